This is an optimization exercise on Yosys and OpenROAD, whose aim is small area, not a production implementation. Where RTL was checked, it was by simulation tests only, not by an equivalence proof against the original. Runs are listed by start time; runs that overlapped did not see each other's results, and the first one shown may already differ from the original design. Not every run is shown, and edits may drop behaviour that the tests do not exercise. For run 2, only the layout was checked, not whether the RTL still works. No activity file was given, so power comes from the tool's default toggle rates. The flow treats the clock pin as an ideal source, which a real chip does not have.

$ cat design/flow/run.sh
#!/bin/bash
# synth_recipe.tcl (not shown) runs the flow's synth.tcl, then flattens the netlist and writes it again
# the make line also repeats each setting of config.mk as NAME=value (left out here)
make -C /OpenROAD-flow-scripts/flow DESIGN_CONFIG=/design/flow/config.mk WORK_HOME=/design/flow/orfs CLKGATE_MAP_FILE= SYNTH_SCRIPT=/design/flow/synth_recipe.tcl finish
$ cat design/flow/config.mk
export PLATFORM = sky130hd
export DESIGN_NAME = dmem_responder
export DESIGN_NICKNAME = dmem_responder
export VERILOG_FILES = /design/flow/design.v
export SDC_FILE = /design/flow/constraint.sdc
export NUM_CORES = 4
export LEC_CHECK = 0
export CAP_MARGIN = 20
export CORE_MARGIN = 2
export CORE_UTILIZATION = 40
export SLEW_MARGIN = 20
$ cat design/flow/constraint.sdc
create_clock -name core_clock -period 8.0 [get_ports {clk}]
set_input_delay 1.6000 -clock core_clock [delete_from_list [all_inputs] [get_ports {clk}]]
set_output_delay 1.6000 -clock core_clock [all_outputs]
set_load 0.01 [all_outputs]
$ cat design/flow/design.v
package dmem_pkg;
  typedef struct packed {
    logic [31:0] addr;
    logic [31:0] data;
  } log_entry_t;
  localparam logic [31:0] PASS_ADDR = 32'd108;
  localparam logic [31:0] PASS_DATA = 32'hABCDE7D5;
  localparam logic [31:0] DEFAULT_MMIO_BASE = 32'h0000_0400;
endpackage
module store_log_fifo #(
  parameter int FIFO_DEPTH = 4
) (
  input  logic       clk_i,
  input  logic       rst_ni,
  input  logic       push_i,
  input  dmem_pkg::log_entry_t data_i,
  input  logic       pop_i,
  output dmem_pkg::log_entry_t head_o,
  output logic       empty_o,
  output logic       overflow_o
);
  localparam int PW = $clog2(FIFO_DEPTH);
  localparam logic [PW:0] FULL_CNT = (PW+1)'(FIFO_DEPTH);
  logic [63:0] mem_q [FIFO_DEPTH];
  logic [PW-1:0] wr_q, wr_d, rd_q, rd_d;
  logic [PW:0] cnt_q, cnt_d;
  logic full, do_push, do_pop;
  always_comb begin
    empty_o = cnt_q == '0;
    full = cnt_q == FULL_CNT;
    do_pop = pop_i && !empty_o;
    do_push = push_i && (!full || do_pop);
    overflow_o = push_i && !do_push;
    wr_d = do_push ? wr_q + 1'b1 : wr_q;
    rd_d = do_pop ? rd_q + 1'b1 : rd_q;
    cnt_d = cnt_q + (PW+1)'(do_push) - (PW+1)'(do_pop);
    head_o = mem_q[rd_q];
  end
  always_ff @(posedge clk_i) if (do_push) mem_q[wr_q] <= data_i;
  always_ff @(posedge clk_i or negedge rst_ni)
    if (!rst_ni) begin
      wr_q <= '0;
      rd_q <= '0;
      cnt_q <= '0;
    end else begin
      wr_q <= wr_d;
      rd_q <= rd_d;
      cnt_q <= cnt_d;
    end
endmodule
module dmem_responder #(
  parameter int          DEPTH_WORDS = 64,
  parameter logic [31:0] MMIO_BASE   = dmem_pkg::DEFAULT_MMIO_BASE,
  parameter int          FIFO_DEPTH  = 4
) (
  input  logic        clk,
  input  logic        rst,
  input  logic        mem_write,
  input  logic [31:0] address,
  input  logic [31:0] write_data,
  output logic [31:0] read_data,
  output logic        log_valid,
  input  logic        log_ready,
  output logic [31:0] log_addr,
  output logic [31:0] log_data,
  output logic        log_overflow,
  output logic        misaligned,
  output logic        done
);
  localparam int AW = $clog2(DEPTH_WORDS);
  logic [31:0] ram_q [DEPTH_WORDS];
  logic [AW-1:0] idx;
  logic is_mmio, aligned, ram_we, log_push, fifo_empty, fifo_ovf;
  logic ovf_q, ovf_d, mis_q, mis_d;
  dmem_pkg::log_entry_t head;
  always_comb begin
    idx = address[AW+1:2];
    is_mmio = address >= MMIO_BASE;
    aligned = address[1:0] == 2'b00;
    ram_we = mem_write && aligned && !is_mmio;
    log_push = mem_write && aligned && is_mmio;
    read_data = is_mmio ? '0 : ram_q[idx];
    ovf_d = ovf_q || fifo_ovf;
    mis_d = mis_q || (mem_write && !aligned);
    log_valid = !fifo_empty;
    log_addr = head.addr;
    log_data = head.data;
    log_overflow = ovf_q;
    misaligned = mis_q;
  end
  always_ff @(posedge clk) if (ram_we) ram_q[idx] <= write_data;
  always_ff @(posedge clk or negedge rst)
    if (!rst) begin
      ovf_q <= 1'b0;
      mis_q <= 1'b0;
    end else begin
      ovf_q <= ovf_d;
      mis_q <= mis_d;
    end
  store_log_fifo #(.FIFO_DEPTH(FIFO_DEPTH)) u_fifo (
    .clk_i      (clk),
    .rst_ni     (rst),
    .push_i     (log_push),
    .data_i     ({address, write_data}),
    .pop_i      (log_valid && log_ready),
    .head_o     (head),
    .empty_o    (fifo_empty),
    .overflow_o (fifo_ovf)
  );
  logic done_q, done_d;
  always_comb done_d = done_q || (mem_write && address == dmem_pkg::PASS_ADDR && write_data == dmem_pkg::PASS_DATA);
  always_ff @(posedge clk or negedge rst)
    if (!rst) done_q <= 1'b0;
    else done_q <= done_d;
  assign done = done_q;
endmodule
==> results of run 1 <==
-- how the worst max path moves through the flow --
stage | endpoint | slack (ns) | cells after the start | startpoint
detailed placement | read_data[24] | 0.41 | 9 | address[7]
global placement | read_data[24] | -0.31 | 10 | address[5]
floorplan | ram_q[27][0] | 1.51 | 4 | address[26]
CTS | read_data[24] | 0.35 | 9 | address[7]
finish | read_data[24] | 0.18 | 9 | address[7]
global route | read_data[24] | 0.12 | 9 | address[7]
-- per-stage QoR --
| step | worst slack [ns] | setup TNS (ns) | cells |
|---|---|---|---|
| finish | 0.183 | 0 | 7927 |
| global route | 0.122 | 0 | 7920 |
| CTS | 0.352 | 0 | 7919 |
| detailed placement | 0.405 | 0 | 7515 |
| global placement | -0.315 | -0.514 | 7513 |
| floorplan | 1.51 | 0 | 4483 |
-- sequential cells by signal, indices dropped and copies added (netlist names) --
signal and flops:
done_q 1, mis_q 1, ovf_q 1, ram_q 2048, u_fifo.cnt_q 3, u_fifo.mem_q 256
u_fifo.rd_q 2, u_fifo.wr_q 2
-- layout by cell type, fill, tap and decap left out, types with 14 or more instances in the layout --
cell	instances
edfxtp_1	2304
mux4_2	290
buf_4	244
o22ai_1	237
clkbuf_16	226
mux2_2	154
mux2i_1	149
o21ai_0	138
clkdlybuf4s50_1	132
nand2_1	122
o221ai_1	122
a21oi_1	120
nor2_1	104
clkinv_1	68
nor2_4	63
clkbuf_1	55
a22oi_1	41
clkinv_2	36
buf_12	35
buf_2	32
nor3_1	29
a211oi_1	21
nor4_1	18
o22a_1	18
a221oi_1	17
a2bb2oi_1	14
-- worst max-delay path, delay by kind of cell --
kind | cells | cell delay (ns)
buffers and inverters | 5 | 2.05
and+or+nand+nor | 2 | 1.05
AOI/OAI and AO/OA | 2 | 1.50
-- cell usage after synthesis (11+ instances only) --
cell type,count
a31oi_1,13
o22ai_1,237
nand3_1,15
o21ai_0,138
nand2_1,125
nand2b_1,11
nor2b_1,11
clkbuf_1,105
mux2i_1,149
nor4_1,20
nor3_1,31
a211oi_1,21
buf_2,95
a2111oi_0,15
edfxtp_1,2304
o22a_1,18
a22oi_1,41
buf_4,42
mux2_2,154
a2bb2oi_1,14
inv_1,11
a21oi_1,120
o221ai_1,122
mux4_2,290
buf_1,42
a221oi_1,17
nor2_1,170
-- kinds of logic after synthesis --
kind of cell,synth area share
buffers and inverters,0.0160
DFF,0.786
adders and majority gates,0.00108
AOI/OAI and AO/OA,0.0625
and+or+nand+nor,0.0234
xor gates and xnor gates,0.000496
muxes,0.110
-- per-layer routing --
metal / GRT usage / vias to the layer above
li1: - / 19500
met5: 0 / -
met1: 0.351 / 26100
met2: 0.375 / 3521
met4: 0.0886 / 14
met3: 0.0796 / 611
-- cell type report --
class | count | area [sq um]
diodes | 8 | 20.0
fillers | 18300 | 118000
flip-flops and latches | 2314 | 69400
clock buffers | 281 | 5860
repair buffers | 448 | 4100
multi-input cells | 1871 | 18100
clock inverters | 123 | 845
well taps | 2871 | 3590
inverters | 11 | 47.5
-- power groups by stage --
stage	Sequential, uW	Clock (uW)	Combinational, uW
5_1_grt	13600	10500	2350
6_report	13600	9920	2270
3_3_place_gp	13900	0	2220
3_5_place_dp	13900	0	2240
4_1_cts	13600	9980	2250
2_1_floorplan	13700	0	1170
==> flow_summary_export.csv, run 1 <==
group,metric,value,unit
logic_synthesis,synth_top_area_frac,0.783,
clock_tree,hold_buffers,0,
timing,skew,0.00755,ns
floorplan,die_w,474,um
power,power_leakage,0.0317,uW
setup_path,startpoint_type,"primary input",
logic_synthesis,yosys_warnings,2,
layout,areaGrowthSynthToFinish,15.5,%
clock_tree,cts.path.max_buffers,3,
timing,max_freq,128,MHz
global_routing,antenna_found_initial,25,
logic_synthesis,ys.flop_type,"edfxtp_1",
global_routing,grt_pass1_wl,392000,um
power,p_per_area,253,mW/mm^2
clock_tree,cts_root_buf,"clkbuf_16",
power,p_switching,5980,uW
placement,place_congestion,0.911,
setup_path,slowest_stage,"a2111oi_1",
logic_synthesis,yosysUniqueCellTypes,72,
timing,min_period_over_period,0.977,
floorplan,start_util,0.402,
logic_synthesis,synthArstFlopShare,0.00432,
logic_synthesis,synth_area_per_cell,19.7,sq um
power,ir_worst_vdd,229,uV
setup_path,crit_arrival,6.22,ns
setup_path,rrSetupSlack,5.13,ns
power,seqPwrFrac,0.527,
power,intPower,19800,uW
routing,avgRoutedWirePerCell,36.4,um
flow_run,maxCapViolations,0,
floorplan,die-area,0.225,sq mm
timing,worstMarginPinSlew,1.22,ns
setup_path,required,6.40,ns
setup_path,cp_cell_sequence,"clkdlybuf4s50_1 > buf_4 > nor3b_2 > buf_4 > nand2_1 > o2111ai_1 > a2111oi_1 > buf_4 > clkdlybuf4s50_1",
clock_tree,tritoncts,"built",
logic_synthesis,synth_edf_count,2304,
setup_path,path_class,"in2out",
routing,drt_wl_total,289000,um
logic_synthesis,synthTopCellsByArea,"edfxtp_1 (78%), mux4_2 (7.4%), mux2_2 (2.0%), mux2i_1 (1.7%), o22ai_1 (1.7%)",
routing,drtPass1Iterations,6,
clock_tree,clk-insertion-delay-late,0.84,ns
global_routing,grt_max_degree,73,
layout,layout-drive-gt1-share,0.228,
logic_synthesis,synth-seq-cells,2314,
layout,final_area,0.102,sq mm
layout,nNetsFinal,4943,
timing,rsz0062_at_grt,"no",
setup_path,path_common_cell,"buf_4",
clock_tree,htree_levels,4,
logic_synthesis,synth-seq-area-share,0.786,
placement,hpwl,173000,um
floorplan,io_pins,168,
run_status,status,"finished clean",
clock_tree,clock_sinks,2314,
routing,top_layer_used,"met5",
min_path,hold_depth,1,
routing,route.met3.wl,38000,um
placement,io_buffers,167,
routing,first_iter_violations,8439,
logic_synthesis,syn_inst,4483,
routing,vias_per_cell,6.28,
power,p_total,25800,uW
timing,fin_hold_ws,0.464,ns
power,swShare,0.232,
setup_path,cp_max_fo,18,
setup_path,max_stage_delay,0.97,ns
min_path,min-delay-start,"done_q",
global_routing,grt_usage,0.253,
timing,period_needed,7.82,ns
clock_tree,cts_inserted_buffers,222,
setup_path,endpoint_kind,"output pin",
setup_path,r2r-end,"u_fifo.mem_q[1][31]",
setup_path,worstReg2RegStart,"u_fifo.cnt_q[2]",
global_routing,grt_pass1_vias,47300,
setup_path,reg2reg_depth,4,
floorplan,die_h,474,um
clock_tree,clk_pin_slew,0.06,ns
power,p_clk_frac,0.385,
clock_tree,cts_setup_buffers,0,
timing,finalSetupViolCount,0,
clock_tree,cts_resized,0,
timing,finalHoldViolations,0,
logic_synthesis,synth_area,0.0883,sq mm
routing,wl_met2,127000,um
min_path,hold_path_end,"done_q",
layout,fin_util,0.465,
placement,place_area,0.0953,sq mm
min_path,hp-class,"reg2reg",
logic_synthesis,synth_top_cell_by_area,"edfxtp_1",
power,comb_power_share,0.088,
timing,maxSlewHeadroom,0.183,
floorplan,core,0.220,sq mm
floorplan,rows,172,
timing,maxSlewViolCount,0,
global_routing,gr-total-overflow,0,
routing,vias,49800,
routing,drc,0,
routing,ant_nets,0,
routing,wl_met1,112000,um
==> run 2, diff against run 1 <==
==> design/flow/design.v (replaced) <==
package dmem_pkg;
  localparam logic [31:0] PASS_ADDR = 32'd108;
  localparam logic [31:0] PASS_DATA = 32'hABCDE7D5;
endpackage
module store_log_fifo (
  input  logic        clk_i,
  input  logic        rst_ni,
  input  logic        push_i,
  input  logic [61:0] data_i,
  input  logic        pop_i,
  output logic [61:0] head_o,
  output logic        empty_o,
  output logic        overflow_o
);
  logic [61:0] mem_q [4];
  logic [61:0] z01, z23;
  logic [1:0] wr_q, rd_q;
  logic [2:0] cnt_q;
  logic full, do_push, do_pop;
  logic [3:0] we, rs;
  always_comb begin
    empty_o = cnt_q == 3'd0;
    full = cnt_q[2];
    do_pop = pop_i && !empty_o;
    do_push = push_i && (!full || do_pop);
    overflow_o = push_i && !do_push;
    for (int i = 0; i < 4; i++) begin
      we[i] = do_push && wr_q == 2'(i);
      rs[i] = rd_q == 2'(i);
    end
  end
  for (genvar i = 0; i < 4; i++) begin : g_entry
    hold_word #(.W(62)) u_entry (.clk(clk_i), .we(we[i]), .nwe(!we[i]), .wd(data_i), .q(mem_q[i]));
  end
  aoi22_w #(.W(62)) u_h01 (.a(mem_q[0]), .sa(rs[0]), .b(mem_q[1]), .sb(rs[1]), .y(z01));
  aoi22_w #(.W(62)) u_h23 (.a(mem_q[2]), .sa(rs[2]), .b(mem_q[3]), .sb(rs[3]), .y(z23));
  nand2_w #(.W(62)) u_h (.a(z01), .b(z23), .y(head_o));
  always_ff @(posedge clk_i or negedge rst_ni)
    if (!rst_ni) begin
      wr_q <= '0;
      rd_q <= '0;
      cnt_q <= '0;
    end else begin
      wr_q <= wr_q + 2'(do_push);
      rd_q <= rd_q + 2'(do_pop);
      cnt_q <= cnt_q + 3'(do_push) - 3'(do_pop);
    end
endmodule
module hold_word #(
  parameter int W = 32
) (
  input  logic         clk,
  input  logic         we,
  input  logic         nwe,
  input  logic [W-1:0] wd,
  output logic [W-1:0] q
);
  always_ff @(posedge clk) q <= (q & {W{nwe}}) | (wd & {W{we}});
endmodule
module aoi222_w #(
  parameter int W = 32
) (
  input  logic [W-1:0] a, b, c,
  input  logic         sa, sb, sc,
  output logic [W-1:0] y
);
  assign y = ~((a & {W{sa}}) | (b & {W{sb}}) | (c & {W{sc}}));
endmodule
module aoi22_w #(
  parameter int W = 32
) (
  input  logic [W-1:0] a, b,
  input  logic         sa, sb,
  output logic [W-1:0] y
);
  assign y = ~((a & {W{sa}}) | (b & {W{sb}}));
endmodule
module nand4_w #(
  parameter int W = 32
) (
  input  logic [W-1:0] a, b, c, d,
  output logic [W-1:0] y
);
  assign y = ~(a & b & c & d);
endmodule
module nand2_w #(
  parameter int W = 32
) (
  input  logic [W-1:0] a, b,
  output logic [W-1:0] y
);
  assign y = ~(a & b);
endmodule
module nor3_w #(
  parameter int W = 32
) (
  input  logic [W-1:0] a, b, c,
  output logic [W-1:0] y
);
  assign y = ~(a | b | c);
endmodule
module dmem_responder (
  input  logic        clk,
  input  logic        rst,
  input  logic        mem_write,
  input  logic [31:0] address,
  input  logic [31:0] write_data,
  output logic [31:0] read_data,
  output logic        log_valid,
  input  logic        log_ready,
  output logic [31:0] log_addr,
  output logic [31:0] log_data,
  output logic        log_overflow,
  output logic        misaligned,
  output logic        done
);
  logic [31:0] ram_q [64];
  logic [5:0] idx;
  logic is_mmio, aligned, ram_we, log_push, fifo_empty, fifo_ovf;
  logic ovf_q, mis_q, done_q;
  logic [63:0] wsel, rsel;
  logic [61:0] head;
  logic [31:0] z [22];
  logic [31:0] o [6];
  logic [31:0] m0, m1;
  always_comb begin
    idx = address[7:2];
    is_mmio = |address[31:10];
    aligned = address[1:0] == 2'b00;
    ram_we = mem_write && aligned && !is_mmio;
    log_push = mem_write && aligned && is_mmio;
    for (int w = 0; w < 64; w++) begin
      wsel[w] = ram_we && idx == 6'(w);
      rsel[w] = !is_mmio && idx == 6'(w);
    end
    log_valid = !fifo_empty;
    log_addr = {head[61:32], 2'b00};
    log_data = head[31:0];
    log_overflow = ovf_q;
    misaligned = mis_q;
    done = done_q;
  end
  for (genvar w = 0; w < 64; w++) begin : g_word
    hold_word #(.W(32)) u_word (.clk(clk), .we(wsel[w]), .nwe(!wsel[w]), .wd(write_data), .q(ram_q[w]));
  end
  for (genvar g = 0; g < 20; g++) begin : g_rd3
    aoi222_w #(.W(32)) u_aoi (.a(ram_q[3*g]), .sa(rsel[3*g]), .b(ram_q[3*g+1]), .sb(rsel[3*g+1]),
                              .c(ram_q[3*g+2]), .sc(rsel[3*g+2]), .y(z[g]));
  end
  aoi22_w #(.W(32)) u_rd60 (.a(ram_q[60]), .sa(rsel[60]), .b(ram_q[61]), .sb(rsel[61]), .y(z[20]));
  aoi22_w #(.W(32)) u_rd62 (.a(ram_q[62]), .sa(rsel[62]), .b(ram_q[63]), .sb(rsel[63]), .y(z[21]));
  for (genvar k = 0; k < 5; k++) begin : g_rd4
    nand4_w #(.W(32)) u_nand (.a(z[4*k]), .b(z[4*k+1]), .c(z[4*k+2]), .d(z[4*k+3]), .y(o[k]));
  end
  nand2_w #(.W(32)) u_rd_n5 (.a(z[20]), .b(z[21]), .y(o[5]));
  nor3_w #(.W(32)) u_rd_m0 (.a(o[0]), .b(o[1]), .c(o[2]), .y(m0));
  nor3_w #(.W(32)) u_rd_m1 (.a(o[3]), .b(o[4]), .c(o[5]), .y(m1));
  nand2_w #(.W(32)) u_rd_out (.a(m0), .b(m1), .y(read_data));
  always_ff @(posedge clk or negedge rst)
    if (!rst) begin
      ovf_q <= 1'b0;
      mis_q <= 1'b0;
      done_q <= 1'b0;
    end else begin
      ovf_q <= ovf_q || fifo_ovf;
      mis_q <= mis_q || (mem_write && !aligned);
      done_q <= done_q || (mem_write && address == dmem_pkg::PASS_ADDR && write_data == dmem_pkg::PASS_DATA);
    end
  store_log_fifo u_fifo (
    .clk_i      (clk),
    .rst_ni     (rst),
    .push_i     (log_push),
    .data_i     ({address[31:2], write_data}),
    .pop_i      (log_valid && log_ready),
    .head_o     (head),
    .empty_o    (fifo_empty),
    .overflow_o (fifo_ovf)
  );
endmodule
--- a/design/flow/config.mk
+++ b/design/flow/config.mk
@@ -9,3 +9,4 @@
 export CORE_MARGIN = 2
 export CORE_UTILIZATION = 40
 export SLEW_MARGIN = 20
+export SYNTH_HIERARCHICAL = 1
==> run 2 against run 1 <==
Net effect:
- the layout now fails its checks (negative setup slack)
- critical path depth is 4 higher
- synthesized area is 2.9% lower
- cell area is 6.5% lower
- count of clock-buffer cells in the layout is 35 higher
- non-clock buffer count is 68 higher
- sequential cell count is 8 lower
- die area is 2.9% lower
- sequential power is 7% lower
- synthesized cell count is 51% higher
- maximum frequency is 4.2% lower
- critical path type unchanged
- critical endpoint is now read_data[8]
==> flow_summary_export.csv, run 2 <==
group,metric,value,unit
power,ir_worst_vdd,367,uV
logic_synthesis,synthArstFlopShare,0.00434,
placement,pre_cts_slack,-0.338,ns
clock_tree,cts_inserted_buffers,225,
run_status,so_faults,"negative setup slack",
timing,worstMarginPinSlew,1.27,ns
logic_synthesis,ys.flop_type,"dfxtp_1",
setup_path,required,6.40,ns
timing,skew,0.0406,ns
logic_synthesis,synth_top_cell_by_area,"dfxtp_1",
clock_tree,cts_root_buf,"clkbuf_16",
timing,maxSlewHeadroom,0.140,
routing,drt_wl_total,324000,um
global_routing,grt_pass1_wl,464000,um
floorplan,die_h,467,um
layout,layout-drive-gt1-share,0.175,
clock_tree,cts_setup_buffers,0,
power,p_total,26600,uW
placement,place_congestion,0.907,
global_routing,gr-total-overflow,0,
global_routing,grt_usage,0.283,
floorplan,die-area,0.218,sq mm
layout,layout_commonest_cell,"dfxtp_1",
logic_synthesis,synth_area,0.0858,sq mm
power,power_leakage,0.0356,uW
timing,fin_hold_ws,0.475,ns
timing,period_needed,8.16,ns
routing,vias,67700,
routing,drtPass1Iterations,12,
floorplan,rows,169,
timing,finalSetupViolCount,3,
timing,timing.final.ws_setup,-0.160,ns
clock_tree,htree_levels,4,
layout,fillerInstances,19300,
layout,largest_reg_flops,2048,
setup_path,cp_max_fo,26,
layout,reg.largest.list,"g_word.u_word.q (2048), u_fifo.g_entry.u_entry.q (248), u_fifo.cnt_q (3)",
clock_tree,hold_buffers,0,
timing,rsz0062_at_grt,"no",
layout,top_register,"g_word.u_word.q",
layout,nNetsFinal,6915,
timing,maxSlewViolCount,0,
clock_tree,tritoncts,"built",
setup_path,startpoint_type,"primary input",
logic_synthesis,yosys_warnings,14,
routing,vias_per_cell,6.87,
logic_synthesis,yosysUniqueCellTypes,49,
routing,avgRoutedWirePerCell,32.9,um
power,p_per_area,279,mW/mm^2
run_status,status,"complete, but fails checks",
floorplan,io_pins,168,
logic_synthesis,synth_commonest_cells,"dfxtp_1 (2296), a22o_1 (2168), a222oi_1 (640)",
placement,hpwl,193000,um
setup_path,path_class,"in2out",
setup_path,crit_arrival,6.56,ns
logic_synthesis,synth-seq-cells,2306,
logic_synthesis,synth_top_area_frac,0.536,
floorplan,start_util,0.403,
logic_synthesis,synth_edf_count,0,
global_routing,grt_max_degree,69,
floorplan,die_w,467,um
global_routing,grt_pass1_vias,64100,
logic_synthesis,synth_area_per_cell,12.6,sq um
clock_tree,clk-insertion-delay-late,0.91,ns
routing,first_iter_violations,11800,
global_routing,antenna_found_initial,7,
clock_tree,clk_pin_slew,0.06,ns
timing,min_period_over_period,1.02,
logic_synthesis,synth-seq-area-share,0.539,
layout,final_cells,9849,
routing,ant_nets,0,
floorplan,core,0.213,sq mm
clock_tree,clock_sinks,2306,
clock_tree,cts.path.max_buffers,3,
layout,areaGrowthSynthToFinish,11.1,%
placement,io_buffers,165,
logic_synthesis,yosysMostFrequentCell,"dfxtp_1",
timing,max_freq,123,MHz
logic_synthesis,syn_inst,6787,
routing,drc,0,
placement,numPlacedInstances,9435,
timing,finalHoldViolations,0,
setup_path,endpoint_kind,"output pin",
flow_run,maxCapViolations,0,
layout,layout_common_cells,"dfxtp_1 (2296), a22o_1 (2168), a222oi_1 (640)",
logic_synthesis,synthTopCellsByArea,"dfxtp_1 (54%), a22o_1 (22%), buf_6 (7.8%), a222oi_1 (7.5%), a22oi_2 (1.8%)",
min_path,hp-class,"reg2reg",
[run 2: cell types whose count changed in the layout (fill, tap and decap cells not counted), sizes merged, moves of 78 or more]
cell	delta
dfxtp	+2296
a222oi	+638
mux2	-154
edfxtp	-2304
a22o	+2286
a21oi	-119
nand2	+78
nand4	+160
a22oi	+147
mux2i	-149
o21ai	-136
o221ai	-122
o22ai	-237
mux4	-290
[run 2: power breakdown]
part / internal [uW] / leakage, uW / switching [uW]
combinational: 1340 / 0.0130 / 1470
sequential: 12100 / 0.0187 / 457
clock: 6470 / 0.00386 / 4750
total: 19900 / 0.0356 / 6670
[run 2: through the flow]
| step | area (sq um) | setup TNS (ns) | util |
|---|---|---|---|
| after CTS | 95200 | 0 | 0.448 |
| final | 95300 | -0.217 | 0.448 |
| after floorplan | 85800 | 0 | - |
| after global routing | 95300 | 0 | 0.448 |
| after detailed placement | 87300 | -0.567 | 0.410 |
| after global placement | 87100 | -1.40 | 0.410 |
[run 2: worst max-delay path, stage by stage]
cell and delay (ns):
clkdlybuf4s50_1 0.63, nor4_1 0.13, and3_1 0.35, nand3_2 0.21, buf_6 0.21, nor2_2 0.04, buf_4 0.26, buf_4 0.22
a222oi_1 0.75, nand4_1 0.64, nor3_4 0.69, nand2_2 0.23, clkdlybuf4s50_1 0.53
[run 2: cell families (layout without fill, tap and decap cells)]
kind of cell,after synthesis,after routing,synth area share
xor gates and xnor gates,5,5,0.000510
adders and majority gates,3,3,0.000525
buffers and inverters,691,928,0.0834
AOI/OAI and AO/OA,3131,3131,0.335
other,1,5,0.0000437
DFF,2306,2306,0.539
and+or+nand+nor,650,650,0.0417
[run 2: per-layer routing]
layer	global-route usage	wire length (um)
met2	0.417	140000
met5	0	43
met1	0.379	131000
met3	0.0776	36200
met4	0.142	17000
[run 2: per-module statistics from Yosys, one instance, submodules excluded, excerpt]
module,flops+latches,copies in the design
dmem_responder,3,1
store_log_fifo,7,1
[run 2: layout make-up]
class,instances,area (sq um),area share
diodes,3,7.51,0.0000787
clock buffers,316,6500,0.0682
clock inverters,92,1400,0.0147
inverters,4,15.0,0.000157
multi-input cells,3791,32900,0.345
flip-flops and latches,2306,46200,0.485
well taps,2821,3530,0.0370
repair buffers,516,4760,0.0500
[run 2: timing repair]
item	in CTS	in global routing
pin swaps	5	4
setup endpoints to repair	3	15
resized for setup	7	16
[run 2: path summary, 6_finish.rpt]
check                           startpoint                              end  slack [ns]  depth (start not counted)
max                            address[22]                     read_data[8]       -0.16                         13
min                                  ovf_q                            ovf_q        0.48                          1
max reg2reg                u_fifo.cnt_q[2]  u_fifo.g_entry[0].u_entry.q[49]        4.99                          6
min reg2reg                          ovf_q                            ovf_q        0.48                          1
max in group asynchronous              rst                   u_fifo.rd_q[0]        6.37                          1
min in group asynchronous              rst                           done_q        1.13                          1
==> run 3, diff against run 2 <==
--- a/design/flow/design.v
+++ b/design/flow/design.v
@@ -13,7 +13,7 @@
   output logic        overflow_o
 );
   logic [61:0] mem_q [4];
-  logic [61:0] z01, z23;
+  logic [61:0] z012, n3;
   logic [1:0] wr_q, rd_q;
   logic [2:0] cnt_q;
   logic full, do_push, do_pop;
@@ -32,9 +32,9 @@
   for (genvar i = 0; i < 4; i++) begin : g_entry
     hold_word #(.W(62)) u_entry (.clk(clk_i), .we(we[i]), .nwe(!we[i]), .wd(data_i), .q(mem_q[i]));
   end
-  aoi22_w #(.W(62)) u_h01 (.a(mem_q[0]), .sa(rs[0]), .b(mem_q[1]), .sb(rs[1]), .y(z01));
-  aoi22_w #(.W(62)) u_h23 (.a(mem_q[2]), .sa(rs[2]), .b(mem_q[3]), .sb(rs[3]), .y(z23));
-  nand2_w #(.W(62)) u_h (.a(z01), .b(z23), .y(head_o));
+  aoi222_w #(.W(62)) u_h012 (.a(mem_q[0]), .sa(rs[0]), .b(mem_q[1]), .sb(rs[1]), .c(mem_q[2]), .sc(rs[2]), .y(z012));
+  nand2_w #(.W(62)) u_h3 (.a(mem_q[3]), .b({62{rs[3]}}), .y(n3));
+  nand2_w #(.W(62)) u_h (.a(z012), .b(n3), .y(head_o));
   always_ff @(posedge clk_i or negedge rst_ni)
     if (!rst_ni) begin
       wr_q <= '0;
@@ -66,15 +66,6 @@
 );
   assign y = ~((a & {W{sa}}) | (b & {W{sb}}) | (c & {W{sc}}));
 endmodule
-module aoi22_w #(
-  parameter int W = 32
-) (
-  input  logic [W-1:0] a, b,
-  input  logic         sa, sb,
-  output logic [W-1:0] y
-);
-  assign y = ~((a & {W{sa}}) | (b & {W{sb}}));
-endmodule
 module nand4_w #(
   parameter int W = 32
 ) (
@@ -91,13 +82,21 @@
 );
   assign y = ~(a & b);
 endmodule
-module nor3_w #(
+module nor2_w #(
+  parameter int W = 32
+) (
+  input  logic [W-1:0] a, b,
+  output logic [W-1:0] y
+);
+  assign y = ~(a | b);
+endmodule
+module nand3_w #(
   parameter int W = 32
 ) (
   input  logic [W-1:0] a, b, c,
   output logic [W-1:0] y
 );
-  assign y = ~(a | b | c);
+  assign y = ~(a & b & c);
 endmodule
 module dmem_responder (
   input  logic        clk,
@@ -122,7 +121,9 @@
   logic [61:0] head;
   logic [31:0] z [22];
   logic [31:0] o [6];
-  logic [31:0] m0, m1;
+  logic [31:0] m0, m1, m2;
+  logic phase_q, rd_inv;
+  logic [31:0] wdx, rd_raw;
   always_comb begin
     idx = address[7:2];
     is_mmio = |address[31:10];
@@ -133,6 +134,9 @@
       wsel[w] = ram_we && idx == 6'(w);
       rsel[w] = !is_mmio && idx == 6'(w);
     end
+    wdx = write_data ^ {32{phase_q}};
+    rd_inv = phase_q && !is_mmio;
+    read_data = rd_raw ^ {32{rd_inv}};
     log_valid = !fifo_empty;
     log_addr = {head[61:32], 2'b00};
     log_data = head[31:0];
@@ -141,21 +145,22 @@
     done = done_q;
   end
   for (genvar w = 0; w < 64; w++) begin : g_word
-    hold_word #(.W(32)) u_word (.clk(clk), .we(wsel[w]), .nwe(!wsel[w]), .wd(write_data), .q(ram_q[w]));
+    flip_word #(.W(32)) u_word (.clk(clk), .we(wsel[w]), .nwe(!wsel[w]), .wdx(wdx), .q(ram_q[w]));
   end
-  for (genvar g = 0; g < 20; g++) begin : g_rd3
+  for (genvar g = 0; g < 21; g++) begin : g_rd3
     aoi222_w #(.W(32)) u_aoi (.a(ram_q[3*g]), .sa(rsel[3*g]), .b(ram_q[3*g+1]), .sb(rsel[3*g+1]),
                               .c(ram_q[3*g+2]), .sc(rsel[3*g+2]), .y(z[g]));
   end
-  aoi22_w #(.W(32)) u_rd60 (.a(ram_q[60]), .sa(rsel[60]), .b(ram_q[61]), .sb(rsel[61]), .y(z[20]));
-  aoi22_w #(.W(32)) u_rd62 (.a(ram_q[62]), .sa(rsel[62]), .b(ram_q[63]), .sb(rsel[63]), .y(z[21]));
+  nand2_w #(.W(32)) u_rd63 (.a(ram_q[63]), .b({32{rsel[63]}}), .y(z[21]));
   for (genvar k = 0; k < 5; k++) begin : g_rd4
     nand4_w #(.W(32)) u_nand (.a(z[4*k]), .b(z[4*k+1]), .c(z[4*k+2]), .d(z[4*k+3]), .y(o[k]));
   end
   nand2_w #(.W(32)) u_rd_n5 (.a(z[20]), .b(z[21]), .y(o[5]));
-  nor3_w #(.W(32)) u_rd_m0 (.a(o[0]), .b(o[1]), .c(o[2]), .y(m0));
-  nor3_w #(.W(32)) u_rd_m1 (.a(o[3]), .b(o[4]), .c(o[5]), .y(m1));
-  nand2_w #(.W(32)) u_rd_out (.a(m0), .b(m1), .y(read_data));
+  nor2_w #(.W(32)) u_rd_m0 (.a(o[0]), .b(o[1]), .y(m0));
+  nor2_w #(.W(32)) u_rd_m1 (.a(o[2]), .b(o[3]), .y(m1));
+  nor2_w #(.W(32)) u_rd_m2 (.a(o[4]), .b(o[5]), .y(m2));
+  nand3_w #(.W(32)) u_rd_out (.a(m0), .b(m1), .c(m2), .y(rd_raw));
+  always_ff @(posedge clk) phase_q <= !phase_q;
   always_ff @(posedge clk or negedge rst)
     if (!rst) begin
       ovf_q <= 1'b0;
@@ -177,3 +182,14 @@
     .overflow_o (fifo_ovf)
   );
 endmodule
+module flip_word #(
+  parameter int W = 32
+) (
+  input  logic         clk,
+  input  logic         we,
+  input  logic         nwe,
+  input  logic [W-1:0] wdx,
+  output logic [W-1:0] q
+);
+  always_ff @(posedge clk) q <= ~((q | {W{we}}) & (wdx | {W{nwe}}));
+endmodule
==> design/flow/flow/run.sh (new file) <==
#!/bin/bash
# The standard layout, with plain buffers on the ports and a clock tree
# without dummy loads.
set -euo pipefail
export BUFFER_PORTS_ARGS="-buffer_cell sky130_fd_sc_hd__buf_2"
export CTS_ARGS="-sink_clustering_enable -repair_clock_nets -sink_clustering_size 25 -sink_clustering_max_diameter 60 -dont_use_dummy_load"
bash standard.sh > standard_flow.log 2>&1
==> design/flow/standard.sh (new file) <==
#!/bin/bash
# synth_recipe.tcl (not shown) runs the flow's synth.tcl, then flattens the netlist and writes it again
# the make line also repeats each setting of config.mk as NAME=value (left out here)
make -C /OpenROAD-flow-scripts/flow DESIGN_CONFIG=/design/flow/config.mk WORK_HOME=/design/flow/orfs CLKGATE_MAP_FILE= SYNTH_SCRIPT=/design/flow/synth_recipe.tcl "${@:-finish}"
--- a/design/flow/config.mk
+++ b/design/flow/config.mk
@@ -7,6 +7,6 @@
 export LEC_CHECK = 0
 export CAP_MARGIN = 20
 export CORE_MARGIN = 2
-export CORE_UTILIZATION = 40
+export CORE_UTILIZATION = 60
 export SLEW_MARGIN = 20
 export SYNTH_HIERARCHICAL = 1
removed: design/flow/run.sh
==> run 3 against run 2 <==
Net effect:
- now clean on timing, DRC and antenna
- clock skew is 0.0077 ns higher
- largest power group unchanged
- global-route usage is 14 points higher
- highest routed layer unchanged
- cell area is 13% lower
- largest cell class unchanged
==> flow_summary_export.csv, run 3 <==
group,metric,value,unit
power,p_total,21600,uW
setup_path,required,6.40,ns
logic_synthesis,synthTopCellsByArea,"dfxtp_1 (58%), o22ai_1 (16%), a222oi_1 (9.3%), buf_6 (5.5%), a22o_1 (2.7%)",
logic_synthesis,yosys_warnings,14,
routing,drc,0,
timing,period_needed,7.68,ns
clock_tree,cts.path.max_buffers,3,
routing,vias_per_cell,7.97,
clock_tree,cts_setup_buffers,0,
timing,finalHoldViolations,0,
layout,final_area,0.0830,sq mm
logic_synthesis,synth_commonest_cells,"dfxtp_1 (2297), o22ai_1 (2048), a222oi_1 (734)",
setup_path,rrSetupSlack,4.48,ns
placement,hpwl,164000,um
placement,place_congestion,0.934,
flow_run,maxCapViolations,0,
logic_synthesis,synth_top_area_frac,0.582,
setup_path,crit_arrival,6.08,ns
clock_tree,clk-insertion-delay-late,0.81,ns
layout,layout-drive-gt1-share,0.115,
placement,io_buffers,165,
timing,finalSetupViolCount,0,
logic_synthesis,synth-seq-cells,2307,
clock_tree,cts_root_buf,"clkbuf_16",
setup_path,startpoint_type,"primary input",
layout,layout_common_cells,"dfxtp_1 (2296), o22ai_1 (2048), a222oi_1 (734)",
setup_path,reg2reg_depth,4,
clock_tree,clock_sinks,2307,
placement,place_area,0.0794,sq mm
layout,reg.largest.list,"g_word.u_word.q (2048), u_fifo.g_entry.u_entry.q (248), u_fifo.cnt_q (3)",
logic_synthesis,synth_edf_count,0,
logic_synthesis,synth_area,0.0790,sq mm
min_path,hold_depth,1,
clock_tree,cts_resized,0,
global_routing,grt_pass1_vias,64100,
setup_path,cp_max_fo,32,
floorplan,die_h,367,um
power,p_per_area,261,mW/mm^2
power,ir_worst_vdd,244,uV
routing,drt_wl_total,298000,um
setup_path,r2r-end,"g_word[43].u_word.q[21]",
layout,largest_reg_flops,2048,
timing,maxSlewHeadroom,0.172,
logic_synthesis,syn_inst,6888,
clock_tree,cts_inserted_buffers,142,
timing,skew,0.0483,ns
timing,min_period_over_period,0.959,
layout,fillerInstances,10900,
clock_tree,hold_buffers,0,
global_routing,antenna_found_initial,13,
clock_tree,clk_pin_slew,0.07,ns
floorplan,die_w,367,um
routing,first_iter_violations,13600,
logic_synthesis,synth-seq-area-share,0.585,
logic_synthesis,synth_area_per_cell,11.5,sq um
clock_tree,htree_levels,4,
clock_tree,tritoncts,"built",
timing,setup_tns,0,ns
setup_path,worstReg2RegStart,"phase_q",
floorplan,core,0.131,sq mm
power,power_leakage,0.0300,uW
logic_synthesis,yosysMostFrequentCell,"dfxtp_1",
timing,max_freq,130,MHz
global_routing,gr-total-overflow,0,
logic_synthesis,synth_top_cell_by_area,"dfxtp_1",
min_path,hold_path_end,"g_word[63].u_word.q[4]",
routing,vias,68000,
floorplan,rows,133,
layout,nNetsFinal,6841,
logic_synthesis,ys.flop_type,"dfxtp_1",
layout,areaGrowthSynthToFinish,4.99,%
routing,avgRoutedWirePerCell,35.0,um
global_routing,grt_pass1_wl,431000,um
run_status,status,"finished clean",
logic_synthesis,yosysUniqueCellTypes,54,
layout,layout_commonest_cell,"dfxtp_1",
timing,maxSlewViolCount,0,
logic_synthesis,synthArstFlopShare,0.00433,
layout,top_register,"g_word.u_word.q",
timing,rsz0062_at_grt,"no",
floorplan,start_util,0.603,
global_routing,grt_max_degree,65,
setup_path,path_class,"in2out",
timing,worstMarginPinSlew,1.24,ns
routing,ant_nets,0,
setup_path,endpoint_kind,"output pin",
floorplan,die-area,0.135,sq mm
min_path,min-delay-start,"g_word[63].u_word.q[4]",
floorplan,io_pins,168,
global_routing,grt_usage,0.423,
min_path,hp-class,"reg2reg",
routing,drtPass1Iterations,13,
-- run 3: final cells by class --
cell class	count	area [sq um]	share of cell area
Sequential cell	2307	46200	0.557
Multi-Input combinational cell	3893	28000	0.337
Clock buffer	142	3550	0.0428
Timing Repair Buffer	420	2980	0.0359
Tap cell	1755	2200	0.0265
Inverter	6	22.5	0.000271
Antenna cell	7	17.5	0.000211
-- run 3: worst max-delay path: stages --
cell and delay [ns]:
buf_2 0.14, nor4_4 0.40, and4_1 0.83, nand3_1 0.81, nor2_2 0.24, buf_4 0.48, a222oi_1 0.18, nand4_1 0.30
nor2_1 0.22, nand3_1 0.44, xnor2_1 0.17, buf_2 0.18
-- run 3: worst max path at each step --
stage                           start             to  slack, ns  depth (start not counted)
after floorplan           address[14]   read_data[0]       2.35                         11
after global routing      address[14]  read_data[26]       0.25                         12
final                     address[14]  read_data[26]       0.32                         12
after CTS                 address[14]  read_data[29]       0.53                         12
after global placement    address[14]  read_data[24]       0.60                         12
after detailed placement  address[14]  read_data[29]       0.55                         12
-- run 3: metal layers --
metal / part of all wire / global-route usage / wire length [um] / up-vias
met5: 0.00017 / 0 / 52 / -
met4: 0.058 / 0.230 / 17200 / 10
met3: 0.14 / 0.133 / 41200 / 866
met2: 0.42 / 0.612 / 126000 / 5124
met1: 0.38 / 0.562 / 114000 / 33900
li1: - / - / - / 28100
-- run 3: kinds of logic after synthesis --
group | share of synthesized area
AO/OA/AOI/OAI | 0.283
flip-flops | 0.585
AND/OR/NAND/NOR | 0.0489
buffers and inverters | 0.0743
XOR/XNOR | 0.00765
adder cells (fa/ha/maj) | 0.000570
other | 0.0000475
-- run 3: through the flow --
stage / worst slack (ns) / cells / hold slack, ns / util
2_1_floorplan: 2.35 / 6889 / 0.421 / -
4_1_cts: 0.532 / 8523 / 0.445 / 0.632
3_3_place_gp: 0.595 / 8380 / 0.428 / 0.605
5_1_grt: 0.249 / 8529 / 0.454 / 0.633
6_report: 0.325 / 8530 / 0.445 / 0.633
3_5_place_dp: 0.551 / 8381 / 0.436 / 0.605
-- run 3: modules after synthesis, one instance, submodules excluded, a selection --
module | cell area, sq um | flops+latches | copies in the design
dmem_responder | 2350 | 4 | 1
store_log_fifo | 455 | 7 | 1
-- run 3: where the power goes --
part / leakage (uW) / total, uW / switching [uW] / internal, uW
logic: 0.00725 / 2290 / 1280 / 1010
registers: 0.0210 / 12500 / 356 / 12100
clock network: 0.00175 / 6870 / 3720 / 3150
==> run 4, diff against run 3 <==
==> design/flow/flow/run.sh (replaced) <==
#!/bin/bash
# The standard layout, with plain buffers on the ports and a clock tree
# without dummy loads.
set -euo pipefail
export BUFFER_PORTS_ARGS="-buffer_cell sky130_fd_sc_hd__buf_2"
export CTS_ARGS="-sink_clustering_enable -repair_clock_nets -sink_clustering_size 30 -sink_clustering_max_diameter 60 -dont_use_dummy_load"
bash standard.sh > standard_flow.log 2>&1
--- a/design/flow/config.mk
+++ b/design/flow/config.mk
@@ -5,8 +5,8 @@
 export SDC_FILE = /design/flow/constraint.sdc
 export NUM_CORES = 4
 export LEC_CHECK = 0
-export CAP_MARGIN = 20
+export CAP_MARGIN = 10
 export CORE_MARGIN = 2
 export CORE_UTILIZATION = 60
-export SLEW_MARGIN = 20
+export SLEW_MARGIN = 10
 export SYNTH_HIERARCHICAL = 1
==> run 4 against run 3 <==
Net effect:
- still clean
- clock skew is 0.0072 ns lower
- core utilization barely moved
- final cell count stayed put
- combinational power hardly changed
- die area unchanged
- largest cell class unchanged
- largest power group unchanged
- highest routed layer unchanged
==> flow_summary_export.csv, run 4 <==
group,metric,value,unit
setup_path,crit_arrival,6.06,ns
setup_path,reg2reg_depth,4,
clock_tree,hold_buffers,0,
timing,max_freq,130,MHz
min_path,hp-class,"reg2reg",
logic_synthesis,syn_inst,6888,
layout,layout-drive-gt1-share,0.115,
layout,layout_commonest_cell,"dfxtp_1",
routing,drt_wl_total,298000,um
logic_synthesis,synth_area_per_cell,11.5,sq um
power,ir_worst_vdd,269,uV
run_status,status,"finished clean",
logic_synthesis,synth-seq-cells,2307,
setup_path,crit_start,"address[14]",
layout,layout_common_cells,"dfxtp_1 (2296), o22ai_1 (2048), a222oi_1 (734)",
logic_synthesis,yosysUniqueCellTypes,54,
setup_path,crit_end,"read_data[26]",
global_routing,grt_pass1_wl,430000,um
setup_path,startpoint_type,"primary input",
layout,multiInputGateArea,0.0280,sq mm
logic_synthesis,synth_top_cell_by_area,"dfxtp_1",
setup_path,critical_path_depth,12,
layout,largest_reg_flops,2048,
clock_tree,cts_inserted_buffers,143,
floorplan,die_w,367,um
layout,reg.largest.list,"g_word.u_word.q (2048), u_fifo.g_entry.u_entry.q (248), u_fifo.cnt_q (3)",
timing,period_needed,7.66,ns
layout,areaGrowthSynthToFinish,5.02,%
setup_path,slowest_stage,"nor2_2",
global_routing,antenna_found_initial,15,
power,power_leakage,0.0300,uW
routing,vias_per_cell,7.92,
logic_synthesis,yosys_warnings,14,
logic_synthesis,synth_top_area_frac,0.582,
layout,fillerInstances,10900,
routing,ant_nets,0,
setup_path,cp_max_fo,14,
clock_tree,clk-insertion-delay-late,0.82,ns
routing,vias,67600,
global_routing,grt_usage,0.422,
routing,drtPass1Iterations,17,
placement,numPlacedInstances,8380,
layout,final_cells,8530,
placement,place_congestion,0.934,
global_routing,grt_max_degree,65,
timing,maxSlewHeadroom,0.178,
global_routing,grt_pass1_vias,63800,
floorplan,die_h,367,um
timing,finalSetupViolCount,0,
floorplan,rows,133,
setup_path,endpoint_kind,"output pin",
clock_tree,cts_root_buf,"clkbuf_16",
timing,maxSlewViolCount,0,
setup_path,critical_path.top_delay_family,"simple AND/OR/NAND/NOR gates",
global_routing,gr-total-overflow,0,
layout,nNetsFinal,6842,
flow_run,maxCapViolations,0,
floorplan,die-area,0.135,sq mm
logic_synthesis,ys.flop_type,"dfxtp_1",
clock_tree,cts.path.max_buffers,3,
floorplan,start_util,0.603,
logic_synthesis,yosysMostFrequentCell,"dfxtp_1",
timing,min_period_over_period,0.958,
power,p_total,21700,uW
logic_synthesis,synth_area,0.0790,sq mm
logic_synthesis,synth_commonest_cells,"dfxtp_1 (2297), o22ai_1 (2048), a222oi_1 (734)",
clock_tree,htree_levels,4,
clock_tree,clk_pin_slew,0.06,ns
timing,setup_tns,0,ns
setup_path,path_buf_inv,3,
clock_tree,tritoncts,"built",
layout,seq_area,0.0462,sq mm
power,p_per_area,261,mW/mm^2
routing,avgRoutedWirePerCell,34.9,um
setup_path,max_stage_delay,0.89,ns
setup_path,rrSetupSlack,4.49,ns
setup_path,required,6.40,ns
logic_synthesis,synthArstFlopShare,0.00433,
routing,drc,0,
timing,rsz0062_at_grt,"no",
setup_path,cp_cell_sequence,"buf_2 > nor4_4 > and4_1 > nand3_1 > nor2_2 > buf_4 > a222oi_1 > nand4_1 > nor2_1 > nand3_1 > xnor2_1 > buf_2",
logic_synthesis,synthTopCellsByArea,"dfxtp_1 (58%), o22ai_1 (16%), a222oi_1 (9.3%), buf_6 (5.5%), a22o_1 (2.7%)",
setup_path,worstReg2RegStart,"phase_q",
placement,io_buffers,165,
floorplan,io_pins,168,
routing,first_iter_violations,13500,
timing,finalHoldViolations,0,
clock_tree,cts_resized,0,
logic_synthesis,synth-seq-area-share,0.585,
timing,worstMarginPinSlew,1.23,ns
floorplan,core,0.131,sq mm
setup_path,r2r-end,"g_word[8].u_word.q[21]",
placement,hpwl,164000,um
timing,skew,0.0411,ns
clock_tree,cts_setup_buffers,0,
layout,top_register,"g_word.u_word.q",
clock_tree,clock_sinks,2307,
setup_path,path_class,"in2out",
logic_synthesis,synth_edf_count,0,
run 4: cell types whose count changed in the layout (fill, tap and decap cells not counted), sizes merged:
cell    change
clkbuf      +1
diode       -1
run 4: Yosys stat by module (local to each module, per instance), excerpt:
module	copies in the design	cell area, sq um	flops+latches
store_log_fifo	1	455	7
dmem_responder	1	2350	4
run 4: worst reg2reg max path: stages (launching register included):
cell and delay [ns]:
dfxtp_4 0.93, buf_4 0.87, xor2_4 0.64, buf_4 0.67
o22ai_1 0.24
run 4: layout make-up:
| cell class | instances | area share |
|---|---|---|
| antenna | 6 | 0.000181 |
| inverter | 6 | 0.000271 |
| tap | 1755 | 0.0265 |
| timing repair buffer | 420 | 0.0359 |
| sequential | 2307 | 0.557 |
| clock buffer | 143 | 0.0431 |
| multi-input combinational | 3893 | 0.337 |
run 4: worst min-delay path by stage:
stage	slack, ns	cells after the start	to	from
5_1_grt	0.45	1	g_word[0].u_word.q[9]	g_word[0].u_word.q[9]
6_report	0.44	1	g_word[46].u_word.q[16]	g_word[46].u_word.q[16]
3_5_place_dp	0.44	1	g_word[54].u_word.q[4]	g_word[54].u_word.q[4]
4_1_cts	0.45	1	g_word[40].u_word.q[16]	g_word[40].u_word.q[16]
2_1_floorplan	0.42	1	g_word[10].u_word.q[0]	g_word[10].u_word.q[0]
3_3_place_gp	0.43	1	g_word[54].u_word.q[26]	g_word[54].u_word.q[26]
run 4: logic make-up (layout without fill, tap and decap cells):
logic type / after synthesis / in the layout / share of synthesized area
adders and majority gates: 3 / 3 / 0.000570
buffers and inverters: 689 / 569 / 0.0743
other: 1 / 8 / 0.0000475
AOI/OAI and AO/OA: 3037 / 3037 / 0.283
xor gates and xnor gates: 69 / 69 / 0.00765
DFF: 2307 / 2307 / 0.585
and+or+nand+nor: 782 / 782 / 0.0489
run 4: metrics by stage:
step	setup slack [ns]	area [sq um]	utilization	hold slack, ns
CTS	0.557	82900	0.633	0.445
global route	0.243	83000	0.633	0.452
global placement	0.595	79400	0.605	0.428
detailed placement	0.568	79400	0.605	0.436
finish	0.336	83000	0.633	0.444
floorplan	2.35	79000	-	0.421
run 4: power by group:
| part | total [uW] | internal [uW] | switching, uW |
|---|---|---|---|
| combinational | 2290 | 1010 | 1290 |
| sequential | 12500 | 12100 | 355 |
| clock | 6900 | 3170 | 3730 |
| total | 21700 | 16300 | 5370 |
run 4: routing by layer:
layer	track usage	up-vias	share of wire
li1	-	28100	-
met1	0.556	33600	0.38
met2	0.610	4985	0.42
met3	0.142	849	0.14
met4	0.228	12	0.055
met5	0	-	0.00026
==> run 5, diff against run 4 <==
==> design/flow/flow/run.sh (replaced) <==
#!/bin/bash
# The standard layout, with plain buffers on the ports and a clock tree
# without dummy loads.
set -euo pipefail
export BUFFER_PORTS_ARGS="-buffer_cell sky130_fd_sc_hd__buf_2"
export CTS_ARGS="-sink_clustering_enable -repair_clock_nets -sink_clustering_size 28 -sink_clustering_max_diameter 150 -dont_use_dummy_load"
bash standard.sh > standard_flow.log 2>&1
==> design/flow/config.mk (replaced) <==
export PLATFORM = sky130hd
export DESIGN_NAME = dmem_responder
export DESIGN_NICKNAME = dmem_responder
export VERILOG_FILES = /design/flow/design.v
export SDC_FILE = /design/flow/constraint.sdc
export NUM_CORES = 4
export LEC_CHECK = 0
export CAP_MARGIN = 20
export CORE_MARGIN = 2
export CORE_UTILIZATION = 70
export SLEW_MARGIN = 20
export SYNTH_HIERARCHICAL = 1
==> run 5 against run 4 <==
Net effect:
- sequential power barely moved
- non-clock buffer count is 6 lower
- total power is 6.3% lower
- synthesized cell count unchanged
- routed wire length is 4.3% lower
- worst setup slack worse by 0.036 ns
- highest routed layer unchanged
==> flow_summary_export.csv, run 5 <==
group,metric,value,unit
routing,ant_nets,0,
setup_path,path_common_cell,"buf_2",
clock_tree,cts_root_buf,"clkbuf_16",
logic_synthesis,ys.flop_type,"dfxtp_1",
timing,period_needed,7.70,ns
logic_synthesis,synth_edf_count,0,
logic_synthesis,synth-seq-area-share,0.585,
routing,avgRoutedWirePerCell,34.7,um
setup_path,cp_max_fo,18,
clock_tree,cts.path.max_buffers,3,
global_routing,grt_max_degree,65,
power,intPower,15200,uW
routing,vias_per_cell,8.28,
routing,drtPass1Iterations,11,
power,swShare,0.251,
routing,drc,0,
power,p_per_area,249,mW/mm^2
placement,place_congestion,0.951,
logic_synthesis,yosysUniqueCellTypes,54,
clock_tree,clk-insertion-delay-late,0.76,ns
setup_path,endpoint_kind,"output pin",
setup_path,crit_arrival,6.10,ns
power,seqPwrFrac,0.615,
logic_synthesis,synthArstFlopShare,0.00433,
logic_synthesis,synth_area,0.0790,sq mm
run_status,status,"finished clean",
layout,reg.largest.list,"g_word.u_word.q (2048), u_fifo.g_entry.u_entry.q (248), u_fifo.cnt_q (3)",
global_routing,gr-usage-met1,0.611,
layout,layout_common_cells,"dfxtp_1 (2296), o22ai_1 (2048), a222oi_1 (734)",
setup_path,cp_cell_sequence,"buf_2 > nor4_4 > and4_1 > nand3_2 > nor2_2 > buf_4 > a222oi_1 > nand4_1 > nor2_1 > nand3_1 > xnor2_1 > buf_2",
logic_synthesis,yosys_warnings,14,
placement,numPlacedInstances,8119,
timing,setup_tns,0,ns
timing,min_period_over_period,0.963,
clock_tree,cts_resized,0,
setup_path,slowest_stage,"nor2_2",
floorplan,die-area,0.116,sq mm
timing,max_freq,130,MHz
timing,rsz0062_at_grt,"no",
global_routing,grt_pass1_vias,64300,
global_routing,globalRouteMet2Util,0.670,
floorplan,die_h,340,um
logic_synthesis,synth_area_per_cell,11.5,sq um
layout,layout-drive-gt1-share,0.109,
min_path,hp-class,"reg2reg",
routing,first_iter_violations,15200,
power,p_clk_frac,0.272,
timing,finalSetupViolCount,0,
layout,nNetsFinal,6785,
timing,timing.final.ws_setup,0.300,ns
timing,maxSlewViolCount,0,
timing,maxSlewHeadroom,0.191,
power,p_switching,5100,uW
global_routing,gr-total-overflow,0,
global_routing,use_met3,0.176,
power,comb_power_share,0.113,
timing,skew,0.0527,ns
clock_tree,tritoncts,"built",
floorplan,start_util,0.704,
setup_path,path_class,"in2out",
layout,areaGrowthSynthToFinish,2.94,%
timing,finalHoldViolations,0,
flow_run,maxCapViolations,0,
placement,pre_cts_slack,0.556,ns
layout,layout_commonest_cell,"dfxtp_1",
setup_path,startpoint_type,"primary input",
power,ir_worst_vdd,290,uV
clock_tree,cts_inserted_buffers,92,
layout,fin_util,0.725,
routing,vias,68000,
logic_synthesis,synth_commonest_cells,"dfxtp_1 (2297), o22ai_1 (2048), a222oi_1 (734)",
logic_synthesis,yosysMostFrequentCell,"dfxtp_1",
clock_tree,clock_sinks,2307,
power,power_leakage,0.0293,uW
placement,hpwl,163000,um
logic_synthesis,synthTopCellsByArea,"dfxtp_1 (58%), o22ai_1 (16%), a222oi_1 (9.3%), buf_6 (5.5%), a22o_1 (2.7%)",
floorplan,die_w,340,um
layout,final_cells,8219,
global_routing,grt_usage,0.471,
floorplan,io_pins,168,
setup_path,required,6.40,ns
global_routing,antenna_found_initial,17,
layout,largest_reg_flops,2048,
clock_tree,cts_setup_buffers,0,
timing,worstMarginPinSlew,1.21,ns
clock_tree,clk_pin_slew,0.10,ns
logic_synthesis,synth_top_cell_by_area,"dfxtp_1",
logic_synthesis,syn_inst,6888,
logic_synthesis,synth-seq-cells,2307,
setup_path,max_stage_delay,0.96,ns
floorplan,core,0.112,sq mm
global_routing,busiest_layer,"met2",
clock_tree,htree_levels,3,
clock_tree,hold_buffers,0,
global_routing,grt_pass1_wl,416000,um
timing,fin_hold_ws,0.448,ns
placement,io_buffers,165,
floorplan,rows,123,
routing,drt_wl_total,285000,um
logic_synthesis,synth_top_area_frac,0.582,
layout,top_register,"g_word.u_word.q",
run 5: routing by layer:
layer | wire length, um | part of all wire | vias to the layer above
met1 | 102000 | 0.36 | 33100
li1 | - | - | 28000
met2 | 118000 | 0.41 | 5826
met3 | 45700 | 0.16 | 1066
met5 | 337 | 0.0012 | -
met4 | 18900 | 0.066 | 24
run 5: layout make-up:
type / count / area, sq um
clock buffers: 92 / 2300
inverters: 6 / 22.5
fillers: 8085 / 30900
flip-flops and latches: 2307 / 46200
repair buffers: 414 / 2870
diodes: 7 / 17.5
multi-input cells: 3893 / 28000
well taps: 1500 / 1880
run 5: cell families after synthesis:
| logic type | share of synthesized area |
|---|---|
| buffers and inverters | 0.0743 |
| AO/OA/AOI/OAI | 0.283 |
| AND/OR/NAND/NOR | 0.0489 |
| XOR/XNOR | 0.00765 |
| adder cells (fa/ha/maj) | 0.000570 |
| flip-flops | 0.585 |
| other | 0.0000475 |
run 5: power groups by stage:
stage          sequential (uW)  clock (uW)  combinational (uW)
6_report                 12500        5530                2290
3_3_place_gp             12700           0                2220
4_1_cts                  12400        5490                2260
5_1_grt                  12500        5890                2420
3_5_place_dp             12700           0                2250
2_1_floorplan            12600           0                1560
run 5: per-module statistics from Yosys, one instance, submodules excluded, a selection:
| module | flip-flops and latches | copies in the design |
|---|---|---|
| dmem_responder | 4 | 1 |
| store_log_fifo | 7 | 1 |
run 5: critical path, delay by kind of cell:
kind | cells | cell delay (ns)
XOR/XNOR | 1 | 0.16
AO/OA/AOI/OAI | 1 | 0.12
AND/OR/NAND/NOR | 7 | 3.52
buffers and inverters | 3 | 0.66
run 5: final timing paths:
path	to	slack, ns	from	cells past startpoint
worst min register to register	g_word[53].u_word.q[0]	0.45	g_word[53].u_word.q[0]	1
max in group asynchronous	mis_q	6.98	rst	1
min in group asynchronous	u_fifo.wr_q[0]	0.77	rst	1
worst max register to register	g_word[37].u_word.q[28]	4.28	phase_q	4
worst max-delay path	read_data[31]	0.30	address[14]	12
worst min-delay path	g_word[53].u_word.q[0]	0.45	g_word[53].u_word.q[0]	1
run 5: stage by stage:
step                power (uW)  area [sq um]
floorplan                14200         79000
global placement         14900         78800
detailed placement       15000         79000
CTS                      20200         81300
global route             20800         81300
finish                   20300         81300
==> run 6, diff against run 5 <==
==> design/flow/flow/run.sh (replaced) <==
#!/bin/bash
# The standard layout, with plain buffers on the ports and a clock tree
# without dummy loads.
set -euo pipefail
export BUFFER_PORTS_ARGS="-buffer_cell sky130_fd_sc_hd__buf_2"
export CTS_ARGS="-sink_clustering_enable -repair_clock_nets -sink_clustering_size 30 -sink_clustering_max_diameter 100 -dont_use_dummy_load"
bash standard.sh > standard_flow.log 2>&1
--- a/design/flow/config.mk
+++ b/design/flow/config.mk
@@ -7,6 +7,6 @@
 export LEC_CHECK = 0
 export CAP_MARGIN = 20
 export CORE_MARGIN = 2
-export CORE_UTILIZATION = 70
+export CORE_UTILIZATION = 60
 export SLEW_MARGIN = 20
 export SYNTH_HIERARCHICAL = 1
==> run 6 against run 5 <==
Net effect:
- still clean
- sequential cell count did not move
- clock skew is 0.020 ns lower
- sequential power about the same
- sequential share of layout area is 0.16 points lower
- clock power is 2% lower
- global-route usage is 5.1 points lower
- critical endpoint is now read_data[30]
==> flow_summary_export.csv, run 6 <==
group,metric,value,unit
layout,largest_reg_flops,2048,
routing,drtPass1Iterations,17,
floorplan,start_util,0.603,
routing,drc,0,
clock_tree,cts_resized,0,
routing,vias,67600,
global_routing,use_met3,0.135,
power,intPower,15100,uW
logic_synthesis,synth-seq-area-share,0.585,
layout,fillerInstances,11000,
timing,worstMarginPinSlew,1.22,ns
setup_path,startpoint_type,"primary input",
setup_path,cp_max_fo,32,
floorplan,rows,133,
floorplan,die_h,367,um
clock_tree,hold_buffers,0,
flow_run,maxCapViolations,0,
logic_synthesis,syn_inst,6888,
setup_path,worstReg2RegStart,"phase_q",
logic_synthesis,synthTopCellsByArea,"dfxtp_1 (58%), o22ai_1 (16%), a222oi_1 (9.3%), buf_6 (5.5%), a22o_1 (2.7%)",
clock_tree,cts_inserted_buffers,86,
global_routing,globalRouteMet2Util,0.611,
clock_tree,clk_pin_slew,0.11,ns
logic_synthesis,synth_top_cell_by_area,"dfxtp_1",
setup_path,path_class,"in2out",
timing,setup_tns,0,ns
run_status,status,"finished clean",
logic_synthesis,synth_area,0.0790,sq mm
min_path,min-delay-start,"g_word[46].u_word.q[16]",
logic_synthesis,synth_edf_count,0,
placement,hpwl,164000,um
clock_tree,cts.path.max_buffers,3,
timing,maxSlewViolCount,0,
setup_path,endpoint_kind,"output pin",
global_routing,grt_pass1_wl,429000,um
timing,max_freq,129,MHz
min_path,hp-class,"reg2reg",
routing,drt_wl_total,297000,um
placement,io_buffers,165,
layout,nNetsFinal,6785,
clock_tree,cts_setup_buffers,0,
setup_path,required,6.40,ns
logic_synthesis,synth_commonest_cells,"dfxtp_1 (2297), o22ai_1 (2048), a222oi_1 (734)",
timing,maxSlewHeadroom,0.184,
layout,layout_common_cells,"dfxtp_1 (2296), o22ai_1 (2048), a222oi_1 (734)",
power,p_per_area,247,mW/mm^2
timing,rsz0062_at_grt,"no",
layout,reg.largest.list,"g_word.u_word.q (2048), u_fifo.g_entry.u_entry.q (248), u_fifo.cnt_q (3)",
routing,avgRoutedWirePerCell,35.1,um
logic_synthesis,synth-seq-cells,2307,
global_routing,antenna_found_initial,13,
routing,first_iter_violations,13900,
clock_tree,cts_root_buf,"clkbuf_16",
timing,period_needed,7.73,ns
routing,vias_per_cell,7.98,
layout,seq_area,0.0462,sq mm
global_routing,grt_max_degree,65,
timing,finalSetupViolCount,0,
layout,multiInputGateArea,0.0280,sq mm
clock_tree,clock_sinks,2307,
global_routing,busiest_layer,"met2",
global_routing,gr-usage-met1,0.557,
floorplan,die_w,367,um
logic_synthesis,yosys_warnings,14,
placement,place_congestion,0.934,
setup_path,crit_start,"address[14]",
power,power_leakage,0.0293,uW
routing,ant_nets,0,
power,p_switching,5110,uW
clock_tree,tritoncts,"built",
logic_synthesis,synth_area_per_cell,11.5,sq um
logic_synthesis,synthArstFlopShare,0.00433,
layout,layout_commonest_cell,"dfxtp_1",
layout,areaGrowthSynthToFinish,3.22,%
global_routing,grt_usage,0.420,
floorplan,core,0.131,sq mm
setup_path,crit_arrival,6.13,ns
logic_synthesis,synth_top_area_frac,0.582,
power,ir_worst_vdd,209,uV
layout,layout-drive-gt1-share,0.108,
logic_synthesis,ys.flop_type,"dfxtp_1",
timing,min_period_over_period,0.966,
timing,finalHoldViolations,0,
clock_tree,clk-insertion-delay-late,0.76,ns
power,comb_power_share,0.114,
power,swShare,0.253,
global_routing,gr-total-overflow,0,
floorplan,io_pins,168,
global_routing,grt_pass1_vias,63600,
power,p_clk_frac,0.269,
logic_synthesis,yosysMostFrequentCell,"dfxtp_1",
power,seqPwrFrac,0.618,
logic_synthesis,yosysUniqueCellTypes,54,
timing,skew,0.0324,ns
layout,top_register,"g_word.u_word.q",
floorplan,die-area,0.135,sq mm
clock_tree,htree_levels,3,
power,p_total,20200,uW
-- run 6: path summary, 6_finish.rpt --
| check | slack (ns) | cells past startpoint | endpoint |
|---|---|---|---|
| min | 0.45 | 1 | g_word[46].u_word.q[16] |
| max reg2reg | 4.47 | 4 | g_word[23].u_word.q[21] |
| min reg2reg | 0.45 | 1 | g_word[46].u_word.q[16] |
| max in group asynchronous | 6.99 | 1 | done_q |
| max | 0.27 | 12 | read_data[30] |
| min in group asynchronous | 0.75 | 1 | mis_q |
-- run 6: power groups by stage --
stage               clock network [uW]  registers, uW  logic [uW]
floorplan                            0          12600        1560
finish                            5420          12500        2290
global route                      5830          12500        2430
CTS                               5450          12400        2270
detailed placement                   0          12700        2270
global placement                     0          12700        2240
-- run 6: cells by family after synthesis --
family | synth area share
AND/OR/NAND/NOR | 0.0489
adder cells (fa/ha/maj) | 0.000570
flip-flops | 0.585
other | 0.0000475
XOR/XNOR | 0.00765
buffers and inverters | 0.0743
AO/OA/AOI/OAI | 0.283
-- run 6: area by class of cell --
type	count	share of cell area
Timing Repair Buffer	420	0.0365
Tap cell	1755	0.0269
Inverter	6	0.000276
Clock buffer	86	0.0264
Multi-Input combinational cell	3893	0.343
Sequential cell	2307	0.567
Antenna cell	9	0.000276
-- run 6: modules after synthesis (local to each module, per instance), excerpt --
module | area [sq um] | times used | flops+latches | cells
dmem_responder | 2350 | 1 | 4 | 394
store_log_fifo | 455 | 1 | 7 | 42
-- run 6: layer usage --
layer  part of all wire  vias to the layer above
met2               0.42                     4954
met5            0.00042                        -
met3               0.14                      872
met1               0.38                    33800
li1                   -                    28000
met4              0.056                       12
-- run 6: metrics by stage --
stage	cell area (sq um)	util	hold WS, ns	std cells	setup slack, ns
final	81600	0.622	0.448	8476	0.272
after global routing	81600	0.622	0.459	8473	0.248
after CTS	81500	0.622	0.452	8467	0.532
after detailed placement	79400	0.605	0.436	8381	0.551
after global placement	79400	0.605	0.428	8380	0.595
after floorplan	79000	-	0.421	6889	2.35
-- run 6: worst max-delay path: stages --
cell      delay (ns)
buf_2           0.14
nor4_4          0.41
and4_1          0.84
nand3_1         0.82
nor2_2          0.25
buf_4           0.50
a222oi_1        0.18
nand4_1         0.35
nor2_1          0.26
nand3_1         0.36
xnor2_1         0.17
buf_2           0.19
==> run 7, diff against run 6 <==
--- a/design/flow/design.v
+++ b/design/flow/design.v
@@ -122,8 +122,6 @@
   logic [31:0] z [22];
   logic [31:0] o [6];
   logic [31:0] m0, m1, m2;
-  logic phase_q, rd_inv;
-  logic [31:0] wdx, rd_raw;
   always_comb begin
     idx = address[7:2];
     is_mmio = |address[31:10];
@@ -134,9 +132,6 @@
       wsel[w] = ram_we && idx == 6'(w);
       rsel[w] = !is_mmio && idx == 6'(w);
     end
-    wdx = write_data ^ {32{phase_q}};
-    rd_inv = phase_q && !is_mmio;
-    read_data = rd_raw ^ {32{rd_inv}};
     log_valid = !fifo_empty;
     log_addr = {head[61:32], 2'b00};
     log_data = head[31:0];
@@ -145,7 +140,7 @@
     done = done_q;
   end
   for (genvar w = 0; w < 64; w++) begin : g_word
-    flip_word #(.W(32)) u_word (.clk(clk), .we(wsel[w]), .nwe(!wsel[w]), .wdx(wdx), .q(ram_q[w]));
+    hold_word #(.W(32)) u_word (.clk(clk), .we(wsel[w]), .nwe(!wsel[w]), .wd(write_data), .q(ram_q[w]));
   end
   for (genvar g = 0; g < 21; g++) begin : g_rd3
     aoi222_w #(.W(32)) u_aoi (.a(ram_q[3*g]), .sa(rsel[3*g]), .b(ram_q[3*g+1]), .sb(rsel[3*g+1]),
@@ -159,8 +154,7 @@
   nor2_w #(.W(32)) u_rd_m0 (.a(o[0]), .b(o[1]), .y(m0));
   nor2_w #(.W(32)) u_rd_m1 (.a(o[2]), .b(o[3]), .y(m1));
   nor2_w #(.W(32)) u_rd_m2 (.a(o[4]), .b(o[5]), .y(m2));
-  nand3_w #(.W(32)) u_rd_out (.a(m0), .b(m1), .c(m2), .y(rd_raw));
-  always_ff @(posedge clk) phase_q <= !phase_q;
+  nand3_w #(.W(32)) u_rd_out (.a(m0), .b(m1), .c(m2), .y(read_data));
   always_ff @(posedge clk or negedge rst)
     if (!rst) begin
       ovf_q <= 1'b0;
@@ -182,14 +176,3 @@
     .overflow_o (fifo_ovf)
   );
 endmodule
-module flip_word #(
-  parameter int W = 32
-) (
-  input  logic         clk,
-  input  logic         we,
-  input  logic         nwe,
-  input  logic [W-1:0] wdx,
-  output logic [W-1:0] q
-);
-  always_ff @(posedge clk) q <= ~((q | {W{we}}) & (wdx | {W{nwe}}));
-endmodule
==> design/flow/flow/run.sh (replaced) <==
#!/bin/bash
# The standard layout, with plain buffers on the ports and a clock tree
# without dummy loads.
set -euo pipefail
export BUFFER_PORTS_ARGS="-buffer_cell sky130_fd_sc_hd__buf_2"
export CTS_ARGS="-sink_clustering_enable -repair_clock_nets -sink_clustering_size 28 -sink_clustering_max_diameter 150 -dont_use_dummy_load"
bash standard.sh > standard_flow.log 2>&1
--- a/design/flow/config.mk
+++ b/design/flow/config.mk
@@ -7,6 +7,6 @@
 export LEC_CHECK = 0
 export CAP_MARGIN = 20
 export CORE_MARGIN = 2
-export CORE_UTILIZATION = 60
+export CORE_UTILIZATION = 70
 export SLEW_MARGIN = 20
 export SYNTH_HIERARCHICAL = 1
==> run 7 against run 6 <==
Net effect:
- largest power group unchanged
- critical path type unchanged
- first-iteration DRC count increased by 5.2%
- via count is 0.53% lower
- clock power up 2%
- sequential cell count down 1
- final cell count decreased by 2.1%
- still clean
- worst hold slack better by 0.040 ns
- non-clock buffer count is 36 higher
- total power grew 0.64%
- cell area increased by 4.9%
==> flow_summary_export.csv, run 7 <==
group,metric,value,unit
run_status,status,"finished clean",
clock_tree,clk-insertion-delay-late,0.74,ns
logic_synthesis,synth-seq-cells,2306,
floorplan,io_pins,168,
floorplan,start_util,0.706,
routing,ant_nets,0,
routing,route.met3.wl,44500,um
clock_tree,cts_resized,0,
global_routing,gr-total-overflow,0,
clock_tree,clock_sinks,2306,
logic_synthesis,yosysMostFrequentCell,"dfxtp_1",
power,p_per_area,237,mW/mm^2
timing,max_freq,130,MHz
logic_synthesis,yosys_warnings,14,
layout,areaGrowthSynthToFinish,1.04,%
logic_synthesis,ys.flop_type,"dfxtp_1",
placement,io_buffers,165,
setup_path,startpoint_type,"primary input",
global_routing,grt_pass1_wl,422000,um
floorplan,die_w,352,um
setup_path,cp_max_fo,16,
logic_synthesis,synthArstFlopShare,0.00434,
placement,hpwl,176000,um
timing,finalHoldViolations,0,
logic_synthesis,synth_area,0.0847,sq mm
layout,largest_reg_flops,2048,
clock_tree,clk_pin_slew,0.05,ns
timing,min_period_over_period,0.963,
clock_tree,tritoncts,"built",
logic_synthesis,yosysUniqueCellTypes,46,
floorplan,die_h,352,um
layout,layout-drive-gt1-share,0.124,
floorplan,core,0.120,sq mm
power,seqPwrFrac,0.614,
power,comb_power_share,0.113,
routing,wl_met2,120000,um
power,ir_worst_vdd,357,uV
layout,layout_common_cells,"dfxtp_1 (2296), a22o_1 (2168), a222oi_1 (734)",
global_routing,grt_pass1_vias,61200,
setup_path,required,6.40,ns
timing,rsz0062_at_grt,"no",
global_routing,grt_max_degree,70,
layout,reg.largest.list,"g_word.u_word.q (2048), u_fifo.g_entry.u_entry.q (248), u_fifo.cnt_q (3)",
logic_synthesis,synth_area_per_cell,12.4,sq um
setup_path,crit_arrival,6.11,ns
timing,skew,0.0463,ns
routing,drt_wl_total,292000,um
clock_tree,cts_setup_buffers,0,
routing,top_layer_used,"met5",
timing,maxSlewViolCount,0,
power,intPower,15100,uW
routing,drtPass1Iterations,14,
routing,avgRoutedWirePerCell,35.2,um
timing,setup_tns,0,ns
global_routing,antenna_found_initial,14,
logic_synthesis,synth_edf_count,0,
setup_path,path_class,"in2out",
power,p_switching,5160,uW
logic_synthesis,syn_inst,6809,
timing,worstMarginPinSlew,1.24,ns
flow_run,maxCapViolations,0,
timing,maxSlewHeadroom,0.176,
placement,place_congestion,0.994,
global_routing,grt_usage,0.452,
setup_path,worstReg2RegStart,"u_fifo.cnt_q[1]",
setup_path,endpoint_kind,"output pin",
routing,first_iter_violations,14600,
timing,period_needed,7.71,ns
power,swShare,0.254,
clock_tree,cts_inserted_buffers,92,
min_path,hp-class,"reg2reg",
layout,layout_commonest_cell,"dfxtp_1",
routing,vias_per_cell,8.11,
layout,fin_util,0.713,
routing,drc,0,
clock_tree,hold_buffers,0,
min_path,min-delay-start,"u_fifo.g_entry[2].u_entry.q[57]",
layout,nNetsFinal,6754,
logic_synthesis,synth_top_cell_by_area,"dfxtp_1",
routing,wl_met1,110000,um
floorplan,rows,127,
logic_synthesis,synth_commonest_cells,"dfxtp_1 (2296), a22o_1 (2168), a222oi_1 (734)",
floorplan,die-area,0.124,sq mm
logic_synthesis,synthTopCellsByArea,"dfxtp_1 (54%), a22o_1 (22%), a222oi_1 (8.7%), buf_6 (7.7%), a22o_2 (1.5%)",
power,power_leakage,0.0324,uW
timing,finalSetupViolCount,0,
layout,top_register,"g_word.u_word.q",
clock_tree,htree_levels,3,
logic_synthesis,synth_top_area_frac,0.543,
setup_path,crit_start,"address[6]",
clock_tree,cts_root_buf,"clkbuf_16",
power,p_clk_frac,0.274,
clock_tree,cts.path.max_buffers,3,
routing,vias,67200,
logic_synthesis,synth-seq-area-share,0.546,
## run 7: changes by cell type in the layout (fill, tap and decap cells not counted), sizes merged, moves of 8 or more
cell | previous run | this run
o22ai | 2048 | 0
buf | 420 | 456
xor2 | 33 | 1
nor2 | 219 | 240
a22o | 248 | 2296
xnor2 | 36 | 4
nor3 | 16 | 8
## run 7: worst paths after layout
path | endpoint | slack [ns] | depth (start not counted)
setup / recovery | read_data[22] | 0.29 | 11
min in group asynchronous | u_fifo.cnt_q[1] | 0.72 | 1
hold reg to reg | u_fifo.g_entry[2].u_entry.q[57] | 0.49 | 1
setup reg to reg | u_fifo.g_entry[3].u_entry.q[10] | 5.29 | 6
hold / removal | u_fifo.g_entry[2].u_entry.q[57] | 0.49 | 1
max in group asynchronous | u_fifo.wr_q[1] | 7.07 | 1
## run 7: Yosys stat by module, one instance, submodules excluded, excerpt
module,times used,cells
store_log_fifo,1,42
dmem_responder,1,315
## run 7: power groups by stage
stage	combinational, uW	clock [uW]	sequential (uW)
3_5_place_dp	2230	0	12700
6_report	2290	5550	12500
4_1_cts	2240	5530	12400
5_1_grt	2400	5890	12500
2_1_floorplan	1400	0	12600
3_3_place_gp	2200	0	12700
## run 7: critical path, cell delays in order
cell and delay [ns]:
buf_2 0.14, buf_4 0.18, nand2_1 0.19, or3_1 0.93, nor2_2 0.38, buf_4 0.31, a222oi_1 0.37, nand4_1 0.19
nor2_1 0.72, nand3_1 0.69, buf_2 0.35
## run 7: metal layers
layer | GRT usage | vias up
met2 | 0.635 | 5333
met5 | 0 | -
met4 | 0.226 | 16
met1 | 0.620 | 33400
li1 | - | 27600
met3 | 0.149 | 820
## run 7: layout make-up
class / instances / area (sq um)
Clock buffer: 92 / 2300
Timing Repair Buffer: 456 / 3180
Antenna cell: 2 / 5.00
Multi-Input combinational cell: 3823 / 31800
Fill cell: 8672 / 34400
Sequential cell: 2306 / 46200
Tap cell: 1612 / 2020
Inverter: 4 / 15.0
## run 7: metrics by stage
stage	setup WS [ns]	cells	area, sq um	hold slack (ns)	total power [uW]
6_report	0.293	8295	85600	0.489	20300
5_1_grt	0.299	8293	85600	0.502	20800
4_1_cts	0.525	8289	85500	0.485	20200
3_5_place_dp	0.531	8197	83200	0.463	14900
3_3_place_gp	0.528	8197	83200	0.446	14900
2_1_floorplan	1.95	6810	84700	0.449	14000
## run 7: logic make-up after synthesis
| family | count (synthesis) | synth area share |
|---|---|---|
| AOI/OAI and AO/OA | 3037 | 0.327 |
| xor gates and xnor gates | 5 | 0.000517 |
| adders and majority gates | 3 | 0.000532 |
| buffers and inverters | 681 | 0.0829 |
| DFF | 2306 | 0.546 |
| other | 1 | 0.0000443 |
| and+or+nand+nor | 776 | 0.0436 |
==> run 8, diff against run 7 <==
--- a/design/flow/design.v
+++ b/design/flow/design.v
@@ -117,21 +117,30 @@
   logic [5:0] idx;
   logic is_mmio, aligned, ram_we, log_push, fifo_empty, fifo_ovf;
   logic ovf_q, mis_q, done_q;
-  logic [63:0] wsel, rsel;
+  logic [7:0] wa, wan, ra, ran, lb, lbn;
   logic [61:0] head;
   logic [31:0] z [22];
   logic [31:0] o [6];
   logic [31:0] m0, m1, m2;
+  logic phase_q, rd_inv;
+  logic [31:0] wdx, rd_raw;
   always_comb begin
     idx = address[7:2];
     is_mmio = |address[31:10];
     aligned = address[1:0] == 2'b00;
     ram_we = mem_write && aligned && !is_mmio;
     log_push = mem_write && aligned && is_mmio;
-    for (int w = 0; w < 64; w++) begin
-      wsel[w] = ram_we && idx == 6'(w);
-      rsel[w] = !is_mmio && idx == 6'(w);
-    end
+    for (int i = 0; i < 8; i++) begin
+      wa[i] = ram_we && idx[5:3] == 3'(i);
+      ra[i] = !is_mmio && idx[5:3] == 3'(i);
+      lb[i] = idx[2:0] == 3'(i);
+    end
+    wan = ~wa;
+    ran = ~ra;
+    lbn = ~lb;
+    wdx = write_data ^ {32{phase_q}};
+    rd_inv = phase_q && !is_mmio;
+    read_data = rd_raw ^ {32{rd_inv}};
     log_valid = !fifo_empty;
     log_addr = {head[61:32], 2'b00};
     log_data = head[31:0];
@@ -140,13 +149,29 @@
     done = done_q;
   end
   for (genvar w = 0; w < 64; w++) begin : g_word
-    hold_word #(.W(32)) u_word (.clk(clk), .we(wsel[w]), .nwe(!wsel[w]), .wd(write_data), .q(ram_q[w]));
+    logic [1:0] we, nwe;
+    for (genvar h = 0; h < 2; h++) begin : g_half
+      row_strobe u_we (.a(wa[w/8]), .an(wan[w/8]), .b(lb[w%8]), .bn(lbn[w%8]), .we(we[h]), .nwe(nwe[h]));
+    end
+    for (genvar b = 0; b < 32; b++) begin : g_bit
+      flip_bit u_bit (.clk(clk), .we(we[b/16]), .nwe(nwe[b/16]), .wdx(wdx[b]), .q(ram_q[w][b]));
+    end
   end
   for (genvar g = 0; g < 21; g++) begin : g_rd3
-    aoi222_w #(.W(32)) u_aoi (.a(ram_q[3*g]), .sa(rsel[3*g]), .b(ram_q[3*g+1]), .sb(rsel[3*g+1]),
-                              .c(ram_q[3*g+2]), .sc(rsel[3*g+2]), .y(z[g]));
-  end
-  nand2_w #(.W(32)) u_rd63 (.a(ram_q[63]), .b({32{rsel[63]}}), .y(z[21]));
+    for (genvar h = 0; h < 2; h++) begin : g_half
+      logic [2:0] s;
+      for (genvar k = 0; k < 3; k++) begin : g_sel
+        nor2_w #(.W(1)) u_sel (.a(ran[(3*g+k)/8]), .b(lbn[(3*g+k)%8]), .y(s[k]));
+      end
+      aoi222_w #(.W(16)) u_aoi (.a(ram_q[3*g][16*h+:16]), .sa(s[0]), .b(ram_q[3*g+1][16*h+:16]), .sb(s[1]),
+                                .c(ram_q[3*g+2][16*h+:16]), .sc(s[2]), .y(z[g][16*h+:16]));
+    end
+  end
+  for (genvar h = 0; h < 2; h++) begin : g_rd63
+    logic s;
+    nor2_w #(.W(1)) u_sel (.a(ran[7]), .b(lbn[7]), .y(s));
+    nand2_w #(.W(16)) u_nand (.a(ram_q[63][16*h+:16]), .b({16{s}}), .y(z[21][16*h+:16]));
+  end
   for (genvar k = 0; k < 5; k++) begin : g_rd4
     nand4_w #(.W(32)) u_nand (.a(z[4*k]), .b(z[4*k+1]), .c(z[4*k+2]), .d(z[4*k+3]), .y(o[k]));
   end
@@ -154,7 +179,8 @@
   nor2_w #(.W(32)) u_rd_m0 (.a(o[0]), .b(o[1]), .y(m0));
   nor2_w #(.W(32)) u_rd_m1 (.a(o[2]), .b(o[3]), .y(m1));
   nor2_w #(.W(32)) u_rd_m2 (.a(o[4]), .b(o[5]), .y(m2));
-  nand3_w #(.W(32)) u_rd_out (.a(m0), .b(m1), .c(m2), .y(read_data));
+  nand3_w #(.W(32)) u_rd_out (.a(m0), .b(m1), .c(m2), .y(rd_raw));
+  always_ff @(posedge clk) phase_q <= !phase_q;
   always_ff @(posedge clk or negedge rst)
     if (!rst) begin
       ovf_q <= 1'b0;
@@ -176,3 +202,23 @@
     .overflow_o (fifo_ovf)
   );
 endmodule
+module row_strobe (
+  input  logic a,
+  input  logic an,
+  input  logic b,
+  input  logic bn,
+  output logic we,
+  output logic nwe
+);
+  assign we = ~(an | bn);
+  assign nwe = ~(a & b);
+endmodule
+module flip_bit (
+  input  logic clk,
+  input  logic we,
+  input  logic nwe,
+  input  logic wdx,
+  output logic q
+);
+  always_ff @(posedge clk) q <= ~((q | we) & (wdx | nwe));
+endmodule
==> run 8 against run 7 <==
Net effect:
- maximum frequency up 0.38%
- final cell count decreased by 0.64%
- combinational power about the same
- sequential power hardly changed
- sequential share of layout area is 3.1 points higher
- critical path type unchanged
- largest power group unchanged
==> flow_summary_export.csv, run 8 <==
group,metric,value,unit
routing,vias_per_cell,8.15,
clock_tree,cts_inserted_buffers,92,
power,p_per_area,250,mW/mm^2
floorplan,core,0.107,sq mm
clock_tree,clk_pin_slew,0.06,ns
timing,finalHoldViolations,0,
timing,maxSlewHeadroom,0.135,
setup_path,max_stage_delay,1.24,ns
clock_tree,cts_root_buf,"clkbuf_16",
logic_synthesis,synth_edf_count,0,
min_path,hp-class,"reg2reg",
logic_synthesis,synth_area,0.0757,sq mm
logic_synthesis,synth_top_cell_by_area,"dfxtp_1",
timing,rsz0062_at_grt,"no",
timing,setup_tns,0,ns
logic_synthesis,synth_top_area_frac,0.608,
layout,layout_commonest_cell,"dfxtp_1",
logic_synthesis,yosys_warnings,14,
floorplan,rows,120,
logic_synthesis,synthTopCellsByArea,"dfxtp_1 (61%), o22ai_1 (17%), a222oi_1 (9.7%), a22o_1 (2.9%), buf_6 (2.3%)",
logic_synthesis,synth_commonest_cells,"dfxtp_1 (2297), o22ai_1 (2048), a222oi_1 (734)",
layout,fillerInstances,7411,
floorplan,start_util,0.706,
clock_tree,cts_setup_buffers,0,
logic_synthesis,ys.flop_type,"dfxtp_1",
clock_tree,clock_sinks,2307,
routing,drt_wl_total,258000,um
global_routing,grt_pass1_vias,62400,
layout,areaGrowthSynthToFinish,6.95,%
timing,finalSetupViolCount,0,
routing,vias,67100,
layout,reg.largest.list,"g_word.g_bit.u_bit.q (2048), u_fifo.g_entry.u_entry.q (248), u_fifo.cnt_q (3)",
clock_tree,cts_resized,0,
power,power_leakage,0.0291,uW
routing,ant_nets,0,
clock_tree,tritoncts,"built",
setup_path,path_buf_inv,3,
floorplan,io_pins,168,
power,ir_worst_vdd,208,uV
setup_path,cp_max_fo,16,
global_routing,grt_max_degree,65,
logic_synthesis,synth_area_per_cell,11.5,sq um
setup_path,rrSetupSlack,4.57,ns
logic_synthesis,synth-seq-area-share,0.611,
placement,place_congestion,0.996,
setup_path,crit_arrival,6.08,ns
logic_synthesis,synth-seq-cells,2307,
timing,period_needed,7.68,ns
global_routing,antenna_found_initial,5,
layout,top_register,"g_word.g_bit.u_bit.q",
layout,largest_reg_flops,2048,
timing,maxSlewViolCount,0,
floorplan,die_w,333,um
logic_synthesis,yosysMostFrequentCell,"dfxtp_1",
routing,first_iter_violations,13100,
timing,worstMarginPinSlew,1.29,ns
logic_synthesis,synthArstFlopShare,0.00433,
global_routing,grt_pass1_wl,385000,um
layout,layout-drive-gt1-share,0.0913,
setup_path,worstReg2RegStart,"phase_q",
global_routing,grt_usage,0.442,
clock_tree,hold_buffers,0,
setup_path,path_class,"in2out",
setup_path,slowest_stage,"nor2_1",
layout,nNetsFinal,6906,
setup_path,critical_path.top_delay_family,"simple AND/OR/NAND/NOR gates",
clock_tree,htree_levels,3,
global_routing,gr-total-overflow,0,
timing,min_period_over_period,0.960,
setup_path,required,6.40,ns
setup_path,endpoint_kind,"output pin",
floorplan,die-area,0.111,sq mm
power,p_total,20200,uW
clock_tree,clk-insertion-delay-late,0.75,ns
routing,drc,0,
placement,io_buffers,165,
layout,layout_common_cells,"dfxtp_1 (2296), o22ai_1 (2048), a222oi_1 (734)",
placement,hpwl,156000,um
setup_path,crit_start,"address[30]",
logic_synthesis,yosysUniqueCellTypes,47,
routing,drtPass1Iterations,14,
min_path,min-delay-start,"g_word[63].g_bit[30].u_bit.q",
logic_synthesis,syn_inst,6598,
setup_path,cp_cell_sequence,"buf_2 > nor4_1 > nand4_1 > nor3_1 > buf_4 > nand2_1 > nor2_1 > a222oi_1 > nand4_1 > nor2_1 > nand3_1 > xnor2_1 > buf_2",
timing,skew,0.0525,ns
run_status,status,"finished clean",
timing,max_freq,130,MHz
setup_path,startpoint_type,"primary input",
flow_run,maxCapViolations,0,
clock_tree,cts.path.max_buffers,3,
routing,avgRoutedWirePerCell,31.3,um
floorplan,die_h,333,um
## run 8: cell types whose count changed in the layout (fill, tap and decap cells not counted), moves of 6 or more
cell	change
nor2_1	+139
o22ai_1	+2048
nor2_4	-13
buf_4	-129
buf_2	+32
and2_1	+9
inv_1	+6
xnor2_1	+32
xor2_4	+32
nand2_1	+72
a22o_2	-128
a22o_1	-1920
nand3_1	-8
## run 8: cell families (layout without fill, tap and decap cells)
| family | count (synthesis) | count (layout) | synth area share |
|---|---|---|---|
| DFF | 2307 | 2307 | 0.611 |
| xor gates and xnor gates | 69 | 69 | 0.00799 |
| other | 1 | 8 | 0.0000496 |
| AOI/OAI and AO/OA | 3037 | 3037 | 0.296 |
| and+or+nand+nor | 953 | 953 | 0.0567 |
| buffers and inverters | 228 | 462 | 0.0277 |
| adders and majority gates | 3 | 3 | 0.000595 |
## run 8: metrics by stage
step | hold WS, ns | instance area, sq um | worst slack (ns) | util | std cells
global placement | 0.429 | 78200 | 0.619 | 0.730 | 8134
global route | 0.457 | 80900 | 0.249 | 0.755 | 8237
CTS | 0.445 | 80600 | 0.557 | 0.752 | 8228
finish | 0.444 | 80900 | 0.322 | 0.755 | 8242
floorplan | 0.421 | 75700 | 2.60 | - | 6599
detailed placement | 0.436 | 78300 | 0.573 | 0.730 | 8136
## run 8: routing by layer
layer / vias up / part of all wire / global-route usage
met5: - / 0.00015 / 0
met4: 6 / 0.063 / 0.241
met3: 956 / 0.15 / 0.126
met2: 5197 / 0.42 / 0.628
met1: 32600 / 0.37 / 0.609
li1: 28400 / - / -
## run 8: path summary, 6_finish.rpt
kind	cells past startpoint	to
hold / removal	1	g_word[63].g_bit[30].u_bit.q
setup / recovery	13	read_data[4]
setup reg to reg	4	g_word[2].g_bit[9].u_bit.q
max in group asynchronous	1	done_q
min in group asynchronous	1	ovf_q
hold reg to reg	1	g_word[63].g_bit[30].u_bit.q
## run 8: layout make-up
class | count | area (sq um) | share of cell area
sequential | 2307 | 46200 | 0.571
multi-input combinational | 4064 | 28300 | 0.349
clock buffer | 92 | 2300 | 0.0285
timing repair buffer | 357 | 2290 | 0.0284
tap | 1403 | 1760 | 0.0217
inverter | 13 | 48.8 | 0.000603
antenna | 6 | 15.0 | 0.000186
## run 8: power breakdown
part | leakage, uW | switching (uW) | internal (uW)
registers | 0.0210 | 370 | 12100
logic | 0.00695 | 1270 | 1010
clock network | 0.00113 | 3410 | 2070
total | 0.0291 | 5050 | 15200
## run 8: per-module statistics from Yosys, one instance, submodules excluded, a selection
module          cell area, sq um  flip-flops and latches
dmem_responder              1260                       4
store_log_fifo               455                       7
flip_bit                    26.3                       1
row_strobe                  7.51                       0
==> run 9, diff against run 8 <==
--- a/design/flow/design.v
+++ b/design/flow/design.v
@@ -122,8 +122,6 @@
   logic [31:0] z [22];
   logic [31:0] o [6];
   logic [31:0] m0, m1, m2;
-  logic phase_q, rd_inv;
-  logic [31:0] wdx, rd_raw;
   always_comb begin
     idx = address[7:2];
     is_mmio = |address[31:10];
@@ -138,9 +136,6 @@
     wan = ~wa;
     ran = ~ra;
     lbn = ~lb;
-    wdx = write_data ^ {32{phase_q}};
-    rd_inv = phase_q && !is_mmio;
-    read_data = rd_raw ^ {32{rd_inv}};
     log_valid = !fifo_empty;
     log_addr = {head[61:32], 2'b00};
     log_data = head[31:0];
@@ -154,7 +149,7 @@
       row_strobe u_we (.a(wa[w/8]), .an(wan[w/8]), .b(lb[w%8]), .bn(lbn[w%8]), .we(we[h]), .nwe(nwe[h]));
     end
     for (genvar b = 0; b < 32; b++) begin : g_bit
-      flip_bit u_bit (.clk(clk), .we(we[b/16]), .nwe(nwe[b/16]), .wdx(wdx[b]), .q(ram_q[w][b]));
+      hold_bit u_bit (.clk(clk), .we(we[b/16]), .nwe(nwe[b/16]), .wd(write_data[b]), .q(ram_q[w][b]));
     end
   end
   for (genvar g = 0; g < 21; g++) begin : g_rd3
@@ -179,8 +174,7 @@
   nor2_w #(.W(32)) u_rd_m0 (.a(o[0]), .b(o[1]), .y(m0));
   nor2_w #(.W(32)) u_rd_m1 (.a(o[2]), .b(o[3]), .y(m1));
   nor2_w #(.W(32)) u_rd_m2 (.a(o[4]), .b(o[5]), .y(m2));
-  nand3_w #(.W(32)) u_rd_out (.a(m0), .b(m1), .c(m2), .y(rd_raw));
-  always_ff @(posedge clk) phase_q <= !phase_q;
+  nand3_w #(.W(32)) u_rd_out (.a(m0), .b(m1), .c(m2), .y(read_data));
   always_ff @(posedge clk or negedge rst)
     if (!rst) begin
       ovf_q <= 1'b0;
@@ -213,12 +207,12 @@
   assign we = ~(an | bn);
   assign nwe = ~(a & b);
 endmodule
-module flip_bit (
+module hold_bit (
   input  logic clk,
   input  logic we,
   input  logic nwe,
-  input  logic wdx,
+  input  logic wd,
   output logic q
 );
-  always_ff @(posedge clk) q <= ~((q | we) & (wdx | nwe));
-endmodule
+  always_ff @(posedge clk) q <= (q & nwe) | (wd & we);
+endmodule
==> run 9 against run 8 <==
Net effect:
- sequential share of layout area down 2.7 points
- non-clock buffer count down 27
- still clean
- routed wire length up 6.2%
- count of clock-buffer cells in the layout unchanged
- largest cell class unchanged
- largest power group unchanged
- via count up 0.98%
- sequential power about the same
==> flow_summary_export.csv, run 9 <==
group,metric,value,unit
routing,ant_nets,0,
power,p_clk_frac,0.273,
routing,avgRoutedWirePerCell,33.2,um
setup_path,cp_max_fo,16,
placement,hpwl,170000,um
setup_path,slowest_stage,"nor2_1",
power,intPower,15100,uW
logic_synthesis,synth-seq-area-share,0.576,
layout,fin_util,0.744,
logic_synthesis,synth_top_cell_by_area,"dfxtp_1",
clock_tree,clk_pin_slew,0.11,ns
placement,pre_cts_slack,1.05,ns
clock_tree,clock_sinks,2306,
setup_path,startpoint_type,"primary input",
routing,drtPass1Iterations,17,
layout,reg.largest.list,"g_word.g_bit.u_bit.q (2048), u_fifo.g_entry.u_entry.q (248), u_fifo.cnt_q (3)",
flow_run,maxCapViolations,0,
run_status,status,"finished clean",
global_routing,antenna_found_initial,7,
placement,place_congestion,1.08,
timing,skew,0.0169,ns
timing,finalSetupViolCount,0,
global_routing,grt_usage,0.445,
timing,maxSlewHeadroom,0.147,
layout,layout_common_cells,"a22o_1 (2296), dfxtp_1 (2296), a222oi_1 (734)",
floorplan,die_w,342,um
logic_synthesis,synth_area,0.0802,sq mm
logic_synthesis,ys.flop_type,"dfxtp_1",
layout,largest_reg_flops,2048,
global_routing,grt_max_degree,70,
timing,setup_tns,0,ns
clock_tree,cts.path.max_buffers,3,
floorplan,io_pins,168,
setup_path,crit_arrival,5.68,ns
power,swShare,0.253,
logic_synthesis,yosysUniqueCellTypes,43,
timing,max_freq,137,MHz
clock_tree,tritoncts,"built",
timing,timing.final.ws_setup,0.718,ns
min_path,hp-class,"reg2reg",
clock_tree,cts_inserted_buffers,92,
placement,io_buffers,165,
routing,drc,0,
logic_synthesis,synthArstFlopShare,0.00434,
layout,fillerInstances,7995,
routing,vias,67800,
logic_synthesis,synth_commonest_cells,"a22o_1 (2296), dfxtp_1 (2296), a222oi_1 (734)",
power,p_switching,5120,uW
logic_synthesis,synthTopCellsByArea,"dfxtp_1 (57%), a22o_1 (25%), a222oi_1 (9.2%), buf_6 (2.2%), nor2_1 (1.7%)",
timing,worstMarginPinSlew,1.28,ns
layout,top_register,"g_word.g_bit.u_bit.q",
setup_path,path_buf_inv,3,
power,power_leakage,0.0320,uW
logic_synthesis,syn_inst,6522,
logic_synthesis,synth_top_area_frac,0.573,
timing,finalHoldViolations,0,
logic_synthesis,synth-seq-cells,2306,
setup_path,path_class,"in2out",
power,seqPwrFrac,0.616,
floorplan,core,0.114,sq mm
timing,min_period_over_period,0.910,
floorplan,rows,124,
logic_synthesis,synth_area_per_cell,12.3,sq um
setup_path,critical_path.top_delay_family,"simple AND/OR/NAND/NOR gates",
clock_tree,hold_buffers,0,
layout,layout-drive-gt1-share,0.0846,
clock_tree,htree_levels,3,
global_routing,grt_pass1_vias,61900,
setup_path,max_stage_delay,1.03,ns
setup_path,cp_cell_sequence,"buf_2 > nor4_1 > nand2_2 > nor3_1 > buf_4 > nand2_1 > nor2_1 > a222oi_1 > nand4_1 > nor2_1 > nand3_1 > buf_2",
routing,drt_wl_total,274000,um
logic_synthesis,synth_edf_count,0,
clock_tree,cts_resized,0,
setup_path,rrSetupSlack,4.73,ns
global_routing,gr-total-overflow,0,
setup_path,endpoint_kind,"output pin",
power,comb_power_share,0.112,
timing,maxSlewViolCount,0,
timing,period_needed,7.28,ns
clock_tree,cts_setup_buffers,0,
global_routing,grt_pass1_wl,404000,um
floorplan,start_util,0.703,
layout,areaGrowthSynthToFinish,5.87,%
floorplan,die-area,0.117,sq mm
layout,nNetsFinal,6810,
routing,vias_per_cell,8.22,
floorplan,die_h,342,um
clock_tree,cts_root_buf,"clkbuf_16",
setup_path,required,6.40,ns
logic_synthesis,yosys_warnings,14,
power,ir_worst_vdd,295,uV
power,p_per_area,239,mW/mm^2
clock_tree,clk-insertion-delay-late,0.74,ns
routing,first_iter_violations,13900,
timing,rsz0062_at_grt,"no",
==> run 9: through the flow <==
stage          hold slack [ns]  instances  total power [uW]  area [sq um]
6_report                 0.483       8250             20200         84900
5_1_grt                  0.500       8250             20800         84900
4_1_cts                  0.479       8247             20200         84700
3_5_place_dp             0.451       8155             14900         82400
3_3_place_gp             0.446       8150             14800         82200
2_1_floorplan            0.449       6523             14000         80200
==> run 9: path summary, 6_finish.rpt <==
path | startpoint | to | cells after the start
worst max-delay path | address[20] | read_data[10] | 12
worst min-delay path | mis_q | mis_q | 1
worst max register to register | u_fifo.cnt_q[2] | u_fifo.g_entry[3].u_entry.q[30] | 6
worst min register to register | mis_q | mis_q | 1
max in group asynchronous | rst | done_q | 1
min in group asynchronous | rst | mis_q | 1
==> run 9: logic make-up (layout without fill, tap and decap cells) <==
logic type	count (synthesis)	count (layout)	share of synthesized area
XOR/XNOR	5	5	0.000546
flip-flops	2306	2306	0.576
AND/OR/NAND/NOR	951	951	0.0537
other	1	3	0.0000468
adder cells (fa/ha/maj)	3	3	0.000562
buffers and inverters	220	434	0.0256
AO/OA/AOI/OAI	3036	3036	0.343
==> run 9: layer usage <==
| layer | share of wire | global-route usage | up-vias | wire, um |
|---|---|---|---|---|
| met2 | 0.41 | 0.622 | 5519 | 112000 |
| met4 | 0.058 | 0.209 | 10 | 15800 |
| li1 | - | - | 28000 | - |
| met5 | 0.00028 | 0 | - | 76 |
| met3 | 0.15 | 0.138 | 941 | 42100 |
| met1 | 0.38 | 0.628 | 33400 | 103000 |
==> run 9: power by group through the flow <==
stage / combinational, uW / clock [uW] / sequential (uW)
2_1_floorplan: 1400 / 0 / 12600
3_3_place_gp: 2160 / 0 / 12700
3_5_place_dp: 2200 / 0 / 12700
4_1_cts: 2220 / 5490 / 12500
5_1_grt: 2380 / 5870 / 12500
6_report: 2260 / 5520 / 12500
==> run 9: area by class of cell <==
cell class              instances  area (sq um)  area share
flip-flops and latches       2306         46200       0.544
multi-input cells            3997         32200       0.380
clock buffers                  92          2300      0.0271
repair buffers                330          2170      0.0256
well taps                    1512          1890      0.0223
inverters                      12          45.0    0.000531
diodes                          1          2.50   0.0000295
==> run 9: modules after synthesis, one instance, submodules excluded, excerpt <==
module          times used  area [sq um]  cells inside  flops+latches
row_strobe             128          7.51             2              0
dmem_responder           1           647            91              3
store_log_fifo           1           455            42              7
hold_bit              2048          28.8             2              1
==> run 9: worst reg2reg max path, cell delays in order, from the launching register on <==
cell and delay (ns):
dfrtp_1 0.49, nor3_1 0.12, nor2b_1 0.42, nand2b_1 0.29
nand4_1 0.88, buf_4 0.67, a22o_1 0.29
==> run 10, diff against run 9 <==
--- a/design/flow/design.v
+++ b/design/flow/design.v
@@ -122,6 +122,8 @@
   logic [31:0] z [22];
   logic [31:0] o [6];
   logic [31:0] m0, m1, m2;
+  logic phase_q, rd_inv;
+  logic [31:0] wdx, rd_raw;
   always_comb begin
     idx = address[7:2];
     is_mmio = |address[31:10];
@@ -136,6 +138,9 @@
     wan = ~wa;
     ran = ~ra;
     lbn = ~lb;
+    wdx = write_data ^ {32{phase_q}};
+    rd_inv = phase_q && !is_mmio;
+    read_data = rd_raw ^ {32{rd_inv}};
     log_valid = !fifo_empty;
     log_addr = {head[61:32], 2'b00};
     log_data = head[31:0];
@@ -149,7 +154,7 @@
       row_strobe u_we (.a(wa[w/8]), .an(wan[w/8]), .b(lb[w%8]), .bn(lbn[w%8]), .we(we[h]), .nwe(nwe[h]));
     end
     for (genvar b = 0; b < 32; b++) begin : g_bit
-      hold_bit u_bit (.clk(clk), .we(we[b/16]), .nwe(nwe[b/16]), .wd(write_data[b]), .q(ram_q[w][b]));
+      flip_bit u_bit (.clk(clk), .we(we[b/16]), .nwe(nwe[b/16]), .wdx(wdx[b]), .q(ram_q[w][b]));
     end
   end
   for (genvar g = 0; g < 21; g++) begin : g_rd3
@@ -174,7 +179,8 @@
   nor2_w #(.W(32)) u_rd_m0 (.a(o[0]), .b(o[1]), .y(m0));
   nor2_w #(.W(32)) u_rd_m1 (.a(o[2]), .b(o[3]), .y(m1));
   nor2_w #(.W(32)) u_rd_m2 (.a(o[4]), .b(o[5]), .y(m2));
-  nand3_w #(.W(32)) u_rd_out (.a(m0), .b(m1), .c(m2), .y(read_data));
+  nand3_w #(.W(32)) u_rd_out (.a(m0), .b(m1), .c(m2), .y(rd_raw));
+  always_ff @(posedge clk) phase_q <= !phase_q;
   always_ff @(posedge clk or negedge rst)
     if (!rst) begin
       ovf_q <= 1'b0;
@@ -207,12 +213,12 @@
   assign we = ~(an | bn);
   assign nwe = ~(a & b);
 endmodule
-module hold_bit (
+module flip_bit (
   input  logic clk,
   input  logic we,
   input  logic nwe,
-  input  logic wd,
+  input  logic wdx,
   output logic q
 );
-  always_ff @(posedge clk) q <= (q & nwe) | (wd & we);
-endmodule
+  always_ff @(posedge clk) q <= ~((q | we) & (wdx | nwe));
+endmodule
==> design/flow/flow/run.sh (replaced) <==
#!/bin/bash
# The standard layout, with plain buffers on the ports and a clock tree
# without dummy loads.
set -euo pipefail
export BUFFER_PORTS_ARGS="-buffer_cell sky130_fd_sc_hd__buf_2"
export CTS_ARGS="-sink_clustering_enable -repair_clock_nets -sink_clustering_size 18 -sink_clustering_max_diameter 150 -buf_list sky130_fd_sc_hd__clkbuf_8 -dont_use_dummy_load"
bash standard.sh > standard_flow.log 2>&1
==> run 10 against run 9 <==
Net effect:
- register-to-register slack worse by 0.17 ns
- sequential share of layout area is 2.9 points higher
- die area is 5.6% lower
- maximum frequency decreased by 6.6%
- clock skew grew 0.033 ns
- final cell count up 0.59%
- synthesized area fell by 5.6%
- worst setup slack lost 0.52 ns
- sequential cell count rose by 1
- global-route usage fell by 0.14 points
- count of clock-buffer cells in the layout rose by 54
- cell area fell by 5.0%
- largest power group unchanged
==> flow_summary_export.csv, run 10 <==
group,metric,value,unit
clock_tree,clk-insertion-delay-late,0.92,ns
layout,areaGrowthSynthToFinish,6.61,%
routing,drc,0,
logic_synthesis,synth-seq-area-share,0.611,
routing,drtPass1Iterations,17,
logic_synthesis,synth_area_per_cell,11.5,sq um
flow_run,maxCapViolations,0,
routing,first_iter_violations,12700,
min_path,hp-class,"reg2reg",
power,swShare,0.255,
setup_path,crit_start,"address[30]",
clock_tree,cts_resized,0,
setup_path,crit_arrival,6.20,ns
setup_path,cp_max_fo,16,
global_routing,grt_pass1_wl,385000,um
power,p_clk_frac,0.256,
setup_path,r2r-end,"g_word[14].g_bit[9].u_bit.q",
clock_tree,clk_pin_slew,0.04,ns
logic_synthesis,synth-compound-area-share,0.296,
global_routing,grt_usage,0.444,
power,p_per_area,246,mW/mm^2
setup_path,crit_end,"read_data[18]",
power,p_switching,5050,uW
clock_tree,htree_levels,4,
timing,period_needed,7.80,ns
floorplan,die-area,0.111,sq mm
timing,skew,0.0499,ns
placement,place_congestion,0.996,
clock_tree,clock_sinks,2307,
setup_path,cp_cell_sequence,"buf_2 > nor4_1 > nand4_1 > nor3_1 > buf_4 > nand2_1 > nor2_1 > a222oi_1 > nand4_1 > nor2_1 > nand3_1 > xnor2_1 > buf_2",
global_routing,grt_max_degree,65,
layout,layout_commonest_cell,"dfxtp_1",
setup_path,reg2reg_depth,4,
timing,setup_tns,0,ns
layout,layout-drive-gt1-share,0.0984,
logic_synthesis,synthTopCellsByArea,"dfxtp_1 (61%), o22ai_1 (17%), a222oi_1 (9.7%), a22o_1 (2.9%), buf_6 (2.3%)",
floorplan,io_pins,168,
logic_synthesis,synthArstFlopShare,0.00433,
timing,maxSlewViolCount,0,
setup_path,path_buf_inv,3,
setup_path,path_class,"in2out",
floorplan,die_w,333,um
power,p_total,19800,uW
layout,largest_reg_flops,2048,
layout,reg.largest.list,"g_word.g_bit.u_bit.q (2048), u_fifo.g_entry.u_entry.q (248), u_fifo.cnt_q (3)",
layout,layout_common_cells,"dfxtp_1 (2296), o22ai_1 (2048), a222oi_1 (734)",
logic_synthesis,synth_edf_count,0,
placement,numPlacedInstances,8136,
logic_synthesis,synth_commonest_cells,"dfxtp_1 (2297), o22ai_1 (2048), a222oi_1 (734)",
timing,min_period_over_period,0.975,
clock_tree,cts_setup_buffers,0,
timing,worstMarginPinSlew,1.32,ns
setup_path,max_stage_delay,1.08,ns
power,ir_worst_vdd,211,uV
power,power_leakage,0.0290,uW
logic_synthesis,synth.area.mux_share,0,
setup_path,required,6.40,ns
logic_synthesis,synth_top_cell_by_area,"dfxtp_1",
clock_tree,cts_inserted_buffers,146,
floorplan,core,0.107,sq mm
logic_synthesis,synth-xor-area-share,0.00799,
logic_synthesis,synth_area,0.0757,sq mm
placement,io_buffers,165,
logic_synthesis,yosys_warnings,14,
floorplan,rows,120,
global_routing,gr-total-overflow,0,
logic_synthesis,synth_adder_area_share,0.000595,
run_status,status,"finished clean",
global_routing,antenna_found_initial,9,
power,intPower,14800,uW
routing,vias_per_cell,8.14,
clock_tree,tritoncts,"built",
setup_path,critical_path_depth,13,
setup_path,worstReg2RegStart,"phase_q",
timing,finalSetupViolCount,0,
clock_tree,cts_root_buf,"clkbuf_8",
timing,max_freq,128,MHz
power,seqPwrFrac,0.629,
routing,avgRoutedWirePerCell,31.0,um
layout,nNetsFinal,6960,
setup_path,rrSetupSlack,4.56,ns
routing,vias,67500,
clock_tree,cts.path.max_buffers,3,
logic_synthesis,ys.flop_type,"dfxtp_1",
timing,maxSlewHeadroom,0.115,
global_routing,grt_pass1_vias,62500,
timing,rsz0062_at_grt,"no",
timing,finalHoldViolations,0,
setup_path,startpoint_type,"primary input",
power,comb_power_share,0.115,
clock_tree,hold_buffers,0,
logic_synthesis,synth_top_area_frac,0.608,
logic_synthesis,synthSimpleGateAreaFrac,0.0567,
logic_synthesis,yosysMostFrequentCell,"dfxtp_1",
routing,drt_wl_total,258000,um
setup_path,slowest_stage,"nor2_1",
layout,final_cells,8299,
floorplan,start_util,0.706,
logic_synthesis,synth-seq-cells,2307,
layout,top_register,"g_word.g_bit.u_bit.q",
setup_path,critical_path.top_delay_family,"simple AND/OR/NAND/NOR gates",
floorplan,die_h,333,um
routing,ant_nets,0,
logic_synthesis,synth_comb_area_leader,"compound AO/OA/AOI/OAI gates",
setup_path,endpoint_kind,"output pin",
placement,hpwl,156000,um
logic_synthesis,yosysUniqueCellTypes,47,
logic_synthesis,syn_inst,6598,
run 10: worst min-delay path by stage:
| stage | from | to | cells past startpoint |
|---|---|---|---|
| after floorplan | g_word[10].g_bit[0].u_bit.q | g_word[10].g_bit[0].u_bit.q | 1 |
| after global placement | g_word[15].g_bit[22].u_bit.q | g_word[15].g_bit[22].u_bit.q | 1 |
| after detailed placement | g_word[15].g_bit[28].u_bit.q | g_word[15].g_bit[28].u_bit.q | 1 |
| after CTS | g_word[62].g_bit[30].u_bit.q | g_word[62].g_bit[30].u_bit.q | 1 |
| after global routing | g_word[62].g_bit[30].u_bit.q | g_word[62].g_bit[30].u_bit.q | 1 |
| final | g_word[62].g_bit[30].u_bit.q | g_word[62].g_bit[30].u_bit.q | 1 |
run 10: layout make-up:
type / instances / area (sq um)
Multi-Input combinational cell: 4064 / 28300
Antenna cell: 9 / 22.5
Fill cell: 7508 / 26500
Inverter: 13 / 48.8
Timing Repair Buffer: 357 / 2320
Sequential cell: 2307 / 46200
Tap cell: 1403 / 1760
Clock buffer: 146 / 2010
run 10: cells by family after synthesis:
family | Yosys count
adder cells (fa/ha/maj) | 3
buffers and inverters | 228
other | 1
XOR/XNOR | 69
AND/OR/NAND/NOR | 953
AO/OA/AOI/OAI | 3037
flip-flops | 2307
run 10: power by group through the flow:
stage	Clock [uW]	Sequential [uW]	Combinational [uW]
final	5070	12500	2280
after global placement	0	12700	2180
after floorplan	0	12600	1560
after detailed placement	0	12700	2220
after global routing	5460	12500	2400
after CTS	5060	12500	2230
run 10: modules after synthesis, one instance, submodules excluded, a selection:
module	cell area [sq um]	cells	times used
flip_bit	26.3	2	2048
dmem_responder	1260	167	1
store_log_fifo	455	42	1
row_strobe	7.51	2	128
run 10: per-layer routing:
layer	track usage	up-vias	share of wire
li1	-	28500	-
met1	0.610	32600	0.37
met2	0.629	5391	0.42
met3	0.132	1030	0.15
met4	0.240	14	0.062
met5	0	-	0.00036
run 10: per-stage QoR:
| stage | util | hold slack (ns) | area [sq um] | worst slack (ns) |
|---|---|---|---|---|
| 2_1_floorplan | - | 0.421 | 75700 | 2.60 |
| 3_3_place_gp | 0.730 | 0.429 | 78200 | 0.619 |
| 3_5_place_dp | 0.730 | 0.436 | 78300 | 0.573 |
| 4_1_cts | 0.749 | 0.446 | 80300 | 0.557 |
| 5_1_grt | 0.752 | 0.455 | 80600 | 0.261 |
| 6_report | 0.752 | 0.443 | 80700 | 0.201 |
==> run 11, diff against run 10 <==
--- a/design/flow/design.v
+++ b/design/flow/design.v
@@ -5,57 +5,57 @@
 module store_log_fifo (
   input  logic        clk_i,
   input  logic        rst_ni,
+  input  logic        phase_i,
   input  logic        push_i,
-  input  logic [61:0] data_i,
+  input  logic [61:0] datax_i,
   input  logic        pop_i,
   output logic [61:0] head_o,
   output logic        empty_o,
   output logic        overflow_o
 );
   logic [61:0] mem_q [4];
-  logic [61:0] z012, n3;
-  logic [1:0] wr_q, rd_q;
   logic [2:0] cnt_q;
+  logic [1:0] tail;
   logic full, do_push, do_pop;
-  logic [3:0] we, rs;
+  logic [3:0] ld;
+  logic [2:0] sh, hd;
   always_comb begin
     empty_o = cnt_q == 3'd0;
     full = cnt_q[2];
     do_pop = pop_i && !empty_o;
     do_push = push_i && (!full || do_pop);
     overflow_o = push_i && !do_push;
-    for (int i = 0; i < 4; i++) begin
-      we[i] = do_push && wr_q == 2'(i);
-      rs[i] = rd_q == 2'(i);
-    end
-  end
-  for (genvar i = 0; i < 4; i++) begin : g_entry
-    hold_word #(.W(62)) u_entry (.clk(clk_i), .we(we[i]), .nwe(!we[i]), .wd(data_i), .q(mem_q[i]));
-  end
-  aoi222_w #(.W(62)) u_h012 (.a(mem_q[0]), .sa(rs[0]), .b(mem_q[1]), .sb(rs[1]), .c(mem_q[2]), .sc(rs[2]), .y(z012));
-  nand2_w #(.W(62)) u_h3 (.a(mem_q[3]), .b({62{rs[3]}}), .y(n3));
-  nand2_w #(.W(62)) u_h (.a(z012), .b(n3), .y(head_o));
+    tail = do_pop ? 2'(cnt_q - 3'd1) : cnt_q[1:0];
+    for (int i = 0; i < 4; i++) ld[i] = do_push && tail == 2'(i);
+    for (int i = 0; i < 3; i++) begin
+      sh[i] = do_pop && !ld[i];
+      hd[i] = !ld[i] && !sh[i];
+    end
+    head_o = mem_q[0] ^ {62{phase_i}};
+  end
+  for (genvar i = 0; i < 3; i++) begin : g_entry
+    shift_word #(.W(62)) u_entry (.clk(clk_i), .hd(hd[i]), .sh(sh[i]), .ld(ld[i]),
+                                  .nxt(mem_q[i+1]), .dx(datax_i), .q(mem_q[i]));
+  end
+  for (genvar b = 0; b < 62; b++) begin : g_last
+    flip_bit u_bit (.clk(clk_i), .we(ld[3]), .nwe(!ld[3]), .wdx(datax_i[b]), .q(mem_q[3][b]));
+  end
   always_ff @(posedge clk_i or negedge rst_ni)
-    if (!rst_ni) begin
-      wr_q <= '0;
-      rd_q <= '0;
-      cnt_q <= '0;
-    end else begin
-      wr_q <= wr_q + 2'(do_push);
-      rd_q <= rd_q + 2'(do_pop);
-      cnt_q <= cnt_q + 3'(do_push) - 3'(do_pop);
-    end
-endmodule
-module hold_word #(
-  parameter int W = 32
+    if (!rst_ni) cnt_q <= '0;
+    else cnt_q <= cnt_q + 3'(do_push) - 3'(do_pop);
+endmodule
+module shift_word #(
+  parameter int W = 62
 ) (
   input  logic         clk,
-  input  logic         we,
-  input  logic         nwe,
-  input  logic [W-1:0] wd,
+  input  logic         hd,
+  input  logic         sh,
+  input  logic         ld,
+  input  logic [W-1:0] nxt,
+  input  logic [W-1:0] dx,
   output logic [W-1:0] q
 );
-  always_ff @(posedge clk) q <= (q & {W{nwe}}) | (wd & {W{we}});
+  always_ff @(posedge clk) q <= ~((q & {W{hd}}) | (nxt & {W{sh}}) | (dx & {W{ld}}));
 endmodule
 module aoi222_w #(
   parameter int W = 32
@@ -194,8 +194,9 @@
   store_log_fifo u_fifo (
     .clk_i      (clk),
     .rst_ni     (rst),
+    .phase_i    (phase_q),
     .push_i     (log_push),
-    .data_i     ({address[31:2], write_data}),
+    .datax_i    ({address[31:2] ^ {30{phase_q}}, wdx}),
     .pop_i      (log_valid && log_ready),
     .head_o     (head),
     .empty_o    (fifo_empty),
==> run 11 against run 10 <==
Net effect:
- critical path type unchanged
- maximum frequency rose by 5.1%
- sequential share of layout area grew 0.066 points
- largest cell class unchanged
- synthesized cell count is 1.4% lower
- first-iteration DRC count up 23%
- largest power group unchanged
- register-to-register slack lost 0.62 ns
- still clean
- via count rose by 1.6%
==> flow_summary_export.csv, run 11 <==
group,metric,value,unit
run_status,status,"finished clean",
layout,largest_reg_flops,2048,
routing,drt_wl_total,270000,um
routing,drtPass1Iterations,12,
global_routing,gr-total-overflow,0,
clock_tree,cts_resized,0,
layout,top_register,"g_word.g_bit.u_bit.q",
layout,seq_area,0.0461,sq mm
routing,vias,68600,
floorplan,core,0.107,sq mm
routing,avgRoutedWirePerCell,32.9,um
layout,layout_common_cells,"dfxtp_1 (2296), o22ai_1 (2110), a222oi_1 (858)",
logic_synthesis,synth_top_area_frac,0.612,
layout,nNetsFinal,6872,
placement,place_congestion,0.996,
logic_synthesis,synth_area_per_cell,11.6,sq um
floorplan,die_w,332,um
layout,areaGrowthSynthToFinish,6.99,%
floorplan,start_util,0.704,
timing,worstMarginPinSlew,1.25,ns
power,power_leakage,0.0286,uW
routing,ant_nets,0,
clock_tree,cts_inserted_buffers,145,
routing,route.met3.wl,38300,um
logic_synthesis,synth_area,0.0751,sq mm
timing,finalSetupViolCount,0,
clock_tree,cts_setup_buffers,0,
timing,max_freq,135,MHz
clock_tree,cts.path.max_buffers,3,
timing,fin_hold_ws,0.430,ns
timing,skew,0.0470,ns
setup_path,reg2reg_depth,10,
logic_synthesis,synthTopCellsByArea,"dfxtp_1 (61%), o22ai_1 (18%), a222oi_1 (11%), buf_6 (1.9%), nor2_1 (1.8%)",
timing,setup_tns,0,ns
logic_synthesis,yosysMostFrequentCell,"dfxtp_1",
min_path,hp-class,"reg2reg",
layout,fillerInstances,7181,
setup_path,startpoint_type,"primary input",
timing,min_period_over_period,0.928,
setup_path,endpoint_kind,"output pin",
clock_tree,clk-insertion-delay-late,0.89,ns
setup_path,cp_max_fo,17,
routing,first_iter_violations,15600,
routing,wl_met2,114000,um
floorplan,rows,120,
clock_tree,tritoncts,"built",
layout,reg.largest.list,"g_word.g_bit.u_bit.q (2048), u_fifo.g_entry.u_entry.q (186), u_fifo.g_last.u_bit.q (62)",
clock_tree,clock_sinks,2303,
logic_synthesis,yosys_warnings,15,
logic_synthesis,yosysUniqueCellTypes,45,
floorplan,io_pins,168,
logic_synthesis,synth-seq-area-share,0.614,
clock_tree,htree_levels,4,
global_routing,grt_usage,0.466,
global_routing,grt_max_degree,89,
routing,vias_per_cell,8.36,
layout,layout-drive-gt1-share,0.0969,
timing,maxSlewViolCount,0,
clock_tree,hold_buffers,0,
logic_synthesis,synth_edf_count,0,
placement,io_buffers,165,
logic_synthesis,synth_top_cell_by_area,"dfxtp_1",
flow_run,maxCapViolations,0,
layout,final_area,0.0804,sq mm
logic_synthesis,ys.flop_type,"dfxtp_1",
timing,rsz0062_at_grt,"no",
global_routing,antenna_found_initial,12,
clock_tree,cts_root_buf,"clkbuf_8",
power,p_total,19700,uW
logic_synthesis,synth_commonest_cells,"dfxtp_1 (2297), o22ai_1 (2110), a222oi_1 (858)",
power,ir_worst_vdd,225,uV
placement,numPlacedInstances,8053,
routing,drc,0,
placement,hpwl,165000,um
floorplan,die_h,332,um
setup_path,required,6.40,ns
logic_synthesis,synth-seq-cells,2303,
placement,place_area,0.0782,sq mm
logic_synthesis,syn_inst,6503,
timing,finalHoldViolations,0,
routing,top_layer_used,"met5",
timing,period_needed,7.42,ns
floorplan,die-area,0.110,sq mm
setup_path,crit_arrival,5.82,ns
layout,final_cells,8213,
setup_path,path_class,"in2out",
min_path,hold_depth,1,
timing,maxSlewHeadroom,0.163,
power,p_per_area,245,mW/mm^2
layout,layout_commonest_cell,"dfxtp_1",
global_routing,grt_pass1_vias,62900,
routing,wl_met1,95800,um
layout,multiInputGateArea,0.0280,sq mm
clock_tree,clk_pin_slew,0.11,ns
logic_synthesis,synthArstFlopShare,0.00261,
global_routing,grt_pass1_wl,398000,um
[run 11: cell count changes in the layout (fill, tap and decap cells not counted), moves of 4 or more]
cell / delta
dfrtp_1: -4
xor2_1: +91
nor2_1: +26
o22ai_1: +62
nand2_1: -124
nor2_2: -27
buf_4: +6
a22o_1: -248
a222oi_1: +124
[run 11: cell families (layout without fill, tap and decap cells)]
| family | count (synthesis) | in the layout | synth area share |
|---|---|---|---|
| AO/OA/AOI/OAI | 2983 | 2983 | 0.291 |
| flip-flops | 2303 | 2303 | 0.614 |
| AND/OR/NAND/NOR | 828 | 828 | 0.0506 |
| buffers and inverters | 227 | 522 | 0.0253 |
| XOR/XNOR | 158 | 158 | 0.0184 |
| adder cells (fa/ha/maj) | 3 | 3 | 0.000599 |
| other | 1 | 13 | 0.0000499 |
[run 11: power by group]
group	switching [uW]	leakage, uW	internal (uW)	total [uW]
combinational	1190	0.00658	867	2050
sequential	410	0.0210	12200	12600
clock	3430	0.00104	1640	5070
total	5020	0.0286	14700	19700
[run 11: path summary, 6_finish.rpt]
check | slack (ns) | to | from
max | 0.58 | read_data[28] | address[4]
min | 0.43 | u_fifo.g_entry[2].u_entry.q[25] | u_fifo.g_last[25].u_bit.q
max reg2reg | 3.94 | u_fifo.g_last[25].u_bit.q | u_fifo.cnt_q[0]
min reg2reg | 0.43 | u_fifo.g_entry[2].u_entry.q[25] | u_fifo.g_last[25].u_bit.q
max in group asynchronous | 7.33 | ovf_q | rst
min in group asynchronous | 0.52 | u_fifo.cnt_q[2] | rst
[run 11: final cells by class]
type                    instances  share of cell area
diodes                         11            0.000342
clock buffers                 145              0.0248
inverters                      15            0.000700
multi-input cells            3974               0.349
flip-flops and latches       2303               0.574
well taps                    1403              0.0218
repair buffers                362              0.0295
[run 11: worst max-delay path, cell delays in order]
cell and delay (ns):
buf_2 0.15, or3b_2 0.88, buf_4 0.55, nor2_1 0.10, buf_4 0.22, a222oi_1 0.39
nand4_1 0.27, nor2_1 0.95, nand3_1 0.31, xnor2_1 0.23, buf_2 0.15
[run 11: metal layers]
metal / up-vias / global-route usage
met1: 33100 / 0.615
met5: - / 0
li1: 28400 / -
met2: 5910 / 0.674
met4: 4 / 0.312
met3: 1282 / 0.122
[run 11: through the flow]
step | worst slack [ns] | util
2_1_floorplan | 2.16 | -
4_1_cts | 0.735 | 0.751
3_3_place_gp | 0.861 | 0.731
6_report | 0.578 | 0.753
3_5_place_dp | 0.827 | 0.732
5_1_grt | 0.482 | 0.753
[run 11: modules after synthesis (local to each module, per instance), a selection]
module          area (sq um)  flip-flops and latches  cells inside
row_strobe              7.51                       0             2
dmem_responder          1540                       4           202
flip_bit                26.3                       1             2
store_log_fifo           913                       3           112
==> run 12, diff against run 11 <==
==> design/flow/flow/run.sh (replaced) <==
#!/bin/bash
# The standard layout, with plain buffers on the ports and a clock tree
# without dummy loads.
set -euo pipefail
export BUFFER_PORTS_ARGS="-buffer_cell sky130_fd_sc_hd__buf_2"
export CTS_ARGS="-sink_clustering_enable -repair_clock_nets -sink_clustering_size 28 -sink_clustering_max_diameter 150 -dont_use_dummy_load"
bash standard.sh > standard_flow.log 2>&1
==> run 12 against run 11 <==
Net effect:
- maximum frequency is 1.8% lower
- routed wire length is 0.14% higher
- worst hold slack better by 0.018 ns
- count of clock-buffer cells in the layout is 53 lower
- die area stayed put
- final cell count is 0.68% lower
- largest cell class unchanged
- highest routed layer unchanged
==> flow_summary_export.csv, run 12 <==
group,metric,value,unit
logic_synthesis,synth_top_area_frac,0.612,
global_routing,use_met3,0.124,
global_routing,antenna_found_initial,13,
logic_synthesis,yosys_warnings,15,
routing,vias_per_cell,8.39,
timing,rsz0062_at_grt,"no",
timing,timing.final.ws_setup,0.444,ns
layout,nNetsFinal,6819,
setup_path,endpoint_kind,"output pin",
setup_path,path_class,"in2out",
layout,final_area,0.0807,sq mm
timing,maxSlewHeadroom,0.168,
logic_synthesis,synth-seq-cells,2303,
timing,min_period_over_period,0.945,
floorplan,die-area,0.110,sq mm
setup_path,crit_arrival,5.96,ns
power,power_leakage,0.0287,uW
logic_synthesis,yosysUniqueCellTypes,45,
layout,layout_common_cells,"dfxtp_1 (2296), o22ai_1 (2110), a222oi_1 (858)",
global_routing,grt_pass1_vias,63100,
floorplan,die_w,332,um
setup_path,required,6.40,ns
routing,drt_wl_total,271000,um
layout,layout_commonest_cell,"dfxtp_1",
min_path,hold_depth,1,
timing,skew,0.0566,ns
floorplan,core,0.107,sq mm
clock_tree,hold_buffers,0,
routing,first_iter_violations,15900,
timing,period_needed,7.56,ns
timing,setup_tns,0,ns
setup_path,r2r-end,"u_fifo.g_last[25].u_bit.q",
timing,worstMarginPinSlew,1.25,ns
logic_synthesis,synthTopCellsByArea,"dfxtp_1 (61%), o22ai_1 (18%), a222oi_1 (11%), buf_6 (1.9%), nor2_1 (1.8%)",
global_routing,grt_pass1_wl,400000,um
floorplan,start_util,0.704,
logic_synthesis,syn_inst,6503,
global_routing,gr-usage-met1,0.614,
clock_tree,clk-insertion-delay-late,0.78,ns
setup_path,reg2reg_depth,10,
logic_synthesis,synth_commonest_cells,"dfxtp_1 (2297), o22ai_1 (2110), a222oi_1 (858)",
setup_path,rrSetupSlack,3.94,ns
routing,ant_nets,0,
layout,areaGrowthSynthToFinish,7.38,%
run_status,status,"finished clean",
routing,drtPass1Iterations,17,
layout,reg.largest.list,"g_word.g_bit.u_bit.q (2048), u_fifo.g_entry.u_entry.q (186), u_fifo.g_last.u_bit.q (62)",
layout,seq_area,0.0461,sq mm
floorplan,die_h,332,um
placement,place_area,0.0782,sq mm
setup_path,slowest_stage,"nor2_1",
placement,io_buffers,165,
setup_path,cp_cell_sequence,"buf_2 > nor4_2 > nand4_1 > nor3_1 > buf_4 > nand2_1 > nor2_1 > a222oi_1 > nand4_1 > nor2_1 > nand3_1 > xnor2_1 > buf_2",
global_routing,globalRouteMet2Util,0.680,
layout,fillerInstances,7131,
layout,multiInputGateArea,0.0280,sq mm
clock_tree,clock_sinks,2303,
clock_tree,cts_setup_buffers,0,
placement,hpwl,165000,um
floorplan,rows,120,
layout,layout-drive-gt1-share,0.0898,
logic_synthesis,synth-seq-area-share,0.614,
logic_synthesis,synth_area,0.0751,sq mm
layout,top_register,"g_word.g_bit.u_bit.q",
setup_path,cp_max_fo,16,
routing,avgRoutedWirePerCell,33.2,um
logic_synthesis,synthArstFlopShare,0.00261,
setup_path,worstReg2RegStart,"u_fifo.cnt_q[0]",
timing,finalHoldViolations,0,
timing,max_freq,132,MHz
setup_path,max_stage_delay,1.12,ns
global_routing,grt_max_degree,89,
power,ir_worst_vdd,201,uV
flow_run,maxCapViolations,0,
logic_synthesis,yosysMostFrequentCell,"dfxtp_1",
min_path,hp-class,"reg2reg",
min_path,hold_path_end,"g_word[26].g_bit[9].u_bit.q",
setup_path,startpoint_type,"primary input",
clock_tree,cts.path.max_buffers,3,
global_routing,grt_usage,0.467,
logic_synthesis,ys.flop_type,"dfxtp_1",
clock_tree,htree_levels,3,
layout,largest_reg_flops,2048,
global_routing,busiest_layer,"met2",
logic_synthesis,synth_edf_count,0,
placement,pre_cts_slack,0.827,ns
power,p_per_area,249,mW/mm^2
timing,finalSetupViolCount,0,
min_path,min-delay-start,"g_word[26].g_bit[9].u_bit.q",
timing,maxSlewViolCount,0,
routing,drc,0,
clock_tree,cts_resized,0,
clock_tree,cts_inserted_buffers,92,
global_routing,gr-total-overflow,0,
routing,vias,68400,
clock_tree,cts_root_buf,"clkbuf_16",
clock_tree,tritoncts,"built",
logic_synthesis,synth_top_cell_by_area,"dfxtp_1",
floorplan,io_pins,168,
clock_tree,clk_pin_slew,0.10,ns
logic_synthesis,synth_area_per_cell,11.6,sq um
placement,place_congestion,0.996,
## run 12: cell count changes in the layout (fill, tap and decap cells not counted)
cell,delta
diode_2,-3
clkbuf_16,+92
clkbuf_8,-145
## run 12: final cells by class
| type | count | share of cell area |
|---|---|---|
| sequential | 2303 | 0.572 |
| antenna | 8 | 0.000248 |
| timing repair buffer | 362 | 0.0294 |
| inverter | 15 | 0.000698 |
| clock buffer | 92 | 0.0285 |
| multi-input combinational | 3974 | 0.348 |
| tap | 1403 | 0.0218 |
## run 12: per-module statistics from Yosys, one instance, submodules excluded, excerpt
module / flip-flops and latches / cells / area, sq um
dmem_responder: 4 / 202 / 1540
flip_bit: 1 / 2 / 26.3
row_strobe: 0 / 2 / 7.51
store_log_fifo: 3 / 112 / 913
## run 12: cell families after synthesis
| kind of cell | count (synthesis) | share of synthesized area |
|---|---|---|
| AO/OA/AOI/OAI | 2983 | 0.291 |
| flip-flops | 2303 | 0.614 |
| AND/OR/NAND/NOR | 828 | 0.0506 |
| buffers and inverters | 227 | 0.0253 |
| XOR/XNOR | 158 | 0.0184 |
| adder cells (fa/ha/maj) | 3 | 0.000599 |
| other | 1 | 0.0000499 |
## run 12: power by group
part | switching [uW] | internal, uW
clock | 3410 | 2070
sequential | 411 | 12200
combinational | 1200 | 867
total | 5010 | 15100
## run 12: layer usage
| layer | up-vias | share of wire |
|---|---|---|
| met1 | 32900 | 0.35 |
| met5 | - | 0.00028 |
| met4 | 6 | 0.083 |
| li1 | 28300 | - |
| met3 | 1354 | 0.14 |
| met2 | 5960 | 0.42 |
## run 12: worst max path at each step
stage / startpoint / endpoint / depth (start not counted)
after global placement: address[16] / read_data[0] / 13
final: address[16] / read_data[15] / 13
after global routing: address[16] / read_data[15] / 13
after CTS: address[16] / read_data[6] / 13
after floorplan: log_ready / u_fifo.g_last[0].u_bit.q / 4
after detailed placement: address[16] / read_data[6] / 13
## run 12: worst max-delay path, delay by kind of cell
family	cells	cell delay, ns
AOI/OAI and AO/OA	1	0.28
xor gates and xnor gates	1	0.14
buffers and inverters	3	0.50
and+or+nand+nor	8	3.40
## run 12: stage by stage
step | std cells | power (uW) | hold WS (ns) | util
after CTS | 8145 | 20000 | 0.446 | 0.754
after floorplan | 6504 | 14200 | 0.417 | -
after global placement | 8050 | 14700 | 0.426 | 0.731
final | 8157 | 20100 | 0.448 | 0.756
after global routing | 8153 | 20600 | 0.453 | 0.756
after detailed placement | 8053 | 14800 | 0.432 | 0.732
==> run 13, diff against run 12 <==
==> design/flow/flow/run.sh (replaced) <==
#!/bin/bash
# The standard layout, with plain buffers on the ports and a clock tree
# without dummy loads.
set -euo pipefail
export BUFFER_PORTS_ARGS="-buffer_cell sky130_fd_sc_hd__buf_2"
export CTS_ARGS="-sink_clustering_enable -repair_clock_nets -sink_clustering_size 16 -sink_clustering_max_diameter 150 -buf_list sky130_fd_sc_hd__clkbuf_8 -dont_use_dummy_load"
bash standard.sh > standard_flow.log 2>&1
==> run 13 against run 12 <==
Net effect:
- still clean on timing, DRC and antenna
- routed wire length about the same
- global-route usage about the same
- cell area decreased by 0.10%
- via count about the same
- sequential share of layout area increased by 0.058 points
- maximum frequency increased by 1.1%
- critical path depth unchanged
- final cell count increased by 0.89%
- critical endpoint is now read_data[19]
==> flow_summary_export.csv, run 13 <==
group,metric,value,unit
routing,vias_per_cell,8.32,
layout,top_register,"g_word.g_bit.u_bit.q",
clock_tree,cts_resized,0,
power,p_switching,5080,uW
routing,vias,68500,
floorplan,die_h,332,um
setup_path,cp_cell_sequence,"buf_2 > nor4_2 > nand4_1 > nor3_1 > buf_4 > nand2_1 > nor2_1 > a222oi_1 > nand4_1 > nor2_1 > nand3_1 > xnor2_1 > buf_2",
flow_run,maxCapViolations,0,
setup_path,critical_path.top_delay_family,"simple AND/OR/NAND/NOR gates",
logic_synthesis,synthArstFlopShare,0.00261,
clock_tree,cts_setup_buffers,0,
run_status,status,"finished clean",
logic_synthesis,synth_top_area_frac,0.612,
logic_synthesis,ys.flop_type,"dfxtp_1",
timing,rsz0062_at_grt,"no",
timing,finalSetupViolCount,0,
global_routing,use_met3,0.123,
clock_tree,htree_levels,4,
logic_synthesis,synth_edf_count,0,
setup_path,rrSetupSlack,3.96,ns
power,swShare,0.255,
timing,period_needed,7.47,ns
floorplan,start_util,0.704,
setup_path,critical_path_depth,13,
routing,drtPass1Iterations,14,
routing,drc,0,
clock_tree,cts.path.max_buffers,3,
logic_synthesis,yosysMostFrequentCell,"dfxtp_1",
layout,areaGrowthSynthToFinish,7.28,%
setup_path,endpoint_kind,"output pin",
timing,worstMarginPinSlew,1.23,ns
logic_synthesis,syn_inst,6503,
timing,skew,0.0669,ns
power,power_leakage,0.0287,uW
clock_tree,clock_sinks,2303,
setup_path,path_class,"in2out",
logic_synthesis,synth_area_per_cell,11.6,sq um
layout,largest_reg_flops,2048,
routing,drt_wl_total,271000,um
setup_path,slowest_stage,"nor2_1",
logic_synthesis,synth_top_cell_by_area,"dfxtp_1",
setup_path,max_stage_delay,1.04,ns
timing,timing.final.ws_setup,0.529,ns
global_routing,busiest_layer,"met2",
global_routing,antenna_found_initial,12,
timing,min_period_over_period,0.934,
power,p_per_area,247,mW/mm^2
clock_tree,hold_buffers,0,
layout,layout-drive-gt1-share,0.0988,
routing,ant_nets,0,
setup_path,required,6.40,ns
global_routing,grt_max_degree,89,
logic_synthesis,synthTopCellsByArea,"dfxtp_1 (61%), o22ai_1 (18%), a222oi_1 (11%), buf_6 (1.9%), nor2_1 (1.8%)",
routing,first_iter_violations,15600,
clock_tree,cts_root_buf,"clkbuf_8",
global_routing,grt_pass1_wl,400000,um
placement,hpwl,165000,um
global_routing,grt_pass1_vias,63200,
routing,avgRoutedWirePerCell,32.9,um
logic_synthesis,synth-seq-cells,2303,
floorplan,core,0.107,sq mm
placement,io_buffers,165,
logic_synthesis,synth_commonest_cells,"dfxtp_1 (2297), o22ai_1 (2110), a222oi_1 (858)",
placement,place_congestion,0.996,
setup_path,cp_max_fo,16,
setup_path,startpoint_type,"primary input",
floorplan,io_pins,168,
global_routing,globalRouteMet2Util,0.680,
floorplan,die_w,332,um
timing,fin_hold_ws,0.439,ns
global_routing,grt_usage,0.467,
floorplan,rows,120,
global_routing,gr-usage-met1,0.617,
setup_path,crit_start,"address[16]",
power,seqPwrFrac,0.631,
layout,layout_commonest_cell,"dfxtp_1",
layout,reg.largest.list,"g_word.g_bit.u_bit.q (2048), u_fifo.g_entry.u_entry.q (186), u_fifo.g_last.u_bit.q (62)",
placement,pre_cts_slack,0.827,ns
logic_synthesis,synth_area,0.0751,sq mm
timing,finalHoldViolations,0,
setup_path,crit_arrival,5.87,ns
setup_path,crit_end,"read_data[19]",
timing,max_freq,134,MHz
global_routing,gr-total-overflow,0,
timing,maxSlewViolCount,0,
logic_synthesis,yosysUniqueCellTypes,45,
logic_synthesis,synth-seq-area-share,0.614,
clock_tree,clk_pin_slew,0.10,ns
layout,multiInputGateArea,0.0280,sq mm
layout,layout_common_cells,"dfxtp_1 (2296), o22ai_1 (2110), a222oi_1 (858)",
setup_path,worstReg2RegStart,"u_fifo.cnt_q[0]",
setup_path,path_buf_inv,3,
min_path,hp-class,"reg2reg",
logic_synthesis,yosys_warnings,15,
layout,nNetsFinal,6888,
layout,seq_area,0.0461,sq mm
floorplan,die-area,0.110,sq mm
setup_path,reg2reg_depth,10,
timing,setup_tns,0,ns
timing,maxSlewHeadroom,0.178,
placement,numPlacedInstances,8053,
clock_tree,cts_inserted_buffers,161,
layout,final_cells,8230,
power,comb_power_share,0.103,
layout,fillerInstances,7169,
power,intPower,14800,uW
power,p_clk_frac,0.265,
setup_path,r2r-end,"u_fifo.g_last[39].u_bit.q",
power,ir_worst_vdd,184,uV
power,p_total,19900,uW
clock_tree,clk-insertion-delay-late,0.93,ns
clock_tree,tritoncts,"built",
run 13: power by group through the flow:
stage	clock, uW	sequential, uW	combinational [uW]
6_report	5290	12600	2060
5_1_grt	5630	12600	2160
4_1_cts	5240	12600	2000
3_5_place_dp	0	12800	2000
3_3_place_gp	0	12800	1930
2_1_floorplan	0	12700	1480
run 13: kinds of logic (layout without fill, tap and decap cells):
logic type                 Yosys count  in the layout  synth area share
adders and majority gates            3              3          0.000599
other                                1             14         0.0000499
xor gates and xnor gates           158            158            0.0184
AOI/OAI and AO/OA                 2983           2983             0.291
and+or+nand+nor                    828            828            0.0506
buffers and inverters              227            538            0.0253
DFF                               2303           2303             0.614
run 13: worst reg2reg max path, delay by kind of cell (launching register included):
kind / cells / cell delay (ns)
flip-flops: 1 / 0.59
AND/OR/NAND/NOR: 3 / 1.18
AO/OA/AOI/OAI: 2 / 0.82
buffers and inverters: 4 / 1.06
adder cells (fa/ha/maj): 1 / 0.25
run 13: Yosys stat by module, one instance, submodules excluded, a selection:
| module | flip-flops and latches | cell area [sq um] | cells inside | copies in the design |
|---|---|---|---|---|
| dmem_responder | 4 | 1540 | 202 | 1 |
| store_log_fifo | 3 | 913 | 112 | 1 |
| flip_bit | 1 | 26.3 | 2 | 2110 |
| row_strobe | 0 | 7.51 | 2 | 128 |
run 13: how the worst min path moves through the flow:
stage | start | endpoint | cells past startpoint
2_1_floorplan | u_fifo.g_entry[1].u_entry.q[60] | u_fifo.g_entry[0].u_entry.q[60] | 1
3_5_place_dp | u_fifo.g_entry[2].u_entry.q[60] | u_fifo.g_entry[1].u_entry.q[60] | 1
4_1_cts | u_fifo.g_last[60].u_bit.q | u_fifo.g_entry[2].u_entry.q[60] | 1
5_1_grt | u_fifo.g_entry[2].u_entry.q[60] | u_fifo.g_entry[1].u_entry.q[60] | 1
3_3_place_gp | u_fifo.g_entry[2].u_entry.q[60] | u_fifo.g_entry[1].u_entry.q[60] | 1
6_report | u_fifo.g_last[60].u_bit.q | u_fifo.g_entry[2].u_entry.q[60] | 1
run 13: layer usage:
metal | vias to the layer above | part of all wire | wire [um]
met5 | - | 0.00040 | 109
met4 | 10 | 0.080 | 21700
met3 | 1316 | 0.14 | 37600
met2 | 5845 | 0.42 | 115000
met1 | 33000 | 0.36 | 96400
li1 | 28300 | - | -
run 13: through the flow:
| step | area (sq um) | utilization |
|---|---|---|
| global placement | 78100 | 0.731 |
| detailed placement | 78200 | 0.732 |
| CTS | 80400 | 0.753 |
| finish | 80600 | 0.755 |
| global route | 80600 | 0.755 |
| floorplan | 75100 | - |
run 13: final cells by class:
class / instances / share of cell area
diodes: 12 / 0.000373
clock buffers: 161 / 0.0275
inverters: 15 / 0.000698
multi-input cells: 3974 / 0.348
flip-flops and latches: 2303 / 0.572
well taps: 1403 / 0.0218
repair buffers: 362 / 0.0294
==> run 14, diff against run 13 <==
--- a/design/flow/config.mk
+++ b/design/flow/config.mk
@@ -7,6 +7,6 @@
 export LEC_CHECK = 0
 export CAP_MARGIN = 20
 export CORE_MARGIN = 2
-export CORE_UTILIZATION = 70
+export CORE_UTILIZATION = 80
 export SLEW_MARGIN = 20
 export SYNTH_HIERARCHICAL = 1
==> run 14 against run 13 <==
Net effect:
- still clean
- maximum frequency shrank 0.15%
- register-to-register slack gained 0.02 ns
- total power is essentially flat
- routed wire length shrank 1.8%
- synthesized cell count is the same
- sequential power is essentially flat
- non-clock buffer count shrank 25
- sequential cell count is the same
- first-iteration DRC count grew 17%
- critical endpoint is now read_data[0]
- largest cell class unchanged
==> flow_summary_export.csv, run 14 <==
group,metric,value,unit
logic_synthesis,yosysMostFrequentCell,"dfxtp_1",
logic_synthesis,synth_area,0.0751,sq mm
floorplan,core,0.0932,sq mm
floorplan,die_w,310,um
routing,drc,0,
placement,hpwl,159000,um
logic_synthesis,synth_area_per_cell,11.6,sq um
floorplan,rows,112,
layout,layout_commonest_cell,"dfxtp_1",
min_path,hp-class,"reg2reg",
layout,nNetsFinal,6863,
placement,place_congestion,1.06,
global_routing,grt_pass1_wl,389000,um
logic_synthesis,synthTopCellsByArea,"dfxtp_1 (61%), o22ai_1 (18%), a222oi_1 (11%), buf_6 (1.9%), nor2_1 (1.8%)",
global_routing,grt_pass1_vias,64900,
clock_tree,cts_inserted_buffers,161,
placement,pre_cts_slack,0.877,ns
power,p_switching,5090,uW
global_routing,grt_max_degree,69,
layout,layout-drive-gt1-share,0.0968,
routing,vias_per_cell,8.74,
clock_tree,clk_pin_slew,0.09,ns
power,swShare,0.255,
timing,period_needed,7.48,ns
timing,skew,0.0792,ns
setup_path,crit_arrival,5.88,ns
timing,rsz0062_at_grt,"no",
power,p_per_area,248,mW/mm^2
logic_synthesis,yosysUniqueCellTypes,45,
flow_run,maxCapViolations,0,
layout,fillerInstances,4848,
logic_synthesis,synthArstFlopShare,0.00261,
clock_tree,htree_levels,4,
power,intPower,14800,uW
logic_synthesis,ys.flop_type,"dfxtp_1",
clock_tree,cts_resized,0,
routing,vias,70400,
clock_tree,cts_root_buf,"clkbuf_8",
floorplan,die-area,0.0964,sq mm
timing,min_period_over_period,0.935,
routing,first_iter_violations,18200,
floorplan,die_h,310,um
layout,top_register,"g_word.g_bit.u_bit.q",
power,power_leakage,0.0286,uW
placement,io_buffers,165,
logic_synthesis,synth_edf_count,0,
power,seqPwrFrac,0.632,
power,ir_worst_vdd,220,uV
timing,setup_tns,0,ns
clock_tree,clock_sinks,2303,
timing,max_freq,134,MHz
clock_tree,hold_buffers,0,
timing,maxSlewHeadroom,0.138,
power,p_clk_frac,0.263,
logic_synthesis,synth-seq-area-share,0.614,
timing,finalHoldViolations,0,
logic_synthesis,synth_top_area_frac,0.612,
power,p_total,19900,uW
clock_tree,cts_setup_buffers,0,
layout,areaGrowthSynthToFinish,6.86,%
setup_path,startpoint_type,"primary input",
layout,fin_util,0.862,
routing,drt_wl_total,266000,um
setup_path,required,6.40,ns
clock_tree,clk-insertion-delay-late,0.94,ns
floorplan,io_pins,168,
logic_synthesis,synth-seq-cells,2303,
global_routing,antenna_found_initial,11,
logic_synthesis,synth_top_cell_by_area,"dfxtp_1",
routing,avgRoutedWirePerCell,33.0,um
floorplan,start_util,0.806,
global_routing,grt_usage,0.525,
routing,ant_nets,0,
routing,drtPass1Iterations,17,
setup_path,path_class,"in2out",
setup_path,endpoint_kind,"output pin",
logic_synthesis,yosys_warnings,15,
timing,finalSetupViolCount,0,
logic_synthesis,synth_commonest_cells,"dfxtp_1 (2297), o22ai_1 (2110), a222oi_1 (858)",
timing,worstMarginPinSlew,1.29,ns
global_routing,gr-total-overflow,0,
clock_tree,cts.path.max_buffers,3,
setup_path,rrSetupSlack,3.98,ns
timing,timing.final.ws_setup,0.518,ns
run_status,status,"finished clean",
clock_tree,tritoncts,"built",
timing,maxSlewViolCount,0,
setup_path,cp_max_fo,16,
layout,reg.largest.list,"g_word.g_bit.u_bit.q (2048), u_fifo.g_entry.u_entry.q (186), u_fifo.g_last.u_bit.q (62)",
layout,layout_common_cells,"dfxtp_1 (2296), o22ai_1 (2110), a222oi_1 (858)",
layout,largest_reg_flops,2048,
logic_synthesis,syn_inst,6503,
power,comb_power_share,0.105,
-- run 14: modules after synthesis, one instance, submodules excluded, excerpt --
module / area, sq um / flops+latches / copies in the design
store_log_fifo: 913 / 3 / 1
row_strobe: 7.51 / 0 / 128
flip_bit: 26.3 / 1 / 2110
dmem_responder: 1540 / 4 / 1
-- run 14: metal layers --
layer,GRT usage,part of all wire
met4,0.398,0.097
met1,0.657,0.33
met5,0.00303,0.00056
met2,0.745,0.41
met3,0.184,0.17
-- run 14: layout make-up --
type	count	area, sq um	share of cell area
clock buffers	161	2220	0.0276
flip-flops and latches	2303	46100	0.575
inverters	15	56.3	0.000701
well taps	1254	1570	0.0195
repair buffers	337	2210	0.0275
diodes	13	32.5	0.000405
multi-input cells	3974	28100	0.350
-- run 14: logic make-up (layout without fill, tap and decap cells) --
group,after synthesis,after routing,share of synthesized area
compound gates,2983,2983,0.291
xor+xnor,158,158,0.0184
fa+ha+maj,3,3,0.000599
buf+inv,227,513,0.0253
flops,2303,2303,0.614
other cells,1,15,0.0000499
simple gates,828,828,0.0506
-- run 14: critical path, cell delays in order --
cell      delay, ns
buf_2          0.12
nor4_2         0.47
nand4_1        0.31
nor3_1         0.26
buf_4          0.26
nand2_1        0.54
buf_4          0.39
nor2_1         0.87
a222oi_1       0.25
nand2_1        0.13
nor2_1         0.12
nand3_1        0.23
xnor2_1        0.16
buf_2          0.16
-- run 14: path summary, 6_finish.rpt --
kind | start | to | depth (start not counted)
setup reg to reg | u_fifo.cnt_q[0] | u_fifo.g_last[21].u_bit.q | 10
max in group asynchronous | rst | u_fifo.cnt_q[0] | 1
min in group asynchronous | rst | mis_q | 1
hold / removal | g_word[23].g_bit[8].u_bit.q | g_word[23].g_bit[8].u_bit.q | 1
setup / recovery | address[16] | read_data[0] | 14
hold reg to reg | g_word[23].g_bit[8].u_bit.q | g_word[23].g_bit[8].u_bit.q | 1
-- run 14: through the flow --
step	instance area (sq um)	hold slack, ns	cells
2_1_floorplan	75100	0.417	6504
3_5_place_dp	77700	0.436	7875
4_1_cts	79900	0.449	8036
6_report	80300	0.446	8057
3_3_place_gp	77700	0.424	7874
5_1_grt	80300	0.457	8053
-- run 14: power by group through the flow --
| stage | Combinational [uW] | Clock (uW) | Sequential (uW) |
|---|---|---|---|
| after floorplan | 1480 | 0 | 12700 |
| after global placement | 1910 | 0 | 12800 |
| after detailed placement | 2000 | 0 | 12800 |
| after CTS | 2010 | 5160 | 12600 |
| after global routing | 2170 | 5560 | 12700 |
| final | 2090 | 5250 | 12600 |

-- re-timing with driven ports --
The flow's constraints put no driver on any port. The routed layouts listed below were extracted and timed again, unchanged, in two steps. Step 1 sets driving cells, clkbuf_16 on the clock port and buf_2 on the other inputs (assumed; they add their load-dependent delay and slew). Step 2 moves the port delays by t, midway between the first and last clock arrival at a register: inputs arrive t later, outputs are due t later. That takes back most of the time a late clock gives input paths. Three values: ideal ports, drivers, drivers and shift; two values: the first two.
| run | t, ns | slack for setup (ns) | hold WS [ns] |
|---|---|---|---|
| run 1 | 0.926 | 0.183 / 0.131 / 0.131 | 0.464 / 0.464 / 0.464 |
| run 2 | 0.956 | -0.160 / -0.186 / -0.186 | 0.475 / 0.475 / 0.475 |
| run 3 | 0.867 | 0.325 / 0.306 / 0.306 | 0.445 / 0.445 / 0.445 |
| run 4 | 0.885 | 0.336 / 0.317 / 0.317 | 0.444 / 0.444 / 0.444 |
| run 5 | 0.786 | 0.300 / 0.281 / 0.281 | 0.448 / 0.448 / 0.448 |
| run 6 | 0.823 | 0.272 / 0.254 / 0.254 | 0.448 / 0.448 / 0.448 |
| run 7 | 0.791 | 0.293 / 0.267 / 0.267 | 0.489 / 0.489 / 0.489 |
| run 8 | 0.796 | 0.322 / 0.292 / 0.292 | 0.444 / 0.444 / 0.444 |
| run 9 | 0.797 | 0.718 / 0.695 / 0.695 | 0.483 / 0.483 / 0.483 |
| run 10 | 0.953 | 0.201 / 0.169 / 0.169 | 0.443 / 0.443 / 0.443 |
| run 11 | 0.953 | 0.578 / 0.514 / 0.514 | 0.430 / 0.430 / 0.430 |
| run 12 | 0.809 | 0.444 / 0.425 / 0.425 | 0.448 / 0.448 / 0.448 |
| run 13 | 0.969 | 0.529 / 0.511 / 0.511 | 0.439 / 0.439 / 0.439 |
| run 14 | 0.977 | 0.518 / 0.496 / 0.496 | 0.446 / 0.446 / 0.446 |
For run 11, which loses most, drivers alone change the setup slack by -0.064 ns; drivers and shift together by -0.064 ns.
